Context: an optimization exercise on an open-source flow, tuned for small area and a short achievable clock period. The choices shown serve that exercise and are no tape-out recipe. At most, simulation tests tie the RTL to the original design; equivalence was not proved. Order is by start time. A run may have started before the one above it ended, and the first run may already hold edits. Not every run is shown, and edits may drop behaviour that the tests do not exercise. Function not checked in runs 4, 5, 8 and 11: the RTL went through the layout flow alone. No activity file was given, so power comes from the tool's default toggle rates.

==> design/flow/design.v <==
`timescale 1ns/1ps
module layer_code #(
  parameter int ADDR_WIDTH = 6,
  parameter int UNIT_CLKS  = 2
) (
  input  logic                  clk_in,
  input  logic                  rst_n_in,
  input  logic                  wr_en_in,
  input  logic                  wr_done_in,
  input  logic [ADDR_WIDTH-1:0] wr_addr_in,
  input  logic [7:0]            wr_data_in,
  input  logic [3:0]            wr_byte_en_in,
  input  logic [7:0]            t0h_cnt_in,
  input  logic [7:0]            t0l_cnt_in,
  input  logic [7:0]            t1h_cnt_in,
  input  logic [7:0]            t1l_cnt_in,
  output logic                  ws281x_code_out
);
  localparam int DEPTH = 1 << ADDR_WIDTH;
  localparam int BITS = 24;
  localparam int PW = $clog2(255 * UNIT_CLKS + 1);
  localparam int BW = $clog2(BITS);
  typedef enum logic [1:0] {IDLE, READ, SEND_H, SEND_L} state_e;
  logic [31:0]           mem_q [DEPTH];
  state_e                state_q;
  logic [ADDR_WIDTH-1:0] idx_q;
  logic [BITS-1:0]       shift_q;
  logic [BW-1:0]         bit_cnt_q;
  logic [PW-1:0]         cnt_q;
  logic [7:0]            t0h_q, t0l_q, t1h_q, t1l_q;
  logic                  code_q;
  logic [31:0]     rd_word;
  logic [BITS-1:0] fetch_bits;
  logic [PW-1:0]   fetch_hi_last, cur_lo_last, next_hi_last;
  function automatic logic [PW-1:0] phase_last(input logic [7:0] units);
    logic [PW-1:0] u;
    u = (units == 8'd0) ? PW'(1) : PW'(units);
    phase_last = u * UNIT_CLKS - 1;
  endfunction
  always_ff @(posedge clk_in) begin
    if (wr_en_in) begin
      for (int i = 0; i < 4; i++) begin
        if (wr_byte_en_in[i]) mem_q[wr_addr_in][8*i +: 8] <= wr_data_in;
      end
    end
  end
  assign rd_word    = mem_q[idx_q];
  assign fetch_bits = rd_word[BITS-1:0];
  logic unused_ctrl_byte;
  assign unused_ctrl_byte = ^rd_word[31:24];
  assign fetch_hi_last = fetch_bits[BITS-1] ? phase_last(t1h_q) : phase_last(t0h_q);
  assign cur_lo_last   = shift_q[BITS-1]    ? phase_last(t1l_q) : phase_last(t0l_q);
  assign next_hi_last  = shift_q[BITS-2]    ? phase_last(t1h_q) : phase_last(t0h_q);
  always_ff @(posedge clk_in) begin
    if (rst_n_in) begin
      state_q   <= IDLE;
      idx_q     <= '0;
      shift_q   <= '0;
      bit_cnt_q <= '0;
      cnt_q     <= '0;
      t0h_q     <= '0;
      t0l_q     <= '0;
      t1h_q     <= '0;
      t1l_q     <= '0;
      code_q    <= 1'b0;
    end else begin
      case (state_q)
        IDLE: begin
          code_q <= 1'b0;
          if (wr_done_in) begin
            t0h_q   <= t0h_cnt_in;
            t0l_q   <= t0l_cnt_in;
            t1h_q   <= t1h_cnt_in;
            t1l_q   <= t1l_cnt_in;
            idx_q   <= '0;
            state_q <= READ;
          end
        end
        READ: begin
          code_q    <= 1'b0;
          shift_q   <= fetch_bits;
          bit_cnt_q <= BW'(BITS - 1);
          cnt_q     <= fetch_hi_last;
          state_q   <= SEND_H;
        end
        SEND_H: begin
          code_q <= 1'b1;
          if (cnt_q == '0) begin
            cnt_q   <= cur_lo_last;
            state_q <= SEND_L;
          end else begin
            cnt_q <= cnt_q - PW'(1);
          end
        end
        SEND_L: begin
          code_q <= 1'b0;
          if (cnt_q != '0) begin
            cnt_q <= cnt_q - PW'(1);
          end else if (bit_cnt_q != '0) begin
            shift_q   <= shift_q << 1;
            bit_cnt_q <= bit_cnt_q - BW'(1);
            cnt_q     <= next_hi_last;
            state_q   <= SEND_H;
          end else if (idx_q != '1) begin
            idx_q   <= idx_q + ADDR_WIDTH'(1);
            state_q <= READ;
          end else begin
            state_q <= IDLE;
          end
        end
        default: state_q <= IDLE;
      endcase
    end
  end
  assign ws281x_code_out = code_q;
endmodule
==> design/flow/run.sh <==
#!/bin/bash
# synth_recipe.tcl (not shown) runs the flow's synth.tcl, then flattens the netlist and writes it again
# the make line also repeats each setting of config.mk as NAME=value (left out here)
make -C /OpenROAD-flow-scripts/flow DESIGN_CONFIG=/design/flow/config.mk WORK_HOME=/design/flow/orfs CLKGATE_MAP_FILE= SYNTH_SCRIPT=/design/flow/synth_recipe.tcl finish
==> design/flow/config.mk <==
export PLATFORM = sky130hd
export DESIGN_NAME = layer_code
export DESIGN_NICKNAME = layer_code
export VERILOG_FILES = /design/flow/design.v
export SDC_FILE = /design/flow/constraint.sdc
export NUM_CORES = 4
export LEC_CHECK = 0
export CAP_MARGIN = 20
export CORE_MARGIN = 2
export CORE_UTILIZATION = 40
export SLEW_MARGIN = 20
==> design/flow/constraint.sdc <==
create_clock -name core_clock -period 4.0 [get_ports {clk_in}]
set_input_delay 0.8000 -clock core_clock [delete_from_list [all_inputs] [get_ports {clk_in}]]
set_output_delay 0.8000 -clock core_clock [all_outputs]
set_load 0.01 [all_outputs]
==> reports/summary.txt, run 1 <==
Row Count -> 146
GPL Wtd Cong -> 0.7833
DRC -> 0
Cell variety after synth -> 63
Share of the synthesized area in the top cell type -> 72.62%
Maximum vdd drop -> 474.8 uV
Critical path's slowest cell -> dfxtp_4
Critical Path RT -> 4.64 ns
Top Ports -> 55
Clk latency of the worst-skew pair -> 0.79 ns
Final setup violation count -> 0
Syn avg cell area -> 20.91 um^2
Cell area after synthesis -> 0.06352 mm^2
GRT Overall Usage -> 18.00%
Synth-to-layout area growth -> 15.76%
Yosys warning total -> 1
Final wirelength -> 145.1 mm
Min Clock Period, post-route -> 3.487 ns
Critical path class -> flip-flop to flip-flop
Synth Instances -> 3037
Status -> no timing/DRC/antenna violations
RSZ-0062 raised after global routing -> false
Post-CTS setup buffers -> 0
Pins Over Slew Limit -> 0
Max Root-Sink Buffers -> 3
Global-route wire length before repair -> 214.1 mm
Clk slew on worst S/H paths -> 0.06 ns
Average wire per standard cell -> 26.03 um
Setup crit end kind -> flip-flop
Worst Tran Pin Value -> 0.9117 ns
Vias per std cell -> 5.478
F_max -> 286.7 MHz
CTS sink cnt -> 1621
Root Buffer -> clkbuf_16
Most frequent cells after synthesis -> 1536 x edfxtp_1, 493 x mux4_2, 287 x nor2_1
Largest net degree at the start of global routing -> 118
Share of cells above drive strength 1 -> 29.67%
Setup_tns -> 0 ns
Worst hold path type -> input port to flip-flop
Initial Utilization -> 40.20%
Setup crit start kind -> flip-flop
Clock Skews -> 0.04092 ns
Die Y-Extent -> 402.5 um
Leak Pwr -> 0.02254 uW
Core Area -> 0.1580 mm^2
Number of port buffers -> 53
Die area -> 0.1620 mm^2
Critical Path AT -> 4.13 ns
Seq/Total Area, Yosys -> 75.29%
Resize count post-CTS -> 0
Count leader, synth -> edfxtp_1
FFs w/ async S/R, synth -> 0%
Crit path cell chain -> buf_4, mux4_2, mux2i_1, o32ai_1, a31oi_1, and4_1, buf_4, mux2i_1, a31oi_1
Cts bufs inserted -> 166
Top delay family on crit path -> multiplexers
Antenna Nets Post-Route -> 0
DP HPWL -> 89.19 mm
Storage cell area -> 0.04784 mm^2
Post-synthesis net count -> 3099
Max FO, Critical Path -> 23
Area contributors post-synth -> edfxtp_1 73%, mux4_2 17%, dfxtp_1 2.7%
Max-cap violations -> 0
Final cycle utilization of the critical path -> 87.18%
Number of global-route vias before repair -> 31.04k
Final Util -> 46.53%
TritonRoute pass-1 iters -> 7
Synth Register Bits -> 1621
Slew Limit Headroom -> 39.22%
Nets -> 3418
Pwr/cell area -> 477.8 mW/mm^2
Via Count -> 30.54k
Layout fillers -> 12.95k
Hold_buf cts -> 0
Multi-input gate area -> 0.01489 mm^2
TritonCTS clock tree -> built
Die width -> 402.5 um
Final hold viol count -> 0
Most used DFF post-synth -> edfxtp_1
Critical path buffers and inverters -> 2
DR iter-0 viols -> 2791
Initial antenna violation count -> 7
H-tree levels -> 4
Post-synth EDFFs -> 1536
Gr ovfl total -> 0
Final Power -> 35130 uW
Area leader, netlist -> edfxtp_1
CP max stage delay -> 0.66 ns
-- through the flow --
stage | hold slack (ns) | instances | setup slack, ns | cell area [um^2]
finish | 0.3768 | 5574 | 0.5126 | 73530
global route | 0.3405 | 5572 | 0.3070 | 73520
CTS | 0.3175 | 5569 | 0.5078 | 73480
detailed placement | 0.4621 | 5258 | 0.5161 | 68230
global placement | 0.4548 | 5258 | 0.5436 | 68220
floorplan | 0.4444 | 3037 | 1.309 | 63520
-- cell type report --
type,count,area share [%]
antenna,3,0.01021
clock buffer,203,5.881
clock inverter,108,1.263
inverter,16,0.08849
multi-input combinational,1224,20.25
sequential,1621,65.06
tap,2072,3.526
timing repair buffer,327,3.921
-- cells by family (layout without fill, tap and decap cells) --
| logic type | after synthesis | in the layout | synth area share (%) |
|---|---|---|---|
| buffers and inverters | 192 | 654 | 1.271 |
| and+or+nand+nor | 549 | 549 | 3.788 |
| AOI/OAI and AO/OA | 124 | 124 | 1.249 |
| DFF | 1621 | 1621 | 75.29 |
| xor gates and xnor gates | 19 | 19 | 0.2620 |
| adders and majority gates | 8 | 8 | 0.1576 |
| muxes | 524 | 524 | 17.98 |
| other | 0 | 3 | 0 |
-- flip-flops by register name, summed over array words and instances (netlist names), named ones only --
name,flops
bit_cnt_q,5
shift_q,24
mem_q,1536
t0l_q,8
idx_q,6
code_q,1
state_q,2
t1h_q,8
cnt_q,9
t0h_q,8
t1l_q,8
-- power breakdown --
group | internal (uW) | leakage [uW] | switching [uW]
clock | 8400 | 0.00257 | 6520
combinational | 502 | 0.00546 | 894
sequential | 18700 | 0.0145 | 120
-- layout by cell type, fill, tap and decap left out, types with 8 or more instances in the layout --
cell type and instances:
a31oi_1 11, bufinv_16 10, dfxtp_1 80, inv_1 14, nand2_1 118, mux2i_1 26, buf_6 8, edfxtp_1 1536
nor2_1 287, mux4_2 493, clkbuf_1 35, buf_4 251, or3_1 13, nor3_1 39, o21ai_0 17, nor2b_1 8
xnor2_1 13, nand3_1 12, clkbuf_16 167, buf_12 21, clkdlybuf4s50_1 44, clkinv_2 38, a21oi_1 48, and2_1 9
nor4_1 22, clkinv_1 36, ha_1 8, inv_6 9
-- per-layer routing --
metal	GRT usage, %	wire (um)
met1	25.49	62920
met2	28.74	70380
met3	3.509	8801
met4	4.676	2951
met5	0	23
-- final timing paths --
| kind | startpoint | to | slack (ns) | cells past startpoint |
|---|---|---|---|---|
| min | wr_data_in[7] | mem_q[35][15] | 0.38 | 1 |
| min reg2reg | t0l_q[0] | t0l_q[0] | 0.47 | 2 |
| max reg2reg | flip-flop | cnt_q[7] | 0.51 | 9 |
| max | flip-flop | cnt_q[7] | 0.51 | 9 |
==> run 2: changes to the inputs <==
==> design/flow/design.v (replaced) <==
`timescale 1ns/1ps
module layer_code #(
  parameter int ADDR_WIDTH = 6,
  parameter int UNIT_CLKS  = 2
) (
  input  logic                  clk_in,
  input  logic                  rst_n_in,
  input  logic                  wr_en_in,
  input  logic                  wr_done_in,
  input  logic [ADDR_WIDTH-1:0] wr_addr_in,
  input  logic [7:0]            wr_data_in,
  input  logic [3:0]            wr_byte_en_in,
  input  logic [7:0]            t0h_cnt_in,
  input  logic [7:0]            t0l_cnt_in,
  input  logic [7:0]            t1h_cnt_in,
  input  logic [7:0]            t1l_cnt_in,
  output logic                  ws281x_code_out
);
  localparam int DEPTH = 1 << ADDR_WIDTH;
  localparam int BITS  = 24;
  localparam int LANES = BITS / 8;
  typedef enum logic [1:0] {IDLE, WAIT2, WAIT1, PHASE} state_e;
  logic [ADDR_WIDTH-1:0] ptr_q;
  logic                  we_q;
  logic [ADDR_WIDTH-1:0] wa_q, wp_q;
  logic [7:0]            wd_q;
  logic [LANES-1:0]      wbe_q;
  always_ff @(posedge clk_in) begin
    ptr_q <= ptr_q - ADDR_WIDTH'(1);
    we_q  <= wr_en_in;
    wa_q  <= wr_addr_in;
    wp_q  <= wr_addr_in + ptr_q;
    wd_q  <= wr_data_in;
    wbe_q <= wr_byte_en_in[LANES-1:0];
  end
  logic [BITS-1:0] ring_q [DEPTH];
  always_ff @(posedge clk_in) begin
    for (int j = 0; j < DEPTH; j++) begin
      for (int i = 0; i < LANES; i++) begin
        if (we_q && wp_q == ADDR_WIDTH'(j) && wbe_q[i])
          ring_q[j][8*i +: 8] <= wd_q;
        else
          ring_q[j][8*i +: 8] <= ring_q[(j + 1) % DEPTH][8*i +: 8];
      end
    end
  end
  logic [ADDR_WIDTH-1:0] at0;
  assign at0 = ~ptr_q - ADDR_WIDTH'(1);
  logic [BITS-1:0]       head0_q, head_q;
  logic [ADDR_WIDTH-1:0] nidx_q;
  always_ff @(posedge clk_in) begin
    for (int i = 0; i < LANES; i++) begin
      if (we_q && wa_q == '0 && wbe_q[i])
        head0_q[8*i +: 8] <= wd_q;
      else if (at0 == '0)
        head0_q[8*i +: 8] <= ring_q[0][8*i +: 8];
      if (we_q && wa_q == nidx_q && wbe_q[i])
        head_q[8*i +: 8] <= wd_q;
      else if (at0 == nidx_q)
        head_q[8*i +: 8] <= ring_q[0][8*i +: 8];
    end
  end
  state_e          state_q;
  logic            code_q;
  logic            hi_q;       
  logic            half_q;     
  logic [7:0]      unit_q;     
  logic            ulast_q;    
  logic [4:0]      bit_q;      
  logic [BITS-1:0] shift_q;
  logic [7:0]      t0h_q, t0l_q, t1h_q, t1l_q;
  logic phase_end, last_end, idle_now;
  logic [BITS-1:0] src;
  assign phase_end = (state_q == PHASE) && half_q && ulast_q;
  assign last_end  = phase_end && !hi_q && bit_q == '0 && nidx_q == '0;
  assign idle_now  = (state_q == IDLE) || last_end;
  assign src       = (nidx_q == '0) ? head0_q : head_q;
  always_ff @(posedge clk_in) begin
    if (idle_now) begin
      t0h_q <= t0h_cnt_in;
      t0l_q <= t0l_cnt_in;
      t1h_q <= t1h_cnt_in;
      t1l_q <= t1l_cnt_in;
    end
    half_q  <= !half_q;
    ulast_q <= unit_q[7:1] == '0;
    if (rst_n_in) begin
      state_q <= IDLE;
      code_q  <= 1'b0;
    end else begin
      case (state_q)
        IDLE: begin
          if (wr_done_in) begin
            state_q <= WAIT2;
            nidx_q  <= '0;
          end
        end
        WAIT2: state_q <= WAIT1;
        WAIT1: begin
          state_q <= PHASE;
          code_q  <= 1'b1;
          hi_q    <= 1'b1;
          half_q  <= 1'b0;
          shift_q <= src;
          bit_q   <= 5'(BITS - 1);
          unit_q  <= src[BITS-1] ? t1h_q : t0h_q;
          nidx_q  <= nidx_q + ADDR_WIDTH'(1);
        end
        PHASE: begin
          if (half_q) begin
            if (!ulast_q) begin
              unit_q <= unit_q - 8'd1;
            end else if (hi_q) begin
              code_q <= 1'b0;
              hi_q   <= 1'b0;
              unit_q <= shift_q[BITS-1] ? t1l_q : t0l_q;
            end else if (bit_q != '0) begin
              code_q  <= 1'b1;
              hi_q    <= 1'b1;
              shift_q <= shift_q << 1;
              bit_q   <= bit_q - 5'd1;
              unit_q  <= shift_q[BITS-2] ? t1h_q : t0h_q;
            end else if (nidx_q != '0) begin
              state_q <= WAIT1;
            end else if (wr_done_in) begin
              state_q <= WAIT2;
            end else begin
              state_q <= IDLE;
            end
          end
        end
        default: state_q <= IDLE;
      endcase
    end
  end
  assign ws281x_code_out = code_q;
endmodule
==> run 2 against run 1 <==
- combinational power up about 80%
- critical path type unchanged
- clock skew down 0.014 ns
- synthesized area decreased by 7.6%
- still clean
- largest power group unchanged
- sequential power rose by 4%
- critical path depth fell by 4
- final cell count grew 11%
==> reports/summary.txt, run 2 <==
Vias per std cell -> 4.792 (was 5.478)
Area contributors post-synth -> dfxtp_1 54%, mux2_2 30%, edfxtp_1 6.3% (was edfxtp_1 73%, mux4_2 17%, dfxtp_1 2.7%)
Root Buffer -> clkbuf_16 (unchanged)
Largest net degree at the start of global routing -> 153 (was 118)
Cell area after synthesis -> 0.05868 mm^2 (was 0.06352 mm^2)
Synth Register Bits -> 1695 (was 1621)
Setup crit end kind -> flip-flop (unchanged)
Top Ports -> 55 (unchanged)
GPL Wtd Cong -> 0.7290 (was 0.7833)
Global-route wire length before repair -> 178.8 mm (was 214.1 mm)
Met3 Track Usage GR -> 2.554% (was 3.509%)
Post-CTS setup buffers -> 0 (unchanged)
Clk slew on worst S/H paths -> 0.06 ns (about the same)
Share of cells above drive strength 1 -> 49.67% (was 29.67%)
Setup_tns -> 0 ns (unchanged)
Cts bufs inserted -> 170 (was 166)
Setup crit start kind -> flip-flop (unchanged)
Pins Over Slew Limit -> 0 (unchanged)
Antenna Nets Post-Route -> 0 (unchanged)
Final setup violation count -> 0 (unchanged)
Status -> no timing/DRC/antenna violations (unchanged)
Max FO, Critical Path -> 8 (was 23)
H-tree levels -> 4 (unchanged)
Number of global-route vias before repair -> 31.19k (was 31.04k)
Synth Instances -> 4084 (was 3037)
Layout fillers -> 12.88k (was 12.95k)
Max reg flops -> 1536 (unchanged)
Die area -> 0.1498 mm^2 (was 0.1620 mm^2)
Met2 usage -> 24.34% (was 28.74%)
Nets -> 4176 (was 3418)
Final hold viol count -> 0 (unchanged)
Row Count -> 140 (was 146)
Grt peak-use layer -> met2 (unchanged)
Final Power -> 37970 uW (was 35130 uW)
Worst hold path type -> flip-flop to flip-flop (was input port to flip-flop)
Critical path class -> flip-flop to flip-flop (unchanged)
Final cycle utilization of the critical path -> 72.22% (was 87.18%)
DRC -> 0 (unchanged)
GR Layer Usage met1 -> 20.01% (was 25.49%)
Clk latency of the worst-skew pair -> 0.78 ns (was 0.79 ns)
CTS sink cnt -> 1695 (was 1621)
F_max -> 346.2 MHz (was 286.7 MHz)
Post-synth EDFFs -> 124 (was 1536)
Via Count -> 29.52k (was 30.54k)
Final wirelength -> 111.1 mm (was 145.1 mm)
Maximum vdd drop -> 392.6 uV (was 474.8 uV)
Seq/Total Area, Yosys -> 59.94% (was 75.29%)
Average wire per standard cell -> 18.04 um (was 26.03 um)
Yosys warning total -> 2 (was 1)
Multi-input gate area -> 0.02228 mm^2 (was 0.01489 mm^2)
Hold_buf cts -> 0 (unchanged)
Resize count post-CTS -> 0 (unchanged)
Share of the synthesized area in the top cell type -> 53.59% (was 72.62%)
GRT Overall Usage -> 14.92% (was 18.00%)
Most used DFF post-synth -> dfxtp_1 (was edfxtp_1)
RSZ-0062 raised after global routing -> false (unchanged)
TritonCTS clock tree -> built (unchanged)
Die Y-Extent -> 387.0 um (was 402.5 um)
Worst Tran Pin Value -> 1.088 ns (was 0.9117 ns)
Most frequent cells after synthesis -> 1582 x mux2_2, 1571 x dfxtp_1, 196 x clkbuf_1 (was 1536 x edfxtp_1, 493 x mux4_2, 287 x nor2_1)
DP HPWL -> 66.93 mm (was 89.19 mm)
Initial Utilization -> 40.27% (was 40.20%)
Storage cell area -> 0.03522 mm^2 (was 0.04784 mm^2)
Area leader, netlist -> dfxtp_1 (was edfxtp_1)
Max-cap violations -> 0 (unchanged)
Number of port buffers -> 53 (unchanged)
Critical Path RT -> 4.66 ns (was 4.64 ns)
Commonest non-fill, non-tap cell in the layout -> mux2_2 (was edfxtp_1)
Count leader, synth -> mux2_2 (was edfxtp_1)
Most frequent cells in the layout -> 1582 x mux2_2, 1560 x dfxtp_1, 173 x clkbuf_16 (was 1536 x edfxtp_1, 493 x mux4_2, 287 x nor2_1)
DR iter-0 viols -> 1074 (was 2791)
Leak Pwr -> 0.02785 uW (was 0.02254 uW)
FFs w/ async S/R, synth -> 0% (unchanged)
Max Root-Sink Buffers -> 3 (unchanged)
Clock Skews -> 0.02726 ns (was 0.04092 ns)
Synth-to-layout area growth -> 13.65% (was 15.76%)
Biggest register -> ring_q (was mem_q)
Pwr/cell area -> 569.3 mW/mm^2 (was 477.8 mW/mm^2)
Post-synthesis net count -> 4155 (was 3099)
Reg2reg setup slack -> 1.11 ns (was 0.51 ns)
Slew Limit Headroom -> 27.23% (was 39.22%)
Min Clock Period, post-route -> 2.889 ns (was 3.487 ns)
Critical Path AT -> 3.54 ns (was 4.13 ns)
Gr ovfl total -> 0 (unchanged)
Syn avg cell area -> 14.37 um^2 (was 20.91 um^2)
Core Area -> 0.1457 mm^2 (was 0.1580 mm^2)
Cell variety after synth -> 60 (was 63)
TritonRoute pass-1 iters -> 4 (was 7)
Die width -> 387.0 um (was 402.5 um)
Initial antenna violation count -> 2 (was 7)
[run 2: power by group]
part / internal [uW] / switching (uW) / leakage (uW)
Clock: 9300 / 6530 / 0.00278
Sequential: 19000 / 642 / 0.0141
Combinational: 1440 / 1080 / 0.0110
[run 2: metal layers]
layer	wire, um	part of all wire (%)
met5	0	0
met4	2797	2.5
met3	3265	2.9
met2	51350	46
met1	53730	48
[run 2: layout make-up]
class	count	share of cell area [%]
Sequential cell	1695	52.80
Multi-Input combinational cell	2107	33.41
Clock buffer	256	7.544
Tap cell	1917	3.596
Timing Repair Buffer	110	1.587
Clock inverter	53	0.9399
Inverter	21	0.1182
Antenna cell	1	0.003752
[run 2: final timing paths]
path                 start             end  depth (start not counted)
max                wp_q[2]  ring_q[36][11]                          5
min          ring_q[47][4]   ring_q[46][4]                          1
max reg2reg        wp_q[2]  ring_q[36][11]                          5
min reg2reg  ring_q[47][4]   ring_q[46][4]                          1
[run 2: critical path, stage by stage, from the launching register on]
cell and delay (ns):
dfxtp_1 0.63, nand2b_1 0.33, nor3_4 0.91, buf_4 0.37
nand3_4 0.16, mux2_2 0.34
[run 2: cells by family after synthesis]
| group | Yosys count | share of synthesized area, % |
|---|---|---|
| AO/OA/AOI/OAI | 72 | 0.7250 |
| XOR/XNOR | 36 | 0.5373 |
| adder cells (fa/ha/maj) | 17 | 0.3752 |
| buffers and inverters | 282 | 2.162 |
| flip-flops | 1695 | 59.94 |
| multiplexers | 1637 | 31.31 |
| AND/OR/NAND/NOR | 345 | 4.953 |
[run 2: metrics by stage]
stage	area [um^2]	hold WS (ns)	util [%]	instances	setup slack [ns]
detailed placement	61030	0.4190	41.88	5850	1.142
finish	66690	0.4246	45.76	6160	1.111
floorplan	58680	0.4104	-	4084	1.449
CTS	66690	0.3919	45.76	6159	1.163
global placement	61030	0.4153	41.88	5850	1.160
global route	66690	0.4099	45.76	6159	1.058
==> run 3: changes to the inputs <==
--- a/design/flow/config.mk
+++ b/design/flow/config.mk
@@ -7,2 +7,3 @@
 export LEC_CHECK = 0
+export ABC_AREA = 1
 export CAP_MARGIN = 20
==> run 3 against run 2 <==
- largest power group unchanged
- highest routed layer unchanged
- still clean on timing, DRC and antenna
- sequential share of layout area rose by 3.7 points
- via count grew 31%
- critical endpoint is now ring_q[40][22]
- count of clock-buffer cells in the layout is 16 lower
- largest cell class unchanged
- fmax grew 2.9%
- worst setup slack better by 0.080 ns
- synthesized area down 5.8%
- clock power about the same
- synthesized cell count increased by 48%
- routed wire length grew 15%
- critical path depth did not move
==> reports/summary.txt, run 3 <==
Status -> no timing/DRC/antenna violations (unchanged)
Post-CTS setup buffers -> 0 (unchanged)
TritonRoute pass-1 iters -> 6 (was 4)
ANT cells -> 0 (was 1)
GRT Overall Usage -> 18.04% (was 14.92%)
Share of cells above drive strength 1 -> 6.950% (was 49.67%)
Die area -> 0.1413 mm^2 (was 0.1498 mm^2)
Row Count -> 136 (was 140)
Final cycle utilization of the critical path -> 70.21% (was 72.22%)
Worst hold path type -> flip-flop to flip-flop (unchanged)
Reg2reg setup slack -> 1.19 ns (was 1.11 ns)
Min Clock Period, post-route -> 2.808 ns (was 2.889 ns)
Clk latency of the worst-skew pair -> 0.77 ns (was 0.78 ns)
Hold_buf cts -> 0 (unchanged)
Count leader, synth -> nand2_1 (was mux2_2)
Xor/xnor share of the synthesized area -> 0.1900% (was 0.5373%)
Most used DFF post-synth -> dfxtp_1 (unchanged)
Worst Tran Pin Value -> 1.013 ns (was 1.088 ns)
DP HPWL -> 73.67 mm (was 66.93 mm)
Max-cap violations -> 0 (unchanged)
Setup_tns -> 0 ns (unchanged)
HP Start -> ring_q[18][6] (was ring_q[47][4])
Cts bufs inserted -> 161 (was 170)
Post-synthesis net count -> 6114 (was 4155)
Biggest register -> ring_q (unchanged)
Final hold viol count -> 0 (unchanged)
Gr ovfl total -> 0 (unchanged)
GPL Wtd Cong -> 0.8169 (was 0.7290)
Antenna Nets Post-Route -> 0 (unchanged)
Cell area after synthesis -> 0.05531 mm^2 (was 0.05868 mm^2)
Area fraction in compound gates after synthesis -> 15.10% (was 0.7249%)
Largest net degree at the start of global routing -> 129 (was 153)
Most frequent cells after synthesis -> 1780 x nand2_1, 1571 x dfxtp_1, 1561 x o21ai_0 (was 1582 x mux2_2, 1571 x dfxtp_1, 196 x clkbuf_1)
Commonest non-fill, non-tap cell in the layout -> nand2_1 (was mux2_2)
Clock Skews -> 0.02613 ns (was 0.02726 ns)
Multi-input gate area -> 0.01793 mm^2 (was 0.02228 mm^2)
Max FO, Critical Path -> 16 (was 8)
FF-to-FF End -> ring_q[40][22] (was ring_q[36][11])
Final Power -> 37700 uW (was 37970 uW)
Top Ports -> 55 (unchanged)
Final wirelength -> 127.6 mm (was 111.1 mm)
Pwr/cell area -> 605.0 mW/mm^2 (was 569.3 mW/mm^2)
Yosys warning total -> 2 (unchanged)
Cell Int Power -> 29030 uW (was 29710 uW)
Logic pwr share -> 6.9% (was 6.6%)
Worst reg2reg path depth -> 5 (unchanged)
Switching share of total power -> 22.99% (was 21.73%)
Max reg flops -> 1536 (unchanged)
Seq/Total Area, Yosys -> 63.60% (was 59.94%)
Nets -> 5956 (was 4176)
DRC -> 0 (unchanged)
Critical Path AT -> 3.47 ns (was 3.54 ns)
Average wire per standard cell -> 16.34 um (was 18.04 um)
Layout fillers -> 12.95k (was 12.88k)
FFs w/ async S/R, synth -> 0% (unchanged)
Post-synthesis simple-gate area fraction -> 16.62% (was 4.953%)
TritonCTS clock tree -> built (unchanged)
R2R Path Start -> wp_q[3] (was wp_q[2])
Number of global-route vias before repair -> 36.71k (was 31.19k)
Final setup violation count -> 0 (unchanged)
Synth-to-layout area growth -> 12.69% (was 13.65%)
Setup crit end kind -> flip-flop (unchanged)
Slew Limit Headroom -> 32.33% (was 27.23%)
Resize count post-CTS -> 0 (unchanged)
Global-route wire length before repair -> 204.5 mm (was 178.8 mm)
Maximum vdd drop -> 391.8 uV (was 392.6 uV)
Most frequent cells in the layout -> 1780 x nand2_1, 1568 x dfxtp_1, 1560 x o21ai_0 (was 1582 x mux2_2, 1560 x dfxtp_1, 173 x clkbuf_16)
Root Buffer -> clkbuf_16 (unchanged)
Core Area -> 0.1373 mm^2 (was 0.1457 mm^2)
Max Root-Sink Buffers -> 3 (unchanged)
Area leader, netlist -> dfxtp_1 (unchanged)
DR iter-0 viols -> 3029 (was 1074)
F_max -> 356.1 MHz (was 346.2 MHz)
RSZ-0062 raised after global routing -> false (unchanged)
Pins Over Slew Limit -> 0 (unchanged)
Adder-cell area share of the yosys netlist -> 0.3982% (was 0.3753%)
Critical Path RT -> 4.66 ns (about the same)
Critical Path Source -> wp_q[3] (was wp_q[2])
Hold path endpoint -> ring_q[17][6] (was ring_q[46][4])
Seq pwr share -> 52.1% (was 51.7%)
Clock power share -> 41.0% (was 41.7%)
Largest family of logic cells by synthesized area -> simple AND/OR/NAND/NOR gates (was multiplexers)
Die width -> 375.8 um (was 387.0 um)
Critical path class -> flip-flop to flip-flop (unchanged)
Initial Utilization -> 40.27% (about the same)
Initial antenna violation count -> 3 (was 2)
CTS sink cnt -> 1695 (unchanged)
Via Count -> 38.81k (was 29.52k)
Vias per std cell -> 4.971 (was 4.792)
Clk slew on worst S/H paths -> 0.06 ns (about the same)
Synth Instances -> 6043 (was 4084)
Number of port buffers -> 53 (unchanged)
Area contributors post-synth -> dfxtp_1 57%, o21ai_0 14%, nand2_1 12% (was dfxtp_1 54%, mux2_2 30%, edfxtp_1 6.3%)
Setup crit start kind -> flip-flop (unchanged)
Synth Register Bits -> 1695 (unchanged)
Share of the synthesized area in the top cell type -> 56.87% (was 53.59%)
Sw power -> 8669 uW (was 8251 uW)
Mux cell area share after synthesis -> 0% (was 31.31%)
Hold path depth -> 2 (was 1)
Storage cell area -> 0.03519 mm^2 (was 0.03522 mm^2)
Syn avg cell area -> 9.152 um^2 (was 14.37 um^2)
Die Y-Extent -> 375.8 um (was 387.0 um)
H-tree levels -> 4 (unchanged)
Post-synth EDFFs -> 124 (unchanged)
Cell variety after synth -> 36 (was 60)
Leak Pwr -> 0.02317 uW (was 0.02785 uW)
run 3: cell count changes in the layout (fill, tap and decap cells not counted), moves of 58 or more:
| cell | before | now |
|---|---|---|
| nand2_1 | 55 | 1780 |
| mux2_2 | 1582 | 0 |
| o21ai_0 | 29 | 1560 |
| nand3_1 | 26 | 148 |
| nand3_2 | 89 | 11 |
| nor2_1 | 14 | 72 |
run 3: area by class of cell:
class                      count  area share [%]
multi-input combinational   3820           28.77
sequential                  1695           56.46
timing repair buffer         117           1.823
clock buffer                 240           7.788
inverter                      90          0.6384
tap                         1794           3.602
clock inverter                52          0.9275
run 3: logic make-up after synthesis:
group,count (synthesis)
buffers and inverters,528
flip-flops,1695
AO/OA/AOI/OAI,1664
adder cells (fa/ha/maj),17
AND/OR/NAND/NOR,2127
XOR/XNOR,12
run 3: worst max-delay path by stage:
stage,end,slack [ns]
finish,ring_q[40][22],1.19
floorplan,t0h_q[0],0.17
global placement,ring_q[32][7],1.23
global route,head0_q[17],1.04
detailed placement,ring_q[40][22],1.24
CTS,ring_q[40][22],1.22
run 3: per-layer routing:
| layer | track usage (%) | vias to the layer above | wire length, um |
|---|---|---|---|
| li1 | - | 19650 | - |
| met5 | 0 | - | 0 |
| met4 | 5.766 | 0 | 3038 |
| met3 | 2.681 | 199 | 5736 |
| met1 | 25.19 | 18220 | 61860 |
| met2 | 28.68 | 746 | 56960 |
run 3: critical path, cell delays in order (launching register included):
cell,delay (ns)
dfxtp_1,0.38
nand2_1,0.18
nor2_1,0.75
buf_4,0.46
nand3_1,0.53
o21ai_0,0.38
run 3: power by group through the flow:
stage | Clock, uW | Sequential (uW) | Combinational [uW]
after global routing | 16400 | 19800 | 3030
after global placement | 0 | 20000 | 2590
after floorplan | 0 | 19700 | 1890
after detailed placement | 0 | 20000 | 2610
after CTS | 15700 | 19600 | 2630
final | 15500 | 19600 | 2600
run 3: stage by stage:
step / std cells / hold slack, ns / worst slack, ns / util (%) / area (um^2)
floorplan: 6043 / 0.4056 / 0.1687 / - / 55310
global placement: 7516 / 0.4085 / 1.226 / 41.43 / 56890
detailed placement: 7516 / 0.4131 / 1.240 / 41.43 / 56890
CTS: 7808 / 0.4067 / 1.215 / 45.38 / 62320
global route: 7808 / 0.4325 / 1.043 / 45.38 / 62320
finish: 7808 / 0.4152 / 1.192 / 45.38 / 62320
==> run 4: changes to the inputs <==
--- a/design/flow/design.v
+++ b/design/flow/design.v
@@ -22,14 +22,24 @@
   typedef enum logic [1:0] {IDLE, WAIT2, WAIT1, PHASE} state_e;
-  logic [ADDR_WIDTH-1:0] ptr_q;
-  logic                  we_q;
-  logic [ADDR_WIDTH-1:0] wa_q, wp_q;
+  logic [ADDR_WIDTH-1:0] ptr_q, wpos;
+  logic [7:0]            grp_q;
+  logic [7:0]            wsel_q [LANES];
   logic [7:0]            wd_q;
-  logic [LANES-1:0]      wbe_q;
+  logic [LANES-1:0]      hit0_q, hit_q;    
+  logic                  acq0_q, acq_q;    
+  logic [ADDR_WIDTH-1:0] at0;              
+  logic [ADDR_WIDTH-1:0] nidx_q;
+  assign wpos = wr_addr_in + ptr_q;
+  assign at0  = ~ptr_q - ADDR_WIDTH'(1);
   always_ff @(posedge clk_in) begin
     ptr_q <= ptr_q - ADDR_WIDTH'(1);
-    we_q  <= wr_en_in;
-    wa_q  <= wr_addr_in;
-    wp_q  <= wr_addr_in + ptr_q;
     wd_q  <= wr_data_in;
-    wbe_q <= wr_byte_en_in[LANES-1:0];
+    for (int k = 0; k < 8; k++) grp_q[k] <= wpos[5:3] == 3'(k);
+    for (int i = 0; i < LANES; i++) begin
+      for (int k = 0; k < 8; k++)
+        wsel_q[i][k] <= wr_en_in && wr_byte_en_in[i] && wpos[2:0] == 3'(k);
+      hit0_q[i] <= wr_en_in && wr_byte_en_in[i] && wr_addr_in == '0;
+      hit_q[i]  <= wr_en_in && wr_byte_en_in[i] && wr_addr_in == nidx_q;
+    end
+    acq0_q <= at0 == ADDR_WIDTH'(DEPTH - 1);
+    acq_q  <= at0 + ADDR_WIDTH'(1) == nidx_q;
   end
@@ -39,3 +49,3 @@
       for (int i = 0; i < LANES; i++) begin
-        if (we_q && wp_q == ADDR_WIDTH'(j) && wbe_q[i])
+        if (grp_q[j / 8] && wsel_q[i][j % 8])
           ring_q[j][8*i +: 8] <= wd_q;
@@ -46,15 +56,12 @@
   end
-  logic [ADDR_WIDTH-1:0] at0;
-  assign at0 = ~ptr_q - ADDR_WIDTH'(1);
-  logic [BITS-1:0]       head0_q, head_q;
-  logic [ADDR_WIDTH-1:0] nidx_q;
+  logic [BITS-1:0] head0_q, head_q;
   always_ff @(posedge clk_in) begin
     for (int i = 0; i < LANES; i++) begin
-      if (we_q && wa_q == '0 && wbe_q[i])
+      if (hit0_q[i])
         head0_q[8*i +: 8] <= wd_q;
-      else if (at0 == '0)
+      else if (acq0_q)
         head0_q[8*i +: 8] <= ring_q[0][8*i +: 8];
-      if (we_q && wa_q == nidx_q && wbe_q[i])
+      if (hit_q[i])
         head_q[8*i +: 8] <= wd_q;
-      else if (at0 == nidx_q)
+      else if (acq_q)
         head_q[8*i +: 8] <= ring_q[0][8*i +: 8];
@@ -71,2 +78,4 @@
   logic [7:0]      t0h_q, t0l_q, t1h_q, t1l_q;
+  logic            bitz_q;     
+  logic            first_q;    
   logic phase_end, last_end, idle_now;
@@ -74,5 +83,5 @@
   assign phase_end = (state_q == PHASE) && half_q && ulast_q;
-  assign last_end  = phase_end && !hi_q && bit_q == '0 && nidx_q == '0;
+  assign last_end  = phase_end && !hi_q && bitz_q && first_q;
   assign idle_now  = (state_q == IDLE) || last_end;
-  assign src       = (nidx_q == '0) ? head0_q : head_q;
+  assign src       = first_q ? head0_q : head_q;
   always_ff @(posedge clk_in) begin
@@ -95,2 +104,3 @@
             nidx_q  <= '0;
+            first_q <= 1'b1;
           end
@@ -105,4 +115,6 @@
           bit_q   <= 5'(BITS - 1);
+          bitz_q  <= 1'b0;
           unit_q  <= src[BITS-1] ? t1h_q : t0h_q;
           nidx_q  <= nidx_q + ADDR_WIDTH'(1);
+          first_q <= nidx_q == ADDR_WIDTH'(DEPTH - 1);
         end
@@ -121,4 +133,5 @@
               bit_q   <= bit_q - 5'd1;
+              bitz_q  <= bit_q == 5'd1;
               unit_q  <= shift_q[BITS-2] ? t1h_q : t0h_q;
-            end else if (nidx_q != '0) begin
+            end else if (!first_q) begin
               state_q <= WAIT1;
--- a/design/flow/config.mk
+++ b/design/flow/config.mk
@@ -11,2 +11,3 @@
 export CORE_UTILIZATION = 40
+export SETUP_SLACK_MARGIN = 1.9
 export SLEW_MARGIN = 20
==> run 4 against run 3 <==
- worst setup slack gained 0.78 ns
- largest cell class unchanged
- still clean on timing, DRC and antenna
- synthesized area shrank 0.62%
- count of clock-buffer cells in the layout grew 13
- critical endpoint is now shift_q[2]
- global-route usage shrank 0.89 points
- hold slack gained 0.0015 ns
- clock power grew 3%
==> reports/summary.txt, run 4 <==
Via Count -> 37.41k (was 38.81k)
Reg2reg setup slack -> 1.98 ns (was 1.19 ns)
Number of port buffers -> 53 (unchanged)
Initial antenna violation count -> 5 (was 3)
DP HPWL -> 68.25 mm (was 73.67 mm)
Most frequent cells after synthesis -> 1872 x nand2_1, 1622 x o21ai_0, 1595 x dfxtp_1 (was 1780 x nand2_1, 1571 x dfxtp_1, 1561 x o21ai_0)
ANT cells -> 0 (unchanged)
Synth Instances -> 6044 (was 6043)
Final hold viol count -> 0 (unchanged)
Critical path's slowest cell -> dfxtp_2 (was nor2_1)
Yosys warning total -> 3 (was 2)
Nets -> 5964 (was 5956)
Share of the synthesized area in the top cell type -> 58.10% (was 56.87%)
Max reg flops -> 1536 (unchanged)
Critical Path AT -> 2.51 ns (was 3.47 ns)
DR iter-0 viols -> 2454 (was 3029)
Hold path endpoint -> ring_q[47][20] (was ring_q[17][6])
Syn avg cell area -> 9.094 um^2 (was 9.152 um^2)
Row Count -> 136 (unchanged)
Initial Utilization -> 40.12% (was 40.27%)
Pwr/cell area -> 616.4 mW/mm^2 (was 605.0 mW/mm^2)
Area leader, netlist -> dfxtp_1 (unchanged)
PnR worst setup slack -> 1.976 ns (was 1.192 ns)
FFs w/ async S/R, synth -> 0% (unchanged)
Finished Layout Cells -> 7820 (was 7808)
Crit path cell chain -> ha_4, buf_4, nand2_4, inv_2, nor2_2, inv_2, nor4_4, buf_4, clkbuf_16 (was nand2_1, nor2_1, buf_4, nand3_1, o21ai_0)
GPL Wtd Cong -> 0.8218 (was 0.8169)
Die area -> 0.1404 mm^2 (was 0.1413 mm^2)
Clock Skews -> 0.03093 ns (was 0.02613 ns)
CP max stage delay -> 0.36 ns (was 0.75 ns)
Final Power -> 38340 uW (was 37700 uW)
Slew Limit Headroom -> 32.53% (was 32.33%)
Synth Register Bits -> 1721 (was 1695)
Post-synth EDFFs -> 126 (was 124)
Die width -> 374.7 um (was 375.8 um)
Count leader, synth -> nand2_1 (unchanged)
HP Start -> ring_q[48][20] (was ring_q[18][6])
Max Root-Sink Buffers -> 3 (unchanged)
Critical Path RT -> 4.49 ns (was 4.66 ns)
R2R Path Start -> state_q[0] (was wp_q[3])
FF-to-FF End -> shift_q[2] (was ring_q[40][22])
Seq/Total Area, Yosys -> 64.98% (was 63.60%)
Setup_tns -> 0 ns (unchanged)
Vias per std cell -> 4.783 (was 4.971)
Most used DFF post-synth -> dfxtp_1 (unchanged)
TritonRoute pass-1 iters -> 5 (was 6)
RSZ-0062 raised after global routing -> false (unchanged)
Clk slew on worst S/H paths -> 0.06 ns (about the same)
Die Y-Extent -> 374.7 um (was 375.8 um)
GRT Overall Usage -> 17.15% (was 18.04%)
Top delay family on crit path -> buffers and inverters (was simple AND/OR/NAND/NOR gates)
Core Area -> 0.1370 mm^2 (was 0.1373 mm^2)
Share of cells above drive strength 1 -> 6.688% (was 6.950%)
TritonCTS clock tree -> built (unchanged)
Critical path class -> flip-flop to flip-flop (unchanged)
H-tree levels -> 4 (unchanged)
Post-synthesis net count -> 6115 (was 6114)
Min Clock Period, post-route -> 2.024 ns (was 2.808 ns)
Maximum vdd drop -> 462.4 uV (was 391.8 uV)
Biggest register -> ring_q (unchanged)
Root Buffer -> clkbuf_16 (unchanged)
DRC -> 0 (unchanged)
Status -> no timing/DRC/antenna violations (unchanged)
Pins Over Slew Limit -> 0 (unchanged)
Leak Pwr -> 0.02322 uW (was 0.02317 uW)
Setup crit start kind -> flip-flop (unchanged)
Gr ovfl total -> 0 (unchanged)
Hold_buf cts -> 0 (unchanged)
Antenna Nets Post-Route -> 0 (unchanged)
Cts bufs inserted -> 167 (was 161)
Cell variety after synth -> 43 (was 36)
Top Ports -> 55 (unchanged)
F_max -> 494.2 MHz (was 356.1 MHz)
Synth-to-layout area growth -> 13.16% (was 12.69%)
Worst hold path type -> flip-flop to flip-flop (unchanged)
Area contributors post-synth -> dfxtp_1 58%, o21ai_0 15%, nand2_1 13% (was dfxtp_1 57%, o21ai_0 14%, nand2_1 12%)
Setup crit end kind -> flip-flop (unchanged)
Commonest non-fill, non-tap cell in the layout -> nand2_1 (unchanged)
Final wirelength -> 121.0 mm (was 127.6 mm)
Dpl cells -> 7508 (was 7516)
Hold path depth -> 2 (unchanged)
Worst Tran Pin Value -> 1.011 ns (was 1.013 ns)
Final setup violation count -> 0 (unchanged)
Max FO, Critical Path -> 12 (was 16)
Clk latency of the worst-skew pair -> 0.78 ns (was 0.77 ns)
Number of global-route vias before repair -> 35.15k (was 36.71k)
CTS sink cnt -> 1721 (was 1695)
Critical path buffers and inverters -> 5 (was 1)
Worst reg2reg path depth -> 9 (was 5)
Pre-CTS setup slack -> 1.094 ns (was 1.240 ns)
Final cycle utilization of the critical path -> 50.59% (was 70.21%)
Most frequent cells in the layout -> 1871 x nand2_1, 1622 x o21ai_0, 1577 x dfxtp_1 (was 1780 x nand2_1, 1568 x dfxtp_1, 1560 x o21ai_0)
Max-cap violations -> 0 (unchanged)
Global-route wire length before repair -> 194.7 mm (was 204.5 mm)
Largest net degree at the start of global routing -> 101 (was 129)
Cell area after synthesis -> 0.05496 mm^2 (was 0.05531 mm^2)
Average wire per standard cell -> 15.47 um (was 16.34 um)
run 4: changes by cell type after synthesis, moves of 10 or more:
| cell | change |
|---|---|
| nand3_4 | -59 |
| o21ai_1 | -22 |
| nand2_4 | +10 |
| dfxtp_1 | +24 |
| nand2_1 | +92 |
| o21ai_0 | +61 |
| nand4_1 | -26 |
| nor2_1 | +22 |
| buf_2 | +83 |
| nand3_1 | -116 |
| clkbuf_1 | -85 |
run 4: layout make-up:
| class | count | area (um^2) |
|---|---|---|
| Tap cell | 1794 | 2245 |
| Timing Repair Buffer | 102 | 1022 |
| Fill cell | 13050 | 74790 |
| Multi-Input combinational cell | 3802 | 17030 |
| Inverter | 99 | 434.2 |
| Clock inverter | 49 | 665.6 |
| Sequential cell | 1721 | 35740 |
| Clock buffer | 253 | 5056 |
run 4: through the flow:
stage                     cell area, um^2  util, %  hold slack [ns]
after floorplan                     55050        -           0.4056
after global placement              56310    41.11           0.4092
after detailed placement            56310    41.11           0.4140
after CTS                           62120    45.35           0.4160
after global routing                62200    45.40           0.4257
final                               62200    45.40           0.4167
run 4: worst max-delay path by stage:
| stage | cells after the start | slack [ns] | from | endpoint |
|---|---|---|---|---|
| floorplan | 7 | 1.55 | state_q[1] | bit_q[0] |
| global placement | 8 | 1.10 | state_q[0] | shift_q[13] |
| detailed placement | 8 | 1.09 | state_q[0] | shift_q[13] |
| CTS | 3 | 1.91 | wd_q[2] | ring_q[27][2] |
| global route | 3 | 1.90 | wsel_q[2][3] | ring_q[35][21] |
| finish | 9 | 1.98 | state_q[0] | shift_q[2] |
run 4: cells by family after synthesis:
family | after synthesis | share of synthesized area (%)
buf+inv | 521 | 4.171
compound gates | 1711 | 15.67
xor+xnor | 12 | 0.2185
simple gates | 2062 | 14.56
flops | 1721 | 64.98
fa+ha+maj | 17 | 0.4007
run 4: tightest hold or removal path, delay by kind of cell, from the launching register on:
family           cells  cell delay [ns]
flip-flops           1             0.30
AO/OA/AOI/OAI        1             0.06
AND/OR/NAND/NOR      1             0.04
run 4: power by group:
group / total [uW] / switching (uW) / internal [uW]
logic: 2400 / 1460 / 939
clock network: 16000 / 6620 / 9420
registers: 19900 / 661 / 19200
run 4: per-layer routing:
metal / part of all wire, % / GRT usage (%)
met1: 50 / 24.26
met2: 43 / 26.39
met3: 4.4 / 3.109
met4: 2.6 / 5.691
met5: 0 / 0
run 4: what timing repair did:
action / in CTS / in global routing
setup buffers: 5 / 4
setup endpoints to repair: 97 / 204
cloned: 0 / 1
gates resized for setup: 19 / 13
pin swaps: 2 / 2
==> run 5: changes to the inputs <==
--- a/design/flow/config.mk
+++ b/design/flow/config.mk
@@ -10,4 +10,5 @@
 export CORE_MARGIN = 2
-export CORE_UTILIZATION = 40
-export SETUP_SLACK_MARGIN = 1.9
+export CORE_UTILIZATION = 60
+export CTS_CLUSTER_DIAMETER = 100
+export CTS_CLUSTER_SIZE = 30
 export SLEW_MARGIN = 20
==> run 5 against run 4 <==
- worst setup slack worse by 0.51 ns
- power shrank 21%
- sequential power is essentially flat
- combinational power is 4% lower
- register-to-register slack worse by 0.51 ns
- synthesized cell count did not move
- core utilization increased by 17 points
- synthesized area unchanged
- non-clock buffer count down 23
- hold slack gained 0.0063 ns
==> reports/summary.txt, run 5 <==
Status -> no timing/DRC/antenna violations (unchanged)
Number of global-route vias before repair -> 34.39k (was 35.15k)
Pins Over Slew Limit -> 0 (unchanged)
CTS sink cnt -> 1721 (unchanged)
Layout fillers -> 7932 (was 13.05k)
Final wirelength -> 116.7 mm (was 121.0 mm)
Setup crit end kind -> flip-flop (unchanged)
Critical path depth in cells -> 8 (was 9)
Critical path buffers and inverters -> 3 (was 5)
Area leader, netlist -> dfxtp_1 (unchanged)
Maximum vdd drop -> 482.1 uV (was 462.4 uV)
Hold_buf cts -> 0 (unchanged)
Share of cells above drive strength 1 -> 2.750% (was 6.688%)
Clk latency of the worst-skew pair -> 0.67 ns (was 0.78 ns)
DRC -> 0 (unchanged)
Dpl cell area -> 0.05536 mm^2 (was 0.05631 mm^2)
Pwr/cell area -> 531.9 mW/mm^2 (was 616.4 mW/mm^2)
Critical path's slowest cell -> inv_2 (was dfxtp_2)
Number of port buffers -> 53 (unchanged)
Cell area after synthesis -> 0.05496 mm^2 (unchanged)
TritonRoute pass-1 iters -> 5 (unchanged)
Final hold viol count -> 0 (unchanged)
Critical Path RT -> 4.33 ns (was 4.49 ns)
Synth-to-layout area growth -> 4.068% (was 13.16%)
H-tree levels -> 3 (was 4)
Antenna Nets Post-Route -> 0 (unchanged)
TritonCTS clock tree -> built (unchanged)
Core Area -> 0.09125 mm^2 (was 0.1370 mm^2)
Pre-CTS setup slack -> 0.9734 ns (was 1.094 ns)
Post-CTS setup buffers -> 0 (was 5)
Final setup violation count -> 0 (unchanged)
Area contributors post-synth -> dfxtp_1 58%, o21ai_0 15%, nand2_1 13% (unchanged)
Die Y-Extent -> 306.7 um (was 374.7 um)
GRT Overall Usage -> 24.68% (was 17.15%)
Most frequent cells after synthesis -> 1872 x nand2_1, 1622 x o21ai_0, 1595 x dfxtp_1 (unchanged)
Row Count -> 111 (was 136)
Most frequent cells in the layout -> 1872 x nand2_1, 1622 x o21ai_0, 1592 x dfxtp_1 (was 1871 x nand2_1, 1622 x o21ai_0, 1577 x dfxtp_1)
Via Count -> 37.04k (was 37.41k)
Count leader, synth -> nand2_1 (unchanged)
Max FO, Critical Path -> 35 (was 12)
Storage cell area -> 0.03572 mm^2 (was 0.03574 mm^2)
Average wire per standard cell -> 16.76 um (was 15.47 um)
Worst hold path type -> flip-flop to flip-flop (unchanged)
Max Root-Sink Buffers -> 3 (unchanged)
DP HPWL -> 68.58 mm (was 68.25 mm)
Synth Instances -> 6044 (unchanged)
Min Clock Period, post-route -> 2.537 ns (was 2.024 ns)
PnR worst setup slack -> 1.463 ns (was 1.976 ns)
DR iter-0 viols -> 2878 (was 2454)
Commonest non-fill, non-tap cell in the layout -> nand2_1 (unchanged)
Root Buffer -> clkbuf_16 (unchanged)
DR WL met3 -> 4.039 mm (was 5.345 mm)
Multi-input gate area -> 0.01698 mm^2 (was 0.01703 mm^2)
Cts bufs inserted -> 67 (was 167)
Setup_tns -> 0 ns (unchanged)
Finished Cell Area -> 0.05720 mm^2 (was 0.06220 mm^2)
Synth Register Bits -> 1721 (unchanged)
Vias per std cell -> 5.316 (was 4.783)
Final Util -> 62.68% (was 45.40%)
Biggest register -> ring_q (unchanged)
Clk slew on worst S/H paths -> 0.11 ns (was 0.06 ns)
Final Power -> 30430 uW (was 38340 uW)
Seq/Total Area, Yosys -> 64.98% (unchanged)
Crit path cell chain -> ha_1, inv_2, or2_2, nand2_1, nor2_1, inv_1, nor4_4, buf_4 (was ha_4, buf_4, nand2_4, inv_2, nor2_2, inv_2, nor4_4, buf_4, clkbuf_16)
Top Ports -> 55 (unchanged)
ANT cells -> 0 (unchanged)
Final cycle utilization of the critical path -> 63.42% (was 50.59%)
Cell variety after synth -> 43 (unchanged)
Resize count post-CTS -> 0 (was 19)
Initial antenna violation count -> 0 (was 5)
Max layer used -> met4 (unchanged)
Global-route wire length before repair -> 185.6 mm (was 194.7 mm)
Met2 routed WL -> 55.28 mm (was 51.83 mm)
GPL Wtd Cong -> 0.8322 (was 0.8218)
Die area -> 0.09404 mm^2 (was 0.1404 mm^2)
Hold path depth -> 2 (unchanged)
Setup crit start kind -> flip-flop (unchanged)
Top delay family on crit path -> buffers and inverters (unchanged)
Clock Skews -> 0.02255 ns (was 0.03093 ns)
Post-synth EDFFs -> 126 (unchanged)
Max-cap violations -> 0 (unchanged)
Max reg flops -> 1536 (unchanged)
FFs w/ async S/R, synth -> 0% (unchanged)
F_max -> 394.2 MHz (was 494.2 MHz)
Nets -> 5841 (was 5964)
Leak Pwr -> 0.02113 uW (was 0.02322 uW)
Yosys warning total -> 3 (unchanged)
Worst Tran Pin Value -> 1.139 ns (was 1.011 ns)
Slew Limit Headroom -> 23.97% (was 32.53%)
Share of the synthesized area in the top cell type -> 58.10% (unchanged)
Critical path class -> flip-flop to flip-flop (unchanged)
Critical Path AT -> 2.87 ns (was 2.51 ns)
RSZ-0062 raised after global routing -> false (unchanged)
Gr ovfl total -> 0 (unchanged)
Met1 WL -> 54.28 mm (was 60.64 mm)
Largest net degree at the start of global routing -> 180 (was 101)
Worst reg2reg path depth -> 8 (was 9)
Syn avg cell area -> 9.094 um^2 (unchanged)
Initial Utilization -> 60.23% (was 40.12%)
Post-synthesis net count -> 6115 (unchanged)
CP max stage delay -> 0.50 ns (was 0.36 ns)
Die width -> 306.7 um (was 374.7 um)
Most used DFF post-synth -> dfxtp_1 (unchanged)
-- run 5: worst paths after layout --
kind / from / end / slack [ns]
hold / removal: ring_q[33][21] / ring_q[32][21] / 0.42
setup reg to reg: state_q[0] / shift_q[10] / 1.46
hold reg to reg: ring_q[33][21] / ring_q[32][21] / 0.42
setup / recovery: state_q[0] / shift_q[10] / 1.46
-- run 5: per-layer routing --
layer / track usage [%] / up-vias
met4: 7.547 / 0
li1: - / 19080
met5: 0 / -
met1: 32.70 / 17350
met3: 2.908 / 133
met2: 42.41 / 473
-- run 5: cells by family after synthesis --
family | Yosys count | share of synthesized area, %
xor+xnor | 12 | 0.2185
buf+inv | 521 | 4.171
flops | 1721 | 64.98
simple gates | 2062 | 14.56
compound gates | 1711 | 15.67
fa+ha+maj | 17 | 0.4007
-- run 5: cell type report --
| class | instances | share of cell area, % |
|---|---|---|
| clock inverters | 2 | 0.05031 |
| well taps | 1186 | 2.594 |
| multi-input cells | 3802 | 29.69 |
| repair buffers | 79 | 1.291 |
| inverters | 99 | 0.7722 |
| flip-flops and latches | 1721 | 62.45 |
| clock buffers | 78 | 3.152 |
-- run 5: worst min-delay path: stages, from the launching register on --
cell and delay (ns):
dfxtp_1 0.32, nand2_1 0.04, o21ai_0 0.05
-- run 5: stage by stage --
stage,hold slack (ns),std cells
floorplan,0.4032,6044
global placement,0.4058,6887
detailed placement,0.4140,6887
CTS,0.4264,6967
global route,0.4503,6967
finish,0.4230,6967
-- run 5: where the power goes --
part           switching (uW)  internal, uW  total, uW
clock network            5000          3260       8250
registers                 664         19200      19900
logic                    1430           873       2300
total                    7090         23300      30400
==> run 6: changes to the inputs <==
--- a/design/flow/design.v
+++ b/design/flow/design.v
@@ -46,2 +46,8 @@
   logic [BITS-1:0] ring_q [DEPTH];
+  logic [7:0]      wmask [LANES][8];
+  always_comb begin
+    for (int i = 0; i < LANES; i++)
+      for (int k = 0; k < 8; k++)
+        wmask[i][k] = {8{wsel_q[i][k]}} & ((k % 2 == 0) ? ~wd_q : wd_q);
+  end
   always_ff @(posedge clk_in) begin
@@ -49,6 +55,5 @@
       for (int i = 0; i < LANES; i++) begin
-        if (grp_q[j / 8] && wsel_q[i][j % 8])
-          ring_q[j][8*i +: 8] <= wd_q;
-        else
-          ring_q[j][8*i +: 8] <= ring_q[(j + 1) % DEPTH][8*i +: 8];
+        ring_q[j][8*i +: 8] <= ~(({8{grp_q[j / 8]}} & wmask[i][j % 8]) |
+                                 ({8{~(grp_q[j / 8] & wsel_q[i][j % 8])}} &
+                                  ring_q[(j + 1) % DEPTH][8*i +: 8]));
       end
--- a/design/flow/config.mk
+++ b/design/flow/config.mk
@@ -10,5 +10,4 @@
 export CORE_MARGIN = 2
-export CORE_UTILIZATION = 60
-export CTS_CLUSTER_DIAMETER = 100
-export CTS_CLUSTER_SIZE = 30
+export CORE_UTILIZATION = 40
+export SETUP_SLACK_MARGIN = 1.9
 export SLEW_MARGIN = 20
==> run 6 against run 5 <==
- power is 33% higher
- die area is 45% higher
- worst setup slack better by 0.37 ns
- cell area is 7.4% higher
- non-clock buffer count is 55 higher
- first-iteration DRC count is 100% higher
- sequential share of layout area is 4.2 points lower
- count of clock-buffer cells in the layout is 151 higher
- critical path type unchanged
- largest cell class unchanged
- largest power group unchanged
==> reports/summary.txt, run 6 <==
Storage cell area -> 0.03578 mm^2 (was 0.03572 mm^2)
Clk slew on worst S/H paths -> 0.07 ns (was 0.11 ns)
Cell variety after synth -> 40 (was 43)
Final setup violation count -> 0 (unchanged)
Slew Limit Headroom -> 33.64% (was 23.97%)
Core Area -> 0.1318 mm^2 (was 0.09125 mm^2)
Most used DFF post-synth -> dfxtp_1 (unchanged)
Cell Int Power -> 30540 uW (was 23330 uW)
Vias per std cell -> 5.945 (was 5.316)
Seq/Total Area, Yosys -> 67.02% (was 64.98%)
DRC -> 0 (unchanged)
Biggest register -> ring_q (unchanged)
Nets -> 4745 (was 5841)
Max reg flops -> 1536 (unchanged)
Pins Over Slew Limit -> 0 (unchanged)
DR iter-0 viols -> 5778 (was 2878)
Hold_buf cts -> 0 (unchanged)
Most frequent cells in the layout -> 1576 x dfxtp_1, 1536 x a22oi_1, 444 x nand2_1 (was 1872 x nand2_1, 1622 x o21ai_0, 1592 x dfxtp_1)
Area contributors post-synth -> dfxtp_1 60%, a22oi_1 22%, edfxtp_1 7.1% (was dfxtp_1 58%, o21ai_0 15%, nand2_1 13%)
Gr ovfl total -> 0 (unchanged)
Number of global-route vias before repair -> 36.03k (was 34.39k)
Met1 WL -> 77.70 mm (was 54.28 mm)
Min Clock Period, post-route -> 2.171 ns (was 2.537 ns)
TritonCTS clock tree -> built (unchanged)
Clock Skews -> 0.03164 ns (was 0.02255 ns)
Post-synthesis net count -> 4721 (was 6115)
Dpl cell area -> 0.05561 mm^2 (was 0.05536 mm^2)
Finished Layout Cells -> 6564 (was 6967)
Status -> no timing/DRC/antenna violations (unchanged)
TritonRoute pass-1 iters -> 9 (was 5)
Hold Slack -> 0.4178 ns (was 0.4230 ns)
Critical Path RT -> 4.59 ns (was 4.33 ns)
Final cycle utilization of the critical path -> 54.28% (was 63.42%)
RSZ-0062 raised after global routing -> true (was false)
Synth-to-layout area growth -> 15.27% (was 4.068%)
Logic pwr share -> 8.5% (was 7.6%)
DR WL met3 -> 20.08 mm (was 4.039 mm)
Die width -> 369.0 um (was 306.7 um)
Global-route wire length before repair -> 257.6 mm (was 185.6 mm)
Via Count -> 39.02k (was 37.04k)
Initial antenna violation count -> 9 (was 0)
Layout fillers -> 11.96k (was 7932)
Cell area after synthesis -> 0.05329 mm^2 (was 0.05496 mm^2)
Synth Register Bits -> 1721 (unchanged)
Die Y-Extent -> 369.0 um (was 306.7 um)
Leak Pwr -> 0.02685 uW (was 0.02113 uW)
DP HPWL -> 127.5 mm (was 68.58 mm)
Met2 routed WL -> 80.07 mm (was 55.28 mm)
Area leader, netlist -> dfxtp_1 (unchanged)
Cts bufs inserted -> 163 (was 67)
Yosys warning total -> 4 (was 3)
Dpl cells -> 6254 (was 6887)
Setup crit start kind -> flip-flop (unchanged)
Die area -> 0.1362 mm^2 (was 0.09404 mm^2)
Worst hold path type -> flip-flop to flip-flop (unchanged)
Root Buffer -> clkbuf_16 (unchanged)
Setup_tns -> 0 ns (unchanged)
Final hold viol count -> 0 (unchanged)
Clock power share -> 38.9% (was 27.1%)
CTS sink cnt -> 1721 (unchanged)
Most frequent cells after synthesis -> 1595 x dfxtp_1, 1536 x a22oi_1, 445 x nand2_1 (was 1872 x nand2_1, 1622 x o21ai_0, 1595 x dfxtp_1)
Setup crit end kind -> flip-flop (unchanged)
Top Ports -> 55 (unchanged)
Count leader, synth -> dfxtp_1 (was nand2_1)
Number of port buffers -> 53 (unchanged)
Sw power -> 10040 uW (was 7092 uW)
Worst Tran Pin Value -> 0.9954 ns (was 1.139 ns)
Max Root-Sink Buffers -> 3 (unchanged)
F_max -> 460.6 MHz (was 394.2 MHz)
Final wirelength -> 186.4 mm (was 116.7 mm)
Syn avg cell area -> 11.46 um^2 (was 9.094 um^2)
Max layer used -> met4 (unchanged)
Switching share of total power -> 24.73% (was 23.31%)
Seq pwr share -> 52.6% (was 65.3%)
Antenna Nets Post-Route -> 0 (unchanged)
Critical Path AT -> 2.76 ns (was 2.87 ns)
Max-cap violations -> 0 (unchanged)
GPL Wtd Cong -> 0.9503 (was 0.8322)
Pwr/cell area -> 660.6 mW/mm^2 (was 531.9 mW/mm^2)
Multi-input gate area -> 0.01573 mm^2 (was 0.01698 mm^2)
Critical path class -> flip-flop to flip-flop (unchanged)
Initial Utilization -> 40.43% (was 60.23%)
Reg2reg setup slack -> 1.83 ns (was 1.46 ns)
GRT Overall Usage -> 26.29% (was 24.68%)
Clk latency of the worst-skew pair -> 0.78 ns (was 0.67 ns)
Share of cells above drive strength 1 -> 9.008% (was 2.750%)
H-tree levels -> 4 (was 3)
Row Count -> 133 (was 111)
Average wire per standard cell -> 28.40 um (was 16.76 um)
Max FO, Critical Path -> 9 (was 35)
Commonest non-fill, non-tap cell in the layout -> dfxtp_1 (was nand2_1)
Share of the synthesized area in the top cell type -> 59.92% (was 58.10%)
Synth Instances -> 4650 (was 6044)
Finished Cell Area -> 0.06142 mm^2 (was 0.05720 mm^2)
Post-synth EDFFs -> 126 (unchanged)
FFs w/ async S/R, synth -> 0% (unchanged)
Final Power -> 40580 uW (was 30430 uW)
Largest net degree at the start of global routing -> 64 (was 180)
Maximum vdd drop -> 428.0 uV (was 482.1 uV)
## run 6: cell count changes after synthesis, sizes merged, moves of 2 or more
cell    previous run  this run
a21oi             69        67
a22oi              0      1536
buf              225       164
clkbuf           197       112
inv               99       199
nand2           1890       450
nand3             36        39
nor2             105       197
nor4               6         2
o211ai             2         6
o21ai           1629        93
o221ai             4         1
xnor2              4         6
xor2               8        10
## run 6: logic make-up (layout without fill, tap and decap cells)
kind of cell,after synthesis,after routing,synth area share (%)
AO/OA/AOI/OAI,1708,1708,23.34
flip-flops,1721,1721,67.02
XOR/XNOR,16,16,0.2771
other,0,2,0
buffers and inverters,476,633,3.644
AND/OR/NAND/NOR,712,712,5.306
adder cells (fa/ha/maj),17,17,0.4132
## run 6: what timing repair did
action	in CTS	in global routing
cloned	1	1
setup buffers	5	3
pin swaps	0	2
endpoints found under the setup margin	188	302
resized for setup	21	36
## run 6: layer usage
metal  track usage, %  up-vias
met4            11.17        0
met2            38.66     2409
met3            6.047      418
met5                0        -
met1            36.91    18930
li1                 -    17270
## run 6: final cells by class
type                    instances  share of cell area [%]
inverters                     200                   1.232
clock inverters                69                   1.318
multi-input cells            2453                   25.61
repair inverters                1                 0.01222
diodes                          2                0.008148
well taps                    1755                   3.575
repair buffers                134                   2.345
flip-flops and latches       1721                   58.24
clock buffers                 229                   7.653
## run 6: worst paths after layout
check	start	to	cells after the start
worst max-delay path	wsel_q[1][2]	ring_q[50][12]	3
worst min-delay path	ring_q[8][5]	ring_q[7][5]	1
worst max register to register	wsel_q[1][2]	ring_q[50][12]	3
worst min register to register	ring_q[8][5]	ring_q[7][5]	1
## run 6: worst max-delay path, stage by stage (launching register included)
cell,delay (ns)
dfxtp_1,0.75
inv_1,0.30
nor2_1,0.79
a22oi_1,0.15
## run 6: through the flow
step           setup slack [ns]  util (%)
4_1_cts                   1.838     46.46
2_1_floorplan             1.905         -
3_5_place_dp             0.7925     42.20
3_3_place_gp             0.8236     42.20
5_1_grt                   1.755     46.60
6_report                  1.829     46.61
## run 6: power by group through the flow
stage          Combinational [uW]  Clock (uW)  Sequential (uW)
2_1_floorplan                2320           0            20700
3_3_place_gp                 3250           0            21600
3_5_place_dp                 3280           0            21600
4_1_cts                      3350       15900            21200
5_1_grt                      3720       16700            21400
6_report                     3450       15800            21300
==> run 7: changes to the inputs <==
--- a/design/flow/config.mk
+++ b/design/flow/config.mk
@@ -7,7 +7,9 @@
 export LEC_CHECK = 0
-export ABC_AREA = 1
+export ABC_AREA = 0
 export CAP_MARGIN = 20
 export CORE_MARGIN = 2
-export CORE_UTILIZATION = 40
-export SETUP_SLACK_MARGIN = 1.9
+export CORE_UTILIZATION = 60
+export CTS_CLUSTER_DIAMETER = 100
+export CTS_CLUSTER_SIZE = 30
+export SETUP_SLACK_MARGIN = 2.1
 export SLEW_MARGIN = 20
==> run 7 against run 6 <==
- cell area shrank 4.2%
- non-clock buffer count shrank 12
- fmax grew 8.0%
- sequential power shrank 5%
- via count shrank 18%
- worst setup slack gained 0.16 ns
- clock skew shrank 0.0077 ns
- core utilization grew 18 points
- count of clock-buffer cells in the layout shrank 151
- die area shrank 31%
- register-to-register slack gained 0.19 ns
- synthesized area grew 3.7%
==> reports/summary.txt, run 7 <==
Leak Pwr -> 0.02914 uW (was 0.02685 uW)
Largest net degree at the start of global routing -> 124 (was 64)
F_max -> 497.3 MHz (was 460.6 MHz)
HP Start -> ring_q[15][12] (was ring_q[8][5])
Critical path depth in cells -> 8 (was 3)
ANT cells -> 0 (was 2)
TritonCTS clock tree -> built (unchanged)
Top Ports -> 55 (unchanged)
Die Y-Extent -> 307.4 um (was 369.0 um)
Number of port buffers -> 53 (unchanged)
Critical Path Source -> wr_addr_in[1] (was wsel_q[1][2])
Clk latency of the worst-skew pair -> 0.65 ns (was 0.78 ns)
CTS sink cnt -> 1721 (unchanged)
Most frequent cells after synthesis -> 1595 x dfxtp_1, 815 x nor2_1, 808 x mux2i_1 (was 1595 x dfxtp_1, 1536 x a22oi_1, 445 x nand2_1)
PnR worst setup slack -> 1.989 ns (was 1.829 ns)
Reg2reg setup slack -> 2.02 ns (was 1.83 ns)
Setup crit end kind -> flip-flop (unchanged)
Critical path buffers and inverters -> 2 (was 1)
Die width -> 307.4 um (was 369.0 um)
Initial antenna violation count -> 1 (was 9)
Synth-to-layout area growth -> 6.481% (was 15.27%)
Gr ovfl total -> 0 (unchanged)
H-tree levels -> 3 (was 4)
RSZ-0062 raised after global routing -> true (unchanged)
Row Count -> 111 (was 133)
Via Count -> 31.85k (was 39.02k)
Clock Skews -> 0.02390 ns (was 0.03164 ns)
GPL Wtd Cong -> 0.7873 (was 0.9503)
Final hold viol count -> 0 (unchanged)
Setup crit start kind -> input port (was flip-flop)
Worst reg2reg path depth -> 8 (was 3)
Cell variety after synth -> 57 (was 40)
Share of the synthesized area in the top cell type -> 57.81% (was 59.92%)
Post-synth EDFFs -> 126 (unchanged)
CP max stage delay -> 0.35 ns (was 0.79 ns)
Initial Utilization -> 60.44% (was 40.43%)
Root Buffer -> clkbuf_16 (unchanged)
FF-to-FF End -> grp_q[6] (was ring_q[50][12])
Layout fillers -> 7211 (was 11.96k)
Global-route wire length before repair -> 170.5 mm (was 257.6 mm)
Critical Path RT -> 4.61 ns (was 4.59 ns)
Synth Instances -> 4989 (was 4650)
Die area -> 0.09450 mm^2 (was 0.1362 mm^2)
R2R Path Start -> ptr_q[1] (was wsel_q[1][2])
Max FO, Critical Path -> 4 (was 9)
Yosys warning total -> 4 (unchanged)
Count leader, synth -> dfxtp_1 (unchanged)
Antenna Nets Post-Route -> 0 (unchanged)
Status -> no timing/DRC/antenna violations (unchanged)
Final setup violation count -> 0 (unchanged)
GRT Overall Usage -> 22.38% (was 26.29%)
Final wirelength -> 106.0 mm (was 186.4 mm)
Biggest register -> ring_q (unchanged)
Setup_tns -> 0 ns (unchanged)
Max Root-Sink Buffers -> 3 (unchanged)
Final cycle utilization of the critical path -> 50.27% (was 54.28%)
Syn avg cell area -> 11.07 um^2 (was 11.46 um^2)
Pwr/cell area -> 522.8 mW/mm^2 (was 660.6 mW/mm^2)
Pre-CTS setup slack -> 1.166 ns (was 0.7925 ns)
Area contributors post-synth -> dfxtp_1 58%, mux2i_1 15%, a21oi_1 7.1% (was dfxtp_1 60%, a22oi_1 22%, edfxtp_1 7.1%)
Share of cells above drive strength 1 -> 6.111% (was 9.008%)
Cell area after synthesis -> 0.05523 mm^2 (was 0.05329 mm^2)
Crit path cell chain -> dlygate4sd2_1, ha_4, a21o_1, a21oi_4, o21a_2, a311oi_4, buf_4, and3_4 (was inv_1, nor2_1, a22oi_1)
Post-synthesis net count -> 5060 (was 4721)
Average wire per standard cell -> 17.57 um (was 28.40 um)
Critical Path AT -> 2.62 ns (was 2.76 ns)
Synth Register Bits -> 1721 (unchanged)
Top delay family on crit path -> compound AO/OA/AOI/OAI gates (was simple AND/OR/NAND/NOR gates)
Hold path endpoint -> ring_q[14][12] (was ring_q[7][5])
Maximum vdd drop -> 342.2 uV (was 428.0 uV)
Clk slew on worst S/H paths -> 0.12 ns (was 0.07 ns)
Cts bufs inserted -> 67 (was 163)
Slew Limit Headroom -> 41.90% (was 33.64%)
DR iter-0 viols -> 1927 (was 5778)
Most frequent cells in the layout -> 1562 x dfxtp_1, 811 x nor2_1, 808 x mux2i_1 (was 1576 x dfxtp_1, 1536 x a22oi_1, 444 x nand2_1)
Critical path's slowest cell -> a311oi_4 (was nor2_1)
Commonest non-fill, non-tap cell in the layout -> dfxtp_1 (unchanged)
Nets -> 4901 (was 4745)
Pins Over Slew Limit -> 0 (unchanged)
Min Clock Period, post-route -> 2.011 ns (was 2.171 ns)
Worst Tran Pin Value -> 0.8703 ns (was 0.9954 ns)
Most used DFF post-synth -> dfxtp_1 (unchanged)
TritonRoute pass-1 iters -> 5 (was 9)
DRC -> 0 (unchanged)
FFs w/ async S/R, synth -> 0% (unchanged)
Worst hold path type -> flip-flop to flip-flop (unchanged)
Hold path depth -> 1 (unchanged)
Number of global-route vias before repair -> 30.64k (was 36.03k)
Critical path class -> input port to flip-flop (was flip-flop to flip-flop)
Area leader, netlist -> dfxtp_1 (unchanged)
Core Area -> 0.09139 mm^2 (was 0.1318 mm^2)
Max reg flops -> 1536 (unchanged)
Vias per std cell -> 5.282 (was 5.945)
Seq/Total Area, Yosys -> 64.66% (was 67.02%)
DP HPWL -> 62.17 mm (was 127.5 mm)
Final Util -> 64.36% (was 46.61%)
Max-cap violations -> 0 (unchanged)
[run 7: metrics by stage]
stage                     cells  hold WS, ns  power, uW  cell area, um^2
after CTS                  6008       0.3873      31000            58490
final                      6030       0.3972      30750            58810
after floorplan            4989       0.3833      21980            55350
after global placement     5908       0.3839      22700            56350
after detailed placement   5908       0.3890      22750            56350
after global routing       6030       0.3911      32090            58810
[run 7: worst max path at each step]
stage / endpoint / slack (ns)
after floorplan: grp_q[4] / 1.94
after global placement: grp_q[2] / 1.15
after detailed placement: grp_q[3] / 1.17
after CTS: ws281x_code_out / 1.89
after global routing: grp_q[6] / 1.96
final: grp_q[6] / 1.99
[run 7: worst reg2reg max path, delay by kind of cell (launching register included)]
kind / cells / cell delay (ns)
AO/OA/AOI/OAI: 4 / 0.84
adder cells (fa/ha/maj): 1 / 0.25
flip-flops: 1 / 0.37
buffers and inverters: 2 / 0.32
AND/OR/NAND/NOR: 1 / 0.17
[run 7: what timing repair did]
item | 4_1_cts | 5_1_grt
cloned | 4 | 1
pin swaps | 5 | 13
resized for setup | 45 | 41
hold buffers | 0 | 0
setup buffers | 13 | 21
setup endpoints to repair | 566 | 294
[run 7: layout make-up]
cell class / instances / area (um^2) / area share [%]
Clock buffer: 78 / 1760 / 2.993
Clock inverter: 5 / 67.56 / 0.1149
Inverter: 18 / 72.57 / 0.1234
Multi-Input combinational cell: 2900 / 18450 / 31.37
Sequential cell: 1721 / 35780 / 60.84
Tap cell: 1186 / 1484 / 2.523
Timing Repair Buffer: 122 / 1201 / 2.042
[run 7: metal layers]
| layer | global-route usage, % | vias up | routed length, um |
|---|---|---|---|
| met2 | 35.92 | 319 | 47910 |
| li1 | - | 16360 | - |
| met3 | 3.145 | 125 | 3235 |
| met1 | 31.94 | 15050 | 52260 |
| met5 | 0 | - | 11 |
| met4 | 5.786 | 2 | 2549 |
[run 7: cells by family after synthesis]
group / Yosys count / share of synthesized area, %
XOR/XNOR: 38 / 0.6162
multiplexers: 861 / 15.72
flip-flops: 1721 / 64.66
AND/OR/NAND/NOR: 1123 / 7.969
AO/OA/AOI/OAI: 857 / 8.030
buffers and inverters: 372 / 2.603
adder cells (fa/ha/maj): 17 / 0.3987
[run 7: power breakdown]
part           switching, uW  internal (uW)
Combinational           1150           1050
Clock                   5000           3250
Sequential               784          19500
Total                   6940          23800
==> run 8: changes to the inputs <==
--- a/design/flow/design.v
+++ b/design/flow/design.v
@@ -22,19 +22,28 @@
   typedef enum logic [1:0] {IDLE, WAIT2, WAIT1, PHASE} state_e;
-  logic [ADDR_WIDTH-1:0] ptr_q, wpos;
-  logic [7:0]            grp_q;
-  logic [7:0]            wsel_q [LANES];
+  localparam int RING = DEPTH - 1;
+  logic [ADDR_WIDTH-1:0] nxt0_q;
+  logic [ADDR_WIDTH:0]   wsum;
+  logic [ADDR_WIDTH-1:0] wpos;
+  logic [ADDR_WIDTH-1:0] wp_q;
+  logic [LANES-1:0]      wbe_q;            
+  logic [7:0]            grp;
+  logic [7:0]            wsel [LANES];
   logic [7:0]            wd_q;
   logic [LANES-1:0]      hit0_q, hit_q;    
-  logic                  acq0_q, acq_q;    
-  logic [ADDR_WIDTH-1:0] at0;              
+  logic                  acq_q;            
   logic [ADDR_WIDTH-1:0] nidx_q;
-  assign wpos = wr_addr_in + ptr_q;
-  assign at0  = ~ptr_q - ADDR_WIDTH'(1);
+  assign wsum = {1'b0, wr_addr_in} + {1'b0, ~nxt0_q};
+  assign wpos = wsum[ADDR_WIDTH] ? wsum[ADDR_WIDTH-1:0] : wsum[ADDR_WIDTH-1:0] - ADDR_WIDTH'(1);
+  always_comb begin
+    for (int k = 0; k < 8; k++) grp[k] = wp_q[5:3] == 3'(k);
+    for (int i = 0; i < LANES; i++)
+      for (int k = 0; k < 8; k++)
+        wsel[i][k] = wbe_q[i] && wp_q[2:0] == 3'(k);
+  end
   always_ff @(posedge clk_in) begin
-    ptr_q <= ptr_q - ADDR_WIDTH'(1);
-    wd_q  <= wr_data_in;
-    for (int k = 0; k < 8; k++) grp_q[k] <= wpos[5:3] == 3'(k);
+    nxt0_q <= (nxt0_q == ADDR_WIDTH'(RING)) ? ADDR_WIDTH'(1) : nxt0_q + ADDR_WIDTH'(1);
+    wd_q   <= wr_data_in;
+    wp_q   <= wpos;
     for (int i = 0; i < LANES; i++) begin
-      for (int k = 0; k < 8; k++)
-        wsel_q[i][k] <= wr_en_in && wr_byte_en_in[i] && wpos[2:0] == 3'(k);
+      wbe_q[i]  <= wr_en_in && wr_byte_en_in[i] && wr_addr_in != '0;
       hit0_q[i] <= wr_en_in && wr_byte_en_in[i] && wr_addr_in == '0;
@@ -42,6 +51,5 @@
     end
-    acq0_q <= at0 == ADDR_WIDTH'(DEPTH - 1);
-    acq_q  <= at0 + ADDR_WIDTH'(1) == nidx_q;
+    acq_q <= nxt0_q == nidx_q;
   end
-  logic [BITS-1:0] ring_q [DEPTH];
+  logic [BITS-1:0] ring_q [RING];
   logic [7:0]      wmask [LANES][8];
@@ -50,10 +58,11 @@
       for (int k = 0; k < 8; k++)
-        wmask[i][k] = {8{wsel_q[i][k]}} & ((k % 2 == 0) ? ~wd_q : wd_q);
+        wmask[i][k] = {8{wsel[i][k]}} & ((k % 2 == 0) ? ~wd_q : wd_q);
   end
   always_ff @(posedge clk_in) begin
-    for (int j = 0; j < DEPTH; j++) begin
+    for (int j = 0; j < RING; j++) begin
       for (int i = 0; i < LANES; i++) begin
-        ring_q[j][8*i +: 8] <= ~(({8{grp_q[j / 8]}} & wmask[i][j % 8]) |
-                                 ({8{~(grp_q[j / 8] & wsel_q[i][j % 8])}} &
-                                  ring_q[(j + 1) % DEPTH][8*i +: 8]));
+        ring_q[j][8*i +: 8] <= ~(({8{grp[j / 8]}} & wmask[i][j % 8]) |
+                                 ({8{~(grp[j / 8] & wsel[i][j % 8])}} &
+                                  ((j == RING - 1) ? ~ring_q[0][8*i +: 8]
+                                                   : ring_q[j + 1][8*i +: 8])));
       end
@@ -61,3 +70,3 @@
   end
-  logic [BITS-1:0] head0_q, head_q;
+  logic [BITS-1:0] word0_q, head_q;
   always_ff @(posedge clk_in) begin
@@ -65,5 +74,3 @@
       if (hit0_q[i])
-        head0_q[8*i +: 8] <= wd_q;
-      else if (acq0_q)
-        head0_q[8*i +: 8] <= ring_q[0][8*i +: 8];
+        word0_q[8*i +: 8] <= wd_q;
       if (hit_q[i])
@@ -90,3 +97,3 @@
   assign idle_now  = (state_q == IDLE) || last_end;
-  assign src       = first_q ? head0_q : head_q;
+  assign src       = first_q ? word0_q : head_q;
   always_ff @(posedge clk_in) begin
--- a/design/flow/config.mk
+++ b/design/flow/config.mk
@@ -7,3 +7,3 @@
 export LEC_CHECK = 0
-export ABC_AREA = 0
+export ABC_AREA = 1
 export CAP_MARGIN = 20
==> run 8 against run 7 <==
- clock skew grew 0.027 ns
- non-clock buffer count grew 253
- routed wire length grew 75%
- largest power group unchanged
==> reports/summary.txt, run 8 <==
CTS sink cnt -> 1673 (was 1721)
Share of cells above drive strength 1 -> 17.35% (was 6.111%)
Leak Pwr -> 0.02218 uW (was 0.02914 uW)
Worst Tran Pin Value -> 1.080 ns (was 0.8703 ns)
Most frequent cells after synthesis -> 1547 x dfxtp_1, 1269 x a22oi_1, 536 x nand2_1 (was 1595 x dfxtp_1, 815 x nor2_1, 808 x mux2i_1)
Gr ovfl total -> 0 (unchanged)
Synth Instances -> 4673 (was 4989)
Min Clock Period, post-route -> 1.986 ns (was 2.011 ns)
Max FO, Critical Path -> 8 (was 4)
Synth-to-layout area growth -> 15.00% (was 6.481%)
Initial Utilization -> 60.43% (was 60.44%)
Global-route wire length before repair -> 259.8 mm (was 170.5 mm)
Maximum vdd drop -> 515.2 uV (was 342.2 uV)
Final cycle utilization of the critical path -> 49.65% (was 50.27%)
Critical path class -> flip-flop to flip-flop (was input port to flip-flop)
Critical path buffers and inverters -> 1 (was 2)
TritonCTS clock tree -> built (unchanged)
Yosys warning total -> 4 (unchanged)
CP max stage delay -> 0.52 ns (was 0.35 ns)
TritonRoute pass-1 iters -> 9 (was 5)
Max reg flops -> 1512 (was 1536)
Setup crit end kind -> flip-flop (unchanged)
Antenna Nets Post-Route -> 0 (unchanged)
Critical path's slowest cell -> a22oi_1 (was a311oi_4)
F_max -> 503.5 MHz (was 497.3 MHz)
Max Root-Sink Buffers -> 3 (unchanged)
Critical Path RT -> 4.52 ns (was 4.61 ns)
Crit path cell chain -> nand3_4, nor2_4, buf_4, nand2_1, a22oi_1 (was dlygate4sd2_1, ha_4, a21o_1, a21oi_4, o21a_2, a311oi_4, buf_4, and3_4)
RSZ-0062 raised after global routing -> true (unchanged)
Area leader, netlist -> dfxtp_1 (unchanged)
Cell area after synthesis -> 0.05234 mm^2 (was 0.05523 mm^2)
DP HPWL -> 117.9 mm (was 62.17 mm)
Final Power -> 32430 uW (was 30750 uW)
Initial antenna violation count -> 7 (was 1)
Post-synthesis net count -> 4743 (was 5060)
Row Count -> 108 (was 111)
Syn avg cell area -> 11.20 um^2 (was 11.07 um^2)
Critical Path AT -> 2.51 ns (was 2.62 ns)
Status -> no timing/DRC/antenna violations (unchanged)
Final wirelength -> 185.1 mm (was 106.0 mm)
Die area -> 0.08962 mm^2 (was 0.09450 mm^2)
Vias per std cell -> 6.588 (was 5.282)
Area contributors post-synth -> dfxtp_1 59%, a22oi_1 18%, edfxtp_1 7.2% (was dfxtp_1 58%, mux2i_1 15%, a21oi_1 7.1%)
Hold Slack -> 0.4075 ns (was 0.3972 ns)
Hold_buf cts -> 0 (unchanged)
FFs w/ async S/R, synth -> 0% (unchanged)
GPL Wtd Cong -> 1.004 (was 0.7873)
Count leader, synth -> dfxtp_1 (unchanged)
Worst hold path type -> flip-flop to flip-flop (unchanged)
Final setup violation count -> 0 (unchanged)
Setup crit start kind -> flip-flop (was input port)
Final hold viol count -> 0 (unchanged)
Pwr/cell area -> 538.7 mW/mm^2 (was 522.8 mW/mm^2)
Commonest non-fill, non-tap cell in the layout -> dfxtp_1 (unchanged)
Most used DFF post-synth -> dfxtp_1 (unchanged)
Top delay family on crit path -> simple AND/OR/NAND/NOR gates (was compound AO/OA/AOI/OAI gates)
Pins Over Slew Limit -> 0 (unchanged)
Clock Skews -> 0.05050 ns (was 0.02390 ns)
Core Area -> 0.08662 mm^2 (was 0.09139 mm^2)
PnR worst setup slack -> 2.014 ns (was 1.989 ns)
Clk slew on worst S/H paths -> 0.12 ns (about the same)
GRT Overall Usage -> 40.11% (was 22.38%)
Average wire per standard cell -> 30.69 um (was 17.57 um)
Synth Register Bits -> 1673 (was 1721)
Top Ports -> 55 (unchanged)
Clk latency of the worst-skew pair -> 0.72 ns (was 0.65 ns)
Number of port buffers -> 53 (unchanged)
Pre-CTS setup slack -> 1.176 ns (was 1.166 ns)
Root Buffer -> clkbuf_16 (unchanged)
Cell variety after synth -> 40 (was 57)
Die width -> 299.4 um (was 307.4 um)
Max-cap violations -> 0 (unchanged)
Via Count -> 39.75k (was 31.85k)
Nets -> 4938 (was 4901)
Cts bufs inserted -> 61 (was 67)
Post-synth EDFFs -> 126 (unchanged)
DRC -> 0 (unchanged)
Number of global-route vias before repair -> 36.76k (was 30.64k)
Largest net degree at the start of global routing -> 73 (was 124)
Share of the synthesized area in the top cell type -> 59.17% (was 57.81%)
Most frequent cells in the layout -> 1528 x dfxtp_1, 1206 x a22oi_1, 475 x nand2_1 (was 1562 x dfxtp_1, 811 x nor2_1, 808 x mux2i_1)
H-tree levels -> 2 (was 3)
Setup_tns -> 0 ns (unchanged)
Slew Limit Headroom -> 27.98% (was 41.90%)
DR iter-0 viols -> 5932 (was 1927)
Die Y-Extent -> 299.4 um (was 307.4 um)
Biggest register -> ring_q (unchanged)
Seq/Total Area, Yosys -> 66.39% (was 64.66%)
## run 8: through the flow
step	std cells	cell area, um^2	utilization [%]
after floorplan	4673	52540	-
after global placement	5777	54690	63.14
after detailed placement	5777	54690	63.14
after CTS	5998	59320	68.49
after global routing	6033	60200	69.49
final	6033	60200	69.49
## run 8: power breakdown
group          switching (uW)  internal (uW)  total (uW)
sequential               1090          19600       20700
combinational            2150           1760        3910
clock                    4990           2840        7830
total                    8230          24200       32400
## run 8: cell type report
cell class,instances,area [um^2]
antenna,1,2.502
clock buffer,70,1592
clock inverter,2,22.52
fill,6458,26420
inverter,140,651.9
multi-input combinational,2615,17810
sequential,1673,34810
tap,1155,1445
timing repair buffer,375,3847
timing repair inverter,2,16.27
## run 8: worst paths after layout
path / from / to / slack (ns) / depth (start not counted)
worst max-delay path: wp_q[2] / ring_q[47][5] / 2.01 / 5
worst min-delay path: ring_q[13][14] / ring_q[12][14] / 0.41 / 1
worst max register to register: wp_q[2] / ring_q[47][5] / 2.01 / 5
worst min register to register: ring_q[13][14] / ring_q[12][14] / 0.41 / 1
## run 8: repair_timing
action,CTS,global route
endpoints found under the setup margin,1590,727
resized for setup,391,123
pin swaps,75,26
cloned,6,5
setup buffers,143,29
## run 8: logic make-up after synthesis
logic type      after synthesis  share of synthesized area [%]
flops                      1673                          66.39
compound gates             1657                          21.98
simple gates                926                          8.000
buf+inv                     386                          2.976
fa+ha+maj                    16                         0.3968
xor+xnor                     15                         0.2510
## run 8: routing by layer
| metal | up-vias | GRT usage (%) | share of wire (%) |
|---|---|---|---|
| met3 | 632 | 6.799 | 10 |
| li1 | 17360 | - | - |
| met4 | 4 | 23.15 | 7.0 |
| met1 | 19210 | 54.23 | 39 |
| met5 | - | 0 | 0.0097 |
| met2 | 2546 | 61.23 | 44 |
==> run 9: changes to the inputs <==
==> design/flow/design.v: back to that of run 6 <==
==> run 9 against run 8 <==
- register-to-register slack about the same
- fmax decreased by 0.38%
- via count decreased by 2.7%
- critical endpoint is now ring_q[28][23]
- clock power increased by 7.3%
==> reports/summary.txt, run 9 <==
Most frequent cells in the layout -> 1563 x dfxtp_1, 1535 x a22oi_1, 444 x nand2_1 (was 1528 x dfxtp_1, 1206 x a22oi_1, 475 x nand2_1)
Yosys warning total -> 4 (unchanged)
Post-synthesis net count -> 4721 (was 4743)
Min Clock Period, post-route -> 1.994 ns (was 1.986 ns)
Core Area -> 0.08824 mm^2 (was 0.08662 mm^2)
Via Count -> 38.68k (was 39.75k)
Max-cap violations -> 0 (unchanged)
Biggest register -> ring_q (unchanged)
Number of port buffers -> 53 (unchanged)
Vias per std cell -> 6.684 (was 6.588)
RSZ-0062 raised after global routing -> true (unchanged)
Critical path class -> flip-flop to flip-flop (unchanged)
Area contributors post-synth -> dfxtp_1 60%, a22oi_1 22%, edfxtp_1 7.1% (was dfxtp_1 59%, a22oi_1 18%, edfxtp_1 7.2%)
Pins Over Slew Limit -> 0 (unchanged)
Die area -> 0.09121 mm^2 (was 0.08962 mm^2)
H-tree levels -> 3 (was 2)
Clk latency of the worst-skew pair -> 0.69 ns (was 0.72 ns)
Xor/xnor share of the synthesized area -> 0.2771% (was 0.2510%)
Critical Path RT -> 4.51 ns (was 4.52 ns)
TritonRoute pass-1 iters -> 7 (was 9)
Leak Pwr -> 0.02522 uW (was 0.02218 uW)
Largest family of logic cells by synthesized area -> compound AO/OA/AOI/OAI gates (unchanged)
Max FO, Critical Path -> 9 (was 8)
Critical path's slowest cell -> nor2_2 (was a22oi_1)
Post-synth EDFFs -> 126 (unchanged)
Commonest non-fill, non-tap cell in the layout -> dfxtp_1 (unchanged)
Syn avg cell area -> 11.46 um^2 (was 11.20 um^2)
Clock Skews -> 0.02916 ns (was 0.05050 ns)
GRT Overall Usage -> 37.57% (was 40.11%)
F_max -> 501.6 MHz (was 503.5 MHz)
GPL Wtd Cong -> 0.9307 (was 1.004)
Average wire per standard cell -> 30.69 um (about the same)
Most used DFF post-synth -> dfxtp_1 (unchanged)
Die Y-Extent -> 302.0 um (was 299.4 um)
Largest net degree at the start of global routing -> 82 (was 73)
Area leader, netlist -> dfxtp_1 (unchanged)
Initial antenna violation count -> 4 (was 7)
Layout fillers -> 6982 (was 6458)
Final hold viol count -> 0 (unchanged)
Setup crit end kind -> flip-flop (unchanged)
Final wirelength -> 177.6 mm (was 185.1 mm)
Root Buffer -> clkbuf_16 (unchanged)
TritonCTS clock tree -> built (unchanged)
Area fraction in compound gates after synthesis -> 23.34% (was 21.98%)
Antenna Nets Post-Route -> 0 (unchanged)
Max Root-Sink Buffers -> 3 (unchanged)
Number of global-route vias before repair -> 35.30k (was 36.76k)
Slew Limit Headroom -> 36.29% (was 27.98%)
Critical path buffers and inverters -> 1 (unchanged)
Top delay family on crit path -> simple AND/OR/NAND/NOR gates (unchanged)
Synth Register Bits -> 1721 (was 1673)
Top Ports -> 55 (unchanged)
Most frequent cells after synthesis -> 1595 x dfxtp_1, 1536 x a22oi_1, 445 x nand2_1 (was 1547 x dfxtp_1, 1269 x a22oi_1, 536 x nand2_1)
Setup crit start kind -> flip-flop (unchanged)
Status -> no timing/DRC/antenna violations (unchanged)
Synth-to-layout area growth -> 8.345% (was 15.00%)
Final setup violation count -> 0 (unchanged)
Final cycle utilization of the critical path -> 49.84% (was 49.65%)
Maximum vdd drop -> 479.8 uV (was 515.2 uV)
Cts bufs inserted -> 67 (was 61)
Gr ovfl total -> 0 (unchanged)
Initial Utilization -> 60.39% (was 60.43%)
Adder-cell area share of the yosys netlist -> 0.4132% (was 0.3968%)
Critical Path AT -> 2.50 ns (was 2.51 ns)
DP HPWL -> 116.5 mm (was 117.9 mm)
Mux cell area share after synthesis -> 0% (unchanged)
Cell variety after synth -> 40 (unchanged)
Hold Slack -> 0.4113 ns (was 0.4075 ns)
Worst Tran Pin Value -> 0.9544 ns (was 1.080 ns)
Synth Instances -> 4650 (was 4673)
FFs w/ async S/R, synth -> 0% (unchanged)
Nets -> 4679 (was 4938)
DRC -> 0 (unchanged)
Max reg flops -> 1536 (was 1512)
Die width -> 302.0 um (was 299.4 um)
CP max stage delay -> 0.66 ns (was 0.52 ns)
Row Count -> 109 (was 108)
Clk slew on worst S/H paths -> 0.11 ns (was 0.12 ns)
Post-synthesis simple-gate area fraction -> 5.306% (was 8.000%)
Setup_tns -> 0 ns (unchanged)
Crit path cell chain -> inv_1, nor2_2, a22oi_1 (was nand3_4, nor2_4, buf_4, nand2_1, a22oi_1)
Share of cells above drive strength 1 -> 7.747% (was 17.35%)
Seq/Total Area, Yosys -> 67.02% (was 66.39%)
Worst hold path type -> flip-flop to flip-flop (unchanged)
Cell area after synthesis -> 0.05329 mm^2 (was 0.05234 mm^2)
CTS sink cnt -> 1721 (was 1673)
Pwr/cell area -> 570.3 mW/mm^2 (was 538.7 mW/mm^2)
Share of the synthesized area in the top cell type -> 59.92% (was 59.17%)
DR iter-0 viols -> 6182 (was 5932)
Global-route wire length before repair -> 246.5 mm (was 259.8 mm)
Count leader, synth -> dfxtp_1 (unchanged)
==> run 9: cell families after synthesis <==
logic type / after synthesis
AO/OA/AOI/OAI: 1708
flip-flops: 1721
XOR/XNOR: 16
adder cells (fa/ha/maj): 17
AND/OR/NAND/NOR: 712
buffers and inverters: 476
==> run 9: metal layers <==
metal	track usage, %	vias to the layer above	share of wire [%]
li1	-	17000	-
met1	53.67	19000	41
met2	56.67	2276	44
met3	7.139	404	11
met4	14.80	4	4.8
met5	0	-	0.019
==> run 9: path summary, 6_finish.rpt <==
| check | startpoint | endpoint | slack, ns | cells past startpoint |
|---|---|---|---|---|
| hold / removal | ring_q[25][17] | ring_q[24][17] | 0.41 | 1 |
| setup reg to reg | wsel_q[2][4] | ring_q[28][23] | 2.01 | 3 |
| setup / recovery | wsel_q[2][4] | ring_q[28][23] | 2.01 | 3 |
| hold reg to reg | ring_q[25][17] | ring_q[24][17] | 0.41 | 1 |
==> run 9: repair_timing <==
action	4_1_cts	5_1_grt
setup endpoints to repair	851	524
gates resized for setup	107	53
cloned	2	0
pin swaps	4	3
setup buffers	12	22
hold buffers	0	0
==> run 9: cell type report <==
type                       count  area [um^2]  area share, %
clock buffer                  76         1753          3.036
tap                         1165         1458          2.525
timing repair buffer         163         1745          3.023
inverter                     200        764.5          1.324
multi-input combinational   2454        16130          27.94
antenna                        1        2.502       0.004334
sequential                  1721        35800          62.00
timing repair inverter         1        7.507        0.01300
clock inverter                 6        75.07         0.1300
==> run 9: stage by stage <==
step / utilization [%] / worst slack [ns] / std cells / power, uW / area, um^2
5_1_grt: 65.43 / 2.027 / 5786 / 33910 / 57730
3_3_place_gp: 62.23 / 1.182 / 5666 / 24460 / 54910
2_1_floorplan: - / 2.027 / 4650 / 23020 / 53350
3_5_place_dp: 62.25 / 1.141 / 5668 / 24500 / 54930
6_report: 65.43 / 2.007 / 5787 / 32920 / 57740
4_1_cts: 64.91 / 1.793 / 5764 / 32720 / 57270
==> run 9: report_power, final <==
part | internal [uW] | switching (uW)
sequential | 19800 | 1250
clock | 3200 | 5200
combinational | 1610 | 1820
total | 24700 | 8270
==> run 10: changes to the inputs <==
--- a/design/flow/config.mk
+++ b/design/flow/config.mk
@@ -10,5 +10,5 @@
 export CORE_MARGIN = 2
-export CORE_UTILIZATION = 60
-export CTS_CLUSTER_DIAMETER = 100
-export CTS_CLUSTER_SIZE = 30
+export CORE_UTILIZATION = 70
+export CTS_CLUSTER_DIAMETER = 80
+export CTS_CLUSTER_SIZE = 26
 export SETUP_SLACK_MARGIN = 2.1
==> run 10 against run 9 <==
- hold slack better by 0.0075 ns
- sequential share of layout area grew 0.32 points
- routed wire length up 0.26%
- critical endpoint is now ring_q[2][21]
- largest power group unchanged
- first-iteration DRC count up 14%
- cell area decreased by 0.55%
- worst setup slack got worse by 0.20 ns
- clock skew about the same
- synthesized cell count stayed put
- power increased by 2.4%
- die area down 14%
- non-clock buffer count is 13 lower
- clock power rose by 5.0%
==> reports/summary.txt, run 10 <==
Status -> no timing/DRC/antenna violations (unchanged)
H-tree levels -> 3 (unchanged)
Cts bufs inserted -> 76 (was 67)
FFs w/ async S/R, synth -> 0% (unchanged)
Initial antenna violation count -> 6 (was 4)
FF-to-FF End -> ring_q[2][21] (was ring_q[28][23])
Reg2reg setup slack -> 1.81 ns (was 2.01 ns)
Share of the synthesized area in the top cell type -> 59.92% (unchanged)
Global-route wire length before repair -> 243.8 mm (was 246.5 mm)
Vias per std cell -> 7.047 (was 6.684)
Critical Path RT -> 4.46 ns (was 4.51 ns)
Setup crit start kind -> flip-flop (unchanged)
Slew Limit Headroom -> 34.63% (was 36.29%)
Leak Pwr -> 0.02525 uW (was 0.02522 uW)
Most used DFF post-synth -> dfxtp_1 (unchanged)
Die width -> 279.9 um (was 302.0 um)
Maximum vdd drop -> 449.2 uV (was 479.8 uV)
Root Buffer -> clkbuf_16 (unchanged)
DR iter-0 viols -> 7052 (was 6182)
Via Count -> 39.47k (was 38.68k)
Critical Path Source -> wsel_q[2][2] (was wsel_q[2][4])
Hold_buf cts -> 0 (unchanged)
Cell variety after synth -> 40 (unchanged)
Multi-input gate area -> 0.01599 mm^2 (was 0.01613 mm^2)
Worst Tran Pin Value -> 0.9792 ns (was 0.9544 ns)
Syn avg cell area -> 11.46 um^2 (unchanged)
Worst reg2reg path depth -> 3 (unchanged)
Biggest register -> ring_q (unchanged)
Antenna Nets Post-Route -> 0 (unchanged)
Count leader, synth -> dfxtp_1 (unchanged)
Switching share of total power -> 25.70% (was 25.12%)
Final wirelength -> 178.1 mm (was 177.6 mm)
HP Start -> ring_q[2][12] (was ring_q[25][17])
Cell Int Power -> 25060 uW (was 24650 uW)
Final hold viol count -> 0 (unchanged)
Setup_tns -> 0 ns (unchanged)
Most frequent cells in the layout -> 1572 x dfxtp_1, 1535 x a22oi_1, 444 x nand2_1 (was 1563 x dfxtp_1, 1535 x a22oi_1, 444 x nand2_1)
Setup crit end kind -> flip-flop (unchanged)
Average wire per standard cell -> 31.79 um (was 30.69 um)
Synth Register Bits -> 1721 (unchanged)
Synth-to-layout area growth -> 7.751% (was 8.345%)
Storage cell area -> 0.03578 mm^2 (was 0.03580 mm^2)
Post-synthesis net count -> 4721 (unchanged)
RSZ-0062 raised after global routing -> true (unchanged)
Clk slew on worst S/H paths -> 0.10 ns (was 0.11 ns)
Seq pwr share -> 63.1% (was 64.1%)
Clk latency of the worst-skew pair -> 0.67 ns (was 0.69 ns)
Clock Skews -> 0.02927 ns (was 0.02916 ns)
PnR worst setup slack -> 1.805 ns (was 2.007 ns)
Initial Utilization -> 70.40% (was 60.39%)
Number of port buffers -> 53 (unchanged)
TritonCTS clock tree -> built (unchanged)
Worst hold path type -> flip-flop to flip-flop (unchanged)
Critical path class -> flip-flop to flip-flop (unchanged)
Pre-CTS setup slack -> 1.162 ns (was 1.141 ns)
Row Count -> 101 (was 109)
Yosys warning total -> 4 (unchanged)
F_max -> 455.7 MHz (was 501.6 MHz)
Hold path endpoint -> ring_q[1][12] (was ring_q[24][17])
Layout fillers -> 5038 (was 6982)
GRT Overall Usage -> 43.50% (was 37.57%)
Synth Instances -> 4650 (unchanged)
Min Clock Period, post-route -> 2.195 ns (was 1.994 ns)
Clock power share -> 26.1% (was 25.5%)
Top Ports -> 55 (unchanged)
Max FO, Critical Path -> 9 (unchanged)
DP HPWL -> 118.6 mm (was 116.5 mm)
Die area -> 0.07835 mm^2 (was 0.09121 mm^2)
Max reg flops -> 1536 (unchanged)
Share of cells above drive strength 1 -> 7.231% (was 7.747%)
Die Y-Extent -> 279.9 um (was 302.0 um)
R2R Path Start -> wsel_q[2][2] (was wsel_q[2][4])
Pins Over Slew Limit -> 0 (unchanged)
Area leader, netlist -> dfxtp_1 (unchanged)
Pwr/cell area -> 587.4 mW/mm^2 (was 570.3 mW/mm^2)
Sw power -> 8668 uW (was 8271 uW)
Critical Path AT -> 2.65 ns (was 2.50 ns)
Dpl cells -> 5474 (was 5668)
Final setup violation count -> 0 (unchanged)
Post-synth EDFFs -> 126 (unchanged)
Largest net degree at the start of global routing -> 137 (was 82)
Cell area after synthesis -> 0.05329 mm^2 (unchanged)
Commonest non-fill, non-tap cell in the layout -> dfxtp_1 (unchanged)
Number of global-route vias before repair -> 35.43k (was 35.30k)
Max-cap violations -> 0 (unchanged)
Hold Slack -> 0.4188 ns (was 0.4113 ns)
Nets -> 4675 (was 4679)
GPL Wtd Cong -> 0.9664 (was 0.9307)
DRC -> 0 (unchanged)
Final cycle utilization of the critical path -> 54.86% (was 49.84%)
Logic pwr share -> 10.7% (was 10.4%)
Most frequent cells after synthesis -> 1595 x dfxtp_1, 1536 x a22oi_1, 445 x nand2_1 (unchanged)
Seq/Total Area, Yosys -> 67.02% (unchanged)
Max Root-Sink Buffers -> 3 (unchanged)
TritonRoute pass-1 iters -> 8 (was 7)
Hold path depth -> 1 (unchanged)
Finished Layout Cells -> 5601 (was 5787)
Gr ovfl total -> 0 (unchanged)
CTS sink cnt -> 1721 (unchanged)
Area contributors post-synth -> dfxtp_1 60%, a22oi_1 22%, edfxtp_1 7.1% (unchanged)
Core Area -> 0.07570 mm^2 (was 0.08824 mm^2)
-- run 10: cell count changes in the layout (fill, tap and decap cells not counted), sizes merged --
cell and change:
clkdlybuf4s15 -1, diode +3, clkinv +1, buf -13, clkbuf +13, clkinvlp -2
-- run 10: routing by layer --
layer / track usage [%] / wire length [um] / up-vias
li1: - / - / 16990
met1: 60.95 / 67640 / 18780
met2: 62.23 / 73980 / 3085
met3: 9.883 / 23200 / 615
met4: 25.23 / 13200 / 8
met5: 0 / 52 / -
-- run 10: what timing repair did --
action                                 4_1_cts  5_1_grt
setup buffers                               20        7
endpoints found under the hold margin        0        0
setup endpoints to repair                  503      500
pin swaps                                    6        4
resized for setup                           52       63
gates cloned                                 2        1
-- run 10: through the flow --
stage	total power, uW	area [um^2]	util [%]
6_report	33730	57420	75.85
4_1_cts	33320	57080	75.41
3_3_place_gp	24680	54580	72.11
5_1_grt	34520	57410	75.84
3_5_place_dp	24740	54580	72.11
2_1_floorplan	23020	53350	-
-- run 10: kinds of logic (layout without fill, tap and decap cells) --
kind of cell    count (synthesis)  in the layout  share of synthesized area (%)
compound gates               1708           1709                          23.34
simple gates                  712            712                          5.306
xor+xnor                       16             16                         0.2771
other cells                     0              4                              0
flops                        1721           1721                          67.02
buf+inv                       476            444                          3.644
fa+ha+maj                      17             17                         0.4132
-- run 10: critical path, stage by stage (launching register included) --
cell,delay [ns]
dfxtp_1,0.74
inv_1,0.32
nor2_1,0.65
a22oi_1,0.29
-- run 10: worst max-delay path by stage --
stage / endpoint / slack, ns / cells after the start
after CTS: ring_q[2][17] / 1.87 / 3
after global placement: wsel_q[0][2] / 1.19 / 8
after floorplan: grp_q[5] / 2.03 / 8
after detailed placement: wsel_q[1][4] / 1.16 / 7
after global routing: ring_q[18][16] / 1.89 / 3
final: ring_q[2][21] / 1.81 / 3
-- run 10: final cells by class --
class	instances	share of cell area, %
antenna	4	0.01743
clock buffer	88	3.502
clock inverter	5	0.1286
inverter	200	1.314
multi-input combinational	2454	27.85
sequential	1721	62.32
tap	978	2.131
timing repair buffer	150	2.728
timing repair inverter	1	0.01307
-- run 10: power groups by stage --
| stage | Sequential (uW) | Combinational, uW | Clock (uW) |
|---|---|---|---|
| final | 21300 | 3610 | 8820 |
| after global routing | 21300 | 3830 | 9340 |
| after CTS | 21200 | 3410 | 8750 |
| after detailed placement | 21500 | 3210 | 0 |
| after global placement | 21500 | 3150 | 0 |
| after floorplan | 20700 | 2330 | 0 |
==> run 11: changes to the inputs <==
--- a/design/flow/design.v
+++ b/design/flow/design.v
@@ -22,26 +22,40 @@
   typedef enum logic [1:0] {IDLE, WAIT2, WAIT1, PHASE} state_e;
-  logic [ADDR_WIDTH-1:0] ptr_q, wpos;
-  logic [7:0]            grp_q;
-  logic [7:0]            wsel_q [LANES];
-  logic [7:0]            wd_q;
-  logic [LANES-1:0]      hit0_q, hit_q;    
-  logic                  acq0_q, acq_q;    
-  logic [ADDR_WIDTH-1:0] at0;              
+  localparam int RING = DEPTH - 1;
+  logic [ADDR_WIDTH-1:0] nxt0_q;
+  logic [ADDR_WIDTH-1:0] wa1_q;
+  logic [7:0]            wd1_q, wd2_q;
+  logic [LANES-1:0]      wbe1_q;           
+  logic [LANES-1:0]      wbe2_q;
+  logic [ADDR_WIDTH:0]   wsum;
+  logic [ADDR_WIDTH-1:0] wpos, wp2_q;
+  logic [7:0]            grp;
+  logic [7:0]            wsel [LANES];
+  logic [LANES-1:0]      hit0_q;           
+  logic [LANES-1:0]      hit1_q, hit2_q;   
+  logic                  acq_q;            
   logic [ADDR_WIDTH-1:0] nidx_q;
-  assign wpos = wr_addr_in + ptr_q;
-  assign at0  = ~ptr_q - ADDR_WIDTH'(1);
+  assign wsum = {1'b0, wa1_q} + {1'b0, ~nxt0_q};
+  assign wpos = wsum[ADDR_WIDTH] ? wsum[ADDR_WIDTH-1:0] : wsum[ADDR_WIDTH-1:0] - ADDR_WIDTH'(1);
+  always_comb begin
+    for (int k = 0; k < 8; k++) grp[k] = wp2_q[5:3] == 3'(k);
+    for (int i = 0; i < LANES; i++)
+      for (int k = 0; k < 8; k++)
+        wsel[i][k] = wbe2_q[i] && wp2_q[2:0] == 3'(k);
+  end
   always_ff @(posedge clk_in) begin
-    ptr_q <= ptr_q - ADDR_WIDTH'(1);
-    wd_q  <= wr_data_in;
-    for (int k = 0; k < 8; k++) grp_q[k] <= wpos[5:3] == 3'(k);
+    nxt0_q <= (nxt0_q == ADDR_WIDTH'(RING)) ? ADDR_WIDTH'(1) : nxt0_q + ADDR_WIDTH'(1);
+    wa1_q  <= wr_addr_in;
+    wd1_q  <= wr_data_in;
     for (int i = 0; i < LANES; i++) begin
-      for (int k = 0; k < 8; k++)
-        wsel_q[i][k] <= wr_en_in && wr_byte_en_in[i] && wpos[2:0] == 3'(k);
+      wbe1_q[i] <= wr_en_in && wr_byte_en_in[i] && wr_addr_in != '0;
       hit0_q[i] <= wr_en_in && wr_byte_en_in[i] && wr_addr_in == '0;
-      hit_q[i]  <= wr_en_in && wr_byte_en_in[i] && wr_addr_in == nidx_q;
+      hit1_q[i] <= wr_en_in && wr_byte_en_in[i] && wr_addr_in == nidx_q;
     end
-    acq0_q <= at0 == ADDR_WIDTH'(DEPTH - 1);
-    acq_q  <= at0 + ADDR_WIDTH'(1) == nidx_q;
+    wp2_q  <= wpos;
+    wd2_q  <= wd1_q;
+    wbe2_q <= wbe1_q;
+    hit2_q <= hit1_q;
+    acq_q  <= nxt0_q == nidx_q;
   end
-  logic [BITS-1:0] ring_q [DEPTH];
+  logic [BITS-1:0] ring_q [RING];
   logic [7:0]      wmask [LANES][8];
@@ -50,10 +64,11 @@
       for (int k = 0; k < 8; k++)
-        wmask[i][k] = {8{wsel_q[i][k]}} & ((k % 2 == 0) ? ~wd_q : wd_q);
+        wmask[i][k] = {8{wsel[i][k]}} & ((k % 2 == 0) ? ~wd2_q : wd2_q);
   end
   always_ff @(posedge clk_in) begin
-    for (int j = 0; j < DEPTH; j++) begin
+    for (int j = 0; j < RING; j++) begin
       for (int i = 0; i < LANES; i++) begin
-        ring_q[j][8*i +: 8] <= ~(({8{grp_q[j / 8]}} & wmask[i][j % 8]) |
-                                 ({8{~(grp_q[j / 8] & wsel_q[i][j % 8])}} &
-                                  ring_q[(j + 1) % DEPTH][8*i +: 8]));
+        ring_q[j][8*i +: 8] <= ~(({8{grp[j / 8]}} & wmask[i][j % 8]) |
+                                 ({8{~(grp[j / 8] & wsel[i][j % 8])}} &
+                                  ((j == RING - 1) ? ~ring_q[0][8*i +: 8]
+                                                   : ring_q[j + 1][8*i +: 8])));
       end
@@ -61,3 +76,3 @@
   end
-  logic [BITS-1:0] head0_q, head_q;
+  logic [BITS-1:0] word0_q, head_q;
   always_ff @(posedge clk_in) begin
@@ -65,9 +80,7 @@
       if (hit0_q[i])
-        head0_q[8*i +: 8] <= wd_q;
-      else if (acq0_q)
-        head0_q[8*i +: 8] <= ring_q[0][8*i +: 8];
-      if (hit_q[i])
-        head_q[8*i +: 8] <= wd_q;
+        word0_q[8*i +: 8] <= wd1_q;
+      if (hit1_q[i])
+        head_q[8*i +: 8] <= wd1_q;
       else if (acq_q)
-        head_q[8*i +: 8] <= ring_q[0][8*i +: 8];
+        head_q[8*i +: 8] <= hit2_q[i] ? wd2_q : ring_q[0][8*i +: 8];
     end
@@ -90,3 +103,3 @@
   assign idle_now  = (state_q == IDLE) || last_end;
-  assign src       = first_q ? head0_q : head_q;
+  assign src       = first_q ? word0_q : head_q;
   always_ff @(posedge clk_in) begin
--- a/design/flow/config.mk
+++ b/design/flow/config.mk
@@ -10,5 +10,5 @@
 export CORE_MARGIN = 2
-export CORE_UTILIZATION = 70
-export CTS_CLUSTER_DIAMETER = 80
-export CTS_CLUSTER_SIZE = 26
+export CORE_UTILIZATION = 60
+export CTS_CLUSTER_DIAMETER = 100
+export CTS_CLUSTER_SIZE = 30
 export SETUP_SLACK_MARGIN = 2.1
==> run 11 against run 10 <==
- still clean on timing, DRC and antenna
- clock skew up 0.0014 ns
- final cell count up 9.5%
- cell area up 8.2%
- clock power down 5.7%
- non-clock buffer count up 281
- global-route usage down 3.2 points
- largest cell class unchanged
- highest routed layer unchanged
==> reports/summary.txt, run 11 <==
Status -> no timing/DRC/antenna violations (unchanged)
GR Layer Usage met1 -> 56.99% (was 60.95%)
Setup_tns -> 0 ns (unchanged)
Final hold viol count -> 0 (unchanged)
RSZ-0062 raised after global routing -> true (unchanged)
Worst reg2reg path depth -> 3 (unchanged)
Worst setup path endpoint -> ring_q[6][2] (was ring_q[2][21])
Biggest register -> ring_q (unchanged)
Cell variety after synth -> 34 (was 40)
Clk slew on worst S/H paths -> 0.12 ns (was 0.10 ns)
H-tree levels -> 3 (unchanged)
Core Area -> 0.08702 mm^2 (was 0.07570 mm^2)
Via Count -> 40.90k (was 39.47k)
Synth Instances -> 4710 (was 4650)
Commonest non-fill, non-tap cell in the layout -> dfxtp_1 (unchanged)
Max FO, Critical Path -> 29 (was 9)
Root Buffer -> clkbuf_16 (unchanged)
Average wire per standard cell -> 30.73 um (was 31.79 um)
Final setup violation count -> 0 (unchanged)
Gr ovfl total -> 0 (unchanged)
Pins Over Slew Limit -> 0 (unchanged)
Final Power -> 33300 uW (was 33730 uW)
DP HPWL -> 115.9 mm (was 118.6 mm)
Die Y-Extent -> 300.7 um (was 279.9 um)
GPL Wtd Cong -> 0.9598 (was 0.9664)
Maximum vdd drop -> 470.4 uV (was 449.2 uV)
Area contributors post-synth -> dfxtp_1 59%, a22oi_1 18%, edfxtp_1 7.2% (was dfxtp_1 60%, a22oi_1 22%, edfxtp_1 7.1%)
Most frequent cells after synthesis -> 1567 x dfxtp_1, 1296 x a22oi_1, 541 x nand2_1 (was 1595 x dfxtp_1, 1536 x a22oi_1, 445 x nand2_1)
Dpl cells -> 5822 (was 5474)
Clk latency of the worst-skew pair -> 0.69 ns (was 0.67 ns)
Initial Utilization -> 60.70% (was 70.40%)
Synth-to-layout area growth -> 17.63% (was 7.751%)
Clock Skews -> 0.03065 ns (was 0.02927 ns)
Number of port buffers -> 53 (unchanged)
Seq/Total Area, Yosys -> 66.55% (was 67.02%)
Area leader, netlist -> dfxtp_1 (unchanged)
Setup crit end kind -> flip-flop (unchanged)
FFs w/ async S/R, synth -> 0% (unchanged)
Vias per std cell -> 6.666 (was 7.047)
Max reg flops -> 1512 (was 1536)
Die area -> 0.09043 mm^2 (was 0.07835 mm^2)
Share of cells above drive strength 1 -> 19.02% (was 7.231%)
Max-cap violations -> 0 (unchanged)
Antenna Nets Post-Route -> 0 (unchanged)
Share of the synthesized area in the top cell type -> 59.38% (was 59.92%)
Pwr/cell area -> 535.9 mW/mm^2 (was 587.4 mW/mm^2)
Global-route wire length before repair -> 261.1 mm (was 243.8 mm)
Largest net degree at the start of global routing -> 90 (was 137)
Min Clock Period, post-route -> 2.083 ns (was 2.195 ns)
Cts bufs inserted -> 66 (was 76)
Post-synth EDFFs -> 126 (unchanged)
Hold_buf cts -> 0 (unchanged)
Layout fillers -> 6330 (was 5038)
Slew Limit Headroom -> 22.41% (was 34.63%)
R2R Path Start -> wd2_q[2] (was wsel_q[2][2])
Critical Path Source -> wd2_q[2] (was wsel_q[2][2])
Finished Cell Area -> 0.06214 mm^2 (was 0.05742 mm^2)
Most used DFF post-synth -> dfxtp_1 (unchanged)
Most frequent cells in the layout -> 1545 x dfxtp_1, 1241 x a22oi_1, 423 x nand2_1 (was 1572 x dfxtp_1, 1535 x a22oi_1, 444 x nand2_1)
TritonCTS clock tree -> built (unchanged)
F_max -> 480.0 MHz (was 455.7 MHz)
Worst hold path type -> flip-flop to flip-flop (unchanged)
DRC -> 0 (unchanged)
CTS sink cnt -> 1693 (was 1721)
Critical Path RT -> 4.51 ns (was 4.46 ns)
Finished Layout Cells -> 6135 (was 5601)
Storage cell area -> 0.03521 mm^2 (was 0.03578 mm^2)
Leak Pwr -> 0.02505 uW (was 0.02525 uW)
DR iter-0 viols -> 6547 (was 7052)
Nets -> 5033 (was 4675)
Hold Slack -> 0.3396 ns (was 0.4188 ns)
Met2 usage -> 58.88% (was 62.23%)
Setup crit start kind -> flip-flop (unchanged)
Count leader, synth -> dfxtp_1 (unchanged)
Grt peak-use layer -> met2 (unchanged)
Syn avg cell area -> 11.22 um^2 (was 11.46 um^2)
Yosys warning total -> 4 (unchanged)
Critical path class -> flip-flop to flip-flop (unchanged)
Initial antenna violation count -> 5 (was 6)
FF-to-FF End -> ring_q[6][2] (was ring_q[2][21])
Synth Register Bits -> 1693 (was 1721)
GRT Overall Usage -> 40.26% (was 43.50%)
Met3 Track Usage GR -> 8.377% (was 9.883%)
Row Count -> 108 (was 101)
Final wirelength -> 188.6 mm (was 178.1 mm)
Worst Tran Pin Value -> 1.164 ns (was 0.9792 ns)
Critical Path AT -> 2.59 ns (was 2.65 ns)
Die width -> 300.7 um (was 279.9 um)
Final cycle utilization of the critical path -> 52.08% (was 54.86%)
TritonRoute pass-1 iters -> 8 (unchanged)
Multi-input gate area -> 0.01786 mm^2 (was 0.01599 mm^2)
Reg2reg setup slack -> 1.92 ns (was 1.81 ns)
Max Root-Sink Buffers -> 3 (unchanged)
Number of global-route vias before repair -> 37.39k (was 35.43k)
Top Ports -> 55 (unchanged)
Cell area after synthesis -> 0.05283 mm^2 (was 0.05329 mm^2)
Dpl cell area -> 0.05519 mm^2 (was 0.05458 mm^2)
Post-synthesis net count -> 4780 (was 4721)
run 11: cell count changes after synthesis, moves of 21 or more:
cell,previous run,this run
o211ai_1,5,35
inv_2,11,32
nand2_1,445,541
o21ai_0,83,243
o21ai_1,9,31
nor2_4,2,33
buf_2,105,47
nor2_2,4,74
dfxtp_1,1595,1567
clkbuf_1,111,166
a22oi_1,1536,1296
inv_1,188,100
buf_1,56,33
run 11: cell families after synthesis:
group	share of synthesized area, %
AO/OA/AOI/OAI	22.22
XOR/XNOR	0.2155
adder cells (fa/ha/maj)	0.3932
buffers and inverters	2.939
flip-flops	66.55
AND/OR/NAND/NOR	7.686
run 11: power by group:
| part | internal, uW | switching (uW) |
|---|---|---|
| logic | 1950 | 2220 |
| registers | 19700 | 1080 |
| clock network | 3170 | 5160 |
run 11: worst min-delay path by stage:
stage / endpoint / slack, ns / cells after the start / start
finish: wbe2_q[2] / 0.34 / 0 / wbe1_q[2]
global route: wbe2_q[2] / 0.35 / 0 / wbe1_q[2]
CTS: wbe2_q[2] / 0.34 / 0 / wbe1_q[2]
detailed placement: wbe2_q[2] / 0.32 / 0 / wbe1_q[2]
global placement: wbe2_q[2] / 0.31 / 0 / wbe1_q[2]
floorplan: wbe2_q[0] / 0.31 / 0 / wbe1_q[0]
run 11: layout make-up:
cell class              count  area share (%)
repair inverters            5         0.07048
diodes                      1        0.004027
flip-flops and latches   1693           56.66
clock buffers              77           2.793
clock inverters             7          0.1470
well taps                1155           2.326
inverters                 137           1.079
multi-input cells        2629           28.75
repair buffers            431           8.167
run 11: metrics by stage:
step                utilization (%)  setup slack [ns]
global placement              63.42             1.291
floorplan                         -             1.636
CTS                           69.55             2.030
global route                  71.40             1.944
detailed placement            63.42             1.253
finish                        71.40             1.917
run 11: critical path: stages (launching register included):
cell and delay, ns:
dfxtp_2 0.35, buf_4 0.75, nor2_2 0.25, a22oi_1 0.52
run 11: layer usage:
layer  vias up  share of wire [%]
li1      17680                  -
met1     19860                 39
met2      2765                 43
met3       592                 12
met4         6                5.8
met5         -              0.023
run 11: timing repair:
item	CTS	global route
endpoints found under the setup margin	1618	1142
setup buffers	137	67
gates cloned	13	11
pin swaps	71	47
gates resized for setup	381	193
==> run 12: changes to the inputs <==
==> design/flow/design.v: back to that of run 6 <==
--- a/design/flow/config.mk
+++ b/design/flow/config.mk
@@ -13,3 +13,3 @@
 export CTS_CLUSTER_SIZE = 30
-export SETUP_SLACK_MARGIN = 2.1
+export SETUP_SLACK_MARGIN = 2.4
 export SLEW_MARGIN = 20
==> run 12 against run 11 <==
- core utilization is 3.3 points lower
- clock skew grew 0.0020 ns
- critical path depth is 2 lower
- critical endpoint is now ws281x_code_out
- clock power up 2%
- still clean on timing, DRC and antenna
- global-route usage is 0.55 points higher
- non-clock buffer count is 174 lower
- hold slack improved by 0.077 ns
- worst setup slack gained 0.15 ns
- largest power group unchanged
- via count is 2.7% lower
- final cell count fell by 4.0%
- die area up 0.86%
- synthesized area increased by 0.88%
==> reports/summary.txt, run 12 <==
Cts bufs inserted -> 67 (was 66)
Share of cells above drive strength 1 -> 13.22% (was 19.02%)
DR iter-0 viols -> 6571 (was 6547)
Top delay family on crit path -> flip-flops (was buffers and inverters)
Number of port buffers -> 53 (unchanged)
Slew Limit Headroom -> 52.59% (was 22.41%)
Final wirelength -> 191.7 mm (was 188.6 mm)
Met2 routed WL -> 81.51 mm (was 80.21 mm)
Vias per std cell -> 6.763 (was 6.666)
Max Root-Sink Buffers -> 3 (unchanged)
Nets -> 4773 (was 5033)
Core Area -> 0.08824 mm^2 (was 0.08702 mm^2)
GRT Overall Usage -> 40.81% (was 40.26%)
Setup crit start kind -> flip-flop (unchanged)
Cell variety after synth -> 40 (was 34)
Maximum vdd drop -> 623.5 uV (was 470.4 uV)
Row Count -> 109 (was 108)
DRC -> 0 (unchanged)
Critical Path AT -> 1.14 ns (was 2.59 ns)
GPL Wtd Cong -> 0.9486 (was 0.9598)
Biggest register -> ring_q (unchanged)
Worst Tran Pin Value -> 0.7104 ns (was 1.164 ns)
DR WL met3 -> 21.38 mm (was 23.09 mm)
Post-synth EDFFs -> 126 (unchanged)
Most used DFF post-synth -> dfxtp_1 (unchanged)
RSZ-0062 raised after global routing -> true (unchanged)
F_max -> 516.0 MHz (was 480.0 MHz)
Dpl cells -> 5662 (was 5822)
Hold_buf cts -> 0 (unchanged)
Yosys warning total -> 4 (unchanged)
Max reg flops -> 1536 (was 1512)
Reg2reg setup slack -> 2.22 ns (was 1.92 ns)
Antenna Nets Post-Route -> 0 (unchanged)
TritonRoute pass-1 iters -> 8 (unchanged)
Synth Register Bits -> 1721 (was 1693)
H-tree levels -> 3 (unchanged)
Critical Path Source -> code_q (was wd2_q[2])
Critical path buffers and inverters -> 1 (unchanged)
Area contributors post-synth -> dfxtp_1 60%, a22oi_1 22%, edfxtp_1 7.1% (was dfxtp_1 59%, a22oi_1 18%, edfxtp_1 7.2%)
Critical path depth in cells -> 1 (was 3)
Number of global-route vias before repair -> 36.24k (was 37.39k)
Via Count -> 39.81k (was 40.90k)
Synth-to-layout area growth -> 12.79% (was 17.63%)
Top Ports -> 55 (unchanged)
Area leader, netlist -> dfxtp_1 (unchanged)
TritonCTS clock tree -> built (unchanged)
Clock Skews -> 0.03267 ns (was 0.03065 ns)
FF-to-FF End -> t0h_q[4] (was ring_q[6][2])
Clk slew on worst S/H paths -> 0.12 ns (about the same)
Max layer used -> met5 (unchanged)
Multi-input gate area -> 0.01706 mm^2 (was 0.01786 mm^2)
Layout fillers -> 6582 (was 6330)
Cell area after synthesis -> 0.05329 mm^2 (was 0.05283 mm^2)
Crit path cell chain -> buf_6 (was buf_4, nor2_2, a22oi_1)
Count leader, synth -> dfxtp_1 (unchanged)
Final hold viol count -> 0 (unchanged)
Root Buffer -> clkbuf_16 (unchanged)
Average wire per standard cell -> 32.57 um (was 30.73 um)
Die width -> 302.0 um (was 300.7 um)
Seq/Total Area, Yosys -> 67.02% (was 66.55%)
CTS sink cnt -> 1721 (was 1693)
Final setup violation count -> 0 (unchanged)
Worst reg2reg path depth -> 7 (was 3)
Die area -> 0.09121 mm^2 (was 0.09043 mm^2)
Synth Instances -> 4650 (was 4710)
Status -> no timing/DRC/antenna violations (unchanged)
Critical path's slowest cell -> dfxtp_2 (was buf_4)
Setup crit end kind -> primary output (was flip-flop)
Leak Pwr -> 0.02590 uW (was 0.02505 uW)
Max-cap violations -> 0 (unchanged)
CP max stage delay -> 0.35 ns (was 0.75 ns)
Met1 WL -> 76.31 mm (was 74.22 mm)
Initial Utilization -> 60.39% (was 60.70%)
Gr ovfl total -> 0 (unchanged)
Final Power -> 33920 uW (was 33300 uW)
Pwr/cell area -> 564.4 mW/mm^2 (was 535.9 mW/mm^2)
Share of the synthesized area in the top cell type -> 59.92% (was 59.38%)
Post-synthesis net count -> 4721 (was 4780)
Commonest non-fill, non-tap cell in the layout -> dfxtp_1 (unchanged)
Finished Layout Cells -> 5887 (was 6135)
Critical Path RT -> 3.20 ns (was 4.51 ns)
DP HPWL -> 123.3 mm (was 115.9 mm)
HP Start -> ring_q[18][1] (was wbe1_q[2])
Max FO, Critical Path -> 2 (was 29)
Hold path depth -> 1 (was 0)
Largest net degree at the start of global routing -> 74 (was 90)
Worst hold path type -> flip-flop to flip-flop (unchanged)
Critical path class -> flip-flop to primary output (was flip-flop to flip-flop)
Clk latency of the worst-skew pair -> 0.69 ns (about the same)
Setup_tns -> 0 ns (unchanged)
Hold path endpoint -> ring_q[17][1] (was wbe2_q[2])
Min Clock Period, post-route -> 1.938 ns (was 2.083 ns)
R2R Path Start -> state_q[0] (was wd2_q[2])
Global-route wire length before repair -> 262.0 mm (was 261.1 mm)
Most frequent cells in the layout -> 1548 x dfxtp_1, 1481 x a22oi_1, 426 x nand2_1 (was 1545 x dfxtp_1, 1241 x a22oi_1, 423 x nand2_1)
Initial antenna violation count -> 4 (was 5)
FFs w/ async S/R, synth -> 0% (unchanged)
Final cycle utilization of the critical path -> 48.45% (was 52.08%)
Pins Over Slew Limit -> 0 (unchanged)
Syn avg cell area -> 11.46 um^2 (was 11.22 um^2)
Most frequent cells after synthesis -> 1595 x dfxtp_1, 1536 x a22oi_1, 445 x nand2_1 (was 1567 x dfxtp_1, 1296 x a22oi_1, 541 x nand2_1)
Die Y-Extent -> 302.0 um (was 300.7 um)
Storage cell area -> 0.03583 mm^2 (was 0.03521 mm^2)
run 12: cell types whose count changed after synthesis, moves of 19 or more:
cell      before   now
clkbuf_1     166   111
o21ai_0      243    83
nor2_1       210   191
inv_2         32    11
buf_2         47   105
dfxtp_1     1567  1595
o21ai_1       31     9
a22oi_1     1296  1536
buf_1         33    56
nor2_2        74     4
nor2_4        33     2
inv_1        100   188
nand2_1      541   445
o211ai_1      35     5
run 12: power breakdown:
group	internal [uW]	switching, uW	total, uW
Combinational	1940	2310	4250
Sequential	19800	1370	21200
Clock	3270	5180	8460
Total	25100	8870	33900
run 12: worst max path at each step:
| stage | end | slack, ns |
|---|---|---|
| after floorplan | grp_q[5] | 2.03 |
| after global placement | shift_q[21] | 1.19 |
| after global routing | ws281x_code_out | 2.02 |
| after detailed placement | shift_q[1] | 1.15 |
| final | ws281x_code_out | 2.06 |
| after CTS | ws281x_code_out | 2.04 |
run 12: logic make-up after synthesis:
kind of cell    count (synthesis)  synth area share, %
compound gates               1708                23.34
xor+xnor                       16               0.2771
fa+ha+maj                      17               0.4132
buf+inv                       476                3.644
flops                        1721                67.02
simple gates                  712                5.306
run 12: timing repair:
item / in CTS / in global routing
setup endpoints to repair: 1667 / 593
gates cloned: 6 / 2
setup buffers: 101 / 27
hold endpoints to repair: 0 / 0
pin swaps: 17 / 24
gates resized for setup: 260 / 168
run 12: metrics by stage:
step	utilization, %	setup WS, ns	hold slack, ns	cell area, um^2
after floorplan	-	2.029	0.4129	53480
after global placement	62.31	1.188	0.4142	54980
after detailed placement	62.31	1.152	0.4180	54990
after CTS	66.99	2.041	0.4120	59110
after global routing	68.11	2.024	0.4335	60100
final	68.12	2.062	0.4163	60110
run 12: cell type report:
class,count,share of cell area (%)
diodes,2,0.008327
clock inverters,8,0.1769
well taps,1165,2.425
repair inverters,1,0.01249
inverters,200,1.443
repair buffers,257,5.000
multi-input cells,2454,28.38
clock buffers,79,2.933
flip-flops and latches,1721,59.62
run 12: routing by layer:
layer | up-vias | global-route usage (%)
li1 | 17210 | -
met1 | 19410 | 56.83
met2 | 2655 | 59.37
met3 | 532 | 9.323
met4 | 4 | 21.88
met5 | - | 0
==> run 13: changes to the inputs <==
--- a/design/flow/config.mk
+++ b/design/flow/config.mk
@@ -11,5 +11,5 @@
 export CORE_UTILIZATION = 60
-export CTS_CLUSTER_DIAMETER = 100
-export CTS_CLUSTER_SIZE = 30
-export SETUP_SLACK_MARGIN = 2.4
+export CTS_CLUSTER_DIAMETER = 90
+export CTS_CLUSTER_SIZE = 26
+export SETUP_SLACK_MARGIN = 2.25
 export SLEW_MARGIN = 20
==> run 13 against run 12 <==
- clock skew shrank 0.0046 ns
- routed wire length shrank 3.0%
- synthesized cell count is the same
- worst setup slack lost 0.022 ns
- still clean on timing, DRC and antenna
- hold slack gained 0.0050 ns
==> reports/summary.txt, run 13 <==
Switching share of total power -> 25.78% (was 26.15%)
Final wirelength -> 186.0 mm (was 191.7 mm)
Max-cap violations -> 0 (unchanged)
Count leader, synth -> dfxtp_1 (unchanged)
Setup_tns -> 0 ns (unchanged)
Post-synthesis net count -> 4721 (unchanged)
Pwr/cell area -> 577.0 mW/mm^2 (was 564.4 mW/mm^2)
Slew Limit Headroom -> 44.32% (was 52.59%)
GRT Overall Usage -> 39.50% (was 40.81%)
Critical path depth in cells -> 3 (was 1)
RSZ-0062 raised after global routing -> true (unchanged)
Biggest register -> ring_q (unchanged)
Cell Int Power -> 25240 uW (was 25050 uW)
Area contributors post-synth -> dfxtp_1 60%, a22oi_1 22%, edfxtp_1 7.1% (unchanged)
Via Count -> 39.26k (was 39.81k)
Cell variety after synth -> 40 (unchanged)
Final setup violation count -> 0 (unchanged)
Pins Over Slew Limit -> 0 (unchanged)
Critical Path RT -> 4.51 ns (was 3.20 ns)
Cell area after synthesis -> 0.05329 mm^2 (unchanged)
CP max stage delay -> 0.69 ns (was 0.35 ns)
Critical path buffers and inverters -> 1 (unchanged)
Max Root-Sink Buffers -> 3 (unchanged)
Commonest non-fill, non-tap cell in the layout -> dfxtp_1 (unchanged)
Most used DFF post-synth -> dfxtp_1 (unchanged)
Core Area -> 0.08824 mm^2 (unchanged)
Initial antenna violation count -> 8 (was 4)
Layout fillers -> 6724 (was 6582)
Critical path's slowest cell -> dfxtp_1 (was dfxtp_2)
Maximum vdd drop -> 576.7 uV (was 623.5 uV)
Setup crit start kind -> flip-flop (unchanged)
Top delay family on crit path -> flip-flops (unchanged)
Sw power -> 8765 uW (was 8869 uW)
Clock power share -> 26.1% (was 24.9%)
TritonRoute pass-1 iters -> 9 (was 8)
Cts bufs inserted -> 76 (was 67)
Crit path cell chain -> inv_1, nor2_2, a22oi_1 (was buf_6)
Initial Utilization -> 60.39% (unchanged)
Dpl cell area -> 0.05498 mm^2 (was 0.05499 mm^2)
Share of the synthesized area in the top cell type -> 59.92% (unchanged)
Max reg flops -> 1536 (unchanged)
Die Y-Extent -> 302.0 um (unchanged)
Min Clock Period, post-route -> 1.960 ns (was 1.938 ns)
Gr ovfl total -> 0 (unchanged)
CTS sink cnt -> 1721 (unchanged)
Synth-to-layout area growth -> 10.58% (was 12.79%)
Average wire per standard cell -> 31.82 um (was 32.57 um)
Worst hold path type -> flip-flop to flip-flop (unchanged)
Finished Cell Area -> 0.05892 mm^2 (was 0.06011 mm^2)
Hold path depth -> 1 (unchanged)
Nets -> 4738 (was 4773)
Top Ports -> 55 (unchanged)
H-tree levels -> 3 (unchanged)
GPL Wtd Cong -> 0.9739 (was 0.9486)
Vias per std cell -> 6.716 (was 6.763)
Most frequent cells after synthesis -> 1595 x dfxtp_1, 1536 x a22oi_1, 445 x nand2_1 (unchanged)
Leak Pwr -> 0.02559 uW (was 0.02590 uW)
Clock Skews -> 0.02809 ns (was 0.03267 ns)
Yosys warning total -> 4 (unchanged)
F_max -> 510.2 MHz (was 516.0 MHz)
Logic pwr share -> 11.4% (was 12.5%)
Area leader, netlist -> dfxtp_1 (unchanged)
Share of cells above drive strength 1 -> 10.58% (was 13.22%)
Final cycle utilization of the critical path -> 49.00% (was 48.45%)
DRC -> 0 (unchanged)
DR iter-0 viols -> 6664 (was 6571)
Synth Register Bits -> 1721 (unchanged)
Final hold viol count -> 0 (unchanged)
Worst Tran Pin Value -> 0.8340 ns (was 0.7104 ns)
Synth Instances -> 4650 (unchanged)
Clk slew on worst S/H paths -> 0.10 ns (was 0.12 ns)
Critical Path AT -> 2.47 ns (was 1.14 ns)
DP HPWL -> 124.7 mm (was 123.3 mm)
TritonCTS clock tree -> built (unchanged)
Antenna Nets Post-Route -> 0 (unchanged)
Root Buffer -> clkbuf_16 (unchanged)
Syn avg cell area -> 11.46 um^2 (unchanged)
Worst reg2reg path depth -> 3 (was 7)
Largest net degree at the start of global routing -> 70 (was 74)
Status -> no timing/DRC/antenna violations (unchanged)
Seq pwr share -> 62.6% (was 62.5%)
Post-synth EDFFs -> 126 (unchanged)
Setup crit end kind -> flip-flop (was primary output)
Global-route wire length before repair -> 255.1 mm (was 262.0 mm)
Die width -> 302.0 um (unchanged)
Row Count -> 109 (unchanged)
FFs w/ async S/R, synth -> 0% (unchanged)
Die area -> 0.09121 mm^2 (unchanged)
Max FO, Critical Path -> 9 (was 2)
Critical path class -> flip-flop to flip-flop (was flip-flop to primary output)
Most frequent cells in the layout -> 1559 x dfxtp_1, 1518 x a22oi_1, 434 x nand2_1 (was 1548 x dfxtp_1, 1481 x a22oi_1, 426 x nand2_1)
Clk latency of the worst-skew pair -> 0.69 ns (about the same)
Seq/Total Area, Yosys -> 67.02% (unchanged)
Number of global-route vias before repair -> 35.58k (was 36.24k)
Hold_buf cts -> 0 (unchanged)
Number of port buffers -> 53 (unchanged)
## run 13: cell counts after synthesis
Identical to the previous run, type by type.
## run 13: area by class of cell
class | instances | area, um^2 | area share (%)
flip-flops and latches | 1721 | 35810 | 60.77
repair inverters | 2 | 16.27 | 0.02760
repair buffers | 212 | 2332 | 3.958
clock inverters | 4 | 53.80 | 0.09131
well taps | 1165 | 1458 | 2.474
inverters | 200 | 844.6 | 1.433
clock buffers | 87 | 2007 | 3.406
diodes | 1 | 2.502 | 0.004247
multi-input cells | 2454 | 16400 | 27.83
## run 13: per-stage QoR
step	hold WS [ns]	total power [uW]	setup slack [ns]	std cells	util (%)
CTS	0.4268	33660	2.041	5811	65.89
finish	0.4213	34000	2.040	5846	66.78
detailed placement	0.4180	24830	1.157	5663	62.31
global route	0.4263	34910	2.040	5845	66.78
floorplan	0.4129	23060	2.027	4650	-
global placement	0.4136	24820	1.195	5663	62.31
## run 13: worst paths after layout
| check | slack [ns] | startpoint | endpoint |
|---|---|---|---|
| min | 0.42 | ring_q[30][5] | ring_q[29][5] |
| min reg2reg | 0.42 | ring_q[30][5] | ring_q[29][5] |
| max | 2.04 | wsel_q[1][0] | ring_q[16][11] |
| max reg2reg | 2.04 | wsel_q[1][0] | ring_q[16][11] |
## run 13: cell families after synthesis
kind of cell	share of synthesized area [%]
AND/OR/NAND/NOR	5.306
AO/OA/AOI/OAI	23.34
buffers and inverters	3.644
adder cells (fa/ha/maj)	0.4132
XOR/XNOR	0.2771
flip-flops	67.02
## run 13: power groups by stage
stage	registers [uW]	logic, uW	clock network (uW)
floorplan	20700	2360	0
global placement	21600	3220	0
detailed placement	21600	3260	0
CTS	21200	3630	8860
global route	21300	4120	9440
finish	21300	3870	8860
## run 13: worst reg2reg max path: stages, from the launching register on
cell and delay, ns:
dfxtp_1 0.69, inv_1 0.37, nor2_2 0.54, a22oi_1 0.20
## run 13: what timing repair did
action                                  4_1_cts  5_1_grt
gates resized for setup                     135      113
endpoints found under the setup margin     1213      512
gates cloned                                  4        2
setup buffers                                53       32
pin swaps                                     6       15
## run 13: layer usage
layer	vias up	GRT usage (%)	wire, um
met5	-	0	58
met4	8	19.79	10590
met3	446	8.619	21530
met2	2706	57.68	79570
met1	19000	55.61	74270
li1	17100	-	-
==> run 14: changes to the inputs <==
--- a/design/flow/config.mk
+++ b/design/flow/config.mk
@@ -13,3 +13,3 @@
 export CTS_CLUSTER_SIZE = 26
-export SETUP_SLACK_MARGIN = 2.25
+export SETUP_SLACK_MARGIN = 2.4
 export SLEW_MARGIN = 20
==> run 14 against run 13 <==
- still clean on timing, DRC and antenna
- die area is the same
- sequential power is essentially flat
- register-to-register slack gained 0.17 ns
- largest power group unchanged
==> reports/summary.txt, run 14 <==
Setup_tns -> 0 ns (unchanged)
Max Root-Sink Buffers -> 3 (unchanged)
Post-synth EDFFs -> 126 (unchanged)
Commonest non-fill, non-tap cell in the layout -> dfxtp_1 (unchanged)
R2R Path Start -> state_q[0] (was wsel_q[1][0])
Number of port buffers -> 53 (unchanged)
Critical Path RT -> 3.20 ns (was 4.51 ns)
Number of global-route vias before repair -> 36.27k (was 35.58k)
Worst hold path type -> flip-flop to flip-flop (unchanged)
Root Buffer -> clkbuf_16 (unchanged)
Synth Register Bits -> 1721 (unchanged)
CTS sink cnt -> 1721 (unchanged)
Final cycle utilization of the critical path -> 47.28% (was 49.00%)
Die area -> 0.09121 mm^2 (unchanged)
Synth Instances -> 4650 (unchanged)
Min Clock Period, post-route -> 1.891 ns (was 1.960 ns)
Mux cell area share after synthesis -> 0% (unchanged)
Adder-cell area share of the yosys netlist -> 0.4132% (unchanged)
DR iter-0 viols -> 6301 (was 6664)
Gr ovfl total -> 0 (unchanged)
F_max -> 528.7 MHz (was 510.2 MHz)
Pins Over Slew Limit -> 0 (unchanged)
Seq/Total Area, Yosys -> 67.02% (unchanged)
Max-cap violations -> 0 (unchanged)
Initial antenna violation count -> 6 (was 8)
Die Y-Extent -> 302.0 um (unchanged)
Top Ports -> 55 (unchanged)
Area fraction in compound gates after synthesis -> 23.34% (unchanged)
GRT Overall Usage -> 40.80% (was 39.50%)
Final hold viol count -> 0 (unchanged)
Post-synthesis simple-gate area fraction -> 5.306% (unchanged)
Biggest register -> ring_q (unchanged)
Cell area after synthesis -> 0.05329 mm^2 (unchanged)
FFs w/ async S/R, synth -> 0% (unchanged)
Leak Pwr -> 0.02600 uW (was 0.02559 uW)
TritonRoute pass-1 iters -> 7 (was 9)
Slew Limit Headroom -> 57.51% (was 44.32%)
Most frequent cells after synthesis -> 1595 x dfxtp_1, 1536 x a22oi_1, 445 x nand2_1 (unchanged)
Clock Skews -> 0.03720 ns (was 0.02809 ns)
Yosys warning total -> 4 (unchanged)
Synth-to-layout area growth -> 13.20% (was 10.58%)
Largest family of logic cells by synthesized area -> compound AO/OA/AOI/OAI gates (unchanged)
Pwr/cell area -> 567.2 mW/mm^2 (was 577.0 mW/mm^2)
Xor/xnor share of the synthesized area -> 0.2771% (unchanged)
Critical Path AT -> 1.09 ns (was 2.47 ns)
Crit path cell chain -> buf_6 (was inv_1, nor2_2, a22oi_1)
HP Start -> ring_q[29][10] (was ring_q[30][5])
Multi-input gate area -> 0.01711 mm^2 (was 0.01640 mm^2)
Die width -> 302.0 um (unchanged)
Global-route wire length before repair -> 262.4 mm (was 255.1 mm)
Status -> no timing/DRC/antenna violations (unchanged)
Maximum vdd drop -> 669.0 uV (was 576.7 uV)
Clk latency of the worst-skew pair -> 0.68 ns (was 0.69 ns)
Layout fillers -> 6583 (was 6724)
Post-synthesis net count -> 4721 (unchanged)
DRC -> 0 (unchanged)
Final Power -> 34220 uW (was 34000 uW)
GPL Wtd Cong -> 0.9486 (was 0.9739)
Syn avg cell area -> 11.46 um^2 (unchanged)
Most used DFF post-synth -> dfxtp_1 (unchanged)
Via Count -> 39.70k (was 39.26k)
Count leader, synth -> dfxtp_1 (unchanged)
Cts bufs inserted -> 76 (unchanged)
Core Area -> 0.08824 mm^2 (unchanged)
Nets -> 4779 (was 4738)
DP HPWL -> 123.3 mm (was 124.7 mm)
H-tree levels -> 3 (unchanged)
Share of cells above drive strength 1 -> 13.45% (was 10.58%)
Max FO, Critical Path -> 2 (was 9)
Max reg flops -> 1536 (unchanged)
Final wirelength -> 190.8 mm (was 186.0 mm)
Critical path's slowest cell -> dfxtp_2 (was dfxtp_1)
Setup crit end kind -> primary output (was flip-flop)
Hold_buf cts -> 0 (unchanged)
Final setup violation count -> 0 (unchanged)
RSZ-0062 raised after global routing -> true (unchanged)
Worst Tran Pin Value -> 0.6358 ns (was 0.8340 ns)
Largest net degree at the start of global routing -> 74 (was 70)
Initial Utilization -> 60.39% (unchanged)
TritonCTS clock tree -> built (unchanged)
Cell variety after synth -> 40 (unchanged)
Most frequent cells in the layout -> 1549 x dfxtp_1, 1476 x a22oi_1, 417 x nand2_1 (was 1559 x dfxtp_1, 1518 x a22oi_1, 434 x nand2_1)
CP max stage delay -> 0.33 ns (was 0.69 ns)
Average wire per standard cell -> 32.41 um (was 31.82 um)
Vias per std cell -> 6.743 (was 6.716)
Row Count -> 109 (unchanged)
Share of the synthesized area in the top cell type -> 59.92% (unchanged)
Area contributors post-synth -> dfxtp_1 60%, a22oi_1 22%, edfxtp_1 7.1% (unchanged)
Setup crit start kind -> flip-flop (unchanged)
Antenna Nets Post-Route -> 0 (unchanged)
Critical path class -> flip-flop to primary output (was flip-flop to flip-flop)
Top delay family on crit path -> flip-flops (unchanged)
Critical path buffers and inverters -> 1 (unchanged)
Storage cell area -> 0.03583 mm^2 (was 0.03581 mm^2)
Critical Path Source -> code_q (was wsel_q[1][0])
Clk slew on worst S/H paths -> 0.11 ns (was 0.10 ns)
Area leader, netlist -> dfxtp_1 (unchanged)
## run 14: final cells by class
| cell class | count | area share, % |
|---|---|---|
| diodes | 2 | 0.008297 |
| clock buffers | 87 | 3.308 |
| clock inverters | 4 | 0.06637 |
| inverters | 200 | 1.433 |
| multi-input cells | 2454 | 28.36 |
| flip-flops and latches | 1721 | 59.40 |
| well taps | 1165 | 2.416 |
| repair buffers | 254 | 4.997 |
| repair inverters | 1 | 0.01244 |
## run 14: report_power, final
part	internal, uW	switching, uW
logic	1930	2310
registers	19800	1360
clock network	3580	5200
## run 14: kinds of logic (layout without fill, tap and decap cells)
| group | count (synthesis) | count (layout) |
|---|---|---|
| DFF | 1721 | 1721 |
| AOI/OAI and AO/OA | 1708 | 1709 |
| and+or+nand+nor | 712 | 712 |
| buffers and inverters | 476 | 546 |
| adders and majority gates | 17 | 17 |
| xor gates and xnor gates | 16 | 16 |
| other | 0 | 2 |
## run 14: timing repair
item / CTS / global route
pin swaps: 15 / 29
gates resized for setup: 254 / 186
cloned: 6 / 1
setup endpoints to repair: 1663 / 623
setup buffers: 98 / 28
## run 14: metal layers
| metal | track usage, % | wire (um) | vias to the layer above | share of wire (%) |
|---|---|---|---|---|
| met5 | 0 | 34 | - | 0.018 |
| li1 | - | - | 17220 | - |
| met2 | 59.58 | 81440 | 2650 | 43 |
| met1 | 56.89 | 75750 | 19330 | 40 |
| met4 | 20.85 | 11870 | 6 | 6.2 |
| met3 | 9.531 | 21730 | 494 | 11 |
## run 14: metrics by stage
step / cells / util [%] / hold WS (ns) / area [um^2] / setup slack, ns
finish: 5888 / 68.36 / 0.4263 / 60320 / 2.109
global route: 5886 / 68.36 / 0.4386 / 60320 / 2.069
floorplan: 4650 / - / 0.4129 / 53480 / 2.029
detailed placement: 5662 / 62.31 / 0.4180 / 54990 / 1.152
global placement: 5662 / 62.31 / 0.4142 / 54980 / 1.188
CTS: 5857 / 67.13 / 0.4279 / 59230 / 2.080
## run 14: path summary, 6_finish.rpt
check | to | slack, ns | cells past startpoint
setup reg to reg | shift_q[7] | 2.21 | 10
setup / recovery | ws281x_code_out | 2.11 | 1
hold / removal | ring_q[28][10] | 0.43 | 1
hold reg to reg | ring_q[28][10] | 0.43 | 1
==> run 15: changes to the inputs <==
--- a/design/flow/config.mk
+++ b/design/flow/config.mk
@@ -13,3 +13,3 @@
 export CTS_CLUSTER_SIZE = 26
-export SETUP_SLACK_MARGIN = 2.4
+export SETUP_SLACK_MARGIN = 2.6
 export SLEW_MARGIN = 20
==> run 15 against run 14 <==
- final cell count rose by 3.5%
- clock power rose by 2%
- synthesized cell count did not move
- worst setup slack got worse by 0.054 ns
- core utilization rose by 5.7 points
- die area did not move
- global-route usage rose by 1.1 points
- via count rose by 4.7%
- critical path depth did not move
- non-clock buffer count rose by 203
- hold slack got worse by 0.0047 ns
==> reports/summary.txt, run 15 <==
Status -> no timing/DRC/antenna violations (unchanged)
Die Y-Extent -> 302.0 um (unchanged)
Critical path buffers and inverters -> 1 (unchanged)
Nets -> 4986 (was 4779)
Finished Cell Area -> 0.06535 mm^2 (was 0.06032 mm^2)
Dpl cell area -> 0.05513 mm^2 (was 0.05499 mm^2)
Final Power -> 35310 uW (was 34220 uW)
Clk slew on worst S/H paths -> 0.12 ns (was 0.11 ns)
Clock Skews -> 0.02673 ns (was 0.03720 ns)
Seq/Total Area, Yosys -> 67.02% (unchanged)
Hold Slack -> 0.4216 ns (was 0.4263 ns)
Core Area -> 0.08824 mm^2 (unchanged)
Cell variety after synth -> 40 (unchanged)
Worst reg2reg path depth -> 8 (was 10)
Antenna Nets Post-Route -> 0 (unchanged)
Critical path depth in cells -> 1 (unchanged)
Final hold viol count -> 0 (unchanged)
Biggest register -> ring_q (unchanged)
Share of cells above drive strength 1 -> 27.15% (was 13.45%)
Cell area after synthesis -> 0.05329 mm^2 (unchanged)
Worst hold path type -> flip-flop to flip-flop (unchanged)
Yosys warning total -> 4 (unchanged)
Share of the synthesized area in the top cell type -> 59.92% (unchanged)
Sw power -> 9381 uW (was 8869 uW)
Slew Limit Headroom -> 52.77% (was 57.51%)
Worst Tran Pin Value -> 0.7068 ns (was 0.6358 ns)
H-tree levels -> 3 (unchanged)
CTS sink cnt -> 1721 (unchanged)
DRC -> 0 (unchanged)
Max Root-Sink Buffers -> 3 (unchanged)
TritonCTS clock tree -> built (unchanged)
Root Buffer -> clkbuf_16 (unchanged)
Cts bufs inserted -> 76 (unchanged)
Most used DFF post-synth -> dfxtp_1 (unchanged)
Critical Path AT -> 1.15 ns (was 1.09 ns)
Die width -> 302.0 um (unchanged)
Commonest non-fill, non-tap cell in the layout -> dfxtp_1 (unchanged)
Setup crit end kind -> primary output (unchanged)
Seq pwr share -> 60.4% (was 62.0%)
Synth-to-layout area growth -> 22.63% (was 13.20%)
Synth Instances -> 4650 (unchanged)
Clock power share -> 25.3% (was 25.7%)
Post-synthesis net count -> 4721 (unchanged)
Row Count -> 109 (unchanged)
Critical Path Source -> code_q (unchanged)
Number of port buffers -> 53 (unchanged)
Syn avg cell area -> 11.46 um^2 (unchanged)
Largest net degree at the start of global routing -> 50 (was 74)
Initial antenna violation count -> 4 (was 6)
Critical path class -> flip-flop to primary output (unchanged)
TritonRoute pass-1 iters -> 6 (was 7)
RSZ-0062 raised after global routing -> true (unchanged)
GRT Overall Usage -> 41.92% (was 40.80%)
Logic pwr share -> 14.2% (was 12.4%)
Final wirelength -> 202.8 mm (was 190.8 mm)
Final setup violation count -> 0 (unchanged)
DP HPWL -> 124.1 mm (was 123.3 mm)
Via Count -> 41.57k (was 39.70k)
FF-to-FF End -> grp_q[1] (was shift_q[7])
Largest family of logic cells by synthesized area -> compound AO/OA/AOI/OAI gates (unchanged)
Initial Utilization -> 60.39% (unchanged)
Setup_tns -> 0 ns (unchanged)
Vias per std cell -> 6.817 (was 6.743)
Setup crit start kind -> flip-flop (unchanged)
Gr ovfl total -> 0 (unchanged)
Max-cap violations -> 0 (unchanged)
Area contributors post-synth -> dfxtp_1 60%, a22oi_1 22%, edfxtp_1 7.1% (unchanged)
R2R Path Start -> ptr_q[0] (was state_q[0])
FFs w/ async S/R, synth -> 0% (unchanged)
Area leader, netlist -> dfxtp_1 (unchanged)
GPL Wtd Cong -> 0.9670 (was 0.9486)
Pwr/cell area -> 540.3 mW/mm^2 (was 567.2 mW/mm^2)
Top delay family on crit path -> flip-flops (unchanged)
Synth Register Bits -> 1721 (unchanged)
Min Clock Period, post-route -> 1.946 ns (was 1.891 ns)
Mux cell area share after synthesis -> 0% (unchanged)
Count leader, synth -> dfxtp_1 (unchanged)
Average wire per standard cell -> 33.26 um (was 32.41 um)
Global-route wire length before repair -> 270.5 mm (was 262.4 mm)
Dpl cells -> 5674 (was 5662)
Finished Layout Cells -> 6097 (was 5888)
CP max stage delay -> 0.35 ns (was 0.33 ns)
Die area -> 0.09121 mm^2 (unchanged)
Xor/xnor share of the synthesized area -> 0.2771% (unchanged)
F_max -> 514.0 MHz (was 528.7 MHz)
Number of global-route vias before repair -> 37.57k (was 36.27k)
Worst setup path endpoint -> ws281x_code_out (unchanged)
Switching share of total power -> 26.57% (was 25.92%)
Post-synth EDFFs -> 126 (unchanged)
Pins Over Slew Limit -> 0 (unchanged)
Max FO, Critical Path -> 2 (unchanged)
Final cycle utilization of the critical path -> 48.64% (was 47.28%)
Post-synthesis simple-gate area fraction -> 5.306% (unchanged)
Most frequent cells in the layout -> 1545 x dfxtp_1, 1219 x a22oi_1, 317 x a22oi_2 (was 1549 x dfxtp_1, 1476 x a22oi_1, 417 x nand2_1)
Critical Path RT -> 3.20 ns (about the same)
Maximum vdd drop -> 527.2 uV (was 669.0 uV)
Adder-cell area share of the yosys netlist -> 0.4132% (unchanged)
DR iter-0 viols -> 6332 (was 6301)
Most frequent cells after synthesis -> 1595 x dfxtp_1, 1536 x a22oi_1, 445 x nand2_1 (unchanged)
Leak Pwr -> 0.02733 uW (was 0.02600 uW)
Reg2reg setup slack -> 2.19 ns (was 2.21 ns)
Max reg flops -> 1536 (unchanged)
Top Ports -> 55 (unchanged)
Cell Int Power -> 25930 uW (was 25350 uW)
Area fraction in compound gates after synthesis -> 23.34% (unchanged)
Clk latency of the worst-skew pair -> 0.68 ns (about the same)
Critical path's slowest cell -> dfxtp_2 (unchanged)
Crit path cell chain -> buf_6 (unchanged)
-- run 15: cell counts after synthesis --
No cell type changed its count.
-- run 15: repair_timing --
action / 4_1_cts / 5_1_grt
setup buffers: 210 / 90
pin swaps: 62 / 92
cloned: 17 / 11
endpoints found under the setup margin: 1713 / 1046
hold buffers: 0 / 0
gates resized for setup: 650 / 478
-- run 15: cell type report --
| class | instances | area (um^2) |
|---|---|---|
| timing repair inverter | 5 | 63.81 |
| clock inverter | 7 | 76.32 |
| sequential | 1721 | 35880 |
| clock buffer | 87 | 2017 |
| antenna | 1 | 2.502 |
| fill | 5762 | 22890 |
| timing repair buffer | 457 | 5635 |
| inverter | 200 | 1059 |
| tap | 1165 | 1458 |
| multi-input combinational | 2454 | 19150 |
-- run 15: power groups by stage --
stage	combinational [uW]	sequential (uW)	clock, uW
floorplan	2390	20700	0
global placement	3270	21600	0
detailed placement	3310	21600	0
CTS	4420	21100	8900
global route	5270	21400	9510
finish	5030	21300	8940
-- run 15: stage by stage --
stage | utilization [%] | worst slack (ns)
6_report | 74.06 | 2.054
5_1_grt | 74.05 | 2.026
4_1_cts | 70.65 | 2.059
3_5_place_dp | 62.48 | 1.137
3_3_place_gp | 62.48 | 1.167
2_1_floorplan | - | 2.029
-- run 15: worst min-delay path by stage --
stage | depth (start not counted) | slack (ns) | from | end
2_1_floorplan | 1 | 0.41 | ring_q[1][0] | ring_q[0][0]
3_3_place_gp | 1 | 0.41 | ring_q[3][8] | ring_q[2][8]
3_5_place_dp | 1 | 0.42 | ring_q[28][5] | ring_q[27][5]
4_1_cts | 1 | 0.41 | ring_q[10][2] | ring_q[9][2]
5_1_grt | 1 | 0.44 | ring_q[47][16] | ring_q[46][16]
6_report | 1 | 0.42 | ring_q[54][4] | ring_q[53][4]
-- run 15: routing by layer --
layer  vias to the layer above  GRT usage, %  routed length (um)
li1                      17640             -                   -
met1                     20260         57.89               77790
met2                      3014         61.30               86620
met3                       645         8.755               23220
met4                         2         24.27               15130
met5                         -             0                  13
-- run 15: logic make-up after synthesis --
group	Yosys count
AO/OA/AOI/OAI	1708
adder cells (fa/ha/maj)	17
buffers and inverters	476
flip-flops	1721
XOR/XNOR	16
AND/OR/NAND/NOR	712

## port drivers added, routing unchanged
The results above use ideal ports. As a check the final layouts listed here were re-extracted and re-timed, cells and wires unchanged.
Step 1 (the two cells are an assumption about what drives the block):
set clk [get_ports {clk_in}]
set_driving_cell -lib_cell sky130_fd_sc_hd__clkbuf_16 $clk
set_driving_cell -lib_cell sky130_fd_sc_hd__buf_2 [delete_from_list [all_inputs] $clk]
Step 2 also shifts input and output timing later by t, the mid clock arrival at the registers, as if the neighbouring blocks saw the same clock.
Three values: ideal, step 1, step 2; two values: the first two.
run | shift t [ns] | setup slack, ns | worst setup path at the end
run 1 | 0.849 | 0.513 / 0.513 / 0.513 | register to register
run 2 | 0.837 | 1.111 / 1.111 / 1.111 | register to register
run 3 | 0.834 | 1.192 / 1.192 / 1.192 | register to register
run 4 | 0.837 | 1.976 / 1.907 / 1.216 | input to register
run 5 | 0.724 | 1.463 / 1.463 / 0.896 | input to register
run 6 | 0.841 | 1.829 / 1.829 / 1.250 | input to register
run 7 | 0.714 | 1.989 / 2.015 / 1.326 | input to register
run 8 | 0.772 | 2.014 / 1.994 / 1.514 | input to register
run 9 | 0.742 | 2.006 / 2.006 / 1.449 | input to register
run 10 | 0.727 | 1.805 / 1.805 / 1.480 | input to register
run 11 | 0.744 | 1.917 / 1.917 / 1.642 | input to register
run 12 | 0.752 | 2.062 / 1.988 / 1.539 | input to register
run 13 | 0.754 | 2.040 / 2.006 / 1.598 | input to register
run 14 | 0.736 | 2.109 / 2.034 / 1.589 | input to register
run 15 | 0.744 | 2.054 / 1.979 / 1.461 | input to register
After both steps setup and hold are still met in every run listed. The setup slack of run 4, which loses most, moves by -0.069 ns with the drivers and by -0.760 ns with both steps.
